Background: an optimization exercise with open tools, aiming at small area. Do not read the settings as production practice.
RTL that was checked went through simulation tests only; none was proved equivalent to the original.
Order is by start time. A run may have started before the one above it ended, and the first run may already hold edits.
The series may have gaps, and a smaller design here may also do less where the tests do not look.
Only the layout flow was run in runs 3 and 4; the RTL was not checked for function there.
Power and IR drop assume default switching activity. No driver is modelled on the clock port, so clocking that relies on it looks cheaper here than on a real chip.

## flow/run.sh

```bash
#!/bin/bash
# synth_recipe.tcl (not shown) runs the flow's synth.tcl, then flattens the netlist and writes it again
# the make line also repeats each setting of config.mk as NAME=value (left out here)
make -C /OpenROAD-flow-scripts/flow DESIGN_CONFIG=/design/flow/config.mk WORK_HOME=/design/flow/orfs CLKGATE_MAP_FILE= SYNTH_SCRIPT=/design/flow/synth_recipe.tcl finish
```

## flow/config.mk

```make
export PLATFORM = sky130hd
export DESIGN_NAME = fetch_stage
export DESIGN_NICKNAME = fetch_stage
export VERILOG_FILES = /design/flow/design.v
export SDC_FILE = /design/flow/constraint.sdc
export NUM_CORES = 4
export LEC_CHECK = 0
export CAP_MARGIN = 20
export CORE_MARGIN = 2
export CORE_UTILIZATION = 40
export SLEW_MARGIN = 20
```

## flow/constraint.sdc

```tcl
create_clock -name core_clock -period 6.0 [get_ports {clk}]
set_input_delay 1.2000 -clock core_clock [delete_from_list [all_inputs] [get_ports {clk}]]
set_output_delay 1.2000 -clock core_clock [all_outputs]
set_load 0.01 [all_outputs]
```

## flow/design.v

```verilog
package fetch_pkg;
    typedef logic [32-1:0] addr_t;
    typedef enum logic {
        FETCH_IDLE,
        FETCH_WAIT
    } fetch_state_t;
    typedef enum logic [6:0] {
        OP_BRANCH = 7'b1100011,
        OP_JALR   = 7'b1100111,
        OP_JAL    = 7'b1101111
    } opcode_t;
    typedef struct packed {
        logic  valid;
        addr_t tag;
        addr_t target;
    } btb_entry_t;
endpackage
module fetch_fsm (
    input  logic             clk,
    input  logic             rst,
    input  logic             redirect_valid,
    input  fetch_pkg::addr_t redirect_pc,
    input  logic             icache_req_ready,
    input  logic             icache_resp_valid,
    input  fetch_pkg::addr_t icache_resp_data,
    input  logic             inst_ready,
    input  logic             pred_taken,
    input  fetch_pkg::addr_t pred_target,
    output logic             icache_req_valid,
    output fetch_pkg::addr_t icache_req_addr,
    output fetch_pkg::addr_t pc,
    output logic             issue,
    output fetch_pkg::addr_t issue_word,
    output logic             inst_valid,
    output fetch_pkg::addr_t inst,
    output fetch_pkg::addr_t inst_pc,
    output logic             inst_pred_taken,
    output fetch_pkg::addr_t inst_pred_target
);
    fetch_pkg::fetch_state_t state;
    logic                    waiting;
    logic                    slot_free;
    logic                    hold_load;
    logic                    hold_valid;
    fetch_pkg::addr_t        hold_data;
    assign slot_free = !inst_valid || inst_ready;
    assign waiting   = (state == fetch_pkg::FETCH_WAIT);
    assign icache_req_valid = !rst && !redirect_valid
                              && (state == fetch_pkg::FETCH_IDLE) && slot_free;
    assign icache_req_addr  = {pc[32-1:2], 2'b00};
    assign hold_load  = waiting && icache_resp_valid && !slot_free;
    assign issue      = !redirect_valid && waiting && slot_free
                        && (hold_valid || icache_resp_valid);
    assign issue_word = hold_valid ? hold_data : icache_resp_data;
    always_ff @(posedge clk) begin
        if (rst) begin
            state      <= fetch_pkg::FETCH_IDLE;
            pc         <= 32'haaaaa000;
            hold_valid <= 1'b0;
            inst_valid <= 1'b0;
        end else if (redirect_valid) begin
            state      <= fetch_pkg::FETCH_IDLE;
            pc         <= redirect_pc;
            hold_valid <= 1'b0;
            inst_valid <= 1'b0;
        end else begin
            if (icache_req_valid && icache_req_ready) begin
                state <= fetch_pkg::FETCH_WAIT;
            end
            if (hold_load) begin
                hold_valid <= 1'b1;
            end
            if (issue) begin
                state      <= fetch_pkg::FETCH_IDLE;
                pc         <= pred_target;
                hold_valid <= 1'b0;
                inst_valid <= 1'b1;
            end else if (inst_ready) begin
                inst_valid <= 1'b0;
            end
        end
    end
    always_ff @(posedge clk) begin
        if (issue) begin
            inst             <= issue_word;
            inst_pc          <= pc;
            inst_pred_taken  <= pred_taken;
            inst_pred_target <= pred_target;
        end
        if (hold_load) begin
            hold_data <= icache_resp_data;
        end
    end
endmodule
module branch_target_buffer (
    input  logic             clk,
    input  logic             rst,
    input  fetch_pkg::addr_t lookup_pc,
    input  logic             update_valid,
    input  fetch_pkg::addr_t update_pc,
    input  fetch_pkg::addr_t update_target,
    output logic             hit,
    output fetch_pkg::addr_t target
);
    localparam int IDX_W = $clog2(32);
    logic                  entry_valid  [32];
    fetch_pkg::addr_t      entry_tag    [32];
    fetch_pkg::addr_t      entry_target [32];
    logic [IDX_W-1:0]      lookup_idx;
    logic [IDX_W-1:0]      update_idx;
    assign lookup_idx = lookup_pc[IDX_W+1:2];
    assign update_idx = update_pc[IDX_W+1:2];
    assign hit    = entry_valid[lookup_idx] && (entry_tag[lookup_idx] == lookup_pc);
    assign target = entry_target[lookup_idx];
    always_ff @(posedge clk) begin
        if (rst) begin
            for (int i = 0; i < 32; i++) begin
                entry_valid[i] <= 1'b0;
            end
        end else if (update_valid) begin
            entry_valid[update_idx] <= 1'b1;
        end
    end
    always_ff @(posedge clk) begin
        if (!rst && update_valid) begin
            entry_tag[update_idx]    <= update_pc;
            entry_target[update_idx] <= update_target;
        end
    end
endmodule
module return_stack (
    input logic  clk,
    input logic  rst,
    input logic  flush,
    input  logic             ras_push,
    input  fetch_pkg::addr_t ras_push_addr,
    input  logic             ras_pop,
    output fetch_pkg::addr_t ras_top_addr,
    output logic             ras_empty
);
    localparam int PTR_W = $clog2(8);
    localparam int CNT_W = $clog2(8 + 1);
    localparam logic [PTR_W-1:0] LAST = PTR_W'(8 - 1);
    localparam logic [CNT_W-1:0] FULL = CNT_W'(8);
    fetch_pkg::addr_t stack_mem [8];
    logic [PTR_W-1:0] top_ptr;
    logic [PTR_W-1:0] next_ptr;
    logic [PTR_W-1:0] prev_ptr;
    logic [CNT_W-1:0] count;
    logic             do_push;
    logic             do_pop;
    logic             do_replace;
    assign next_ptr = (top_ptr == LAST) ? '0 : top_ptr + 1'b1;
    assign prev_ptr = (top_ptr == '0) ? LAST : top_ptr - 1'b1;
    assign ras_top_addr = stack_mem[top_ptr];
    assign ras_empty    = (count == '0);
    assign do_replace = ras_push && ras_pop && !ras_empty;
    assign do_push    = ras_push && !do_replace;
    assign do_pop     = ras_pop && !ras_push && !ras_empty;
    always_ff @(posedge clk) begin
        if (rst || flush) begin
            top_ptr <= '0;
            count   <= '0;
        end else if (do_push) begin
            top_ptr <= next_ptr;
            if (count != FULL) begin
                count <= count + 1'b1;
            end
        end else if (do_pop) begin
            top_ptr <= prev_ptr;
            count   <= count - 1'b1;
        end
    end
    always_ff @(posedge clk) begin
        if (do_push) begin
            stack_mem[next_ptr] <= ras_push_addr;
        end else if (do_replace) begin
            stack_mem[top_ptr] <= ras_push_addr;
        end
    end
endmodule
module branch_predecode (
    input  logic             issue,
    input  fetch_pkg::addr_t issue_word,
    input  fetch_pkg::addr_t pc,
    input  logic             btb_hit,
    input  fetch_pkg::addr_t btb_target,
    output logic             ras_push,
    output fetch_pkg::addr_t ras_push_addr,
    output logic             ras_pop,
    input  fetch_pkg::addr_t ras_top_addr,
    input  logic             ras_empty,
    output logic             pred_taken,
    output fetch_pkg::addr_t pred_target
);
    fetch_pkg::opcode_t opcode;
    logic               is_branch;
    logic               is_jal;
    logic               is_jalr;
    logic               is_jump;
    logic [4:0]         rd;
    logic [4:0]         rs1;
    logic               rd_link;
    logic               rs1_link;
    fetch_pkg::addr_t   b_imm;
    fetch_pkg::addr_t   j_imm;
    fetch_pkg::addr_t   pc_plus4;
    assign opcode    = fetch_pkg::opcode_t'(issue_word[6:0]);
    assign is_branch = (opcode == fetch_pkg::OP_BRANCH);
    assign is_jal    = (opcode == fetch_pkg::OP_JAL);
    assign is_jalr   = (opcode == fetch_pkg::OP_JALR);
    assign is_jump   = is_jal || is_jalr;
    assign rd  = issue_word[11:7];
    assign rs1 = issue_word[19:15];
    assign rd_link  = (rd == 5'd1) || (rd == 5'd5);
    assign rs1_link = (rs1 == 5'd1) || (rs1 == 5'd5);
    assign b_imm = {{20{issue_word[31]}}, issue_word[7], issue_word[30:25],
                    issue_word[11:8], 1'b0};
    assign j_imm = {{12{issue_word[31]}}, issue_word[19:12], issue_word[20],
                    issue_word[30:21], 1'b0};
    assign pc_plus4 = pc + 32'd4;
    assign ras_push_addr = pc_plus4;
    always_comb begin
        ras_push = 1'b0;
        ras_pop  = 1'b0;
        if (issue && is_jump) begin
            case ({rd_link, rs1_link})
                2'b01: ras_pop = 1'b1;
                2'b10: ras_push = 1'b1;
                2'b11: begin
                    ras_push = 1'b1;
                    ras_pop  = (rd != rs1);
                end
                default: ;
            endcase
        end
    end
    always_comb begin
        pred_taken  = is_jump || (is_branch && btb_hit);
        pred_target = pc_plus4;
        if (pred_taken) begin
            if (is_jalr && rs1_link && !ras_empty) begin
                pred_target = ras_top_addr;
            end else if (btb_hit) begin
                pred_target = btb_target;
            end else if (is_jal) begin
                pred_target = pc + j_imm;
            end else if (is_branch) begin
                pred_target = pc + b_imm;
            end
        end
    end
endmodule
module fetch_stage (
    input  logic             clk,
    input  logic             rst,
    input  logic             redirect_valid,
    input  fetch_pkg::addr_t redirect_pc,
    output logic             icache_req_valid,
    output fetch_pkg::addr_t icache_req_addr,
    input  logic             icache_req_ready,
    input  logic             icache_resp_valid,
    input  fetch_pkg::addr_t icache_resp_data,
    output logic             inst_valid,
    output fetch_pkg::addr_t inst,
    output fetch_pkg::addr_t inst_pc,
    output logic             inst_pred_taken,
    output fetch_pkg::addr_t inst_pred_target,
    input  logic             inst_ready,
    input  logic             btb_update_valid,
    input  fetch_pkg::addr_t btb_update_pc,
    input  fetch_pkg::addr_t btb_update_target
);
    fetch_pkg::addr_t pc;
    logic             issue;
    fetch_pkg::addr_t issue_word;
    logic             pred_taken;
    fetch_pkg::addr_t pred_target;
    logic             btb_hit;
    fetch_pkg::addr_t btb_target;
    logic             ras_push;
    fetch_pkg::addr_t ras_push_addr;
    logic             ras_pop;
    fetch_pkg::addr_t ras_top_addr;
    logic             ras_empty;
    fetch_fsm fetch_fsm_inst (
        .clk              (clk),
        .rst              (rst),
        .redirect_valid   (redirect_valid),
        .redirect_pc      (redirect_pc),
        .icache_req_ready (icache_req_ready),
        .icache_resp_valid(icache_resp_valid),
        .icache_resp_data (icache_resp_data),
        .inst_ready       (inst_ready),
        .pred_taken       (pred_taken),
        .pred_target      (pred_target),
        .icache_req_valid (icache_req_valid),
        .icache_req_addr  (icache_req_addr),
        .pc               (pc),
        .issue            (issue),
        .issue_word       (issue_word),
        .inst_valid       (inst_valid),
        .inst             (inst),
        .inst_pc          (inst_pc),
        .inst_pred_taken  (inst_pred_taken),
        .inst_pred_target (inst_pred_target)
    );
    branch_target_buffer branch_target_buffer_inst (
        .clk          (clk),
        .rst          (rst),
        .lookup_pc    (pc),
        .update_valid (btb_update_valid),
        .update_pc    (btb_update_pc),
        .update_target(btb_update_target),
        .hit          (btb_hit),
        .target       (btb_target)
    );
    return_stack return_stack_inst (
        .clk  (clk),
        .rst  (rst),
        .flush(redirect_valid),
        .ras_push     (ras_push),
        .ras_push_addr(ras_push_addr),
        .ras_pop      (ras_pop),
        .ras_top_addr (ras_top_addr),
        .ras_empty    (ras_empty)
    );
    branch_predecode branch_predecode_inst (
        .issue      (issue),
        .issue_word (issue_word),
        .pc         (pc),
        .btb_hit    (btb_hit),
        .btb_target (btb_target),
        .ras_push     (ras_push),
        .ras_push_addr(ras_push_addr),
        .ras_pop      (ras_pop),
        .ras_top_addr (ras_top_addr),
        .ras_empty    (ras_empty),
        .pred_taken (pred_taken),
        .pred_target(pred_target)
    );
endmodule
```

==> metrics.csv, run 1 <==
stage,metric,value,unit
grt,vias in the first global route,53700,
power,Peak VDD IR,0.316,mV
status,status,timing/DRC/antenna clean,
synthesis,Syn Inst Count,4944,
clock_tree,CTS sink cnt,2515,
detailed_routing,Routed Antenna Nets,0,
worst_setup_path,crit path kind,flop to flop,
detailed_routing,DR pass1 iterations,6,
placed_design,Inst Count DP,8522,
clock_tree,"CTS clk-pin slew, worst paths",0.06,ns
synthesis,dominant synthesized flop cell,edfxtp_1,
worst_setup_path,Critical Path RT,6.82,ns
sta,Worst-Margin Slew,1.20,ns
detailed_routing,drt total wl,293000,µm
worst_setup_path,critical path cell sequence,or3_1 -> o22ai_1 -> nor4_1 -> xnor2_1 -> nand2_1 -> nor4b_1 -> nand4_1 -> buf_4 -> nor3_4 -> buf_12 -> a21oi_4 -> inv_2 -> nand2_1 -> o221ai_1 -> buf_4,
finish,final core occ,0.469,
die,Core ar.,251000,µm²
sta,Sum Neg Setup Slack,0,ns
die,I/O pin count,266,
worst_hold_path,Tightest Hold Check Type,flop to flop,
sta,unrepaired setup endpoints after global routing,no,
finish,fillers,20700,
worst_setup_path,Worst R2R Path Depth,15,
worst_setup_path,worst reg2reg setup slack,0.35,ns
grt,first-pass GRT wire length,413000,µm
detailed_routing,vias,53500,
worst_setup_path,CP endpoint kind,flop,
placed_design,post-detail-place hpwl,178000,µm
clock_tree,TritonCTS clock tree,done,
power,leakage,36.7,nW
synthesis,post-synthesis sequential area ratio,0.741,
sta,Max transition margin,0.193,
placed_design,"Cell Area, Placed",109000,µm²
synthesis,Synth Cell Area,101000,µm²
synthesis,ys async rst share,0,
die,row count,184,
detailed_routing,DRC violation total after the first TritonRoute iteration,6860,
power,pwr/cell area,322,nW/µm²
grt,initial antenna violation count,23,
sta,final max-slew violation count,0,
placed_design,GPL Wtd Cong,0.954,
worst_setup_path,"slowest stage delay, CP",1.03,ns
worst_setup_path,crit-path max FO,21,
worst_setup_path,Worst path slowest cell,nor4_1,
sta,Final WS setup,0.349,ns
die,Die H,506,µm
clock_tree,worst-case clock buffer depth,4,
clock_tree,H-tree levels,5,
finish,Finished Layout Cells,8993,
detailed_routing,routed vias/inst,5.95,
synthesis,Synth top area share,0.725,
clock_tree,worst skew pair latency,0.94,ns
sta,Clock Skews,0.0966,ns
synthesis,largest cells by area after synthesis,"edfxtp_1 (73%), mux4_2 (14%), dfxtp_1 (1.6%)",
finish,Layout area overhead,16.9,%
sta,Final min period,5.65,ns
detailed_routing,routed len/inst,32.6,µm
sta,Final Hold Viols,0,
finish,NumNets Final,5645,
die,initial core utilization,0.402,
clock_tree,post-cts sizing count,0,
clock_tree,CTS buffer count,281,
worst_setup_path,Critical Path Start Type,flop,
flow_run,max cap viols,0,
die,Die X,506,µm
sta,final setup vio count,0,
worst_setup_path,WP data arrival,6.47,ns
clock_tree,Root Buffer,clkbuf_16,
finish,"commonest non-fill, non-tap cell in the layout",edfxtp_1,
sta,period utilization,0.942,
clock_tree,Post-CTS Setup Repair Bufs,0,
synthesis,Yosys warnings,4,
detailed_routing,Post-route DRC,0,
placed_design,port bufs,263,
finish,share of cells above drive strength 1,0.250,
grt,grt total ovfl,0,
clock_tree,hold_buf cts,0,
placed_design,pre-CTS setup slack,0.406,ns
finish,"Design Area, Final",118000,µm²
synthesis,post-synthesis register bit count,2515,
sta,Max Freq,177,MHz
synthesis,number of synthesized flops with an enable pin,2433,
grt,pin count of the biggest net entering global routing,93,
synthesis,Syn Area/Cell,20.4,µm²
finish,"commonest cells after routing, fill and taps aside","edfxtp_1 (2433), mux4_2 (634), clkbuf_16 (284), clkdlybuf4s50_1 (246), buf_4 (191)",
synthesis,Netlist cell types,88,
synthesis,"area leader, netlist",edfxtp_1,
grt,GRT Overall Usage,0.226,
sta,final hold slack,0.449,ns
die,overall die area,256000,µm²
power,total power,37.9,mW
==> flip-flops by register name (all words and copies together), names as in the netlist, named ones only <==
register / count
fetch_fsm_inst.inst_pred_taken: 1
fetch_fsm_inst.inst_pred_target: 32
return_stack_inst.stack_mem: 256
fetch_fsm_inst.inst_pc: 32
return_stack_inst.count: 4
return_stack_inst.top_ptr: 3
branch_target_buffer_inst.entry_tag: 1024
fetch_fsm_inst.state: 1
branch_target_buffer_inst.entry_valid: 32
fetch_fsm_inst.hold_data: 32
branch_target_buffer_inst.entry_target: 1024
fetch_fsm_inst.pc: 32
fetch_fsm_inst.inst_valid: 1
fetch_fsm_inst.hold_valid: 1
fetch_fsm_inst.inst: 32
==> cells by family (layout without fill, tap and decap cells) <==
logic type,Yosys count,after routing,share of synthesized area
compound gates,561,561,0.0384
flops,2515,2515,0.741
xor+xnor,91,91,0.00791
other cells,1,6,0.0000372
buf+inv,342,1038,0.0163
simple gates,556,556,0.0279
fa+ha+maj,53,53,0.00680
mux,825,825,0.161
==> final cells by class <==
cell class	instances	area (µm²)	area share
Multi-Input combinational cell	2088	24800	0.211
Tap cell	3348	4190	0.0356
Clock buffer	351	7400	0.0628
Sequential cell	2515	74700	0.635
Antenna cell	4	10.0	0.0000850
Timing Repair Buffer	530	5490	0.0466
Inverter	41	161	0.00137
Clock inverter	116	977	0.00830
==> worst min-delay path by stage <==
stage | cells after the start | from | slack, ns | endpoint
finish | 1 | branch_target_buffer_inst.entry_valid[13] | 0.45 | branch_target_buffer_inst.entry_valid[13]
global route | 1 | branch_target_buffer_inst.entry_valid[24] | 0.47 | branch_target_buffer_inst.entry_valid[24]
detailed placement | 1 | branch_target_buffer_inst.entry_valid[2] | 0.44 | branch_target_buffer_inst.entry_valid[2]
global placement | 1 | branch_target_buffer_inst.entry_valid[28] | 0.43 | branch_target_buffer_inst.entry_valid[28]
CTS | 1 | branch_target_buffer_inst.entry_valid[18] | 0.45 | branch_target_buffer_inst.entry_valid[18]
floorplan | 1 | branch_target_buffer_inst.entry_valid[12] | 0.42 | branch_target_buffer_inst.entry_valid[12]
==> critical path, delay by kind of cell, from the launching register on <==
kind,cells,cell delay [ns]
AOI/OAI and AO/OA,3,0.71
and+or+nand+nor,7,2.77
DFF,1,0.89
buffers and inverters,4,0.84
xor gates and xnor gates,1,0.20
==> synthesized netlist by cell type, drive strengths merged, types with 8 or more instances <==
| library cell | instances |
|---|---|
| o21a | 8 |
| nand3b | 14 |
| and3 | 14 |
| or3 | 17 |
| mux2i | 142 |
| ha | 50 |
| nor4 | 27 |
| xnor2 | 52 |
| nor2b | 18 |
| nand2b | 11 |
| xor2 | 39 |
| mux2 | 49 |
| clkbuf | 123 |
| or3b | 8 |
| a31oi | 31 |
| nand3 | 62 |
| a221o | 14 |
| nand4 | 29 |
| a211oi | 33 |
| buf | 178 |
| a221oi | 8 |
| a21oi | 81 |
| nor2 | 139 |
| o221ai | 21 |
| nand2 | 131 |
| nor3 | 39 |
| o22ai | 49 |
| o211ai | 21 |
| nor3b | 9 |
| o32ai | 8 |
| a21o | 61 |
| edfxtp | 2433 |
| mux4 | 634 |
| o21ai | 96 |
| inv | 41 |
| a32oi | 8 |
| dfxtp | 82 |
| a22oi | 54 |
==> metal layers <==
| layer | wire length (µm) | global-route usage |
|---|---|---|
| met3 | 24600 | 0.0452 |
| met4 | 7850 | 0.0615 |
| met2 | 138000 | 0.357 |
| met1 | 122000 | 0.322 |
| met5 | 84 | 0 |
==> power by group <==
group / switching [mW] / internal, mW / leakage, nW / total, mW
Sequential: 0.126 / 19.4 / 22.6 / 19.5
Combinational: 1.43 / 0.947 / 9.99 / 2.38
Clock: 6.66 / 9.34 / 4.11 / 16.0
==> inputs of run 2 (changes only) <==
==> flow/design.v (replaced) <==
package fetch_pkg;
    typedef logic [32-1:0] addr_t;
    typedef enum logic {
        FETCH_IDLE,
        FETCH_WAIT
    } fetch_state_t;
    typedef enum logic [6:0] {
        OP_BRANCH = 7'b1100011,
        OP_JALR   = 7'b1100111,
        OP_JAL    = 7'b1101111
    } opcode_t;
    typedef struct packed {
        logic  valid;
        addr_t tag;
        addr_t target;
    } btb_entry_t;
endpackage
module fetch_stage (
    input  logic             clk,
    input  logic             rst,
    input  logic             redirect_valid,
    input  fetch_pkg::addr_t redirect_pc,
    output logic             icache_req_valid,
    output fetch_pkg::addr_t icache_req_addr,
    input  logic             icache_req_ready,
    input  logic             icache_resp_valid,
    input  fetch_pkg::addr_t icache_resp_data,
    output logic             inst_valid,
    output fetch_pkg::addr_t inst,
    output fetch_pkg::addr_t inst_pc,
    output logic             inst_pred_taken,
    output fetch_pkg::addr_t inst_pred_target,
    input  logic             inst_ready,
    input  logic             btb_update_valid,
    input  fetch_pkg::addr_t btb_update_pc,
    input  fetch_pkg::addr_t btb_update_target
);
    localparam int NB = 32;           
    localparam int BW = 60;           
    localparam int NR = 8;            
    localparam logic [2:0] S_REQ  = 3'd0;
    localparam logic [2:0] S_WAIT = 3'd1;
    localparam logic [2:0] S_PRED = 3'd2;
    localparam logic [2:0] S_RASS = 3'd3;    
    localparam logic [2:0] S_RASB = 3'd5;    
    localparam logic [2:0] S_BTB  = 3'd6;
    localparam logic [2:0] S_SHOW = 3'd4;
    logic [2:0]    state;
    logic [31:0]   pc;
    logic [31:0]   word;
    logic [31:0]   target;
    logic          taken_q;
    logic [4:0]    ph;
    logic [2:0]    top;
    logic [3:0]    count;
    logic [NB*BW-1:0] btb;
    logic [NR*32-1:0] ras;
    assign icache_req_valid = (state == S_REQ);
    assign icache_req_addr  = {pc[31:2], 2'b00};
    assign inst_valid       = (state == S_SHOW);
    assign inst             = word;
    assign inst_pc          = pc;
    assign inst_pred_taken  = taken_q;
    assign inst_pred_target = target;
    logic       is_branch, is_jal, is_jalr, is_jump;
    logic [4:0] rd, rs1;
    logic       rd_link, rs1_link, empty, use_ras;
    assign is_branch = (word[6:0] == 7'b1100011);
    assign is_jal    = (word[6:0] == 7'b1101111);
    assign is_jalr   = (word[6:0] == 7'b1100111);
    assign is_jump   = is_jal || is_jalr;
    assign rd        = word[11:7];
    assign rs1       = word[19:15];
    assign rd_link   = (rd == 5'd1) || (rd == 5'd5);
    assign rs1_link  = (rs1 == 5'd1) || (rs1 == 5'd5);
    assign empty     = (count == 4'd0);
    assign use_ras   = is_jalr && rs1_link && !empty;
    logic [30:0] addend;
    logic [31:0] sum;
    assign addend = (state == S_BTB && is_jal)
                    ? {{12{word[31]}}, word[19:12], word[20], word[30:21]}
                    : 31'd2;
    assign sum    = {pc[31:1] + addend, pc[0]};
    logic [BW-1:0] row0;
    logic          hit, taken;
    assign row0  = btb[BW-1:0];
    assign hit   = row0[BW-1] && (row0[58:32] == {pc[31:7], pc[1:0]});
    assign taken = is_jump || (is_branch && hit);
    logic ras_rd, btb_rd, ras_wr, ras_at_top;
    assign ras_at_top = (ph[2:0] == top);
    assign ras_rd = (state == S_PRED) && use_ras && ras_at_top;
    assign btb_rd = (state == S_BTB) && (ph == pc[6:2]);
    assign ras_wr = (state == S_RASS || state == S_RASB) && ras_at_top;
    logic r_push, r_pop, r_repl;
    assign r_pop  = is_jump && !rd_link && rs1_link;
    assign r_repl = is_jump && rd_link && rs1_link && (rd != rs1) && !empty;
    assign r_push = is_jump && rd_link && !r_repl;
    always_ff @(posedge clk) begin
        if (rst) begin
            state <= S_REQ;
            pc    <= 32'haaaaa000;
            count <= 4'd0;
            top   <= 3'd0;
            ph    <= 5'd0;
        end else begin
            ph <= ph + 5'd1;
            if (redirect_valid) begin
                state <= S_REQ;
                pc    <= redirect_pc;
                count <= 4'd0;
            end else begin
                case (state)
                    S_REQ:  if (icache_req_ready) state <= S_WAIT;
                    S_WAIT: if (icache_resp_valid) state <= S_PRED;
                    S_PRED: if (!use_ras || ras_at_top) begin
                        if (r_push) begin
                            top <= top + 3'd1;
                            if (count != 4'd8) count <= count + 4'd1;
                        end else if (r_pop && !empty) begin
                            top   <= top - 3'd1;
                            count <= count - 4'd1;
                        end
                        if (r_push || r_repl) begin
                            state <= use_ras ? S_RASS : S_RASB;
                        end else begin
                            state <= use_ras ? S_SHOW : S_BTB;
                        end
                    end
                    S_RASS: if (ras_at_top) state <= S_SHOW;
                    S_RASB: if (ras_at_top) state <= S_BTB;
                    S_BTB:  if (btb_rd) state <= S_SHOW;
                    S_SHOW: if (inst_ready) begin
                        state <= S_REQ;
                        pc    <= target;
                    end
                    default: state <= S_REQ;
                endcase
            end
        end
    end
    always_ff @(posedge clk) begin
        if (state == S_WAIT && icache_resp_valid) begin
            word <= icache_resp_data;
        end
        if (ras_rd) begin
            taken_q <= 1'b1;
            target  <= ras[31:0];
        end
        if (btb_rd) begin
            taken_q <= taken;
            if (taken && hit) begin
                target <= row0[31:0];
            end else begin
                target <= sum;
            end
        end
    end
    logic [4:0]    wpos;
    logic [BW-1:0] wrow;
    assign wpos = btb_update_pc[6:2] - ph - 5'd1;
    assign wrow = {1'b1, btb_update_pc[31:7], btb_update_pc[1:0], btb_update_target};
    always_ff @(posedge clk) begin
        for (int j = 0; j < NB; j++) begin
            if (btb_update_valid && wpos == 5'(j)) begin
                btb[j*BW +: BW] <= wrow;
            end else begin
                btb[j*BW +: BW] <= btb[((j+1)%NB)*BW +: BW];
            end
            if (rst) begin
                btb[j*BW+BW-1] <= 1'b0;
            end
        end
    end
    always_ff @(posedge clk) begin
        for (int j = 0; j < NR-1; j++) begin
            ras[j*32 +: 32] <= ras[(j+1)*32 +: 32];
        end
        if (ras_wr) begin
            ras[(NR-1)*32 +: 32] <= sum;
        end else begin
            ras[(NR-1)*32 +: 32] <= ras[31:0];
        end
    end
endmodule
==> run 2 against run 1 <==
  * Clock power down 11%
  * First-iteration DRC count down 74%
  * Maximum frequency up 16%
  * Power up 13%
  * Routed wire length down 40%
  * Hold slack worse by 0.14 ns
  * Die area down 25%
==> metrics.csv, run 2 <==
stage,metric,value,unit,change
clock_tree,CTS buffer count,220,,-22%
worst_setup_path,CP endpoint kind,flop,,
clock_tree,post-cts sizing count,0,,unchanged
worst_hold_path,Tightest Hold Check Type,flop to flop,,
power,internal cell power,33.5,mW,+13%
grt,first-pass GRT wire length,262000,µm,-37%
sta,period utilization,0.808,,-0.133
power,switching pwr,9.46,mW,+15%
synthesis,Synth top area share,0.594,,-0.131
clock_tree,"CTS clk-pin slew, worst paths",0.07,ns,about the same
synthesis,largest family of logic cells by synthesized area,multiplexers,,
sta,Max Freq,206,MHz,+16%
synthesis,"area leader, netlist",dfxtp_1,,
power,combinational fraction of design power,0.145,,+0.082
worst_setup_path,Critical Path Start Type,flop,,
worst_setup_path,Worst R2R Path Depth,14,,-1
detailed_routing,routed len/inst,21.2,µm,-35%
grt,grt total ovfl,0,,unchanged
placed_design,GPL Wtd Cong,0.818,,-14%
clock_tree,H-tree levels,4,,-1
synthesis,Adder-Cell Fraction of Synth Area,0.00558,,-0.00123
sta,Final Hold Viols,0,,unchanged
worst_setup_path,R2R Path End,target[26],,
detailed_routing,DR pass1 iterations,5,,-1
die,Core ar.,186000,µm²,-26%
synthesis,Compound-Gate Fraction of Synth Area,0.0152,,-0.0232
worst_hold_path,min-delay src,ras[36],,
flow_run,max cap viols,0,,unchanged
synthesis,post-synthesis register bit count,2288,,-9.0%
synthesis,Netlist cell types,74,,-16%
finish,Layout area overhead,17.2,%,
power,Peak VDD IR,0.332,mV,+5.1%
power,Clk pwr share,0.332,,-0.090
worst_hold_path,hold path cells,0,,-1
detailed_routing,Post-route DRC,0,,unchanged
power,Sw Ratio,0.220,,+0.00346
power,leakage,35.0,nW,-4.5%
die,row count,158,,-14%
grt,vias in the first global route,39800,,-26%
synthesis,Yosys warnings,1,,-3
placed_design,post-detail-place hpwl,106000,µm,-40%
worst_setup_path,Critical Path RT,6.64,ns,-0.18 ns
finish,Top Registers,"btb x1920, ras x256",,
finish,"commonest non-fill, non-tap cell in the layout",dfxtp_1,,
synthesis,Syn Inst Count,5426,,+9.7%
detailed_routing,Routed Antenna Nets,0,,unchanged
synthesis,mux cell area share after synthesis,0.294,,+0.133
synthesis,"count leader, synth",dfxtp_1,,
sta,Sum Neg Setup Slack,0,ns,unchanged
sta,unrepaired setup endpoints after global routing,no,,
finish,share of cells above drive strength 1,0.427,,+0.176
synthesis,simple-gate share of the synthesized area,0.0261,,-0.00181
sta,Worst-Margin Slew,1.06,ns,-0.139 ns
synthesis,Synth Cell Area,75000,µm²,-26%
clock_tree,Root Buffer,clkbuf_16,,
grt,GRT Overall Usage,0.180,,-0.0461
placed_design,port bufs,263,,unchanged
sta,final max-slew violation count,0,,unchanged
synthesis,"top cells by count, synth","dfxtp_1 (2223), mux2_2 (1888), clkbuf_1 (218)",,
sta,final setup vio count,0,,unchanged
placed_design,pre-CTS setup slack,0.971,ns,+0.566 ns
die,initial core utilization,0.403,,+0.00181
sta,Max transition margin,0.290,,+0.0976
synthesis,xor/xnor share of the synthesized area,0.0105,,+0.00259
power,pwr/cell area,489,nW/µm²,+52%
detailed_routing,DRC violation total after the first TritonRoute iteration,1784,,-74%
detailed_routing,routed vias/inst,4.76,,-20%
die,overall die area,191000,µm²,-25%
clock_tree,TritonCTS clock tree,done,,
worst_setup_path,RR Startpoint,word[1],,
synthesis,ys async rst share,0,,unchanged
finish,NumNets Final,5734,,+1.6%
die,I/O pin count,266,,unchanged
sta,Final min period,4.85,ns,-0.800 ns
worst_setup_path,crit path kind,flop to flop,,
detailed_routing,drt total wl,175000,µm,-40%
sta,Clock Skews,0.0256,ns,-0.0710 ns
worst_hold_path,hold path endpoint,ras[4],,
finish,"commonest cells after routing, fill and taps aside","dfxtp_1 (2223), mux2_2 (1888), clkdlybuf4s50_1 (233), clkbuf_16 (225), nor2_1 (140)",,
worst_setup_path,WP data arrival,5.49,ns,-0.98 ns
grt,initial antenna violation count,15,,-35%
finish,largest register by flop count,btb,,
finish,Largest register FFs,1920,,
synthesis,number of synthesized flops with an enable pin,65,,-97%
worst_setup_path,worst reg2reg setup slack,1.15,ns,+0.80 ns
clock_tree,hold_buf cts,0,,unchanged
synthesis,largest cells by area after synthesis,"dfxtp_1 (59%), mux2_2 (28%), edfxtp_1 (2.6%)",,
sta,Final WS setup,1.15,ns,+0.800 ns
detailed_routing,vias,39200,,-27%
finish,Finished Layout Cells,8244,,-8.3%
clock_tree,worst skew pair latency,0.85,ns,-0.09 ns
clock_tree,worst-case clock buffer depth,3,,-1
placed_design,Inst Count DP,7825,,-8.2%
synthesis,Syn Area/Cell,13.8,µm²,-32%
status,status,timing/DRC/antenna clean,,
grt,pin count of the biggest net entering global routing,75,,-19%
synthesis,post-synthesis sequential area ratio,0.620,,-0.122
clock_tree,CTS sink cnt,2288,,-9.0%
synthesis,dominant synthesized flop cell,dfxtp_1,,
power,Seq pwr share,0.523,,+0.008
clock_tree,Post-CTS Setup Repair Bufs,0,,unchanged
worst_setup_path,crit-path max FO,19,,-9.5%
die,Die H,437,µm,-14%
die,Die X,437,µm,-14%
-- run 2: logic make-up (layout without fill, tap and decap cells) --
family / count (synthesis) / count (layout)
mux: 1962 / 1962
other cells: 1 / 10
xor+xnor: 89 / 89
flops: 2288 / 2288
buf+inv: 474 / 803
compound gates: 174 / 174
fa+ha+maj: 31 / 31
simple gates: 407 / 407
-- run 2: final cells by class --
| type | instances | area [µm²] |
|---|---|---|
| Clock inverter | 78 | 1010 |
| Inverter | 14 | 52.6 |
| Multi-Input combinational cell | 2665 | 26600 |
| Sequential cell | 2288 | 46500 |
| Timing Repair Buffer | 379 | 3960 |
| Clock buffer | 332 | 6620 |
| Antenna cell | 8 | 20.0 |
| Fill cell | 16300 | 98000 |
| Tap cell | 2480 | 3100 |
-- run 2: worst max-delay path: stages (launching register included) --
cell	delay, ns
edfxtp_1	0.36
nand4_1	0.59
nor3_2	0.37
buf_4	0.29
and2_1	0.17
ha_1	0.28
a21o_1	0.20
a21boi_1	0.47
o21ai_1	0.18
a311o_1	0.42
o22ai_4	0.32
mux2i_1	0.43
xnor2_1	0.18
nand2_1	0.07
a21oi_1	0.28
-- run 2: how the worst max path moves through the flow --
stage,cells after the start,end,startpoint
2_1_floorplan,1,word[0],icache_resp_valid
3_3_place_gp,12,btb[942],btb_update_pc[2]
3_5_place_dp,12,btb[942],btb_update_pc[2]
4_1_cts,14,target[26],word[1]
5_1_grt,14,target[26],word[1]
6_report,14,target[26],word[1]
-- run 2: stage by stage --
stage	area, µm²	hold slack, ns	power [mW]	utilization
detailed placement	80300	0.312	29.0	0.432
global placement	80300	0.310	28.8	0.432
floorplan	75000	0.310	27.3	-
global route	87800	0.329	45.0	0.473
CTS	87900	0.313	43.4	0.473
finish	87800	0.311	42.9	0.473
-- run 2: metal layers --
metal | track usage | wire [µm] | vias to the layer above | part of all wire
met5 | 0 | 22 | - | 0.00013
met1 | 0.223 | 76100 | 19400 | 0.44
met2 | 0.307 | 84900 | 622 | 0.49
met3 | 0.0277 | 5150 | 337 | 0.029
met4 | 0.0857 | 8740 | 4 | 0.050
li1 | - | - | 18900 | -
-- run 2: power groups by stage --
stage,sequential [mW],combinational [mW],clock (mW)
finish,22.5,6.22,14.3
global route,23.0,6.81,15.2
CTS,22.5,6.31,14.6
detailed placement,22.8,6.18,0
global placement,22.8,6.07,0
floorplan,22.1,5.16,0
==> inputs of run 3 (changes only) <==
--- a/flow/design.v
+++ b/flow/design.v
@@ -163,10 +163,10 @@
         for (int j = 0; j < NB; j++) begin
             if (btb_update_valid && wpos == 5'(j)) begin
-                btb[j*BW +: BW] <= wrow;
+                btb[j*BW +: BW] <= wrow ^ {BW{j[0]}};
             end else begin
-                btb[j*BW +: BW] <= btb[((j+1)%NB)*BW +: BW];
+                btb[j*BW +: BW] <= ~btb[((j+1)%NB)*BW +: BW];
             end
             if (rst) begin
-                btb[j*BW+BW-1] <= 1'b0;
+                btb[j*BW+BW-1] <= j[0];
             end
         end
--- a/flow/config.mk
+++ b/flow/config.mk
@@ -9,3 +9,4 @@
 export CORE_MARGIN = 2
 export CORE_UTILIZATION = 40
+export CTS_BUF_LIST = sky130_fd_sc_hd__clkbuf_8
 export SLEW_MARGIN = 20
==> run 3 against run 2 <==
  * Hold slack lost 0.017 ns
  * Non-clock buffer count increased by 33
  * Final cell count rose by 13%
  * Cell area is 4.5% lower
  * Maximum frequency rose by 6.5%
  * Core utilization shrank 0.21 points
  * Critical path depth is 1 lower
  * Flip-flop and latch count unchanged
  * Routed wire length rose by 5.1%
  * First-iteration DRC count grew 54%
  * Power fell by 4.5%
  * Count of clock-buffer cells in the layout increased by 141
  * Critical path type unchanged
  * Largest cell class unchanged
==> metrics.csv, run 3 <==
stage,metric,value,unit,change
worst_setup_path,critical path's most frequent cell,mux2i_1,,
placed_design,"Cell Area, Placed",76400,µm²,-4.8%
finish,Finished Layout Cells,9312,,+13%
worst_setup_path,Critical Path Start Type,flop,,
status,status,timing/DRC/antenna clean,,
worst_setup_path,WP buf/inv,1,,unchanged
grt,GRT Overall Usage,0.200,,+0.0193
sta,final max-slew violation count,0,,unchanged
synthesis,Syn Area/Cell,11.1,µm²,-20%
power,internal cell power,30.9,mW,-7.7%
detailed_routing,DRC violation total after the first TritonRoute iteration,2746,,+54%
die,Die H,427,µm,-2.2%
synthesis,ys async rst share,0,,unchanged
detailed_routing,vias,45000,,+15%
worst_setup_path,worst reg2reg setup slack,1.45,ns,+0.30 ns
detailed_routing,drt total wl,184000,µm,+5.1%
power,pwr/cell area,489,nW/µm²,about the same
synthesis,Syn Inst Count,6471,,+19%
finish,"commonest cells after routing, fill and taps aside","dfxtp_1 (2223), mux2i_1 (1003), nor2_1 (966), a21oi_1 (935), clkbuf_8 (473)",,
die,overall die area,183000,µm²,-4.3%
placed_design,port bufs,263,,unchanged
power,combinational fraction of design power,0.108,,-0.037
synthesis,largest cells by area after synthesis,"dfxtp_1 (62%), mux2i_1 (14%), a21oi_1 (6.5%)",,
clock_tree,CTS sink cnt,2288,,unchanged
synthesis,"area leader, netlist",dfxtp_1,,
worst_setup_path,critical path cell sequence,nand4b_1 -> nor4_2 -> buf_4 -> and2_1 -> ha_1 -> a21oi_1 -> o2111ai_1 -> o211ai_1 -> o2111a_1 -> or2_1 -> mux2i_1 -> mux2i_1 -> nand3_1,,
finish,NumNets Final,6846,,+19%
grt,grt total ovfl,0,,unchanged
finish,Layout area overhead,17.0,%,
worst_setup_path,Worst R2R Path Depth,13,,-1
synthesis,post-synthesis register bit count,2288,,unchanged
placed_design,Inst Count DP,8659,,+11%
clock_tree,worst skew pair latency,1.02,ns,+0.17 ns
worst_setup_path,crit path kind,flop to flop,,
finish,"Design Area, Final",83900,µm²,-4.5%
power,Clk pwr share,0.322,,-0.010
worst_setup_path,Worst path slowest cell,dfxtp_1,,
synthesis,"count leader, synth",dfxtp_1,,
placed_design,post-detail-place hpwl,112000,µm,+5.8%
sta,final setup vio count,0,,unchanged
clock_tree,CTS buffer count,373,,+70%
worst_hold_path,Tightest Hold Check Type,flop to flop,,
clock_tree,post-cts sizing count,0,,unchanged
sta,Final min period,4.55,ns,-0.296 ns
die,I/O pin count,266,,unchanged
detailed_routing,Routed Antenna Nets,0,,unchanged
worst_setup_path,R2R Path End,target[22],,
synthesis,dominant synthesized flop cell,dfxtp_1,,
flow_run,max cap viols,0,,unchanged
worst_setup_path,RR Startpoint,state[1],,
worst_hold_path,min-delay src,ras[198],,
die,Die X,427,µm,-2.2%
finish,largest register by flop count,btb,,
clock_tree,TritonCTS clock tree,done,,
power,Peak VDD IR,0.279,mV,-16%
finish,share of cells above drive strength 1,0.109,,-0.318
sta,period utilization,0.759,,-0.0494
clock_tree,H-tree levels,5,,+1
finish,Top Registers,"btb x1920, ras x256",,
detailed_routing,routed len/inst,19.7,µm,-7.0%
worst_setup_path,WP data arrival,5.28,ns,-0.21 ns
sta,Sum Neg Setup Slack,0,ns,unchanged
power,leakage,32.5,nW,-7.3%
clock_tree,hold_buf cts,0,,unchanged
grt,vias in the first global route,45300,,+14%
clock_tree,Post-CTS Setup Repair Bufs,0,,unchanged
sta,Final WS setup,1.45,ns,+0.296 ns
worst_hold_path,hold path endpoint,ras[166],,
grt,first-pass GRT wire length,280000,µm,+7.1%
worst_setup_path,CP endpoint kind,flop,,
finish,"commonest non-fill, non-tap cell in the layout",dfxtp_1,,
sta,Max transition margin,0.331,,+0.0405
synthesis,"top cells by count, synth","dfxtp_1 (2223), mux2i_1 (1003), nor2_1 (982)",,
worst_hold_path,hold path cells,0,,unchanged
sta,Clock Skews,0.0723,ns,+0.0467 ns
finish,fillers,16100,,-1.4%
synthesis,post-synthesis sequential area ratio,0.648,,+0.0282
worst_setup_path,crit-path max FO,23,,+4
power,switching pwr,10.1,mW,+7.1%
die,Core ar.,178000,µm²,-4.1%
sta,Final Hold Viols,0,,unchanged
sta,unrepaired setup endpoints after global routing,no,,
synthesis,number of synthesized flops with an enable pin,65,,unchanged
synthesis,Netlist cell types,67,,-9.5%
sta,Worst-Margin Slew,1.00,ns,-0.0574 ns
grt,initial antenna violation count,11,,-4
clock_tree,Root Buffer,clkbuf_8,,
detailed_routing,Post-route DRC,0,,unchanged
clock_tree,"CTS clk-pin slew, worst paths",0.06,ns,about the same
worst_setup_path,"slowest stage delay, CP",0.73,ns,+0.14 ns
clock_tree,worst-case clock buffer depth,4,,+1
worst_setup_path,Critical Path RT,6.73,ns,+0.09 ns
die,row count,155,,-1.9%
synthesis,Synth Cell Area,71700,µm²,-4.4%
finish,Largest register FFs,1920,,unchanged
synthesis,Synth top area share,0.621,,+0.0270
sta,Max Freq,220,MHz,+6.5%
synthesis,Yosys warnings,1,,unchanged
worst_setup_path,crit-path leading delay family,compound AO/OA/AOI/OAI gates,,
grt,pin count of the biggest net entering global routing,97,,+29%
power,Seq pwr share,0.571,,+0.048
placed_design,GPL Wtd Cong,0.862,,+5.4%
placed_design,pre-CTS setup slack,0.808,ns,-0.163 ns
power,Sw Ratio,0.247,,+0.0268
detailed_routing,DR pass1 iterations,5,,unchanged
die,initial core utilization,0.402,,-0.00109
detailed_routing,routed vias/inst,4.83,,+1.5%
run 3: changes by cell type after synthesis, sizes merged, moves of 9 or more:
| cell | previous run | this run |
|---|---|---|
| nand3 | 19 | 43 |
| o21ai | 59 | 115 |
| mux2 | 1910 | 13 |
| nand4 | 25 | 9 |
| a21oi | 39 | 935 |
| buf | 242 | 213 |
| mux2i | 52 | 1003 |
| or3 | 2 | 11 |
| nor2 | 172 | 982 |
| o21bai | 3 | 17 |
| nand2 | 80 | 151 |
| clkbuf | 218 | 366 |
run 3: layout make-up:
type                            instances  area, µm²  area share
Tap cell                             2355       2950      0.0351
Clock inverter                        173        861      0.0103
Inverter                               18       67.6    0.000806
Timing Repair Buffer                  412       4060      0.0485
Clock buffer                          473       6510      0.0776
Antenna cell                            6       15.0    0.000179
Multi-Input combinational cell       3587      22900       0.273
Sequential cell                      2288      46500       0.554
run 3: power by group through the flow:
stage,clock (mW),combinational (mW),sequential (mW)
final,13.2,4.42,23.4
after global routing,14.2,5.04,23.9
after CTS,13.5,4.50,23.5
after detailed placement,0,4.44,23.7
after global placement,0,4.30,23.7
after floorplan,0,3.31,22.8
run 3: metrics by stage:
| stage | power, mW | utilization | hold slack [ns] |
|---|---|---|---|
| after floorplan | 26.1 | - | 0.310 |
| after global placement | 28.0 | 0.429 | 0.310 |
| after detailed placement | 28.1 | 0.429 | 0.312 |
| after CTS | 41.5 | 0.470 | 0.290 |
| after global routing | 43.2 | 0.470 | 0.295 |
| final | 41.0 | 0.470 | 0.294 |
run 3: worst max path at each step:
stage,start,endpoint,depth (start not counted)
2_1_floorplan,word[18],taken_q,6
3_3_place_gp,btb_update_pc[2],btb[570],8
3_5_place_dp,btb_update_pc[2],btb[583],8
4_1_cts,word[4],target[22],13
5_1_grt,word[4],target[22],13
6_report,state[1],target[22],13
run 3: routing by layer:
metal	up-vias	share of wire	wire, µm	GRT usage
li1	22100	-	-	-
met1	21600	0.45	81900	0.254
met2	946	0.48	87900	0.334
met3	289	0.040	7400	0.0343
met4	2	0.036	6570	0.0818
met5	-	0.000071	13	0
run 3: logic make-up after synthesis:
logic type / after synthesis / share of synthesized area
other: 1 / 0.0000523
and+or+nand+nor: 1303 / 0.0739
buffers and inverters: 597 / 0.0351
muxes: 1016 / 0.142
adders and majority gates: 31 / 0.00583
DFF: 2288 / 0.648
xor gates and xnor gates: 86 / 0.0105
AOI/OAI and AO/OA: 1149 / 0.0846
==> inputs of run 4 (changes only) <==
--- a/flow/config.mk
+++ b/flow/config.mk
@@ -9,4 +9,4 @@
 export CORE_MARGIN = 2
 export CORE_UTILIZATION = 40
-export CTS_BUF_LIST = sky130_fd_sc_hd__clkbuf_8
+export CTS_BUF_LIST = sky130_fd_sc_hd__clkbuf_4
 export SLEW_MARGIN = 20
==> run 4 against run 3 <==
  * Final cell count grew 3.4%
  * Highest routed layer unchanged
  * Register-to-register slack hardly changed
  * Clock power is 3% lower
==> metrics.csv, run 4 <==
stage,metric,value,unit,change
status,status,timing/DRC/antenna clean,,
die,Core ar.,178000,µm²,unchanged
clock_tree,"CTS clk-pin slew, worst paths",0.06,ns,about the same
synthesis,post-synthesis sequential area ratio,0.648,,unchanged
worst_setup_path,"slowest stage delay, CP",0.73,ns,about the same
synthesis,number of synthesized flops with an enable pin,65,,unchanged
finish,fillers,16400,,+1.8%
finish,"commonest cells after routing, fill and taps aside","dfxtp_1 (2223), mux2i_1 (1003), nor2_1 (966), a21oi_1 (935), clkbuf_4 (836)",,
sta,Final WS setup,1.44,ns,-0.00544 ns
grt,GRT Overall Usage,0.202,,+0.00224
synthesis,Syn Inst Count,6471,,unchanged
die,Die H,427,µm,unchanged
sta,Max Freq,219,MHz,-0.12%
finish,NumNets Final,7063,,+3.2%
die,initial core utilization,0.402,,unchanged
sta,Clock Skews,0.0856,ns,+0.0133 ns
synthesis,largest cells by area after synthesis,"dfxtp_1 (62%), mux2i_1 (14%), a21oi_1 (6.5%)",,
placed_design,port bufs,263,,unchanged
synthesis,Syn Area/Cell,11.1,µm²,unchanged
clock_tree,TritonCTS clock tree,done,,
detailed_routing,Post-route DRC,0,,unchanged
placed_design,GPL Wtd Cong,0.862,,unchanged
clock_tree,hold_buf cts,0,,unchanged
grt,grt total ovfl,0,,unchanged
synthesis,Netlist cell types,67,,unchanged
synthesis,ys async rst share,0,,unchanged
detailed_routing,drt total wl,185000,µm,+0.70%
worst_setup_path,Critical Path RT,7.06,ns,+0.33 ns
die,Die X,427,µm,unchanged
clock_tree,Root Buffer,clkbuf_4,,
sta,Sum Neg Setup Slack,0,ns,unchanged
detailed_routing,routed len/inst,19.2,µm,-2.6%
die,overall die area,183000,µm²,unchanged
synthesis,post-synthesis register bit count,2288,,unchanged
clock_tree,CTS sink cnt,2288,,unchanged
finish,share of cells above drive strength 1,0.152,,+0.0424
clock_tree,worst-case clock buffer depth,4,,unchanged
clock_tree,H-tree levels,6,,+1
placed_design,post-detail-place hpwl,112000,µm,unchanged
power,pwr/cell area,487,nW/µm²,-0.54%
worst_setup_path,Critical Path Start Type,flop,,
synthesis,"area leader, netlist",dfxtp_1,,
worst_setup_path,Worst path slowest cell,dfxtp_1,,
sta,unrepaired setup endpoints after global routing,no,,
finish,Layout area overhead,16.5,%,
power,leakage,32.5,nW,about the same
synthesis,dominant synthesized flop cell,dfxtp_1,,
placed_design,pre-CTS setup slack,0.808,ns,unchanged
sta,Final Hold Viols,0,,unchanged
worst_hold_path,Tightest Hold Check Type,input port to flop,,
finish,largest register by flop count,btb,,
power,Peak VDD IR,0.269,mV,-3.6%
finish,Largest register FFs,1920,,unchanged
finish,Top Registers,"btb x1920, ras x256",,
grt,pin count of the biggest net entering global routing,97,,unchanged
worst_setup_path,crit path kind,flop to flop,,
detailed_routing,DR pass1 iterations,5,,unchanged
worst_setup_path,CP endpoint kind,flop,,
sta,Worst-Margin Slew,1.01,ns,+0.00565 ns
grt,initial antenna violation count,14,,+3
finish,final core occ,0.469,,-0.00179
detailed_routing,vias,46300,,+2.9%
detailed_routing,Routed Antenna Nets,0,,unchanged
synthesis,Synth top area share,0.621,,unchanged
worst_setup_path,WP data arrival,5.62,ns,+0.34 ns
sta,final max-slew violation count,0,,unchanged
grt,vias in the first global route,47100,,+4.1%
worst_setup_path,crit-path max FO,23,,unchanged
sta,period utilization,0.760,,+0.000907
clock_tree,Post-CTS Setup Repair Bufs,0,,unchanged
sta,Max transition margin,0.327,,-0.00376
grt,first-pass GRT wire length,284000,µm,+1.2%
clock_tree,worst skew pair latency,1.35,ns,+0.33 ns
sta,final setup vio count,0,,unchanged
finish,"commonest non-fill, non-tap cell in the layout",dfxtp_1,,
worst_setup_path,critical path's most frequent cell,mux2i_1,,
detailed_routing,routed vias/inst,4.81,,-0.46%
synthesis,Synth Cell Area,71700,µm²,unchanged
synthesis,Yosys warnings,1,,unchanged
die,row count,155,,unchanged
synthesis,"count leader, synth",dfxtp_1,,
worst_setup_path,critical path cell sequence,nand4b_1 -> nor4_2 -> buf_4 -> and2_1 -> ha_1 -> a21oi_1 -> o2111ai_1 -> o211ai_1 -> o2111a_1 -> or2_1 -> mux2i_1 -> mux2i_1 -> nand3_1,,
die,I/O pin count,266,,unchanged
sta,Final min period,4.56,ns,+0.00544 ns
synthesis,"top cells by count, synth","dfxtp_1 (2223), mux2i_1 (1003), nor2_1 (982)",,
clock_tree,post-cts sizing count,0,,unchanged
flow_run,max cap viols,0,,unchanged
detailed_routing,DRC violation total after the first TritonRoute iteration,2633,,-4.1%
clock_tree,CTS buffer count,590,,+58%
run 4: cell counts after synthesis:
No cell type changed its count.
run 4: cells by family after synthesis:
kind of cell	share of synthesized area
flops	0.648
simple gates	0.0739
compound gates	0.0846
mux	0.142
buf+inv	0.0351
xor+xnor	0.0105
fa+ha+maj	0.00583
other cells	0.0000523
run 4: routing by layer:
layer,vias up,global-route usage,share of wire
li1,22800,-,-
met3,289,0.0440,0.043
met4,2,0.0949,0.038
met5,-,0,0.000070
met1,22200,0.250,0.44
met2,984,0.334,0.48
run 4: stage by stage:
step | power [mW] | hold WS (ns) | cells | instance area (µm²)
2_1_floorplan | 26.1 | 0.310 | 6472 | 71700
3_3_place_gp | 28.0 | 0.310 | 8659 | 76400
3_5_place_dp | 28.1 | 0.312 | 8659 | 76400
4_1_cts | 41.2 | 0.109 | 9612 | 83500
5_1_grt | 43.0 | 0.174 | 9625 | 83500
6_report | 40.7 | 0.249 | 9629 | 83500
run 4: path summary, 6_finish.rpt:
check / end / depth (start not counted) / start / slack (ns)
setup / recovery: target[22] / 13 / state[1] / 1.44
hold / removal: top[0] / 2 / rst / 0.25
hold reg to reg: ras[60] / 0 / ras[92] / 0.28
setup reg to reg: target[22] / 13 / state[1] / 1.44
run 4: where the power goes:
| group | leakage [nW] | switching [mW] | internal, mW |
|---|---|---|---|
| clock | 4.24 | 6.00 | 6.83 |
| combinational | 8.57 | 2.16 | 2.25 |
| sequential | 19.7 | 2.01 | 21.4 |
| total | 32.5 | 10.2 | 30.5 |
run 4: worst max-delay path: cells and delay by family (launching register included):
| family | cells | cell delay (ns) |
|---|---|---|
| buffers and inverters | 1 | 0.30 |
| AND/OR/NAND/NOR | 5 | 1.11 |
| flip-flops | 1 | 0.73 |
| adder cells (fa/ha/maj) | 1 | 0.28 |
| multiplexers | 2 | 0.58 |
| AO/OA/AOI/OAI | 4 | 1.28 |
run 4: final cells by class:
| type | instances | area, µm² | area share |
|---|---|---|---|
| diodes | 16 | 40.0 | 0.000479 |
| clock buffers | 836 | 6280 | 0.0751 |
| clock inverters | 117 | 751 | 0.00899 |
| inverters | 18 | 67.6 | 0.000809 |
| multi-input cells | 3587 | 22900 | 0.275 |
| flip-flops and latches | 2288 | 46500 | 0.556 |
| well taps | 2355 | 2950 | 0.0353 |
| repair buffers | 412 | 4060 | 0.0487 |
==> inputs of run 5 (changes only) <==
--- a/flow/design.v
+++ b/flow/design.v
@@ -156,15 +156,25 @@
         end
     end
-    logic [4:0]    wpos;
+    logic [4:0]    phn;
+    logic [4:0]    wpos, kpos;
     logic [BW-1:0] wrow;
+    logic [NB-1:0] wsel_n, keep_n;
     assign wpos = btb_update_pc[6:2] - ph - 5'd1;
+    assign kpos = btb_update_pc[6:2] + phn;
     assign wrow = {1'b1, btb_update_pc[31:7], btb_update_pc[1:0], btb_update_target};
     always_ff @(posedge clk) begin
+        if (rst) phn <= 5'h1f;
+        else     phn <= phn - 5'd1;
+    end
+    always_comb begin
         for (int j = 0; j < NB; j++) begin
-            if (btb_update_valid && wpos == 5'(j)) begin
-                btb[j*BW +: BW] <= wrow ^ {BW{j[0]}};
-            end else begin
-                btb[j*BW +: BW] <= ~btb[((j+1)%NB)*BW +: BW];
-            end
+            wsel_n[j] = !(btb_update_valid && (wpos == 5'(j)));
+            keep_n[j] = btb_update_valid && (kpos == 5'(j));
+        end
+    end
+    always_ff @(posedge clk) begin
+        for (int j = 0; j < NB; j++) begin
+            btb[j*BW +: BW] <= ~(({BW{wsel_n[j]}} | ~(wrow ^ {BW{j[0]}}))
+                                & ({BW{keep_n[j]}} | btb[((j+1)%NB)*BW +: BW]));
             if (rst) begin
                 btb[j*BW+BW-1] <= j[0];
--- a/flow/config.mk
+++ b/flow/config.mk
@@ -8,5 +8,6 @@
 export CAP_MARGIN = 20
 export CORE_MARGIN = 2
-export CORE_UTILIZATION = 40
-export CTS_BUF_LIST = sky130_fd_sc_hd__clkbuf_4
+export CORE_UTILIZATION = 60
+export CTS_CLUSTER_DIAMETER = 100
+export CTS_CLUSTER_SIZE = 30
 export SLEW_MARGIN = 20
==> run 5 against run 4 <==
  * Still clean on timing, DRC and antenna
  * Non-clock buffer count rose by 14
  * Setup slack got worse by 0.039 ns
  * Die area fell by 35%
  * Global-route usage rose by 10 points
  * Cell area fell by 9.8%
  * Area after synthesis fell by 3.0%
  * Register-to-register slack got worse by 0.04 ns
  * Hold slack improved by 0.075 ns
  * Critical path type unchanged
==> metrics.csv, run 5 <==
stage,metric,value,unit,change
synthesis,Netlist cell types,85,,+27%
placed_design,GPL Wtd Cong,0.945,,+9.7%
worst_setup_path,Worst path slowest cell,dfxtp_1,,
worst_setup_path,crit path kind,flop to flop,,
synthesis,Yosys warnings,1,,unchanged
worst_setup_path,WP data arrival,5.15,ns,-0.47 ns
sta,unrepaired setup endpoints after global routing,no,,
worst_setup_path,Critical Path Start Type,flop,,
detailed_routing,met2 wire len,76100,µm,-14%
synthesis,Syn Inst Count,6681,,+3.2%
finish,share of cells above drive strength 1,0.0587,,-0.0929
detailed_routing,routed vias/inst,5.87,,+22%
grt,vias in the first global route,43100,,-8.6%
die,Die H,344,µm,-19%
worst_hold_path,Tightest Hold Check Type,flop to flop,,
detailed_routing,DRC violation total after the first TritonRoute iteration,4439,,+69%
clock_tree,CTS buffer count,86,,-85%
detailed_routing,top routing layer in use,met5,,
grt,initial antenna violation count,1,,-13
synthesis,largest cells by area after synthesis,"dfxtp_1 (64%), o22ai_1 (8.5%), o21ai_0 (6.4%)",,
worst_setup_path,CP endpoint kind,flop,,
sta,Sum Neg Setup Slack,0,ns,unchanged
worst_hold_path,hold path endpoint,ras[49],,
die,I/O pin count,266,,unchanged
detailed_routing,Routed Antenna Nets,0,,unchanged
finish,Top Registers,"btb x1920, ras x256",,
clock_tree,worst skew pair latency,0.71,ns,-0.64 ns
clock_tree,worst-case clock buffer depth,3,,-1
sta,final hold slack,0.325,ns,+0.0754 ns
finish,"Design Area, Final",75300,µm²,-9.8%
synthesis,Synth top area share,0.641,,+0.0206
placed_design,Inst Count DP,7956,,-8.1%
power,leakage,27.9,nW,-14%
synthesis,dominant synthesized flop cell,dfxtp_1,,
clock_tree,Post-CTS Setup Repair Bufs,0,,unchanged
synthesis,number of synthesized flops with an enable pin,65,,unchanged
synthesis,"count leader, synth",dfxtp_1,,
clock_tree,post-cts sizing count,0,,unchanged
clock_tree,Root Buffer,clkbuf_16,,
synthesis,"top cells by count, synth","dfxtp_1 (2228), nand2_1 (1054), o22ai_1 (946)",,
finish,final core occ,0.657,,+0.188
worst_setup_path,crit-path max FO,17,,-26%
die,Core ar.,115000,µm²,-36%
clock_tree,hold_buf cts,0,,unchanged
detailed_routing,Post-route DRC,0,,unchanged
synthesis,post-synthesis register bit count,2293,,+0.22%
flow_run,max cap viols,0,,unchanged
clock_tree,TritonCTS clock tree,done,,
sta,Clock Skews,0.0205,ns,-0.0651 ns
finish,Largest register FFs,1920,,unchanged
sta,Max transition margin,0.288,,-0.0391
synthesis,Syn Area/Cell,10.4,µm²,-6.1%
worst_setup_path,worst reg2reg setup slack,1.40,ns,-0.04 ns
sta,Max Freq,217,MHz,-0.85%
synthesis,ys async rst share,0,,unchanged
clock_tree,"CTS clk-pin slew, worst paths",0.12,ns,+0.06 ns
die,overall die area,119000,µm²,-35%
worst_setup_path,R2R Path End,ras[251],,
grt,GRT Overall Usage,0.306,,+0.104
power,Peak VDD IR,0.327,mV,+22%
sta,final setup vio count,0,,unchanged
synthesis,"area leader, netlist",dfxtp_1,,
status,status,timing/DRC/antenna clean,,
finish,largest register by flop count,btb,,
power,Clk pwr share,0.200,,-0.116
power,switching pwr,9.19,mW,-9.6%
die,Die X,344,µm,-19%
finish,NumNets Final,6704,,-5.1%
sta,Worst-Margin Slew,1.06,ns,+0.0548 ns
worst_setup_path,"slowest stage delay, CP",0.70,ns,-0.03 ns
synthesis,Synth Cell Area,69500,µm²,-3.0%
die,row count,124,,-20%
worst_setup_path,Critical Path RT,6.56,ns,-0.50 ns
detailed_routing,DR pass1 iterations,5,,unchanged
finish,fillers,9088,,-45%
clock_tree,CTS sink cnt,2293,,+0.22%
sta,period utilization,0.767,,+0.00655
grt,pin count of the biggest net entering global routing,61,,-37%
finish,"commonest cells after routing, fill and taps aside","dfxtp_1 (2228), nand2_1 (1037), o22ai_1 (946), o21ai_0 (886), clkdlybuf4s50_1 (261)",,
worst_hold_path,min-delay src,ras[81],,
worst_setup_path,RR Startpoint,state[0],,
placed_design,"Cell Area, Placed",73000,µm²,-4.5%
die,initial core utilization,0.607,,+0.204
finish,number of diodes,0,,-16
detailed_routing,DR WL met3,13900,µm,+73%
placed_design,port bufs,263,,unchanged
sta,Final min period,4.60,ns,+0.0393 ns
worst_hold_path,hold path cells,0,,-2
worst_setup_path,WP buf/inv,0,,-1
detailed_routing,met1 wire length,90300,µm,+11%
clock_tree,H-tree levels,3,,-3
placed_design,post-detail-place hpwl,116000,µm,+3.4%
detailed_routing,routed len/inst,22.9,µm,+19%
worst_setup_path,critical path cell sequence,and4b_1 -> and3_1 -> and2_1 -> ha_1 -> fa_1 -> a21o_1 -> a221oi_2 -> o311a_4 -> a211oi_4 -> o31ai_4 -> mux2i_2 -> xnor2_1 -> o21ai_1,,
finish,Finished Layout Cells,8059,,-16%
sta,final max-slew violation count,0,,unchanged
grt,first-pass GRT wire length,280000,µm,-1.3%
power,Seq pwr share,0.657,,+0.081
sta,Final Hold Viols,0,,unchanged
power,internal cell power,26.9,mW,-12%
detailed_routing,vias,47300,,+2.1%
power,combinational fraction of design power,0.143,,+0.034
detailed_routing,drt total wl,185000,µm,about the same
grt,grt total ovfl,0,,unchanged
synthesis,post-synthesis sequential area ratio,0.669,,+0.0215
power,Sw Ratio,0.255,,+0.00452
finish,"commonest non-fill, non-tap cell in the layout",dfxtp_1,,
finish,Layout area overhead,8.35,%,
worst_setup_path,Worst R2R Path Depth,13,,unchanged
worst_setup_path,crit-path leading delay family,compound AO/OA/AOI/OAI gates,,
power,pwr/cell area,479,nW/µm²,-1.6%
==> run 5: cell types whose count changed after synthesis, sizes merged, moves of 35 or more <==
cell / before / now
buf: 213 / 174
clkbuf: 366 / 490
o22ai: 1 / 946
o21ai: 115 / 1007
a21oi: 935 / 40
mux2i: 1003 / 58
nor2: 982 / 147
nor3: 20 / 55
nand2: 151 / 1056
==> run 5: worst max path at each step <==
stage,startpoint,cells after the start,slack (ns),endpoint
after floorplan,word[16],4,0.85,taken_q
after global placement,btb_update_pc[2],13,0.88,btb[1076]
after detailed placement,btb_update_pc[2],13,0.92,btb[1061]
after CTS,state[2],13,1.48,ras[251]
after global routing,state[2],13,1.34,target[25]
final,state[0],13,1.40,ras[251]
==> run 5: power groups by stage <==
stage / combinational, mW / clock, mW / sequential [mW]
2_1_floorplan: 3.80 / 0 / 22.8
3_3_place_gp: 4.89 / 0 / 24.0
3_5_place_dp: 5.04 / 0 / 23.9
4_1_cts: 5.12 / 7.31 / 23.7
5_1_grt: 5.73 / 7.80 / 24.2
6_report: 5.16 / 7.22 / 23.7
==> run 5: area by class of cell <==
type	instances	area, µm²	area share
flip-flops and latches	2293	46600	0.618
multi-input cells	3705	20500	0.272
repair buffers	426	4000	0.0530
clock buffers	99	2320	0.0308
well taps	1512	1890	0.0251
inverters	20	75.1	0.000996
clock inverters	4	50.0	0.000664
==> run 5: worst register-to-register path, stage by stage, from the launching register on <==
cell and delay [ns]:
dfxtp_1 0.70, and4b_1 0.29, and3_1 0.32, and2_1 0.23, ha_1 0.21, fa_1 0.46
a21o_1 0.23, a221oi_2 0.41, o311a_4 0.28, a211oi_4 0.09, o31ai_4 0.32, mux2i_2 0.38
xnor2_1 0.11, o21ai_1 0.42
==> run 5: metrics by stage <==
step           power [mW]  setup slack (ns)
2_1_floorplan        26.6             0.849
3_5_place_dp         28.9             0.920
6_report             36.1              1.40
5_1_grt              37.7              1.34
4_1_cts              36.1              1.48
3_3_place_gp         28.9             0.883
==> run 5: kinds of logic (layout without fill, tap and decap cells) <==
group | count (synthesis) | count (layout) | share of synthesized area
muxes | 74 | 74 | 0.0110
AOI/OAI and AO/OA | 2090 | 2090 | 0.173
DFF | 2293 | 2293 | 0.669
other | 1 | 2 | 0.0000539
xor gates and xnor gates | 94 | 94 | 0.0118
buffers and inverters | 684 | 549 | 0.0416
and+or+nand+nor | 1408 | 1408 | 0.0859
adders and majority gates | 37 | 37 | 0.00720
==> run 5: layer usage <==
metal	global-route usage	vias up
met4	0.0762	2
li1	-	22700
met1	0.485	22700
met3	0.0455	193
met2	0.434	1710
met5	0	-
==> inputs of run 6 (changes only) <==
--- a/flow/config.mk
+++ b/flow/config.mk
@@ -6,4 +6,5 @@
 export NUM_CORES = 4
 export LEC_CHECK = 0
+export ABC_AREA = 1
 export CAP_MARGIN = 20
 export CORE_MARGIN = 2
==> run 6 against run 5 <==
  * Flip-flop and latch count unchanged
  * Sequential power about the same
  * Critical path depth up 3
  * Via count up 3.0%
  * Critical path type unchanged
  * Routed wire length up 16%
  * Non-clock buffer count down 57
  * Final cell count down 7.6%
  * Highest routed layer unchanged
  * Synthesized cell count down 8.4%
  * Count of clock-buffer cells in the layout down 4
==> metrics.csv, run 6 <==
stage,metric,value,unit,change
status,status,timing/DRC/antenna clean,,
synthesis,number of synthesized flops with an enable pin,65,,unchanged
detailed_routing,Routed Antenna Nets,0,,unchanged
synthesis,Syn Area/Cell,11.0,µm²,+6.1%
finish,"commonest cells after routing, fill and taps aside","dfxtp_1 (2228), o22ai_1 (1902), nand2_1 (375), clkdlybuf4s50_1 (263), inv_1 (230)",,
sta,Final min period,4.44,ns,-0.162 ns
synthesis,Synth Cell Area,67600,µm²,-2.8%
detailed_routing,drt total wl,214000,µm,+16%
grt,GRT Overall Usage,0.363,,+0.0573
placed_design,GPL Wtd Cong,0.916,,-3.1%
synthesis,largest cells by area after synthesis,"dfxtp_1 (66%), o22ai_1 (18%), edfxtp_1 (2.9%)",,
clock_tree,Root Buffer,clkbuf_16,,
finish,"Design Area, Final",73200,µm²,-2.8%
worst_hold_path,hold path cells,0,,unchanged
die,row count,123,,-0.81%
synthesis,Netlist cell types,50,,-41%
grt,initial antenna violation count,4,,+3
worst_setup_path,crit-path max FO,20,,+3
finish,final core occ,0.653,,-0.00448
synthesis,"top cells by count, synth","dfxtp_1 (2228), o22ai_1 (1902), nand2_1 (407)",,
worst_hold_path,Tightest Hold Check Type,flop to flop,,
synthesis,Yosys warnings,1,,unchanged
power,leakage,28.6,nW,+2.5%
sta,Final Hold Viols,0,,unchanged
die,Die H,340,µm,-1.4%
clock_tree,hold_buf cts,0,,unchanged
detailed_routing,Post-route DRC,0,,unchanged
clock_tree,TritonCTS clock tree,done,,
flow_run,max cap viols,0,,unchanged
placed_design,Inst Count DP,7343,,-7.7%
synthesis,"count leader, synth",dfxtp_1,,
clock_tree,CTS sink cnt,2293,,unchanged
clock_tree,CTS buffer count,87,,+1.2%
sta,Max Freq,225,MHz,+3.7%
finish,Top Registers,"btb x1920, ras x256",,
clock_tree,post-cts sizing count,0,,unchanged
sta,Worst-Margin Slew,1.17,ns,+0.108 ns
finish,fillers,8863,,-2.5%
grt,vias in the first global route,45900,,+6.6%
synthesis,"area leader, netlist",dfxtp_1,,
placed_design,post-detail-place hpwl,127000,µm,+9.7%
finish,largest register by flop count,btb,,
clock_tree,"CTS clk-pin slew, worst paths",0.11,ns,about the same
sta,Max transition margin,0.216,,-0.0720
detailed_routing,vias,48700,,+3.0%
worst_setup_path,WP data arrival,4.92,ns,-0.23 ns
finish,Register Area,46600,µm²,unchanged
placed_design,port bufs,263,,unchanged
die,Core ar.,112000,µm²,-2.1%
finish,"commonest non-fill, non-tap cell in the layout",dfxtp_1,,
synthesis,Synth top area share,0.660,,+0.0184
finish,share of cells above drive strength 1,0.0526,,-0.00601
synthesis,Syn Inst Count,6121,,-8.4%
die,Die X,340,µm,-1.4%
die,I/O pin count,266,,unchanged
worst_setup_path,Critical Path RT,6.48,ns,-0.08 ns
power,Peak VDD IR,0.330,mV,+0.83%
grt,pin count of the biggest net entering global routing,61,,unchanged
detailed_routing,routed vias/inst,6.54,,+11%
synthesis,ys async rst share,0,,unchanged
worst_setup_path,Critical Path Start Type,flop,,
finish,Multi-input gate area,17800,µm²,-13%
die,overall die area,115000,µm²,-2.8%
sta,period utilization,0.739,,-0.0270
sta,Sum Neg Setup Slack,0,ns,unchanged
detailed_routing,DRC violation total after the first TritonRoute iteration,5405,,+22%
synthesis,post-synthesis sequential area ratio,0.689,,+0.0192
detailed_routing,routed len/inst,28.8,µm,+25%
grt,first-pass GRT wire length,315000,µm,+13%
detailed_routing,DR pass1 iterations,6,,+1
sta,Clock Skews,0.0343,ns,+0.0138 ns
clock_tree,worst-case clock buffer depth,3,,unchanged
synthesis,dominant synthesized flop cell,dfxtp_1,,
sta,final setup vio count,0,,unchanged
clock_tree,worst skew pair latency,0.73,ns,+0.02 ns
finish,Largest register FFs,1920,,unchanged
finish,Layout area overhead,8.31,%,about the same
grt,grt total ovfl,0,,unchanged
placed_design,"Cell Area, Placed",70800,µm²,-3.0%
clock_tree,Post-CTS Setup Repair Bufs,0,,unchanged
die,initial core utilization,0.603,,-0.00393
worst_setup_path,crit path kind,flop to flop,,
synthesis,post-synthesis register bit count,2293,,unchanged
finish,Finished Layout Cells,7448,,-7.6%
sta,unrepaired setup endpoints after global routing,no,,
clock_tree,H-tree levels,3,,unchanged
power,pwr/cell area,502,nW/µm²,+4.8%
worst_setup_path,CP endpoint kind,flop,,
worst_setup_path,Worst R2R Path Depth,16,,+3
sta,final max-slew violation count,0,,unchanged
finish,NumNets Final,6105,,-8.9%
[run 6: cell type report]
class / count / area share
multi-input combinational: 2945 / 0.243
antenna: 2 / 0.0000683
inverter: 237 / 0.0121
timing repair buffer: 369 / 0.0512
tap: 1500 / 0.0256
sequential: 2293 / 0.636
clock buffer: 95 / 0.0311
clock inverter: 7 / 0.00123
[run 6: metrics by stage]
step / hold WS [ns] / setup WS (ns) / total power, mW
5_1_grt: 0.334 / 1.23 / 38.4
3_5_place_dp: 0.312 / 1.11 / 29.5
3_3_place_gp: 0.310 / 1.15 / 29.4
4_1_cts: 0.329 / 1.64 / 36.7
6_report: 0.325 / 1.56 / 36.8
2_1_floorplan: 0.310 / 2.08 / 27.4
[run 6: worst paths after layout]
path	start	endpoint	slack (ns)
worst min register to register	ras[92]	ras[60]	0.33
worst min-delay path	ras[92]	ras[60]	0.33
worst max-delay path	word[4]	target[24]	1.56
worst max register to register	word[4]	target[24]	1.56
[run 6: per-layer routing]
layer	part of all wire	wire length, µm	vias to the layer above	GRT usage
met2	0.42	90000	2358	0.524
met1	0.45	95400	24400	0.539
li1	-	-	21600	-
met5	0.000061	13	-	0
met4	0.039	8380	2	0.132
met3	0.095	20500	336	0.0769
[run 6: cells by family (layout without fill, tap and decap cells)]
group | count (synthesis) | in the layout | synth area share
flip-flops | 2293 | 2293 | 0.689
AO/OA/AOI/OAI | 2119 | 2119 | 0.195
buffers and inverters | 884 | 708 | 0.0549
AND/OR/NAND/NOR | 732 | 732 | 0.0470
XOR/XNOR | 55 | 55 | 0.00713
adder cells (fa/ha/maj) | 37 | 37 | 0.00740
other | 1 | 4 | 0.0000555
[run 6: power by group]
group          switching (mW)  internal [mW]  total [mW]
logic                    2.64           2.84        5.48
clock network            4.53           2.77        7.30
registers                2.27           21.7        24.0
[run 6: critical path, cell delays in order, from the launching register on]
cell and delay [ns]:
edfxtp_1 0.46, nand3b_1 0.28, nor2_1 0.40, nand2_1 0.09, buf_4 0.23, nor2_1 0.16
ha_1 0.26, nand2_1 0.16, nor2_1 0.16, and3_1 0.27, nand4_1 0.21, nand3_1 0.21
nand2_1 0.12, nand2_1 0.13, xor2_1 0.75, and2_1 0.23, o21ai_1 0.05
==> inputs of run 7 (changes only) <==
==> flow/flow/run.sh (new file) <==
#!/bin/bash
# Standard layout with buf_1 port buffers and a clock tree without dummy loads.
# Each tool's output goes to a log of its own in this folder.
set -euo pipefail
bash standard.sh \
  BUFFER_PORTS_ARGS="-buffer_cell sky130_fd_sc_hd__buf_1" \
  CTS_ARGS="-sink_clustering_enable -repair_clock_nets -dont_use_dummy_load -sink_clustering_size 30 -sink_clustering_max_diameter 100" \
  finish > standard_make.log 2>&1
==> flow/standard.sh (new file) <==
#!/bin/bash
# synth_recipe.tcl (not shown) runs the flow's synth.tcl, then flattens the netlist and writes it again
# the make line also repeats each setting of config.mk as NAME=value (left out here)
make -C /OpenROAD-flow-scripts/flow DESIGN_CONFIG=/design/flow/config.mk WORK_HOME=/design/flow/orfs CLKGATE_MAP_FILE= SYNTH_SCRIPT=/design/flow/synth_recipe.tcl "${@:-finish}"
removed: flow/run.sh
==> run 7 against run 6 <==
  * Maximum frequency shrank 1.0%
  * Die area is the same
  * Critical endpoint unchanged
  * Clock power shrank 3.2%
  * Area after synthesis is the same
  * Combinational power shrank 2%
==> metrics.csv, run 7 <==
stage,metric,value,unit,change
status,status,timing/DRC/antenna clean,,
clock_tree,Root Buffer,clkbuf_16,,
sta,final max-slew violation count,0,,unchanged
finish,largest register by flop count,btb,,
finish,fillers,9136,,+3.1%
die,Core ar.,112000,µm²,unchanged
detailed_routing,vias,49100,,+0.90%
worst_setup_path,R2R Path End,target[24],,
sta,unrepaired setup endpoints after global routing,no,,
clock_tree,CTS buffer count,87,,unchanged
grt,GRT Overall Usage,0.369,,+0.00579
sta,Max transition margin,0.210,,-0.00566
synthesis,dominant synthesized flop cell,dfxtp_1,,
die,initial core utilization,0.603,,unchanged
placed_design,port bufs,263,,unchanged
clock_tree,H-tree levels,3,,unchanged
finish,share of cells above drive strength 1,0.0511,,-0.00156
placed_design,pre-CTS setup slack,1.17,ns,+0.0623 ns
die,I/O pin count,266,,unchanged
die,overall die area,115000,µm²,unchanged
synthesis,post-synthesis register bit count,2293,,unchanged
synthesis,Syn Inst Count,6121,,unchanged
grt,vias in the first global route,46000,,+0.20%
worst_hold_path,min-delay src,ras[221],,
detailed_routing,Post-route DRC,0,,unchanged
worst_hold_path,hold path cells,0,,unchanged
clock_tree,TritonCTS clock tree,done,,
synthesis,number of synthesized flops with an enable pin,65,,unchanged
finish,"commonest non-fill, non-tap cell in the layout",dfxtp_1,,
detailed_routing,routed len/inst,29.4,µm,+2.3%
synthesis,"count leader, synth",dfxtp_1,,
worst_setup_path,Critical Path Start Type,flop,,
detailed_routing,drt total wl,219000,µm,+2.1%
synthesis,Yosys warnings,1,,unchanged
finish,Largest register FFs,1920,,unchanged
clock_tree,worst skew pair latency,0.73,ns,about the same
finish,Layout area overhead,5.55,%,
sta,Clock Skews,0.0621,ns,+0.0278 ns
worst_setup_path,Worst path slowest cell,xor2_1,,
power,total power,36.3,mW,-1.2%
synthesis,ys async rst share,0,,unchanged
sta,final setup vio count,0,,unchanged
placed_design,post-detail-place hpwl,120000,µm,-6.0%
sta,Final Hold Viols,0,,unchanged
worst_hold_path,hold path endpoint,ras[189],,
placed_design,GPL Wtd Cong,0.920,,+0.43%
clock_tree,worst-case clock buffer depth,3,,unchanged
finish,"Design Area, Final",71400,µm²,-2.6%
sta,Final WS setup,1.52,ns,-0.0467 ns
sta,Sum Neg Setup Slack,0,ns,unchanged
die,Die X,340,µm,unchanged
synthesis,largest cells by area after synthesis,"dfxtp_1 (66%), o22ai_1 (18%), edfxtp_1 (2.9%)",,
worst_setup_path,crit path kind,flop to flop,,
worst_setup_path,worst reg2reg setup slack,1.52,ns,-0.05 ns
worst_setup_path,RR Startpoint,word[4],,
worst_setup_path,crit-path max FO,12,,-40%
worst_setup_path,critical path's most frequent cell,nand2_1,,
clock_tree,hold_buf cts,0,,unchanged
synthesis,"area leader, netlist",dfxtp_1,,
sta,period utilization,0.747,,+0.00779
sta,Final min period,4.48,ns,+0.0467 ns
die,row count,123,,unchanged
power,pwr/cell area,509,nW/µm²,+1.4%
finish,"commonest cells after routing, fill and taps aside","dfxtp_1 (2228), o22ai_1 (1902), nand2_1 (375), buf_1 (263), inv_1 (231)",,
grt,initial antenna violation count,3,,-1
sta,Max Freq,223,MHz,-1.0%
synthesis,Netlist cell types,50,,unchanged
detailed_routing,DR pass1 iterations,6,,unchanged
die,Die H,340,µm,unchanged
power,leakage,27.8,nW,-2.9%
clock_tree,post-cts sizing count,0,,unchanged
worst_hold_path,Tightest Hold Check Type,flop to flop,,
placed_design,"Cell Area, Placed",69100,µm²,-2.5%
synthesis,Synth Cell Area,67600,µm²,unchanged
finish,NumNets Final,6106,,+0.016%
detailed_routing,routed vias/inst,6.61,,+1.1%
grt,grt total ovfl,0,,unchanged
worst_setup_path,WP data arrival,4.97,ns,+0.05 ns
finish,Top Registers,"btb x1920, ras x256",,
worst_setup_path,Worst R2R Path Depth,17,,+1
worst_setup_path,critical path cell sequence,nand3b_1 -> nor2_1 -> nand2_1 -> buf_4 -> nor2_1 -> ha_1 -> a21oi_1 -> o21ai_0 -> nand2_1 -> nand2_1 -> nand2_1 -> nand3_1 -> nand2_1 -> nand2_1 -> xor2_1 -> and2_1 -> o21ai_1,,
synthesis,post-synthesis sequential area ratio,0.689,,unchanged
synthesis,Synth top area share,0.660,,unchanged
worst_setup_path,"slowest stage delay, CP",0.67,ns,-0.08 ns
grt,pin count of the biggest net entering global routing,61,,unchanged
power,Peak VDD IR,0.355,mV,+7.6%
detailed_routing,DRC violation total after the first TritonRoute iteration,5483,,+1.4%
sta,Worst-Margin Slew,1.18,ns,+0.0122 ns
worst_setup_path,Critical Path RT,6.48,ns,about the same
clock_tree,"CTS clk-pin slew, worst paths",0.11,ns,about the same
grt,first-pass GRT wire length,319000,µm,+1.4%
flow_run,max cap viols,0,,unchanged
synthesis,"top cells by count, synth","dfxtp_1 (2228), o22ai_1 (1902), nand2_1 (407)",,
synthesis,Syn Area/Cell,11.0,µm²,unchanged
clock_tree,Post-CTS Setup Repair Bufs,0,,unchanged
clock_tree,CTS sink cnt,2293,,unchanged
detailed_routing,Routed Antenna Nets,0,,unchanged
worst_setup_path,CP endpoint kind,flop,,
run 7: cell count changes in the layout (fill, tap and decap cells not counted), sizes merged:
| cell | previous run | this run |
|---|---|---|
| clkdlybuf4s50 | 263 | 0 |
| clkinv | 6 | 2 |
| diode | 2 | 3 |
| inv | 238 | 235 |
| clkbuf | 95 | 87 |
| buf | 106 | 370 |
run 7: cell families after synthesis:
| logic type | share of synthesized area |
|---|---|
| AO/OA/AOI/OAI | 0.195 |
| XOR/XNOR | 0.00713 |
| adder cells (fa/ha/maj) | 0.00740 |
| buffers and inverters | 0.0549 |
| flip-flops | 0.689 |
| other | 0.0000555 |
| AND/OR/NAND/NOR | 0.0470 |
run 7: layout make-up:
cell class              count  area [µm²]  area share
flip-flops and latches   2293       46600       0.652
multi-input cells        2945       17800       0.249
clock buffers              87        2180      0.0305
repair buffers            370        2060      0.0289
well taps                1500        1880      0.0263
inverters                 237         890      0.0125
diodes                      3        7.51    0.000105
run 7: how the worst max path moves through the flow:
stage                      start         end  slack (ns)  cells after the start
4_1_cts                  word[4]  target[25]        1.70                     21
3_3_place_gp    btb_update_pc[2]    btb[816]        1.20                     12
2_1_floorplan  icache_resp_valid     word[0]        2.08                      2
5_1_grt                  word[4]  target[22]        1.35                     17
6_report                 word[4]  target[24]        1.52                     17
3_5_place_dp    btb_update_pc[2]    btb[804]        1.17                     12
run 7: report_power, final:
part	internal [mW]	total (mW)	switching [mW]
Clock	2.63	7.07	4.45
Combinational	2.73	5.36	2.62
Sequential	21.7	23.9	2.16
Total	27.1	36.3	9.24
run 7: stage by stage:
step                      utilization  cells  hold slack [ns]
after CTS                       0.635   7428            0.286
after global placement          0.616   7341            0.310
after detailed placement        0.616   7341            0.312
after floorplan                     -   6122            0.310
final                           0.636   7435            0.298
after global routing            0.636   7433            0.299
run 7: layer usage:
metal	vias up	GRT usage	wire length, µm
li1	21600	-	-
met1	24700	0.553	97700
met2	2457	0.538	92600
met3	353	0.0716	20800
met4	0	0.117	7710
met5	-	0	0
run 7: worst max-delay path, delay by kind of cell, from the launching register on:
kind,cells,cell delay [ns]
AND/OR/NAND/NOR,11,2.06
flip-flops,1,0.46
XOR/XNOR,1,0.67
adder cells (fa/ha/maj),1,0.30
buffers and inverters,1,0.32
AO/OA/AOI/OAI,3,0.45
==> inputs of run 8 (changes only) <==
--- a/flow/config.mk
+++ b/flow/config.mk
@@ -12,3 +12,4 @@
 export CTS_CLUSTER_DIAMETER = 100
 export CTS_CLUSTER_SIZE = 30
+export GPL_TIMING_DRIVEN = 0
 export SLEW_MARGIN = 20
==> run 8 against run 7 <==
  * Core utilization up 1.3 points
  * Cell area up 2.1%
  * Non-clock buffer count is 500 higher
  * Area after synthesis unchanged
  * Flip-flop and latch count unchanged
  * Synthesized cell count stayed put
  * Setup slack worse by 0.25 ns
  * Sequential share of layout area shrank 1.3 points
  * Combinational power rose by 4.7%
  * Critical endpoint unchanged
  * Largest cell class unchanged
  * Largest power group unchanged
==> metrics.csv, run 8 <==
stage,metric,value,unit,change
sta,Sum Neg Setup Slack,0,ns,unchanged
synthesis,Compound-Gate Fraction of Synth Area,0.195,,unchanged
detailed_routing,routed len/inst,27.4,µm,-6.8%
synthesis,Netlist cell types,50,,unchanged
grt,GRT Overall Usage,0.366,,-0.00276
sta,period utilization,0.790,,+0.0422
placed_design,post-detail-place hpwl,150000,µm,+25%
finish,largest register by flop count,btb,,
detailed_routing,drt total wl,219000,µm,about the same
worst_setup_path,crit path kind,flop to flop,,
finish,Top Registers,"btb x1920, ras x256",,
power,Peak VDD IR,0.359,mV,+1.1%
synthesis,Yosys warnings,1,,unchanged
detailed_routing,Post-route DRC,0,,unchanged
worst_setup_path,R2R Path End,target[24],,
sta,unrepaired setup endpoints after global routing,no,,
synthesis,"count leader, synth",dfxtp_1,,
synthesis,simple-gate share of the synthesized area,0.0470,,unchanged
power,Sw Ratio,0.262,,+0.00725
sta,Final min period,4.74,ns,+0.253 ns
grt,first-pass GRT wire length,312000,µm,-2.4%
clock_tree,worst-case clock buffer depth,3,,unchanged
grt,vias in the first global route,45600,,-0.82%
synthesis,largest family of logic cells by synthesized area,compound AO/OA/AOI/OAI gates,,
power,pwr/cell area,504,nW/µm²,-0.95%
placed_design,port bufs,202,,-23%
die,initial core utilization,0.603,,unchanged
worst_hold_path,min-delay src,ras[51],,
synthesis,mux cell area share after synthesis,0,,unchanged
power,total power,36.7,mW,+1.1%
finish,Layout area overhead,7.78,%,
worst_setup_path,Critical Path RT,6.41,ns,-0.07 ns
die,Core ar.,112000,µm²,unchanged
synthesis,ys async rst share,0,,unchanged
synthesis,number of synthesized flops with an enable pin,65,,unchanged
placed_design,pre-CTS setup slack,1.25,ns,+0.0796 ns
synthesis,Adder-Cell Fraction of Synth Area,0.00740,,unchanged
worst_hold_path,hold path endpoint,ras[19],,
finish,"commonest non-fill, non-tap cell in the layout",dfxtp_1,,
clock_tree,Post-CTS Setup Repair Bufs,0,,unchanged
worst_hold_path,hold path cells,0,,unchanged
synthesis,"area leader, netlist",dfxtp_1,,
grt,grt total ovfl,0,,unchanged
die,Die X,340,µm,unchanged
worst_setup_path,CP endpoint kind,flop,,
synthesis,post-synthesis sequential area ratio,0.689,,unchanged
sta,Clock Skews,0.0808,ns,+0.0187 ns
grt,pin count of the biggest net entering global routing,31,,-49%
power,internal cell power,27.1,mW,+0.16%
clock_tree,CTS sink cnt,2293,,unchanged
detailed_routing,vias,50200,,+2.1%
clock_tree,hold_buf cts,0,,unchanged
finish,share of cells above drive strength 1,0.0655,,+0.0144
grt,initial antenna violation count,33,,+30
worst_setup_path,Critical Path Start Type,flop,,
sta,final hold slack,0.319,ns,+0.0204 ns
worst_setup_path,crit-path max FO,10,,-2
synthesis,dominant synthesized flop cell,dfxtp_1,,
clock_tree,worst skew pair latency,0.74,ns,about the same
die,Die H,340,µm,unchanged
placed_design,"Cell Area, Placed",70600,µm²,+2.1%
flow_run,max cap viols,0,,unchanged
clock_tree,CTS buffer count,87,,unchanged
clock_tree,Root Buffer,clkbuf_16,,
power,combinational fraction of design power,0.153,,+0.005
sta,Max transition margin,0.120,,-0.0902
worst_setup_path,WP data arrival,5.15,ns,+0.18 ns
detailed_routing,DR pass1 iterations,8,,+2
synthesis,"top cells by count, synth","dfxtp_1 (2228), o22ai_1 (1902), nand2_1 (407)",,
synthesis,Syn Area/Cell,11.0,µm²,unchanged
synthesis,post-synthesis register bit count,2293,,unchanged
detailed_routing,routed vias/inst,6.29,,-4.8%
detailed_routing,Routed Antenna Nets,0,,unchanged
finish,NumNets Final,6606,,+8.2%
sta,Worst-Margin Slew,1.32,ns,+0.134 ns
sta,Final Hold Viols,0,,unchanged
worst_hold_path,Tightest Hold Check Type,flop to flop,,
status,status,timing/DRC/antenna clean,,
finish,"commonest cells after routing, fill and taps aside","dfxtp_1 (2228), o22ai_1 (1902), nand2_1 (407), clkbuf_1 (404), inv_1 (231)",,
synthesis,xor/xnor share of the synthesized area,0.00713,,unchanged
die,row count,123,,unchanged
worst_setup_path,worst reg2reg setup slack,1.26,ns,-0.25 ns
power,Clk pwr share,0.192,,-0.003
clock_tree,TritonCTS clock tree,done,,
power,leakage,28.6,nW,+2.9%
finish,Largest register FFs,1920,,unchanged
die,I/O pin count,266,,unchanged
clock_tree,post-cts sizing count,0,,unchanged
synthesis,Synth Cell Area,67600,µm²,unchanged
die,overall die area,115000,µm²,unchanged
sta,final setup vio count,0,,unchanged
detailed_routing,DRC violation total after the first TritonRoute iteration,6215,,+13%
sta,Max Freq,211,MHz,-5.4%
synthesis,Synth top area share,0.660,,unchanged
placed_design,GPL Wtd Cong,0.941,,+2.4%
finish,"Design Area, Final",72900,µm²,+2.1%
sta,final max-slew violation count,0,,unchanged
clock_tree,H-tree levels,3,,unchanged
clock_tree,"CTS clk-pin slew, worst paths",0.10,ns,about the same
synthesis,Syn Inst Count,6121,,unchanged
worst_setup_path,RR Startpoint,word[1],,
sta,Final WS setup,1.26,ns,-0.253 ns
worst_setup_path,Worst R2R Path Depth,17,,unchanged
power,switching pwr,9.61,mW,+4.0%
power,Seq pwr share,0.656,,-0.002
synthesis,largest cells by area after synthesis,"dfxtp_1 (66%), o22ai_1 (18%), edfxtp_1 (2.9%)",,
run 8: cell types whose count changed in the layout (fill, tap and decap cells not counted), sizes merged:
cell    change
clkbuf    +404
buf        +96
diode      +37
run 8: power groups by stage:
| stage | combinational, mW | sequential (mW) | clock (mW) |
|---|---|---|---|
| floorplan | 4.06 | 23.3 | 0 |
| global placement | 5.31 | 24.3 | 0 |
| detailed placement | 5.46 | 24.2 | 0 |
| CTS | 5.51 | 24.0 | 7.04 |
| global route | 6.14 | 24.5 | 7.54 |
| finish | 5.61 | 24.1 | 7.04 |
run 8: worst max path at each step:
stage,from,to,cells past startpoint
after floorplan,icache_resp_valid,word[0],2
after global placement,word[18],target[9],5
after detailed placement,btb_update_pc[2],btb[797],12
after CTS,word[4],target[25],22
after global routing,word[4],target[25],22
final,word[1],target[24],17
run 8: worst max-delay path, cell delays in order (launching register included):
cell      delay (ns)
edfxtp_1        0.39
nand2_1         0.27
nor2_1          0.19
nand2_1         0.16
clkbuf_1        0.52
clkbuf_1        0.42
nor2_1          0.12
ha_1            0.38
nand2_1         0.13
nor2_1          0.18
and3_1          0.29
nand4_1         0.21
nand3_1         0.22
nand2_1         0.13
nand2_1         0.14
xor2_1          0.43
and2_1          0.20
o21ai_1         0.07
run 8: per-layer routing:
layer / part of all wire / track usage / up-vias
li1: - / - / 22700
met1: 0.43 / 0.528 / 24300
met2: 0.42 / 0.520 / 2711
met3: 0.10 / 0.0857 / 474
met4: 0.051 / 0.173 / 22
met5: 0.00088 / 0 / -
run 8: cell type report:
class | instances | area [µm²]
repair buffers | 223 | 1030
multi-input cells | 2945 | 17400
flip-flops and latches | 2293 | 46600
fillers | 9144 | 39300
clock buffers | 87 | 2180
diodes | 40 | 100
inverters | 237 | 890
well taps | 1500 | 1880
plain buffers | 647 | 2830
run 8: kinds of logic after synthesis:
family          Yosys count
simple gates            732
buf+inv                 884
other cells               1
xor+xnor                 55
flops                  2293
fa+ha+maj                37
compound gates         2119
run 8: metrics by stage:
stage,std cells,utilization
2_1_floorplan,6122,-
3_3_place_gp,7824,0.626
3_5_place_dp,7843,0.629
4_1_cts,7930,0.648
5_1_grt,7936,0.649
6_report,7972,0.649
==> inputs of run 9 (changes only) <==
--- a/flow/config.mk
+++ b/flow/config.mk
@@ -9,7 +9,6 @@
 export CAP_MARGIN = 20
 export CORE_MARGIN = 2
-export CORE_UTILIZATION = 60
+export CORE_UTILIZATION = 72
 export CTS_CLUSTER_DIAMETER = 100
 export CTS_CLUSTER_SIZE = 30
-export GPL_TIMING_DRIVEN = 0
 export SLEW_MARGIN = 20
==> run 9 against run 8 <==
  * Count of clock-buffer cells in the layout shrank 1
  * Routed wire length shrank 6.7%
  * Via count shrank 1.1%
  * Sequential power is essentially flat
  * Register-to-register slack gained 0.02 ns
  * Sequential share of layout area grew 1.7 points
  * Critical path type unchanged
==> metrics.csv, run 9 <==
stage,metric,value,unit,change
finish,share of cells above drive strength 1,0.0504,,-0.0150
clock_tree,CTS buffer count,86,,-1.1%
clock_tree,Root Buffer,clkbuf_16,,
worst_setup_path,critical path cell sequence,nand3b_1 -> nor2_1 -> nand2_1 -> or2_2 -> fa_1 -> nand2_1 -> nor2_1 -> nor2_1 -> o21ai_0 -> nand2_1 -> nand2_1 -> nand2_1 -> nand2_1 -> nand2_1 -> nand3_2 -> nand2_1 -> nand2_1 -> nand2_1 -> nand3_1 -> nand2_1 -> nand2_1,,
detailed_routing,DRC violation total after the first TritonRoute iteration,6332,,+1.9%
synthesis,"count leader, synth",dfxtp_1,,
worst_setup_path,"slowest stage delay, CP",0.49,ns,-0.03 ns
clock_tree,CTS sink cnt,2293,,unchanged
synthesis,largest cells by area after synthesis,"dfxtp_1 (66%), o22ai_1 (18%), edfxtp_1 (2.9%)",,
sta,Worst-Margin Slew,1.19,ns,-0.131 ns
synthesis,Syn Area/Cell,11.0,µm²,unchanged
synthesis,"top cells by count, synth","dfxtp_1 (2228), o22ai_1 (1902), nand2_1 (407)",,
finish,Largest register FFs,1920,,unchanged
worst_hold_path,hold path endpoint,ras[25],,
synthesis,Synth top area share,0.660,,unchanged
sta,final setup vio count,0,,unchanged
finish,Finished Layout Cells,7196,,-9.7%
detailed_routing,Routed Antenna Nets,0,,unchanged
power,Peak VDD IR,0.398,mV,+11%
die,row count,112,,-8.9%
finish,NumNets Final,6102,,-7.6%
worst_setup_path,crit-path max FO,12,,+2
placed_design,post-detail-place hpwl,116000,µm,-23%
die,I/O pin count,266,,unchanged
die,Core ar.,93200,µm²,-17%
finish,Multi-input gate area,17800,µm²,+2.0%
worst_hold_path,min-delay src,ras[57],,
sta,Final Hold Viols,0,,unchanged
placed_design,Inst Count DP,7095,,-9.5%
clock_tree,worst-case clock buffer depth,3,,unchanged
die,Die X,310,µm,-8.6%
worst_hold_path,Tightest Hold Check Type,flop to flop,,
worst_setup_path,Worst R2R Path Depth,21,,+4
sta,Final min period,4.72,ns,-0.0200 ns
worst_setup_path,worst reg2reg setup slack,1.28,ns,+0.02 ns
finish,largest register by flop count,btb,,
finish,Top Registers,"btb x1920, ras x256",,
grt,pin count of the biggest net entering global routing,61,,+97%
placed_design,GPL Wtd Cong,0.946,,+0.53%
sta,Max Freq,212,MHz,+0.42%
finish,"commonest non-fill, non-tap cell in the layout",dfxtp_1,,
synthesis,Syn Inst Count,6121,,unchanged
synthesis,ys async rst share,0,,unchanged
synthesis,number of synthesized flops with an enable pin,65,,unchanged
clock_tree,post-cts sizing count,0,,unchanged
sta,Max transition margin,0.209,,+0.0885
clock_tree,hold_buf cts,0,,unchanged
power,total power,36.3,mW,-1.1%
grt,GRT Overall Usage,0.413,,+0.0472
finish,fillers,6260,,-32%
die,Die H,310,µm,-8.6%
grt,initial antenna violation count,17,,-48%
worst_setup_path,Critical Path Start Type,flop,,
worst_setup_path,Crit. Startpoint,word[4],,
finish,"commonest cells after routing, fill and taps aside","dfxtp_1 (2228), o22ai_1 (1902), nand2_1 (375), buf_1 (263), inv_1 (230)",,
synthesis,dominant synthesized flop cell,dfxtp_1,,
grt,first-pass GRT wire length,299000,µm,-3.9%
worst_setup_path,Critical Path RT,6.47,ns,+0.06 ns
power,leakage,27.7,nW,-3.1%
worst_setup_path,R2R Path End,target[29],,
grt,vias in the first global route,46500,,+1.8%
placed_design,port bufs,263,,+30%
sta,final max-slew violation count,0,,unchanged
power,Seq pwr share,0.661,,+0.005
sta,period utilization,0.786,,-0.00333
clock_tree,worst skew pair latency,0.72,ns,-0.02 ns
worst_setup_path,RR Startpoint,word[4],,
synthesis,post-synthesis sequential area ratio,0.689,,unchanged
synthesis,"area leader, netlist",dfxtp_1,,
detailed_routing,drt total wl,204000,µm,-6.7%
sta,Final WS setup,1.28,ns,+0.0200 ns
sta,Sum Neg Setup Slack,0,ns,unchanged
die,initial core utilization,0.725,,+0.123
sta,unrepaired setup endpoints after global routing,no,,
worst_setup_path,critical path's most frequent cell,nand2_1,,
worst_setup_path,CP endpoint kind,flop,,
power,combinational fraction of design power,0.148,,-0.005
clock_tree,Post-CTS Setup Repair Bufs,0,,unchanged
flow_run,max cap viols,0,,unchanged
detailed_routing,Post-route DRC,0,,unchanged
power,pwr/cell area,512,nW/µm²,+1.6%
clock_tree,H-tree levels,3,,unchanged
placed_design,pre-CTS setup slack,1.47,ns,+0.219 ns
power,switching pwr,9.28,mW,-3.4%
power,Sw Ratio,0.255,,-0.00620
synthesis,Yosys warnings,1,,unchanged
synthesis,Netlist cell types,50,,unchanged
sta,final hold slack,0.318,ns,-0.00126 ns
clock_tree,TritonCTS clock tree,done,,
worst_setup_path,crit path kind,flop to flop,,
detailed_routing,routed vias/inst,6.90,,+9.6%
detailed_routing,DR pass1 iterations,6,,-2
sta,Clock Skews,0.0468,ns,-0.0340 ns
grt,grt total ovfl,0,,unchanged
clock_tree,"CTS clk-pin slew, worst paths",0.12,ns,+0.02 ns
power,Clk pwr share,0.191,,about the same
detailed_routing,routed len/inst,28.4,µm,+3.4%
detailed_routing,vias,49700,,-1.1%
worst_setup_path,WP data arrival,5.18,ns,+0.03 ns
synthesis,Synth Cell Area,67600,µm²,unchanged
power,internal cell power,27.1,mW,-0.22%
status,status,timing/DRC/antenna clean,,
finish,Layout area overhead,4.95,%,
synthesis,post-synthesis register bit count,2293,,unchanged
finish,Register Area,46600,µm²,unchanged
worst_setup_path,Worst path slowest cell,fa_1,,
worst_hold_path,hold path cells,0,,unchanged
die,overall die area,96400,µm²,-16%
==> run 9: cell counts after synthesis <==
No cell type changed its count.
==> run 9: worst max-delay path by stage <==
stage	to	cells past startpoint	slack (ns)
after global placement	btb[1568]	8	1.55
final	target[29]	21	1.28
after floorplan	word[0]	2	2.08
after CTS	target[29]	21	1.48
after global routing	target[29]	21	1.07
after detailed placement	btb[1869]	9	1.47
==> run 9: area by class of cell <==
type / count / area share
Sequential cell: 2293 / 0.656
Multi-Input combinational cell: 2945 / 0.250
Clock buffer: 86 / 0.0303
Timing Repair Buffer: 367 / 0.0280
Tap cell: 1254 / 0.0221
Inverter: 237 / 0.0125
Antenna cell: 14 / 0.000494
==> run 9: power groups by stage <==
stage | clock network (mW) | registers (mW) | logic [mW]
final | 6.96 | 24.0 | 5.38
after global routing | 7.42 | 24.5 | 5.87
after CTS | 6.90 | 23.9 | 5.27
after detailed placement | 0 | 24.1 | 5.20
after global placement | 0 | 24.1 | 4.88
after floorplan | 0 | 23.3 | 4.06
==> run 9: routing by layer <==
metal,part of all wire,vias up,track usage
li1,-,21600,-
met1,0.40,24500,0.582
met2,0.43,3076,0.597
met3,0.11,513,0.0977
met4,0.053,6,0.212
met5,0.00040,-,0.00607
==> run 9: logic make-up after synthesis <==
family,after synthesis,synth area share
compound gates,2119,0.195
flops,2293,0.689
simple gates,732,0.0470
buf+inv,884,0.0549
xor+xnor,55,0.00713
fa+ha+maj,37,0.00740
other cells,1,0.0000555
==> run 9: critical path: cells and delay by family (launching register included) <==
kind            cells  cell delay (ns)
flops               1             0.48
compound gates      1             0.16
simple gates       19             3.35
fa+ha+maj           1             0.49
==> run 9: stage by stage <==
step | util | area (µm²)
floorplan | - | 67600
global placement | 0.738 | 68700
detailed placement | 0.738 | 68700
CTS | 0.761 | 70900
global route | 0.761 | 70900
finish | 0.761 | 70900
==> inputs of run 10 (changes only) <==
--- a/flow/config.mk
+++ b/flow/config.mk
@@ -7,8 +7,8 @@
 export LEC_CHECK = 0
 export ABC_AREA = 1
-export CAP_MARGIN = 20
+export CAP_MARGIN = 5
 export CORE_MARGIN = 2
 export CORE_UTILIZATION = 72
 export CTS_CLUSTER_DIAMETER = 100
 export CTS_CLUSTER_SIZE = 30
-export SLEW_MARGIN = 20
+export SLEW_MARGIN = 5
==> run 10 against run 9 <==
  * Critical path depth is the same
  * Flip-flop and latch count unchanged
  * Area after synthesis unchanged
  * Die area unchanged
  * Still clean on timing, DRC and antenna
  * Count of clock-buffer cells in the layout is the same
  * Combinational power is essentially flat
  * Final cell count barely moved
  * Global-route usage is the same
  * Cell area about the same
==> metrics.csv, run 10 <==
stage,metric,value,unit,change
status,status,timing/DRC/antenna clean,,
power,internal cell power,27.1,mW,about the same
clock_tree,Post-CTS Setup Repair Bufs,0,,unchanged
grt,first-pass GRT wire length,299000,µm,unchanged
sta,unrepaired setup endpoints after global routing,no,,
finish,Top Registers,"btb x1920, ras x256",,
worst_hold_path,hold path cells,0,,unchanged
clock_tree,post-cts sizing count,0,,unchanged
detailed_routing,Post-route DRC,0,,unchanged
synthesis,"top cells by count, synth","dfxtp_1 (2228), o22ai_1 (1902), nand2_1 (407)",,
clock_tree,worst skew pair latency,0.72,ns,about the same
finish,Largest register FFs,1920,,unchanged
clock_tree,hold_buf cts,0,,unchanged
sta,Max Freq,212,MHz,+0.20%
worst_setup_path,crit-path max FO,12,,unchanged
sta,Clock Skews,0.0496,ns,+0.00284 ns
die,I/O pin count,266,,unchanged
placed_design,port bufs,263,,unchanged
synthesis,Synth Cell Area,67600,µm²,unchanged
finish,largest register by flop count,btb,,
power,pwr/cell area,512,nW/µm²,about the same
clock_tree,CTS sink cnt,2293,,unchanged
detailed_routing,DRC violation total after the first TritonRoute iteration,6351,,+0.30%
power,Sw Ratio,0.255,,about the same
placed_design,GPL Wtd Cong,0.946,,unchanged
die,initial core utilization,0.725,,unchanged
synthesis,dominant synthesized flop cell,dfxtp_1,,
detailed_routing,drt total wl,204000,µm,+0.10%
die,Die X,310,µm,unchanged
sta,Sum Neg Setup Slack,0,ns,unchanged
clock_tree,TritonCTS clock tree,done,,
worst_hold_path,min-delay src,ras[57],,
worst_setup_path,Critical Path Start Type,flop,,
synthesis,Netlist cell types,50,,unchanged
synthesis,largest cells by area after synthesis,"dfxtp_1 (66%), o22ai_1 (18%), edfxtp_1 (2.9%)",,
power,combinational fraction of design power,0.148,,about the same
die,Die H,310,µm,unchanged
worst_setup_path,crit path kind,flop to flop,,
clock_tree,worst-case clock buffer depth,3,,unchanged
clock_tree,H-tree levels,3,,unchanged
sta,Worst-Margin Slew,1.18,ns,-0.00547 ns
worst_setup_path,Critical Path RT,6.46,ns,about the same
finish,"commonest cells after routing, fill and taps aside","dfxtp_1 (2228), o22ai_1 (1902), nand2_1 (375), buf_1 (263), inv_1 (231)",,
flow_run,max cap viols,0,,unchanged
power,switching pwr,9.28,mW,about the same
power,leakage,27.7,nW,about the same
die,overall die area,96400,µm²,unchanged
finish,fillers,6265,,+0.080%
die,Core ar.,93200,µm²,unchanged
sta,final max-slew violation count,0,,unchanged
worst_setup_path,WP data arrival,5.17,ns,about the same
worst_setup_path,Worst R2R Path Depth,21,,unchanged
sta,Final min period,4.71,ns,-0.00937 ns
worst_setup_path,CP endpoint kind,flop,,
clock_tree,Root Buffer,clkbuf_16,,
power,Peak VDD IR,0.399,mV,+0.26%
finish,"commonest non-fill, non-tap cell in the layout",dfxtp_1,,
power,Clk pwr share,0.191,,about the same
finish,share of cells above drive strength 1,0.0503,,-0.000160
grt,initial antenna violation count,17,,unchanged
synthesis,post-synthesis sequential area ratio,0.689,,unchanged
power,Seq pwr share,0.661,,about the same
power,total power,36.3,mW,about the same
detailed_routing,Routed Antenna Nets,0,,unchanged
worst_setup_path,RR Startpoint,word[4],,
synthesis,post-synthesis register bit count,2293,,unchanged
synthesis,Yosys warnings,1,,unchanged
worst_setup_path,worst reg2reg setup slack,1.29,ns,about the same
grt,pin count of the biggest net entering global routing,61,,unchanged
sta,Max transition margin,0.210,,+0.00178
synthesis,"count leader, synth",dfxtp_1,,
synthesis,ys async rst share,0,,unchanged
sta,final setup vio count,0,,unchanged
worst_hold_path,Tightest Hold Check Type,flop to flop,,
synthesis,number of synthesized flops with an enable pin,65,,unchanged
sta,period utilization,0.785,,-0.00156
detailed_routing,DR pass1 iterations,6,,unchanged
clock_tree,"CTS clk-pin slew, worst paths",0.12,ns,about the same
sta,Final Hold Viols,0,,unchanged
grt,vias in the first global route,46500,,unchanged
finish,NumNets Final,6101,,-0.016%
detailed_routing,routed vias/inst,6.90,,about the same
worst_hold_path,hold path endpoint,ras[25],,
synthesis,"area leader, netlist",dfxtp_1,,
placed_design,post-detail-place hpwl,116000,µm,unchanged
grt,grt total ovfl,0,,unchanged
synthesis,Synth top area share,0.660,,unchanged
synthesis,Syn Inst Count,6121,,unchanged
clock_tree,CTS buffer count,86,,unchanged
detailed_routing,routed len/inst,28.4,µm,+0.12%
finish,Layout area overhead,4.90,%,about the same
synthesis,Syn Area/Cell,11.0,µm²,unchanged
grt,GRT Overall Usage,0.413,,unchanged
die,row count,112,,unchanged
worst_setup_path,R2R Path End,target[29],,
detailed_routing,vias,49600,,-0.0060%
## run 10: stage by stage
step	hold WS, ns	util	area (µm²)	worst slack [ns]	std cells
floorplan	0.310	-	67600	2.08	6122
global placement	0.310	0.738	68700	1.55	7095
detailed placement	0.312	0.738	68700	1.47	7095
CTS	0.324	0.761	70900	1.48	7181
global route	0.330	0.761	70900	1.07	7193
finish	0.318	0.761	70900	1.29	7195
## run 10: worst max path at each step
stage | from | to | slack [ns]
floorplan | icache_resp_valid | word[0] | 2.08
global placement | btb_update_pc[3] | btb[1568] | 1.55
detailed placement | btb_update_pc[3] | btb[1869] | 1.47
CTS | word[4] | target[29] | 1.48
global route | word[4] | target[29] | 1.07
finish | word[4] | target[29] | 1.29
## run 10: logic make-up after synthesis
kind of cell | after synthesis | synth area share
other | 1 | 0.0000555
adder cells (fa/ha/maj) | 37 | 0.00740
flip-flops | 2293 | 0.689
AO/OA/AOI/OAI | 2119 | 0.195
XOR/XNOR | 55 | 0.00713
buffers and inverters | 884 | 0.0549
AND/OR/NAND/NOR | 732 | 0.0470
## run 10: power groups by stage
stage / logic, mW / registers [mW] / clock network [mW]
finish: 5.39 / 24.0 / 6.95
global route: 5.87 / 24.5 / 7.42
CTS: 5.27 / 23.9 / 6.90
detailed placement: 5.20 / 24.1 / 0
global placement: 4.88 / 24.1 / 0
floorplan: 4.06 / 23.3 / 0
## run 10: area by class of cell
class | count | area, µm² | area share
inverters | 237 | 890 | 0.0125
multi-input cells | 2945 | 17800 | 0.250
clock buffers | 86 | 2150 | 0.0303
well taps | 1254 | 1570 | 0.0221
diodes | 14 | 35.0 | 0.000494
repair buffers | 366 | 1960 | 0.0276
flip-flops and latches | 2293 | 46600 | 0.656
## run 10: layer usage
metal	vias up	wire, µm	global-route usage
li1	21600	-	-
met1	24400	83000	0.582
met2	3071	87000	0.597
met3	528	22800	0.0977
met4	8	11400	0.212
met5	-	96	0.00607
## run 10: worst max-delay path, stage by stage, from the launching register on
cell and delay (ns):
edfxtp_1 0.48, nand3b_1 0.27, nor2_1 0.47, nand2_1 0.45, or2_2 0.44, fa_1 0.49, nand2_1 0.13, nor2_1 0.04
nor2_1 0.15, o21ai_0 0.16, nand2_1 0.09, nand2_1 0.13, nand2_1 0.09, nand2_1 0.11, nand2_1 0.10, nand3_2 0.10
nand2_1 0.13, nand2_1 0.06, nand2_1 0.08, nand3_1 0.24, nand2_1 0.20, nand2_1 0.07
==> inputs of run 11 (changes only) <==
--- a/flow/design.v
+++ b/flow/design.v
@@ -39,11 +39,12 @@
     localparam int BW = 60;           
     localparam int NR = 8;            
-    localparam logic [2:0] S_REQ  = 3'd0;
-    localparam logic [2:0] S_WAIT = 3'd1;
-    localparam logic [2:0] S_PRED = 3'd2;
-    localparam logic [2:0] S_RASS = 3'd3;    
-    localparam logic [2:0] S_RASB = 3'd5;    
-    localparam logic [2:0] S_BTB  = 3'd6;
-    localparam logic [2:0] S_SHOW = 3'd4;
+    localparam logic [2:0] S_REQ  = 3'd0;    
+    localparam logic [2:0] S_WAIT = 3'd1;    
+    localparam logic [2:0] S_PRED = 3'd2;    
+    localparam logic [2:0] S_RASW = 3'd3;    
+    localparam logic [2:0] S_RASR = 3'd4;    
+    localparam logic [2:0] S_ADDR = 3'd5;    
+    localparam logic [2:0] S_ADDT = 3'd6;    
+    localparam logic [2:0] S_SHOW = 3'd7;    
     logic [2:0]    state;
     logic [31:0]   pc;
@@ -54,4 +55,6 @@
     logic [2:0]    top;
     logic [3:0]    count;
+    logic          started;
+    logic          carry;
     logic [NB*BW-1:0] btb;
     logic [NR*32-1:0] ras;
@@ -76,10 +79,27 @@
     assign empty     = (count == 4'd0);
     assign use_ras   = is_jalr && rs1_link && !empty;
-    logic [30:0] addend;
-    logic [31:0] sum;
-    assign addend = (state == S_BTB && is_jal)
-                    ? {{12{word[31]}}, word[19:12], word[20], word[30:21]}
-                    : 31'd2;
-    assign sum    = {pc[31:1] + addend, pc[0]};
+    logic r_push, r_pop, r_repl;
+    assign r_pop  = is_jump && !rd_link && rs1_link;
+    assign r_repl = is_jump && rd_link && rs1_link && (rd != rs1) && !empty;
+    assign r_push = is_jump && rd_link && !r_repl;
+    logic       adding, add_run, add_last, abit, sbit, cin;
+    logic [4:0] bi;
+    assign bi       = ph - pc[6:2] - 5'd1;
+    assign adding   = (state == S_ADDR) || (state == S_ADDT);
+    assign add_run  = adding && (started || bi == 5'd0);
+    assign add_last = add_run && (bi == 5'd31);
+    always_comb begin
+        if (state == S_ADDT && is_jal) begin
+            if (bi == 5'd0)       abit = 1'b0;
+            else if (bi <= 5'd10) abit = word[5'd20 + bi];
+            else if (bi == 5'd11) abit = word[20];
+            else if (bi <= 5'd19) abit = word[bi];
+            else                  abit = word[31];
+        end else begin
+            abit = (bi == 5'd2);
+        end
+    end
+    assign cin  = (bi != 5'd0) && carry;
+    assign sbit = target[0] ^ abit ^ cin;
     logic [BW-1:0] row0;
     logic          hit, taken;
@@ -87,51 +107,61 @@
     assign hit   = row0[BW-1] && (row0[58:32] == {pc[31:7], pc[1:0]});
     assign taken = is_jump || (is_branch && hit);
-    logic ras_rd, btb_rd, ras_wr, ras_at_top;
-    assign ras_at_top = (ph[2:0] == top);
-    assign ras_rd = (state == S_PRED) && use_ras && ras_at_top;
-    assign btb_rd = (state == S_BTB) && (ph == pc[6:2]);
-    assign ras_wr = (state == S_RASS || state == S_RASB) && ras_at_top;
-    logic r_push, r_pop, r_repl;
-    assign r_pop  = is_jump && !rd_link && rs1_link;
-    assign r_repl = is_jump && rd_link && rs1_link && (rd != rs1) && !empty;
-    assign r_push = is_jump && rd_link && !r_repl;
+    logic ras_wr, ras_rd, to_addt;
+    assign ras_wr  = (state == S_RASW) && (ph[2:0] == top + {2'b00, r_push});
+    assign ras_rd  = ((state == S_RASR) && (ph[2:0] == top))
+                     || (ras_wr && use_ras && r_repl);
+    assign to_addt = ((state == S_PRED) && !r_push && !r_repl && !use_ras)
+                     || (ras_wr && !use_ras);
     always_ff @(posedge clk) begin
         if (rst) begin
-            state <= S_REQ;
-            pc    <= 32'haaaaa000;
-            count <= 4'd0;
-            top   <= 3'd0;
-            ph    <= 5'd0;
+            state   <= S_REQ;
+            count   <= 4'd0;
+            top     <= 3'd0;
+            ph      <= 5'd0;
+            started <= 1'b0;
         end else begin
             ph <= ph + 5'd1;
+            started <= add_run && !add_last;
             if (redirect_valid) begin
-                state <= S_REQ;
-                pc    <= redirect_pc;
-                count <= 4'd0;
+                state   <= S_REQ;
+                count   <= 4'd0;
+                started <= 1'b0;
             end else begin
                 case (state)
                     S_REQ:  if (icache_req_ready) state <= S_WAIT;
                     S_WAIT: if (icache_resp_valid) state <= S_PRED;
-                    S_PRED: if (!use_ras || ras_at_top) begin
+                    S_PRED: begin
+                        if (r_push || r_repl) begin
+                            state <= S_RASW;
+                        end else if (use_ras) begin
+                            state <= S_RASR;
+                        end else begin
+                            if (r_pop && !empty) begin
+                                top   <= top - 3'd1;
+                                count <= count - 4'd1;
+                            end
+                            state <= S_ADDT;
+                        end
+                    end
+                    S_RASW: if (ras_wr) begin
+                        if (r_push && !use_ras) begin
+                            top <= top + 3'd1;
+                            if (count != 4'd8) count <= count + 4'd1;
+                        end
+                        if (use_ras) state <= r_repl ? S_ADDR : S_RASR;
+                        else         state <= S_ADDT;
+                    end
+                    S_RASR: if (ras_rd) begin
                         if (r_push) begin
                             top <= top + 3'd1;
                             if (count != 4'd8) count <= count + 4'd1;
-                        end else if (r_pop && !empty) begin
+                        end else begin
                             top   <= top - 3'd1;
                             count <= count - 4'd1;
                         end
-                        if (r_push || r_repl) begin
-                            state <= use_ras ? S_RASS : S_RASB;
-                        end else begin
-                            state <= use_ras ? S_SHOW : S_BTB;
-                        end
+                        state <= S_ADDR;
                     end
-                    S_RASS: if (ras_at_top) state <= S_SHOW;
-                    S_RASB: if (ras_at_top) state <= S_BTB;
-                    S_BTB:  if (btb_rd) state <= S_SHOW;
-                    S_SHOW: if (inst_ready) begin
-                        state <= S_REQ;
-                        pc    <= target;
-                    end
+                    S_ADDR, S_ADDT: if (add_last) state <= S_SHOW;
+                    S_SHOW: if (inst_ready) state <= S_REQ;
                     default: state <= S_REQ;
                 endcase
@@ -140,18 +170,28 @@
     end
     always_ff @(posedge clk) begin
-        if (state == S_WAIT && icache_resp_valid) begin
+        if (rst) begin
+            pc <= 32'haaaaa000;
+        end else if (redirect_valid) begin
+            pc <= redirect_pc;
+        end else if (state == S_SHOW && inst_ready) begin
+            pc <= target;
+        end
+    end
+    always_ff @(posedge clk) begin
+        carry <= (target[0] & abit) | (target[0] & cin) | (abit & cin);
+        if (state == S_WAIT) begin
             word <= icache_resp_data;
         end
-        if (ras_rd) begin
-            taken_q <= 1'b1;
-            target  <= ras[31:0];
-        end
-        if (btb_rd) begin
-            taken_q <= taken;
-            if (taken && hit) begin
-                target <= row0[31:0];
-            end else begin
-                target <= sum;
-            end
+        if (add_last) begin
+            taken_q <= (state == S_ADDR) || taken;
+        end
+        if (add_last && state == S_ADDT && taken && hit) begin
+            target <= row0[31:0];
+        end else if (add_run) begin
+            target <= {sbit, target[31:1]};
+        end else if (ras_rd) begin
+            target <= ras[31:0];
+        end else if (to_addt) begin
+            target <= pc;
         end
     end
@@ -187,5 +227,5 @@
         end
         if (ras_wr) begin
-            ras[(NR-1)*32 +: 32] <= sum;
+            ras[(NR-1)*32 +: 32] <= pc;
         end else begin
             ras[(NR-1)*32 +: 32] <= ras[31:0];
--- a/flow/config.mk
+++ b/flow/config.mk
@@ -7,8 +7,8 @@
 export LEC_CHECK = 0
 export ABC_AREA = 1
-export CAP_MARGIN = 5
+export CAP_MARGIN = 20
 export CORE_MARGIN = 2
 export CORE_UTILIZATION = 72
 export CTS_CLUSTER_DIAMETER = 100
 export CTS_CLUSTER_SIZE = 30
-export SLEW_MARGIN = 5
+export SLEW_MARGIN = 20
==> run 11 against run 10 <==
  * Still clean on timing, DRC and antenna
  * Clock power is essentially flat
  * Clock skew grew 0.0044 ns
  * Setup slack gained 0.16 ns
  * Global-route usage grew 0.25 points
  * Hold slack lost 0.00090 ns
  * Die area shrank 0.30%
  * Register-to-register slack gained 0.16 ns
  * Critical path depth shrank 6
  * Maximum frequency grew 3.4%
  * Non-clock buffer count shrank 28
  * Via count grew 0.32%
==> metrics.csv, run 11 <==
stage,metric,value,unit,change
synthesis,largest cells by area after synthesis,"dfxtp_1 (66%), o22ai_1 (17%), edfxtp_1 (2.9%)",,
clock_tree,TritonCTS clock tree,done,,
synthesis,"top cells by count, synth","dfxtp_1 (2230), o22ai_1 (1875), nand2_1 (378)",,
die,Core ar.,93000,µm²,-0.15%
placed_design,post-detail-place hpwl,111000,µm,-4.4%
clock_tree,"CTS clk-pin slew, worst paths",0.12,ns,about the same
grt,vias in the first global route,46200,,-0.51%
flow_run,max cap viols,0,,unchanged
power,leakage,27.0,nW,-2.3%
worst_setup_path,Crit. Startpoint,ph[1],,
worst_setup_path,end point of the critical path,target[31],,
finish,Top Registers,"btb x1920, ras x256",,
clock_tree,H-tree levels,3,,unchanged
finish,fillers,6390,,+2.0%
die,Die X,310,µm,-0.15%
sta,Max transition margin,0.137,,-0.0732
finish,"commonest cells after routing, fill and taps aside","dfxtp_1 (2230), o22ai_1 (1875), nand2_1 (356), buf_1 (260), inv_1 (172)",,
clock_tree,worst skew pair latency,0.72,ns,about the same
sta,Max Freq,220,MHz,+3.4%
worst_setup_path,Worst R2R Path Depth,15,,-29%
grt,grt total ovfl,0,,unchanged
finish,largest register by flop count,btb,,
grt,GRT Overall Usage,0.416,,+0.00251
synthesis,post-synthesis register bit count,2295,,+0.087%
worst_setup_path,crit-path max FO,34,,+22
synthesis,Yosys warnings,1,,unchanged
die,initial core utilization,0.724,,-0.00114
synthesis,"area leader, netlist",dfxtp_1,,
die,I/O pin count,266,,unchanged
placed_design,port bufs,263,,unchanged
sta,unrepaired setup endpoints after global routing,no,,
clock_tree,CTS sink cnt,2295,,+0.087%
detailed_routing,vias,49800,,+0.32%
synthesis,ys async rst share,0,,unchanged
power,Peak VDD IR,0.380,mV,-4.6%
status,status,timing/DRC/antenna clean,,
clock_tree,post-cts sizing count,0,,unchanged
grt,pin count of the biggest net entering global routing,61,,unchanged
worst_setup_path,RR Startpoint,ph[1],,
die,row count,112,,unchanged
worst_setup_path,R2R Path End,target[31],,
synthesis,Synth top area share,0.662,,+0.00263
detailed_routing,DR pass1 iterations,8,,+2
synthesis,Syn Inst Count,6022,,-1.6%
worst_setup_path,Critical Path Start Type,flop,,
synthesis,Netlist cell types,45,,-10%
finish,Largest register FFs,1920,,unchanged
finish,share of cells above drive strength 1,0.0555,,+0.00526
finish,NumNets Final,5964,,-2.2%
worst_setup_path,worst reg2reg setup slack,1.45,ns,+0.16 ns
synthesis,"count leader, synth",dfxtp_1,,
sta,Worst-Margin Slew,1.29,ns,+0.113 ns
worst_setup_path,WP data arrival,5.02,ns,-0.15 ns
synthesis,number of synthesized flops with an enable pin,65,,unchanged
detailed_routing,DRC violation total after the first TritonRoute iteration,5946,,-6.4%
clock_tree,Post-CTS Setup Repair Bufs,0,,unchanged
detailed_routing,routed len/inst,29.1,µm,+2.4%
worst_setup_path,crit path kind,flop to flop,,
die,overall die area,96100,µm²,-0.30%
finish,Layout area overhead,4.30,%,
detailed_routing,routed vias/inst,7.05,,+2.2%
clock_tree,CTS buffer count,86,,unchanged
finish,final core occ,0.755,,-0.00560
sta,period utilization,0.758,,-0.0262
sta,final max-slew violation count,0,,unchanged
sta,Final Hold Viols,0,,unchanged
die,Die H,310,µm,-0.15%
sta,Sum Neg Setup Slack,0,ns,unchanged
detailed_routing,Routed Antenna Nets,0,,unchanged
detailed_routing,Post-route DRC,0,,unchanged
detailed_routing,drt total wl,206000,µm,+0.60%
grt,initial antenna violation count,22,,+5
clock_tree,hold_buf cts,0,,unchanged
power,total power,36.6,mW,+0.70%
sta,Clock Skews,0.0540,ns,+0.00443 ns
sta,final setup vio count,0,,unchanged
worst_setup_path,CP endpoint kind,flop,,
worst_hold_path,Tightest Hold Check Type,flop to flop,,
finish,"commonest non-fill, non-tap cell in the layout",dfxtp_1,,
placed_design,Inst Count DP,6963,,-1.9%
clock_tree,worst-case clock buffer depth,3,,unchanged
power,pwr/cell area,521,nW/µm²,+1.6%
synthesis,Syn Area/Cell,11.2,µm²,+1.3%
finish,Finished Layout Cells,7066,,-1.8%
worst_setup_path,Critical Path RT,6.47,ns,about the same
synthesis,Synth Cell Area,67400,µm²,-0.31%
placed_design,GPL Wtd Cong,0.917,,-3.1%
grt,first-pass GRT wire length,300000,µm,about the same
synthesis,dominant synthesized flop cell,dfxtp_1,,
synthesis,post-synthesis sequential area ratio,0.691,,+0.00272
sta,Final min period,4.55,ns,-0.157 ns
clock_tree,Root Buffer,clkbuf_16,,
## run 11: worst min-delay path by stage
stage,cells past startpoint,endpoint,slack [ns],start
6_report,0,ras[177],0.32,ras[209]
5_1_grt,0,ras[177],0.33,ras[209]
4_1_cts,0,ras[177],0.33,ras[209]
3_5_place_dp,0,ras[106],0.31,ras[138]
3_3_place_gp,0,ras[187],0.31,ras[219]
2_1_floorplan,0,ras[0],0.31,ras[32]
## run 11: critical path, stage by stage, from the launching register on
cell	delay, ns
dfxtp_1	0.54
inv_1	0.23
fa_1	0.47
nand2_1	0.09
nand2_2	0.13
clkinv_1	0.20
ha_1	0.21
inv_1	0.06
nor3_1	0.17
nand3_1	0.16
nand2_1	0.15
nand3_1	0.13
inv_2	0.51
nand3_2	0.78
nand3_1	0.39
nand2_1	0.07
## run 11: logic make-up after synthesis
group,after synthesis,synth area share
other,1,0.0000556
flip-flops,2295,0.691
multiplexers,12,0.00200
buffers and inverters,841,0.0550
XOR/XNOR,25,0.00325
AO/OA/AOI/OAI,2035,0.190
AND/OR/NAND/NOR,784,0.0522
adder cells (fa/ha/maj),29,0.00583
## run 11: metal layers
layer,share of wire,vias to the layer above,GRT usage
met1,0.40,24600,0.567
met4,0.046,16,0.184
met2,0.43,3192,0.615
li1,-,21400,-
met3,0.12,690,0.126
met5,0.00050,-,0
## run 11: area by class of cell
type                       instances  area (µm²)  share of cell area
clock buffer                      86        2150              0.0306
inverter                         192         721              0.0103
antenna                           14        35.0            0.000498
sequential                      2295       46600               0.663
timing repair buffer             338        1750              0.0250
multi-input combinational       2887       17500               0.249
tap                             1254        1570              0.0223
## run 11: per-stage QoR
stage	area, µm²	worst slack [ns]	hold WS (ns)
2_1_floorplan	67400	1.71	0.310
3_3_place_gp	68000	1.15	0.310
3_5_place_dp	68000	1.08	0.312
4_1_cts	70200	1.44	0.326
5_1_grt	70300	1.04	0.327
6_report	70300	1.45	0.317
## run 11: where the power goes
part	internal [mW]	total [mW]	switching [mW]
clock network	2.60	6.97	4.38
registers	21.6	24.0	2.36
logic	3.01	5.62	2.61
total	27.3	36.6	9.35
==> inputs of run 12 (changes only) <==
--- a/flow/config.mk
+++ b/flow/config.mk
@@ -9,5 +9,5 @@
 export CAP_MARGIN = 20
 export CORE_MARGIN = 2
-export CORE_UTILIZATION = 72
+export CORE_UTILIZATION = 82
 export CTS_CLUSTER_DIAMETER = 100
 export CTS_CLUSTER_SIZE = 30
==> run 12 against run 11 <==
  * Still clean on timing, DRC and antenna
  * Final cell count shrank 2.1%
  * Sequential power is essentially flat
  * Maximum frequency grew 4.5%
  * Sequential share of layout area grew 0.15 points
  * Count of clock-buffer cells in the layout is the same
  * Die area shrank 12%
  * Cell area shrank 0.22%
  * Non-clock buffer count grew 41
  * Critical path depth grew 1
  * Global-route usage grew 4.1 points
  * Critical path type unchanged
  * Largest cell class unchanged
  * Highest routed layer unchanged
==> metrics.csv, run 12 <==
stage,metric,value,unit,change
status,status,timing/DRC/antenna clean,,
grt,GRT Overall Usage,0.457,,+0.0410
sta,Clock Skews,0.0521,ns,-0.00196 ns
detailed_routing,drt total wl,199000,µm,-3.1%
synthesis,ys async rst share,0,,unchanged
worst_setup_path,critical path cell sequence,ha_1 -> inv_1 -> fa_1 -> nand2_1 -> nand2_2 -> clkinv_1 -> ha_1 -> inv_1 -> nor3_1 -> nand3_1 -> nand2_1 -> nand3_1 -> inv_2 -> nand3_2 -> nand3_1 -> nand2_1,,
power,combinational fraction of design power,0.158,,+0.004
clock_tree,TritonCTS clock tree,done,,
worst_setup_path,crit path kind,flop to flop,,
synthesis,Yosys warnings,1,,unchanged
worst_setup_path,"slowest stage delay, CP",0.73,ns,-0.05 ns
worst_setup_path,crit-path max FO,34,,unchanged
die,initial core utilization,0.825,,+0.100
detailed_routing,Routed Antenna Nets,0,,unchanged
worst_setup_path,RR Startpoint,ph[0],,
finish,"commonest cells after routing, fill and taps aside","dfxtp_1 (2230), o22ai_1 (1875), nand2_1 (357), buf_1 (260), inv_1 (172)",,
detailed_routing,Post-route DRC,0,,unchanged
detailed_routing,vias,50400,,+1.1%
sta,Final min period,4.36,ns,-0.196 ns
clock_tree,Root Buffer,clkbuf_16,,
sta,Max transition margin,0.184,,+0.0465
sta,Sum Neg Setup Slack,0,ns,unchanged
die,row count,105,,-6.3%
synthesis,post-synthesis register bit count,2295,,unchanged
clock_tree,Post-CTS Setup Repair Bufs,0,,unchanged
grt,initial antenna violation count,6,,-73%
synthesis,Netlist cell types,45,,unchanged
grt,vias in the first global route,48700,,+5.3%
worst_setup_path,WP data arrival,4.80,ns,-0.22 ns
power,total power,37.0,mW,+0.99%
synthesis,"area leader, netlist",dfxtp_1,,
power,Seq pwr share,0.654,,-0.002
finish,Layout area overhead,4.06,%,
power,leakage,26.9,nW,-0.36%
power,internal cell power,27.3,mW,about the same
die,Core ar.,81700,µm²,-12%
worst_setup_path,worst reg2reg setup slack,1.64,ns,+0.20 ns
sta,Worst-Margin Slew,1.22,ns,-0.0697 ns
sta,Final Hold Viols,0,,unchanged
die,overall die area,84500,µm²,-12%
clock_tree,worst-case clock buffer depth,3,,unchanged
die,I/O pin count,266,,unchanged
sta,final setup vio count,0,,unchanged
detailed_routing,DRC violation total after the first TritonRoute iteration,6878,,+16%
synthesis,dominant synthesized flop cell,dfxtp_1,,
die,Die H,291,µm,-6.2%
placed_design,GPL Wtd Cong,0.943,,+2.8%
worst_hold_path,hold path endpoint,ras[204],,
detailed_routing,routed vias/inst,7.28,,+3.3%
power,Clk pwr share,0.188,,-0.003
finish,Largest register FFs,1920,,unchanged
worst_setup_path,Worst R2R Path Depth,16,,+1
worst_setup_path,CP endpoint kind,flop,,
worst_setup_path,R2R Path End,target[30],,
placed_design,port bufs,263,,unchanged
finish,largest register by flop count,btb,,
detailed_routing,routed len/inst,28.8,µm,-0.97%
synthesis,"top cells by count, synth","dfxtp_1 (2230), o22ai_1 (1875), nand2_1 (378)",,
clock_tree,"CTS clk-pin slew, worst paths",0.11,ns,about the same
worst_setup_path,Critical Path Start Type,flop,,
sta,Max Freq,230,MHz,+4.5%
worst_setup_path,crit-path leading delay family,simple AND/OR/NAND/NOR gates,,
grt,first-pass GRT wire length,296000,µm,-1.2%
synthesis,"count leader, synth",dfxtp_1,,
clock_tree,post-cts sizing count,0,,unchanged
finish,fillers,4201,,-34%
clock_tree,CTS sink cnt,2295,,unchanged
clock_tree,hold_buf cts,0,,unchanged
worst_hold_path,Tightest Hold Check Type,flop to flop,,
power,Peak VDD IR,0.452,mV,+19%
synthesis,number of synthesized flops with an enable pin,65,,unchanged
clock_tree,H-tree levels,3,,unchanged
finish,Top Registers,"btb x1920, ras x256",,
finish,"commonest non-fill, non-tap cell in the layout",dfxtp_1,,
clock_tree,worst skew pair latency,0.72,ns,about the same
worst_setup_path,Critical Path RT,6.45,ns,-0.02 ns
synthesis,Syn Inst Count,6022,,unchanged
synthesis,Synth top area share,0.662,,unchanged
synthesis,largest cells by area after synthesis,"dfxtp_1 (66%), o22ai_1 (17%), edfxtp_1 (2.9%)",,
finish,share of cells above drive strength 1,0.0620,,+0.00646
synthesis,Synth Cell Area,67400,µm²,unchanged
flow_run,max cap viols,0,,unchanged
synthesis,post-synthesis sequential area ratio,0.691,,unchanged
worst_hold_path,hold path cells,0,,unchanged
detailed_routing,DR pass1 iterations,7,,-1
worst_hold_path,min-delay src,ras[236],,
sta,period utilization,0.726,,-0.0326
power,pwr/cell area,527,nW/µm²,+1.2%
power,switching pwr,9.69,mW,+3.7%
sta,unrepaired setup endpoints after global routing,no,,
die,Die X,291,µm,-6.2%
grt,pin count of the biggest net entering global routing,61,,unchanged
worst_setup_path,WP buf/inv,4,,unchanged
grt,grt total ovfl,0,,unchanged
finish,NumNets Final,6005,,+0.69%
worst_setup_path,Worst path slowest cell,nand3_2,,
power,Sw Ratio,0.262,,+0.00687
sta,final max-slew violation count,0,,unchanged
clock_tree,CTS buffer count,86,,unchanged
synthesis,Syn Area/Cell,11.2,µm²,unchanged
placed_design,post-detail-place hpwl,117000,µm,+5.5%
-- run 12: cell count changes in the layout (fill, tap and decap cells not counted), sizes merged --
cell,change
diode,-8
buf,+41
-- run 12: cell families after synthesis --
logic type                 share of synthesized area
AOI/OAI and AO/OA                              0.190
and+or+nand+nor                               0.0522
other                                      0.0000556
muxes                                        0.00200
buffers and inverters                         0.0550
DFF                                            0.691
adders and majority gates                    0.00583
xor gates and xnor gates                     0.00325
-- run 12: layout make-up --
| class | count | area (µm²) | share of cell area |
|---|---|---|---|
| multi-input combinational | 2887 | 17300 | 0.247 |
| sequential | 2295 | 46600 | 0.664 |
| antenna | 6 | 15.0 | 0.000214 |
| clock buffer | 86 | 2150 | 0.0307 |
| inverter | 192 | 721 | 0.0103 |
| tap | 1070 | 1340 | 0.0191 |
| timing repair buffer | 379 | 1970 | 0.0282 |
-- run 12: worst max-delay path by stage --
stage / from / to / slack (ns) / cells after the start
after detailed placement: btb_update_pc[3] / btb[1231] / 1.19 / 9
after global placement: btb_update_pc[3] / btb[1185] / 1.32 / 9
final: ph[0] / target[30] / 1.64 / 16
after floorplan: pc[2] / target[0] / 1.71 / 16
after global routing: ph[0] / target[24] / 1.35 / 16
after CTS: ph[0] / target[30] / 1.70 / 16
-- run 12: through the flow --
| step | cells | setup slack [ns] | instance area [µm²] | util | hold WS, ns |
|---|---|---|---|---|---|
| final | 6915 | 1.64 | 70100 | 0.858 | 0.319 |
| after detailed placement | 6823 | 1.19 | 68000 | 0.832 | 0.312 |
| after global routing | 6912 | 1.35 | 70100 | 0.858 | 0.327 |
| after global placement | 6823 | 1.32 | 68000 | 0.832 | 0.310 |
| after floorplan | 6023 | 1.71 | 67400 | - | 0.310 |
| after CTS | 6909 | 1.70 | 70100 | 0.858 | 0.325 |
-- run 12: routing by layer --
metal,wire length (µm),global-route usage
met5,79,0
met3,27400,0.138
met4,10400,0.213
met1,72800,0.602
met2,88600,0.699
-- run 12: power groups by stage --
stage | logic (mW) | registers (mW) | clock network, mW
detailed placement | 5.57 | 24.2 | 0
finish | 5.83 | 24.2 | 6.95
global route | 6.27 | 24.5 | 7.38
CTS | 5.68 | 24.0 | 6.85
floorplan | 4.38 | 23.2 | 0
global placement | 5.20 | 24.1 | 0
==> inputs of run 13 (changes only) <==
==> flow/flow/run.sh (replaced) <==
#!/bin/bash
# Standard layout with buf_1 port buffers and a clock tree without dummy loads.
# Each tool's output goes to a log of its own in this folder.
set -euo pipefail
bash standard.sh \
  BUFFER_PORTS_ARGS="-buffer_cell sky130_fd_sc_hd__buf_1" \
  CTS_ARGS="-sink_clustering_enable -repair_clock_nets -dont_use_dummy_load -sink_clustering_size 34 -sink_clustering_max_diameter 60" \
  finish > standard_make.log 2>&1
--- a/flow/config.mk
+++ b/flow/config.mk
@@ -9,5 +9,5 @@
 export CAP_MARGIN = 20
 export CORE_MARGIN = 2
-export CORE_UTILIZATION = 82
+export CORE_UTILIZATION = 72
 export CTS_CLUSTER_DIAMETER = 100
 export CTS_CLUSTER_SIZE = 30
==> run 13 against run 12 <==
  * Setup slack worse by 0.19 ns
  * Count of clock-buffer cells in the layout is 30 higher
  * Final cell count is 2.5% higher
  * Critical endpoint is now target[0]
==> metrics.csv, run 13 <==
stage,metric,value,unit,change
status,status,timing/DRC/antenna clean,,
sta,final max-slew violation count,0,,unchanged
synthesis,post-synthesis register bit count,2295,,unchanged
detailed_routing,Post-route DRC,0,,unchanged
die,Core ar.,93000,µm²,+14%
synthesis,number of synthesized flops with an enable pin,65,,unchanged
finish,"commonest cells after routing, fill and taps aside","dfxtp_1 (2230), o22ai_1 (1875), nand2_1 (356), buf_1 (260), inv_1 (172)",,
grt,first-pass GRT wire length,301000,µm,+1.8%
worst_setup_path,CP endpoint kind,flop,,
synthesis,"top cells by count, synth","dfxtp_1 (2230), o22ai_1 (1875), nand2_1 (378)",,
detailed_routing,Routed Antenna Nets,0,,unchanged
placed_design,"Cell Area, Placed",68000,µm²,about the same
grt,pin count of the biggest net entering global routing,61,,unchanged
worst_setup_path,Critical Path RT,6.39,ns,-0.06 ns
detailed_routing,drt total wl,207000,µm,+3.7%
power,Peak VDD IR,0.373,mV,-17%
placed_design,Inst Count DP,6963,,+2.1%
synthesis,Syn Area/Cell,11.2,µm²,unchanged
sta,Max transition margin,0.181,,-0.00312
clock_tree,hold_buf cts,0,,unchanged
synthesis,"count leader, synth",dfxtp_1,,
finish,Layout area overhead,5.37,%,
grt,grt total ovfl,0,,unchanged
finish,share of cells above drive strength 1,0.0602,,-0.00176
finish,Largest register FFs,1920,,unchanged
placed_design,GPL Wtd Cong,0.917,,-2.8%
detailed_routing,DR pass1 iterations,8,,+1
die,I/O pin count,266,,unchanged
sta,Final min period,4.55,ns,+0.195 ns
clock_tree,CTS sink cnt,2295,,unchanged
synthesis,Synth top area share,0.662,,unchanged
synthesis,Synth Cell Area,67400,µm²,unchanged
clock_tree,"CTS clk-pin slew, worst paths",0.09,ns,-0.02 ns
power,leakage,27.4,nW,+1.7%
finish,largest register by flop count,btb,,
grt,initial antenna violation count,21,,+15
clock_tree,Root Buffer,clkbuf_16,,
worst_setup_path,Critical Path Start Type,flop,,
synthesis,Yosys warnings,1,,unchanged
finish,"Design Area, Final",71000,µm²,+1.3%
worst_setup_path,WP data arrival,4.94,ns,+0.14 ns
grt,GRT Overall Usage,0.419,,-0.0381
die,Die H,310,µm,+6.6%
power,pwr/cell area,530,nW/µm²,+0.59%
flow_run,max cap viols,0,,unchanged
sta,Max Freq,220,MHz,-4.3%
finish,Top Registers,"btb x1920, ras x256",,
synthesis,dominant synthesized flop cell,dfxtp_1,,
placed_design,post-detail-place hpwl,111000,µm,-5.2%
sta,final setup vio count,0,,unchanged
synthesis,Netlist cell types,45,,unchanged
detailed_routing,routed vias/inst,7.04,,-3.3%
synthesis,"area leader, netlist",dfxtp_1,,
detailed_routing,routed len/inst,29.1,µm,+1.2%
sta,period utilization,0.758,,+0.0325
clock_tree,H-tree levels,3,,unchanged
die,initial core utilization,0.724,,-0.100
finish,"commonest non-fill, non-tap cell in the layout",dfxtp_1,,
die,Die X,310,µm,+6.6%
clock_tree,worst skew pair latency,0.79,ns,+0.07 ns
die,overall die area,96100,µm²,+14%
clock_tree,worst-case clock buffer depth,3,,unchanged
clock_tree,CTS buffer count,116,,+35%
synthesis,post-synthesis sequential area ratio,0.691,,unchanged
finish,Finished Layout Cells,7091,,+2.5%
finish,NumNets Final,5993,,-0.20%
worst_hold_path,Tightest Hold Check Type,flop to flop,,
clock_tree,TritonCTS clock tree,done,,
sta,Final Hold Viols,0,,unchanged
sta,Worst-Margin Slew,1.23,ns,+0.00467 ns
synthesis,largest cells by area after synthesis,"dfxtp_1 (66%), o22ai_1 (17%), edfxtp_1 (2.9%)",,
worst_setup_path,crit-path max FO,34,,unchanged
sta,Sum Neg Setup Slack,0,ns,unchanged
sta,Clock Skews,0.142,ns,+0.0898 ns
die,row count,112,,+6.7%
clock_tree,post-cts sizing count,0,,unchanged
detailed_routing,vias,49900,,-0.88%
clock_tree,Post-CTS Setup Repair Bufs,0,,unchanged
sta,unrepaired setup endpoints after global routing,no,,
synthesis,ys async rst share,0,,unchanged
detailed_routing,DRC violation total after the first TritonRoute iteration,6105,,-11%
grt,vias in the first global route,46400,,-4.6%
synthesis,Syn Inst Count,6022,,unchanged
worst_setup_path,crit path kind,flop to flop,,
placed_design,port bufs,263,,unchanged
run 13: cell counts after synthesis:
No cell type changed its count.
run 13: cells by family after synthesis:
family	after synthesis	synth area share
buf+inv	841	0.0550
xor+xnor	25	0.00325
compound gates	2035	0.190
flops	2295	0.691
other cells	1	0.0000556
fa+ha+maj	29	0.00583
simple gates	784	0.0522
mux	12	0.00200
run 13: cell type report:
class | instances | area, µm²
sequential | 2295 | 46600
timing repair buffer | 337 | 1730
fill | 6266 | 22000
tap | 1254 | 1570
multi-input combinational | 2887 | 17500
antenna | 10 | 25.0
inverter | 192 | 721
clock buffer | 116 | 2900
run 13: routing by layer:
| metal | part of all wire | routed length [µm] | global-route usage |
|---|---|---|---|
| met5 | 0.0012 | 255 | 0 |
| met4 | 0.048 | 9840 | 0.178 |
| met3 | 0.13 | 26000 | 0.127 |
| met2 | 0.43 | 89000 | 0.620 |
| met1 | 0.39 | 81600 | 0.574 |
run 13: worst max-delay path, cell delays in order, from the launching register on:
cell      delay, ns
dfxtp_1        0.51
inv_1          0.23
fa_1           0.47
nand2_1        0.09
nand2_2        0.13
clkinv_1       0.20
ha_1           0.21
inv_1          0.06
nor3_1         0.17
nand3_1        0.17
nand2_1        0.15
nand3_1        0.13
inv_2          0.50
nand3_2        0.78
nand3_1        0.36
nand2_1        0.07
run 13: final timing paths:
check	slack, ns	end	from	depth (start not counted)
min reg2reg	0.28	ras[163]	ras[195]	0
min	0.28	ras[163]	ras[195]	0
max	1.45	target[0]	ph[1]	15
max reg2reg	1.45	target[0]	ph[1]	15
run 13: report_power, final:
part	switching [mW]	leakage (nW)	internal, mW
combinational	2.62	6.38	3.01
clock	4.56	1.43	3.43
sequential	2.37	19.6	21.7
run 13: metrics by stage:
stage | total power, mW | hold WS (ns) | worst slack, ns | util
finish | 37.6 | 0.283 | 1.45 | 0.763
global route | 39.1 | 0.291 | 1.06 | 0.763
CTS | 37.3 | 0.290 | 1.44 | 0.762
detailed placement | 29.6 | 0.312 | 1.08 | 0.731
global placement | 29.3 | 0.310 | 1.15 | 0.731
floorplan | 27.6 | 0.310 | 1.71 | -
==> inputs of run 14 (changes only) <==
==> flow/flow/run.sh (replaced) <==
#!/bin/bash
# Standard layout with buf_1 port buffers and a clock tree without dummy loads.
# Each tool's output goes to a log of its own in this folder.
set -euo pipefail
bash standard.sh \
  BUFFER_PORTS_ARGS="-buffer_cell sky130_fd_sc_hd__buf_1" \
  CTS_ARGS="-sink_clustering_enable -repair_clock_nets -dont_use_dummy_load -sink_clustering_size 34 -sink_clustering_max_diameter 100" \
  finish > standard_make.log 2>&1
==> run 14 against run 13 <==
  * Clock power decreased by 17%
  * First-iteration DRC count down 1.9%
  * Clock skew is 0.057 ns lower
  * Setup slack got worse by 0.0099 ns
  * Die area unchanged
  * Power fell by 3.6%
  * Synthesized cell count did not move
  * Routed wire length shrank 0.38%
  * Largest power group unchanged
==> metrics.csv, run 14 <==
stage,metric,value,unit,change
worst_setup_path,R2R Path End,target[31],,
synthesis,"top cells by count, synth","dfxtp_1 (2230), o22ai_1 (1875), nand2_1 (378)",,
clock_tree,H-tree levels,3,,unchanged
synthesis,"area leader, netlist",dfxtp_1,,
power,Peak VDD IR,0.374,mV,+0.18%
die,Die X,310,µm,unchanged
finish,Largest register FFs,1920,,unchanged
power,pwr/cell area,518,nW/µm²,-2.2%
grt,pin count of the biggest net entering global routing,61,,unchanged
worst_setup_path,crit path kind,flop to flop,,
grt,GRT Overall Usage,0.417,,-0.00233
sta,period utilization,0.760,,+0.00165
worst_setup_path,WP data arrival,5.01,ns,+0.07 ns
finish,"commonest non-fill, non-tap cell in the layout",dfxtp_1,,
sta,final setup vio count,0,,unchanged
clock_tree,worst skew pair latency,0.72,ns,-0.07 ns
detailed_routing,DR pass1 iterations,7,,-1
sta,unrepaired setup endpoints after global routing,no,,
placed_design,post-detail-place hpwl,111000,µm,unchanged
grt,grt total ovfl,0,,unchanged
sta,final max-slew violation count,0,,unchanged
placed_design,port bufs,263,,unchanged
sta,Worst-Margin Slew,1.26,ns,+0.0305 ns
finish,largest register by flop count,btb,,
synthesis,xor/xnor share of the synthesized area,0.00325,,unchanged
worst_setup_path,crit-path max FO,34,,unchanged
clock_tree,TritonCTS clock tree,done,,
detailed_routing,routed len/inst,29.2,µm,+0.12%
power,leakage,26.9,nW,-1.9%
power,internal cell power,27.0,mW,-3.9%
die,initial core utilization,0.724,,unchanged
synthesis,Synth Cell Area,67400,µm²,unchanged
power,combinational fraction of design power,0.155,,+0.005
sta,Sum Neg Setup Slack,0,ns,unchanged
detailed_routing,drt total wl,206000,µm,-0.38%
worst_setup_path,"slowest stage delay, CP",0.79,ns,about the same
grt,first-pass GRT wire length,300000,µm,-0.43%
synthesis,Synth top area share,0.662,,unchanged
placed_design,GPL Wtd Cong,0.917,,unchanged
clock_tree,Post-CTS Setup Repair Bufs,0,,unchanged
worst_setup_path,crit-path leading delay family,simple AND/OR/NAND/NOR gates,,
worst_setup_path,critical path cell sequence,ha_1 -> inv_1 -> fa_1 -> nand2_1 -> nand2_2 -> clkinv_1 -> ha_1 -> inv_1 -> nor3_1 -> nand3_1 -> nand2_1 -> nand3_1 -> inv_2 -> nand3_2 -> nand3_1 -> nand2_1,,
synthesis,largest family of logic cells by synthesized area,compound AO/OA/AOI/OAI gates,,
synthesis,Adder-Cell Fraction of Synth Area,0.00583,,unchanged
status,status,timing/DRC/antenna clean,,
detailed_routing,routed vias/inst,7.05,,+0.10%
detailed_routing,Routed Antenna Nets,0,,unchanged
worst_setup_path,Worst path slowest cell,nand3_2,,
grt,initial antenna violation count,16,,-24%
worst_hold_path,Tightest Hold Check Type,flop to flop,,
sta,Max Freq,219,MHz,-0.22%
worst_hold_path,hold path endpoint,ras[107],,
worst_setup_path,Critical Path RT,6.45,ns,+0.06 ns
worst_setup_path,Critical Path Start Type,flop,,
power,switching pwr,9.29,mW,-2.7%
clock_tree,hold_buf cts,0,,unchanged
finish,share of cells above drive strength 1,0.0536,,-0.00666
clock_tree,Root Buffer,clkbuf_16,,
die,Die H,310,µm,unchanged
worst_setup_path,Worst R2R Path Depth,16,,+1
clock_tree,"CTS clk-pin slew, worst paths",0.12,ns,+0.03 ns
worst_setup_path,worst reg2reg setup slack,1.44,ns,about the same
detailed_routing,DRC violation total after the first TritonRoute iteration,5986,,-1.9%
detailed_routing,Post-route DRC,0,,unchanged
synthesis,Compound-Gate Fraction of Synth Area,0.190,,unchanged
power,Seq pwr share,0.661,,+0.023
synthesis,largest cells by area after synthesis,"dfxtp_1 (66%), o22ai_1 (17%), edfxtp_1 (2.9%)",,
sta,Max transition margin,0.160,,-0.0203
sta,Final min period,4.56,ns,+0.00988 ns
finish,"commonest cells after routing, fill and taps aside","dfxtp_1 (2230), o22ai_1 (1875), nand2_1 (356), buf_1 (260), inv_1 (172)",,
synthesis,Netlist cell types,45,,unchanged
synthesis,post-synthesis sequential area ratio,0.691,,unchanged
sta,final hold slack,0.289,ns,+0.00611 ns
synthesis,ys async rst share,0,,unchanged
worst_setup_path,RR Startpoint,ph[0],,
finish,Top Registers,"btb x1920, ras x256",,
synthesis,Yosys warnings,1,,unchanged
synthesis,number of synthesized flops with an enable pin,65,,unchanged
clock_tree,post-cts sizing count,0,,unchanged
synthesis,"count leader, synth",dfxtp_1,,
worst_setup_path,WP buf/inv,4,,unchanged
finish,Layout area overhead,3.89,%,
clock_tree,CTS buffer count,77,,-34%
worst_hold_path,min-delay src,ras[139],,
detailed_routing,vias,49700,,-0.41%
flow_run,max cap viols,0,,unchanged
synthesis,dominant synthesized flop cell,dfxtp_1,,
clock_tree,CTS sink cnt,2295,,unchanged
finish,fillers,6449,,+2.9%
power,Clk pwr share,0.183,,-0.029
clock_tree,worst-case clock buffer depth,3,,unchanged
synthesis,Syn Area/Cell,11.2,µm²,unchanged
die,overall die area,96100,µm²,unchanged
power,Sw Ratio,0.256,,+0.00241
sta,Final Hold Viols,0,,unchanged
worst_hold_path,hold path cells,0,,unchanged
die,row count,112,,unchanged
die,Core ar.,93000,µm²,unchanged
die,I/O pin count,266,,unchanged
sta,Clock Skews,0.0854,ns,-0.0565 ns
grt,vias in the first global route,46200,,-0.52%
synthesis,simple-gate share of the synthesized area,0.0522,,unchanged
synthesis,post-synthesis register bit count,2295,,unchanged
worst_setup_path,CP endpoint kind,flop,,
synthesis,Syn Inst Count,6022,,unchanged
synthesis,mux cell area share after synthesis,0.00200,,unchanged
finish,NumNets Final,5952,,-0.68%
## run 14: logic make-up (layout without fill, tap and decap cells)
logic type,after synthesis,count (layout)
flops,2295,2295
compound gates,2035,2035
buf+inv,841,604
simple gates,784,784
fa+ha+maj,29,29
xor+xnor,25,25
mux,12,12
other cells,1,17
## run 14: layout make-up
cell class	instances	area (µm²)	share of cell area
inverters	192	721	0.0103
well taps	1254	1570	0.0224
clock buffers	77	1930	0.0275
flip-flops and latches	2295	46600	0.665
repair buffers	335	1690	0.0242
multi-input cells	2887	17500	0.250
diodes	15	37.5	0.000536
## run 14: through the flow
step	util	power, mW	worst slack (ns)	instance area (µm²)	std cells
after floorplan	-	27.6	1.71	67400	6023
after global placement	0.731	29.3	1.15	68000	6963
after detailed placement	0.731	29.6	1.08	68000	6963
after CTS	0.752	36.0	1.47	70000	7040
after global routing	0.752	37.7	1.06	70000	7052
final	0.753	36.3	1.44	70000	7055
## run 14: routing by layer
layer | GRT usage | share of wire | vias to the layer above | wire (µm)
met5 | 0.00303 | 0.00042 | - | 87
met2 | 0.617 | 0.43 | 3160 | 89500
li1 | - | - | 21300 | -
met1 | 0.571 | 0.40 | 24600 | 81700
met3 | 0.127 | 0.12 | 651 | 25400
met4 | 0.173 | 0.044 | 10 | 9120
## run 14: worst max-delay path by stage
stage | startpoint | endpoint | cells after the start
2_1_floorplan | pc[2] | target[0] | 16
3_3_place_gp | btb_update_pc[2] | btb[419] | 13
3_5_place_dp | btb_update_pc[2] | btb[924] | 10
4_1_cts | ph[0] | target[31] | 16
5_1_grt | ph[0] | target[31] | 16
6_report | ph[0] | target[31] | 16
## run 14: power groups by stage
stage / clock, mW / combinational, mW / sequential (mW)
2_1_floorplan: 0 / 4.38 / 23.2
3_3_place_gp: 0 / 5.21 / 24.1
3_5_place_dp: 0 / 5.46 / 24.1
4_1_cts: 6.61 / 5.52 / 23.9
5_1_grt: 7.11 / 6.15 / 24.4
6_report: 6.66 / 5.63 / 24.0
==> inputs of run 15 (changes only) <==
==> flow/flow/run.sh (replaced) <==
#!/bin/bash
# Standard layout with buf_1 port buffers and a clock tree without dummy loads.
# Each tool's output goes to a log of its own in this folder.
set -euo pipefail
bash standard.sh \
  BUFFER_PORTS_ARGS="-buffer_cell sky130_fd_sc_hd__buf_1" \
  CTS_ARGS="-sink_clustering_enable -repair_clock_nets -dont_use_dummy_load -sink_clustering_size 32 -sink_clustering_max_diameter 100" \
  finish > standard_make.log 2>&1
==> run 15 against run 14 <==
  * Still clean
  * Cell area grew 0.25%
  * Sequential share of layout area decreased by 0.16 points
  * Clock power rose by 2%
  * Register-to-register slack worse by 0.08 ns
  * Clock skew down 0.042 ns
  * Critical path depth is 1 lower
  * Highest routed layer unchanged
==> metrics.csv, run 15 <==
stage,metric,value,unit,change
status,status,timing/DRC/antenna clean,,
finish,Layout area overhead,4.15,%,
clock_tree,"CTS clk-pin slew, worst paths",0.12,ns,about the same
worst_setup_path,Worst path slowest cell,nand3_2,,
detailed_routing,Routed Antenna Nets,0,,unchanged
synthesis,post-synthesis sequential area ratio,0.691,,unchanged
clock_tree,Post-CTS Setup Repair Bufs,0,,unchanged
flow_run,max cap viols,0,,unchanged
sta,Max transition margin,0.190,,+0.0296
placed_design,Inst Count DP,6963,,unchanged
worst_setup_path,worst reg2reg setup slack,1.36,ns,-0.08 ns
detailed_routing,DRC violation total after the first TritonRoute iteration,6112,,+2.1%
sta,Final Hold Viols,0,,unchanged
synthesis,"area leader, netlist",dfxtp_1,,
detailed_routing,DR pass1 iterations,9,,+2
synthesis,Syn Area/Cell,11.2,µm²,unchanged
synthesis,"count leader, synth",dfxtp_1,,
clock_tree,Root Buffer,clkbuf_16,,
clock_tree,post-cts sizing count,0,,unchanged
worst_hold_path,hold path cells,0,,unchanged
sta,period utilization,0.774,,+0.0138
worst_setup_path,crit-path max FO,34,,unchanged
power,Sw Ratio,0.255,,-0.000642
detailed_routing,drt total wl,206000,µm,about the same
die,overall die area,96100,µm²,unchanged
finish,Finished Layout Cells,7061,,+0.085%
die,row count,112,,unchanged
power,switching pwr,9.30,mW,about the same
power,Peak VDD IR,0.381,mV,+1.8%
worst_setup_path,crit path kind,flop to flop,,
synthesis,dominant synthesized flop cell,dfxtp_1,,
placed_design,pre-CTS setup slack,1.08,ns,unchanged
detailed_routing,routed len/inst,29.1,µm,-0.18%
power,Clk pwr share,0.187,,+0.004
die,Die X,310,µm,unchanged
synthesis,Syn Inst Count,6022,,unchanged
sta,final max-slew violation count,0,,unchanged
worst_setup_path,RR Startpoint,ph[1],,
finish,share of cells above drive strength 1,0.0549,,+0.00131
worst_setup_path,"slowest stage delay, CP",0.79,ns,about the same
clock_tree,CTS sink cnt,2295,,unchanged
clock_tree,hold_buf cts,0,,unchanged
synthesis,Netlist cell types,45,,unchanged
grt,grt total ovfl,0,,unchanged
finish,"commonest cells after routing, fill and taps aside","dfxtp_1 (2230), o22ai_1 (1875), nand2_1 (356), buf_1 (260), inv_1 (172)",,
synthesis,ys async rst share,0,,unchanged
worst_hold_path,Tightest Hold Check Type,flop to flop,,
worst_setup_path,CP endpoint kind,flop,,
worst_setup_path,Critical Path RT,6.46,ns,about the same
placed_design,port bufs,263,,unchanged
detailed_routing,vias,49800,,+0.11%
sta,unrepaired setup endpoints after global routing,no,,
sta,Worst-Margin Slew,1.22,ns,-0.0444 ns
grt,first-pass GRT wire length,300000,µm,about the same
worst_setup_path,Worst R2R Path Depth,15,,-1
synthesis,post-synthesis register bit count,2295,,unchanged
sta,Final min period,4.64,ns,+0.0826 ns
worst_hold_path,hold path endpoint,ras[3],,
synthesis,Yosys warnings,1,,unchanged
power,total power,36.4,mW,+0.35%
die,I/O pin count,266,,unchanged
finish,Largest register FFs,1920,,unchanged
placed_design,"Cell Area, Placed",68000,µm²,unchanged
clock_tree,worst-case clock buffer depth,3,,unchanged
sta,Clock Skews,0.0435,ns,-0.0418 ns
synthesis,Synth top area share,0.662,,unchanged
worst_setup_path,critical path cell sequence,inv_1 -> fa_1 -> nand2_1 -> nand2_2 -> clkinv_1 -> ha_1 -> inv_1 -> nor3_1 -> nand3_1 -> nand2_1 -> nand3_1 -> inv_2 -> nand3_2 -> nand3_1 -> nand2_1,,
worst_setup_path,WP buf/inv,4,,unchanged
clock_tree,TritonCTS clock tree,done,,
sta,final setup vio count,0,,unchanged
finish,NumNets Final,5960,,+0.13%
placed_design,GPL Wtd Cong,0.917,,unchanged
grt,initial antenna violation count,18,,+2
power,pwr/cell area,519,nW/µm²,about the same
synthesis,Synth Cell Area,67400,µm²,unchanged
synthesis,number of synthesized flops with an enable pin,65,,unchanged
worst_setup_path,Critical Path Start Type,flop,,
grt,GRT Overall Usage,0.417,,about the same
finish,largest register by flop count,btb,,
grt,vias in the first global route,46200,,+0.030%
die,initial core utilization,0.724,,unchanged
detailed_routing,routed vias/inst,7.05,,about the same
sta,Sum Neg Setup Slack,0,ns,unchanged
clock_tree,CTS buffer count,81,,+5.2%
worst_setup_path,WP data arrival,5.10,ns,+0.09 ns
synthesis,largest cells by area after synthesis,"dfxtp_1 (66%), o22ai_1 (17%), edfxtp_1 (2.9%)",,
finish,"Design Area, Final",70200,µm²,+0.25%
die,Die H,310,µm,unchanged
detailed_routing,Post-route DRC,0,,unchanged
power,leakage,27.0,nW,+0.39%
grt,pin count of the biggest net entering global routing,61,,unchanged
power,Seq pwr share,0.659,,-0.002
sta,Final WS setup,1.36,ns,-0.0826 ns
finish,Top Registers,"btb x1920, ras x256",,
clock_tree,H-tree levels,3,,unchanged
die,Core ar.,93000,µm²,unchanged
sta,Max Freq,215,MHz,-1.8%
finish,fillers,6401,,-0.74%
worst_hold_path,min-delay src,ras[35],,
clock_tree,worst skew pair latency,0.72,ns,about the same
power,internal cell power,27.1,mW,+0.43%
placed_design,post-detail-place hpwl,111000,µm,unchanged
power,combinational fraction of design power,0.154,,about the same
synthesis,"top cells by count, synth","dfxtp_1 (2230), o22ai_1 (1875), nand2_1 (378)",,
worst_setup_path,R2R Path End,target[31],,
worst_setup_path,crit-path leading delay family,simple AND/OR/NAND/NOR gates,,
finish,"commonest non-fill, non-tap cell in the layout",dfxtp_1,,
-- run 15: how the worst max path moves through the flow --
| stage | startpoint | to | slack [ns] | depth (start not counted) |
|---|---|---|---|---|
| finish | ph[1] | target[31] | 1.36 | 15 |
| global route | ph[1] | target[31] | 0.99 | 15 |
| CTS | ph[1] | target[31] | 1.40 | 15 |
| detailed placement | btb_update_pc[2] | btb[924] | 1.08 | 10 |
| global placement | btb_update_pc[2] | btb[419] | 1.15 | 13 |
| floorplan | pc[2] | target[0] | 1.71 | 16 |
-- run 15: metal layers --
layer	part of all wire	track usage	up-vias
met3	0.13	0.126	702
met5	0.00092	0	-
met1	0.39	0.570	24400
met4	0.047	0.178	10
met2	0.43	0.618	3353
li1	-	-	21300
-- run 15: power by group through the flow --
stage	Sequential (mW)	Combinational, mW	Clock [mW]
floorplan	23.2	4.38	0
global placement	24.1	5.21	0
detailed placement	24.1	5.46	0
CTS	23.9	5.51	6.74
global route	24.4	6.15	7.25
finish	24.0	5.62	6.79
-- run 15: cells by family (layout without fill, tap and decap cells) --
group | count (synthesis) | count (layout) | share of synthesized area
DFF | 2295 | 2295 | 0.691
AOI/OAI and AO/OA | 2035 | 2035 | 0.190
buffers and inverters | 841 | 612 | 0.0550
and+or+nand+nor | 784 | 784 | 0.0522
adders and majority gates | 29 | 29 | 0.00583
xor gates and xnor gates | 25 | 25 | 0.00325
muxes | 12 | 12 | 0.00200
other | 1 | 15 | 0.0000556
-- run 15: final cells by class --
| type | instances | area [µm²] | share of cell area |
|---|---|---|---|
| Clock buffer | 81 | 2030 | 0.0289 |
| Inverter | 192 | 721 | 0.0103 |
| Antenna cell | 13 | 32.5 | 0.000463 |
| Multi-Input combinational cell | 2887 | 17500 | 0.249 |
| Tap cell | 1254 | 1570 | 0.0224 |
| Sequential cell | 2295 | 46600 | 0.664 |
| Timing Repair Buffer | 339 | 1780 | 0.0254 |
-- run 15: through the flow --
stage / utilization / hold slack (ns)
2_1_floorplan: - / 0.310
3_3_place_gp: 0.731 / 0.310
3_5_place_dp: 0.731 / 0.312
4_1_cts: 0.753 / 0.332
5_1_grt: 0.754 / 0.336
6_report: 0.754 / 0.332
==> inputs of run 16 (changes only) <==
--- a/flow/design.v
+++ b/flow/design.v
@@ -60,5 +60,5 @@
     logic [NR*32-1:0] ras;
     assign icache_req_valid = (state == S_REQ);
-    assign icache_req_addr  = {pc[31:2], 2'b00};
+    assign icache_req_addr  = {target[31:2], 2'b00};
     assign inst_valid       = (state == S_SHOW);
     assign inst             = word;
@@ -107,10 +107,8 @@
     assign hit   = row0[BW-1] && (row0[58:32] == {pc[31:7], pc[1:0]});
     assign taken = is_jump || (is_branch && hit);
-    logic ras_wr, ras_rd, to_addt;
+    logic ras_wr, ras_rd;
     assign ras_wr  = (state == S_RASW) && (ph[2:0] == top + {2'b00, r_push});
     assign ras_rd  = ((state == S_RASR) && (ph[2:0] == top))
                      || (ras_wr && use_ras && r_repl);
-    assign to_addt = ((state == S_PRED) && !r_push && !r_repl && !use_ras)
-                     || (ras_wr && !use_ras);
     always_ff @(posedge clk) begin
         if (rst) begin
@@ -170,9 +168,5 @@
     end
     always_ff @(posedge clk) begin
-        if (rst) begin
-            pc <= 32'haaaaa000;
-        end else if (redirect_valid) begin
-            pc <= redirect_pc;
-        end else if (state == S_SHOW && inst_ready) begin
+        if (state == S_REQ) begin
             pc <= target;
         end
@@ -186,5 +180,9 @@
             taken_q <= (state == S_ADDR) || taken;
         end
-        if (add_last && state == S_ADDT && taken && hit) begin
+        if (rst) begin
+            target <= 32'haaaaa000;
+        end else if (redirect_valid) begin
+            target <= redirect_pc;
+        end else if (add_last && state == S_ADDT && taken && hit) begin
             target <= row0[31:0];
         end else if (add_run) begin
@@ -192,6 +190,4 @@
         end else if (ras_rd) begin
             target <= ras[31:0];
-        end else if (to_addt) begin
-            target <= pc;
         end
     end
==> run 16 against run 15 <==
  * Register-to-register slack lost 0.34 ns
  * Core utilization grew 0.63 points
  * Final cell count grew 0.86%
  * Critical path type unchanged
  * Area after synthesis shrank 0.69%
  * Count of clock-buffer cells in the layout grew 1
==> metrics.csv, run 16 <==
stage,metric,value,unit,change
status,status,timing/DRC/antenna clean,,
finish,share of cells above drive strength 1,0.0416,,-0.0133
finish,fillers,6326,,-1.2%
detailed_routing,DRC violation total after the first TritonRoute iteration,6186,,+1.2%
die,row count,111,,-0.89%
synthesis,simple-gate share of the synthesized area,0.0446,,-0.00760
detailed_routing,drt total wl,209000,µm,+1.7%
die,I/O pin count,266,,unchanged
sta,Clock Skews,0.0749,ns,+0.0314 ns
die,initial core utilization,0.728,,+0.00367
grt,GRT Max-Usage Layer,met2,,
sta,Max transition margin,0.168,,-0.0220
die,Core ar.,91900,µm²,-1.2%
detailed_routing,routed vias/inst,6.98,,-0.99%
synthesis,ys async rst share,0,,unchanged
grt,pin count of the biggest net entering global routing,61,,unchanged
synthesis,dominant synthesized flop cell,dfxtp_1,,
power,Peak VDD IR,0.387,mV,+1.7%
finish,Largest register FFs,1920,,unchanged
clock_tree,worst-case clock buffer depth,3,,unchanged
synthesis,post-synthesis register bit count,2295,,unchanged
power,total power,36.8,mW,+1.1%
worst_setup_path,CP endpoint kind,flop,,
power,pwr/cell area,526,nW/µm²,+1.4%
detailed_routing,routed len/inst,29.4,µm,+0.87%
detailed_routing,DR pass1 iterations,6,,-3
finish,largest register by flop count,btb,,
placed_design,GPL Wtd Cong,0.973,,+6.1%
sta,Max Freq,201,MHz,-6.8%
synthesis,Syn Inst Count,6090,,+1.1%
clock_tree,post-cts sizing count,0,,unchanged
synthesis,"area leader, netlist",dfxtp_1,,
finish,Layout area overhead,4.48,%,
finish,NumNets Final,6034,,+1.2%
placed_design,post-detail-place hpwl,114000,µm,+2.9%
worst_setup_path,WP data arrival,5.57,ns,+0.47 ns
sta,Sum Neg Setup Slack,0,ns,unchanged
synthesis,Synth Cell Area,66900,µm²,-0.69%
synthesis,Synth top area share,0.667,,+0.00461
grt,grt total ovfl,0,,unchanged
clock_tree,H-tree levels,3,,unchanged
worst_setup_path,Critical Path Start Type,flop,,
synthesis,Syn Area/Cell,11.0,µm²,-1.8%
grt,met3 global-route usage,0.139,,+0.0134
sta,period utilization,0.830,,+0.0565
synthesis,"top cells by count, synth","dfxtp_1 (2230), o22ai_1 (1888), clkbuf_1 (458)",,
clock_tree,Post-CTS Setup Repair Bufs,0,,unchanged
grt,met1 Usage GRT,0.563,,-0.00672
sta,unrepaired setup endpoints after global routing,no,,
die,overall die area,95400,µm²,-0.68%
placed_design,port bufs,263,,unchanged
grt,first-pass GRT wire length,304000,µm,+1.2%
grt,GRT Overall Usage,0.428,,+0.0115
sta,Final Hold Viols,0,,unchanged
grt,vias in the first global route,46700,,+0.95%
worst_setup_path,crit path kind,flop to flop,,
synthesis,Netlist cell types,40,,-11%
synthesis,"count leader, synth",dfxtp_1,,
detailed_routing,Post-route DRC,0,,unchanged
clock_tree,hold_buf cts,0,,unchanged
clock_tree,CTS buffer count,82,,+1.2%
finish,"commonest cells after routing, fill and taps aside","dfxtp_1 (2230), o22ai_1 (1888), nand2_1 (385), buf_1 (263), inv_1 (246)",,
die,Die H,309,µm,-0.34%
synthesis,largest family of logic cells by synthesized area,compound AO/OA/AOI/OAI gates,,
synthesis,mux cell area share after synthesis,0,,-0.00200
detailed_routing,Routed Antenna Nets,0,,unchanged
synthesis,Yosys warnings,1,,unchanged
grt,initial antenna violation count,17,,-1
die,Die X,309,µm,-0.34%
placed_design,pre-CTS setup slack,1.19,ns,+0.108 ns
flow_run,max cap viols,0,,unchanged
synthesis,number of synthesized flops with an enable pin,65,,unchanged
worst_setup_path,Critical Path RT,6.59,ns,+0.13 ns
clock_tree,worst skew pair latency,0.75,ns,+0.03 ns
synthesis,post-synthesis sequential area ratio,0.696,,+0.00481
detailed_routing,vias,49700,,-0.13%
grt,met2 Use GR,0.625,,+0.00688
clock_tree,Root Buffer,clkbuf_16,,
worst_hold_path,Tightest Hold Check Type,flop to flop,,
clock_tree,CTS sink cnt,2295,,unchanged
synthesis,Compound-Gate Fraction of Synth Area,0.193,,+0.00323
synthesis,xor/xnor share of the synthesized area,0.00432,,+0.00107
finish,"commonest non-fill, non-tap cell in the layout",dfxtp_1,,
synthesis,Adder-Cell Fraction of Synth Area,0.00550,,-0.000333
finish,Top Registers,"btb x1920, ras x256",,
synthesis,largest cells by area after synthesis,"dfxtp_1 (67%), o22ai_1 (18%), edfxtp_1 (2.9%)",,
clock_tree,TritonCTS clock tree,done,,
sta,Final WS setup,1.02,ns,-0.339 ns
sta,final max-slew violation count,0,,unchanged
clock_tree,"CTS clk-pin slew, worst paths",0.12,ns,about the same
sta,final setup vio count,0,,unchanged
sta,Worst-Margin Slew,1.25,ns,+0.0330 ns
power,leakage,27.4,nW,+1.7%
worst_setup_path,crit-path max FO,24,,-29%
sta,Final min period,4.98,ns,+0.339 ns
## run 16: cell types whose count changed after synthesis, moves of 38 or more
| cell | before | now |
|---|---|---|
| clkbuf_1 | 347 | 458 |
| inv_1 | 172 | 246 |
| nand2_1 | 378 | 416 |
| o21ai_0 | 21 | 107 |
| buf_2 | 249 | 140 |
## run 16: routing by layer
layer	vias to the layer above	share of wire
met5	-	0.00055
met4	18	0.063
met3	777	0.13
met2	3428	0.43
met1	24200	0.38
li1	21300	-
## run 16: final cells by class
cell class | count | area [µm²] | share of cell area
Timing Repair Buffer | 339 | 1720 | 0.0245
Clock buffer | 82 | 2050 | 0.0293
Sequential cell | 2295 | 46600 | 0.666
Tap cell | 1243 | 1560 | 0.0222
Antenna cell | 9 | 22.5 | 0.000322
Inverter | 271 | 1030 | 0.0147
Multi-Input combinational cell | 2883 | 17000 | 0.243
## run 16: cell families after synthesis
| logic type | after synthesis |
|---|---|
| buffers and inverters | 913 |
| adder cells (fa/ha/maj) | 27 |
| XOR/XNOR | 33 |
| AO/OA/AOI/OAI | 2097 |
| flip-flops | 2295 |
| AND/OR/NAND/NOR | 724 |
| other | 1 |
## run 16: where the power goes
group          internal, mW  switching, mW
sequential             21.7           2.38
combinational          2.77           3.06
clock                  2.48           4.38
total                  27.0           9.82
## run 16: metrics by stage
step           hold WS, ns  instances  cell area [µm²]  utilization
4_1_cts              0.330       7111            69900        0.760
5_1_grt              0.327       7120            69900        0.761
2_1_floorplan        0.310       6091            66900            -
3_5_place_dp         0.312       7029            67800        0.737
6_report             0.312       7122            69900        0.761
3_3_place_gp         0.311       7029            67800        0.737
## run 16: worst paths after layout
path	startpoint	to	slack, ns	cells past startpoint
setup / recovery	ph[1]	target[4]	1.02	16
hold / removal	ras[250]	ras[218]	0.31	0
setup reg to reg	ph[1]	target[4]	1.02	16
hold reg to reg	ras[250]	ras[218]	0.31	0
## run 16: critical path, cell delays in order (launching register included)
cell	delay, ns
dfxtp_1	0.58
inv_1	0.18
fa_1	0.44
or2_2	0.30
nand2_1	0.46
clkinv_1	0.42
ha_1	0.29
inv_1	0.08
nor3_1	0.09
nand2_1	0.14
nand2_1	0.27
nand2_2	0.15
nand2_1	0.09
nor2_4	0.61
inv_2	0.38
o21ai_0	0.31
a21oi_1	0.07

-- re-timing with driven ports --
The results above use ideal ports. As a check the final layouts listed here were re-extracted and re-timed, cells and wires unchanged.
Step 1 assumes that a clkbuf_16 drives the clock port and a buf_2 every other input.
Step 2 times the ports against the registers' clock, not the clock port: input delays grow and output delays shrink by t, the midpoint of the rising clock arrivals with the driver on.
Slacks: ideal ports / drivers / drivers and shift; pairs: ideal ports / drivers.
run | shift t [ns] | setup WS [ns] | hold slack, ns | latest minus earliest clock arrival (ns)
run 1 | 1.004 | 0.349 / 0.349 / 0.250 | 0.449 / 0.449 / 0.449 | 0.117 / 0.117
run 2 | 0.916 | 1.149 / 1.149 / 0.993 | 0.311 / 0.311 / 0.311 | 0.040 / 0.040
run 3 | 1.074 | 1.446 / 1.446 / 0.774 | 0.294 / 0.294 / 0.294 | 0.094 / 0.093
run 4 | 1.386 | 1.440 / 1.440 / 0.771 | 0.249 / 0.204 / 0.284 | 0.104 / 0.104
run 5 | 0.784 | 1.401 / 1.401 / 0.872 | 0.325 / 0.325 / 0.325 | 0.027 / 0.027
run 6 | 0.790 | 1.563 / 1.563 / 1.044 | 0.325 / 0.325 / 0.325 | 0.035 / 0.034
run 7 | 0.773 | 1.516 / 1.516 / 1.147 | 0.298 / 0.298 / 0.298 | 0.073 / 0.074
run 8 | 0.782 | 1.263 / 1.263 / 1.097 | 0.319 / 0.319 / 0.319 | 0.085 / 0.085
run 9 | 0.768 | 1.283 / 1.283 / 1.253 | 0.318 / 0.318 / 0.318 | 0.050 / 0.050
run 10 | 0.771 | 1.292 / 1.292 / 1.246 | 0.318 / 0.318 / 0.318 | 0.052 / 0.052
run 11 | 0.768 | 1.449 / 1.449 / 0.933 | 0.317 / 0.317 / 0.317 | 0.056 / 0.056
run 12 | 0.762 | 1.645 / 1.645 / 0.969 | 0.319 / 0.319 / 0.319 | 0.056 / 0.057
run 13 | 0.789 | 1.450 / 1.450 / 0.961 | 0.283 / 0.283 / 0.283 | 0.142 / 0.142
run 14 | 0.750 | 1.440 / 1.440 / 0.997 | 0.289 / 0.289 / 0.289 | 0.085 / 0.085
run 15 | 0.773 | 1.357 / 1.357 / 0.966 | 0.332 / 0.332 / 0.332 | 0.048 / 0.048
run 16 | 0.789 | 1.019 / 1.019 / 1.019 | 0.312 / 0.312 / 0.312 | 0.078 / 0.078
After both steps every run listed still meets setup and hold. For run 12, which loses most, drivers alone change the setup slack by 0.000 ns; drivers and shift together by -0.676 ns.
